What follows belongs to an exercise in optimizing a design on an open flow for small area, a short achievable clock period and few clock cycles per item; a production flow would make more cautious choices.
Function was checked by simulation only, so behaviour that the tests miss may differ from the original.
Order is by start time. A run may have started before the one above it ended, and the first run may already hold edits.
Not every run is shown, and edits may drop behaviour that the tests do not exercise.

==> flow/design.v <==
`default_nettype none
package rsos_pkg;
   localparam int RSOS_MAX_OBJECTS = 8;
   localparam int RSOS_SINE_BITS   = 16;
   localparam int RANGE_W = 16;
   localparam int ANGLE_W = 8;
   localparam int SUM_W   = 24;
   localparam int TALLY_W = 8;
   localparam int COUNT_W = 4;
   localparam int CHORD_W = 17;
   localparam int CSR_W   = 16;
   localparam int CSR_IDX_W = 2;
   localparam logic [CHORD_W-1:0] CHORD_MAX = '1;
   localparam logic [TALLY_W-1:0] TALLY_MAX = '1;
   localparam int SINE_LAST = 180;
   localparam logic [CSR_IDX_W-1:0] CSR_EDGE_THRESHOLD = 2'd0;
   localparam logic [CSR_IDX_W-1:0] CSR_MIN_WIDTH      = 2'd1;
   localparam logic [CSR_IDX_W-1:0] CSR_OBJECT_LIMIT   = 2'd2;
   typedef enum logic [1:0] {
      KIND_OBJECT   = 2'd0,
      KIND_SMALLEST = 2'd1,
      KIND_NONE     = 2'd2
   } kind_type;
   typedef enum logic [2:0] {
      ST_IDLE,
      ST_EVAL,
      ST_DIV,
      ST_MUL,
      ST_CHORD,
      ST_REC,
      ST_REP
   } state_type;
   typedef struct packed {
      logic capture;
      logic eval;
      logic mul;
      logic chord;
      logic load_rec;
      logic load_rep;
   } cmd_type;
   typedef struct packed {
      logic close_ok;
      logic scan_end;
      logic div_done;
      logic out_full;
   } status_type;
endpackage
`default_nettype wire
`default_nettype none
module rsos_sine_rom (
   input  wire logic [7:0]  k,
   output logic      [16:0] value
);
   always_comb begin
      unique case (k)
         8'd0: value = 17'd0;
         8'd1: value = 17'd572;
         8'd2: value = 17'd1144;
         8'd3: value = 17'd1716;
         8'd4: value = 17'd2287;
         8'd5: value = 17'd2859;
         8'd6: value = 17'd3430;
         8'd7: value = 17'd4001;
         8'd8: value = 17'd4572;
         8'd9: value = 17'd5142;
         8'd10: value = 17'd5712;
         8'd11: value = 17'd6281;
         8'd12: value = 17'd6850;
         8'd13: value = 17'd7419;
         8'd14: value = 17'd7987;
         8'd15: value = 17'd8554;
         8'd16: value = 17'd9121;
         8'd17: value = 17'd9687;
         8'd18: value = 17'd10252;
         8'd19: value = 17'd10817;
         8'd20: value = 17'd11380;
         8'd21: value = 17'd11943;
         8'd22: value = 17'd12505;
         8'd23: value = 17'd13066;
         8'd24: value = 17'd13626;
         8'd25: value = 17'd14185;
         8'd26: value = 17'd14742;
         8'd27: value = 17'd15299;
         8'd28: value = 17'd15855;
         8'd29: value = 17'd16409;
         8'd30: value = 17'd16962;
         8'd31: value = 17'd17514;
         8'd32: value = 17'd18064;
         8'd33: value = 17'd18613;
         8'd34: value = 17'd19161;
         8'd35: value = 17'd19707;
         8'd36: value = 17'd20252;
         8'd37: value = 17'd20795;
         8'd38: value = 17'd21336;
         8'd39: value = 17'd21876;
         8'd40: value = 17'd22415;
         8'd41: value = 17'd22951;
         8'd42: value = 17'd23486;
         8'd43: value = 17'd24019;
         8'd44: value = 17'd24550;
         8'd45: value = 17'd25080;
         8'd46: value = 17'd25607;
         8'd47: value = 17'd26132;
         8'd48: value = 17'd26656;
         8'd49: value = 17'd27177;
         8'd50: value = 17'd27697;
         8'd51: value = 17'd28214;
         8'd52: value = 17'd28729;
         8'd53: value = 17'd29242;
         8'd54: value = 17'd29753;
         8'd55: value = 17'd30261;
         8'd56: value = 17'd30767;
         8'd57: value = 17'd31271;
         8'd58: value = 17'd31772;
         8'd59: value = 17'd32271;
         8'd60: value = 17'd32768;
         8'd61: value = 17'd33262;
         8'd62: value = 17'd33754;
         8'd63: value = 17'd34242;
         8'd64: value = 17'd34729;
         8'd65: value = 17'd35212;
         8'd66: value = 17'd35693;
         8'd67: value = 17'd36172;
         8'd68: value = 17'd36647;
         8'd69: value = 17'd37120;
         8'd70: value = 17'd37590;
         8'd71: value = 17'd38057;
         8'd72: value = 17'd38521;
         8'd73: value = 17'd38982;
         8'd74: value = 17'd39441;
         8'd75: value = 17'd39896;
         8'd76: value = 17'd40348;
         8'd77: value = 17'd40797;
         8'd78: value = 17'd41243;
         8'd79: value = 17'd41686;
         8'd80: value = 17'd42126;
         8'd81: value = 17'd42562;
         8'd82: value = 17'd42995;
         8'd83: value = 17'd43425;
         8'd84: value = 17'd43852;
         8'd85: value = 17'd44275;
         8'd86: value = 17'd44695;
         8'd87: value = 17'd45112;
         8'd88: value = 17'd45525;
         8'd89: value = 17'd45935;
         8'd90: value = 17'd46341;
         8'd91: value = 17'd46744;
         8'd92: value = 17'd47143;
         8'd93: value = 17'd47538;
         8'd94: value = 17'd47930;
         8'd95: value = 17'd48318;
         8'd96: value = 17'd48703;
         8'd97: value = 17'd49084;
         8'd98: value = 17'd49461;
         8'd99: value = 17'd49834;
         8'd100: value = 17'd50203;
         8'd101: value = 17'd50569;
         8'd102: value = 17'd50931;
         8'd103: value = 17'd51289;
         8'd104: value = 17'd51643;
         8'd105: value = 17'd51993;
         8'd106: value = 17'd52339;
         8'd107: value = 17'd52682;
         8'd108: value = 17'd53020;
         8'd109: value = 17'd53354;
         8'd110: value = 17'd53684;
         8'd111: value = 17'd54010;
         8'd112: value = 17'd54332;
         8'd113: value = 17'd54650;
         8'd114: value = 17'd54963;
         8'd115: value = 17'd55273;
         8'd116: value = 17'd55578;
         8'd117: value = 17'd55879;
         8'd118: value = 17'd56175;
         8'd119: value = 17'd56468;
         8'd120: value = 17'd56756;
         8'd121: value = 17'd57040;
         8'd122: value = 17'd57319;
         8'd123: value = 17'd57594;
         8'd124: value = 17'd57865;
         8'd125: value = 17'd58131;
         8'd126: value = 17'd58393;
         8'd127: value = 17'd58650;
         8'd128: value = 17'd58903;
         8'd129: value = 17'd59152;
         8'd130: value = 17'd59396;
         8'd131: value = 17'd59635;
         8'd132: value = 17'd59870;
         8'd133: value = 17'd60100;
         8'd134: value = 17'd60326;
         8'd135: value = 17'd60547;
         8'd136: value = 17'd60764;
         8'd137: value = 17'd60976;
         8'd138: value = 17'd61183;
         8'd139: value = 17'd61386;
         8'd140: value = 17'd61584;
         8'd141: value = 17'd61777;
         8'd142: value = 17'd61966;
         8'd143: value = 17'd62149;
         8'd144: value = 17'd62328;
         8'd145: value = 17'd62503;
         8'd146: value = 17'd62672;
         8'd147: value = 17'd62837;
         8'd148: value = 17'd62997;
         8'd149: value = 17'd63152;
         8'd150: value = 17'd63303;
         8'd151: value = 17'd63449;
         8'd152: value = 17'd63589;
         8'd153: value = 17'd63725;
         8'd154: value = 17'd63856;
         8'd155: value = 17'd63983;
         8'd156: value = 17'd64104;
         8'd157: value = 17'd64220;
         8'd158: value = 17'd64332;
         8'd159: value = 17'd64439;
         8'd160: value = 17'd64540;
         8'd161: value = 17'd64637;
         8'd162: value = 17'd64729;
         8'd163: value = 17'd64816;
         8'd164: value = 17'd64898;
         8'd165: value = 17'd64975;
         8'd166: value = 17'd65048;
         8'd167: value = 17'd65115;
         8'd168: value = 17'd65177;
         8'd169: value = 17'd65234;
         8'd170: value = 17'd65287;
         8'd171: value = 17'd65334;
         8'd172: value = 17'd65376;
         8'd173: value = 17'd65414;
         8'd174: value = 17'd65446;
         8'd175: value = 17'd65474;
         8'd176: value = 17'd65496;
         8'd177: value = 17'd65514;
         8'd178: value = 17'd65526;
         8'd179: value = 17'd65534;
         8'd180: value = 17'd65536;
         default: value = 17'd0;
      endcase
   end
endmodule
`default_nettype wire
`default_nettype none
import rsos_pkg::*;
module rsos_divider (
   input  wire logic                        clock,
   input  wire logic                        reset,
   input  wire logic                        start,
   input  wire logic [rsos_pkg::SUM_W-1:0]   dividend,
   input  wire logic [rsos_pkg::TALLY_W-1:0] divisor,
   output logic                             done,
   output logic [rsos_pkg::SUM_W-1:0]        quotient
);
   localparam int CNT_W = $clog2(SUM_W + 1);
   logic                busy_ff, busy_in;
   logic [CNT_W-1:0]    count_ff, count_in;
   logic [SUM_W-1:0]    quo_ff, quo_in;
   logic [TALLY_W-1:0]  rem_ff, rem_in;
   logic [TALLY_W-1:0]  den_ff, den_in;
   logic [TALLY_W:0]    shifted;
   logic                fits;
   always_comb begin
      shifted  = {rem_ff, quo_ff[SUM_W-1]};
      fits     = shifted >= {1'b0, den_ff};
      busy_in  = busy_ff;
      count_in = count_ff;
      quo_in   = quo_ff;
      rem_in   = rem_ff;
      den_in   = den_ff;
      if (start) begin
         busy_in  = 1'b1;
         count_in = CNT_W'(SUM_W);
         quo_in   = dividend;
         rem_in   = '0;
         den_in   = divisor;
      end else if (busy_ff) begin
         quo_in   = {quo_ff[SUM_W-2:0], fits};
         rem_in   = fits ? TALLY_W'(shifted - {1'b0, den_ff}) : shifted[TALLY_W-1:0];
         count_in = count_ff - CNT_W'(1);
         busy_in  = count_ff != CNT_W'(1);
      end
   end
   always_ff @(posedge clock) begin
      if (reset) begin
         busy_ff  <= 1'b0;
         count_ff <= '0;
      end else begin
         busy_ff  <= busy_in;
         count_ff <= count_in;
      end
      quo_ff <= quo_in;
      rem_ff <= rem_in;
      den_ff <= den_in;
   end
   assign done     = !busy_ff;
   assign quotient = quo_ff;
endmodule
`default_nettype wire
`default_nettype none
import rsos_pkg::*;
module rsos_datapath #(
   parameter int MAX_OBJECTS     = rsos_pkg::RSOS_MAX_OBJECTS,
   parameter int SINE_TABLE_BITS = rsos_pkg::RSOS_SINE_BITS
) (
   input  wire logic                          clock,
   input  wire logic                          reset,
   input  wire rsos_pkg::cmd_type             cmd,
   output rsos_pkg::status_type               status,
   input  wire logic [rsos_pkg::RANGE_W-1:0]   in_range,
   input  wire logic [rsos_pkg::ANGLE_W-1:0]   in_angle,
   input  wire logic                          in_start,
   input  wire logic                          in_end,
   input  wire logic                          csr_we,
   input  wire logic [rsos_pkg::CSR_IDX_W-1:0] csr_index,
   input  wire logic [rsos_pkg::CSR_W-1:0]     csr_wdata,
   output logic                               out_valid,
   input  wire logic                          out_ready,
   output rsos_pkg::kind_type                 out_kind,
   output logic [rsos_pkg::COUNT_W-1:0]        out_id,
   output logic [rsos_pkg::ANGLE_W-1:0]        out_first,
   output logic [rsos_pkg::ANGLE_W-1:0]        out_final,
   output logic [rsos_pkg::ANGLE_W-1:0]        out_centre,
   output logic [rsos_pkg::ANGLE_W-1:0]        out_arc,
   output logic [rsos_pkg::RANGE_W-1:0]        out_mean,
   output logic [rsos_pkg::CHORD_W-1:0]        out_chord,
   output logic                               out_last
);
   localparam int SW = SINE_TABLE_BITS + 1;
   localparam int PW = RANGE_W + SW;
   localparam int CW = PW + 2;
   logic [RANGE_W-1:0] thr_ff;
   logic [ANGLE_W-1:0] min_w_ff;
   logic [COUNT_W-1:0] limit_ff;
   always_ff @(posedge clock) begin
      if (reset) begin
         thr_ff   <= RANGE_W'(40);
         min_w_ff <= ANGLE_W'(4);
         limit_ff <= COUNT_W'(8);
      end else if (csr_we) begin
         unique case (csr_index)
            CSR_EDGE_THRESHOLD: thr_ff   <= csr_wdata[RANGE_W-1:0];
            CSR_MIN_WIDTH:      min_w_ff <= csr_wdata[ANGLE_W-1:0];
            CSR_OBJECT_LIMIT:   limit_ff <= csr_wdata[COUNT_W-1:0];
            default: ;
         endcase
      end
   end
   logic [RANGE_W-1:0] range_ff;
   logic [ANGLE_W-1:0] angle_ff;
   logic               start_ff;
   logic               end_ff;
   always_ff @(posedge clock) begin
      if (cmd.capture) begin
         range_ff <= in_range;
         angle_ff <= in_angle;
         start_ff <= in_start;
         end_ff   <= in_end;
      end
   end
   logic               hist_ff, hist_in;
   logic               inside_ff, inside_in;
   logic [ANGLE_W-1:0] open_ff, open_in;
   logic [ANGLE_W-1:0] last_a_ff;
   logic [RANGE_W-1:0] last_r_ff;
   logic [SUM_W-1:0]   sum_ff, sum_in;
   logic [TALLY_W-1:0] tally_ff, tally_in;
   logic [COUNT_W-1:0] found_ff, found_in;
   logic [CHORD_W-1:0] best_chord_ff, best_chord_in;
   logic [COUNT_W-1:0] best_id_ff, best_id_in;
   logic [ANGLE_W-1:0] best_centre_ff, best_centre_in;
   logic               best_valid_ff, best_valid_in;
   logic [ANGLE_W-1:0] eff_last_a;
   logic [RANGE_W-1:0] eff_last_r;
   logic [RANGE_W:0]   drop, rise;
   logic [ANGLE_W:0]   width;
   logic [COUNT_W-1:0] cap;
   logic               close_ok;
   logic [ANGLE_W:0]   centre_sum;
   logic [ANGLE_W-1:0] job_first_ff, job_final_ff, job_centre_ff, job_w_ff, job_k_ff;
   logic [ANGLE_W-1:0] job_k;
   logic [SW-1:0]      sine_ff;
   logic [PW-1:0]      prod_ff;
   logic [RANGE_W-1:0] mean_ff;
   logic [CHORD_W-1:0] chord_ff;
   logic [CW-1:0]      chord_sum, chord_shr;
   logic [CHORD_W-1:0] chord;
   logic [COUNT_W-1:0] new_id;
   logic               div_done;
   logic [SUM_W-1:0]   quotient;
   logic [TALLY_W-1:0] divisor;
   always_comb begin
      hist_in        = start_ff ? 1'b0 : hist_ff;
      inside_in      = start_ff ? 1'b0 : inside_ff;
      open_in        = start_ff ? '0 : open_ff;
      eff_last_a     = start_ff ? '0 : last_a_ff;
      eff_last_r     = start_ff ? '0 : last_r_ff;
      sum_in         = start_ff ? '0 : sum_ff;
      tally_in       = start_ff ? '0 : tally_ff;
      found_in       = start_ff ? '0 : found_ff;
      best_chord_in  = start_ff ? CHORD_MAX : best_chord_ff;
      best_id_in     = start_ff ? '0 : best_id_ff;
      best_centre_in = start_ff ? '0 : best_centre_ff;
      best_valid_in  = start_ff ? 1'b0 : best_valid_ff;
      drop = {1'b0, eff_last_r} - {1'b0, range_ff};
      rise = {1'b0, range_ff} - {1'b0, eff_last_r};
      width = {1'b0, eff_last_a} - {1'b0, open_in};
      cap = (limit_ff < COUNT_W'(MAX_OBJECTS)) ? limit_ff : COUNT_W'(MAX_OBJECTS);
      centre_sum = {1'b0, open_in} + {1'b0, eff_last_a};
      close_ok = 1'b0;
      if (!hist_in) begin
         hist_in = 1'b1;
      end else if (!inside_in) begin
         if (!drop[RANGE_W] && drop[RANGE_W-1:0] > thr_ff) begin
            inside_in = 1'b1;
            open_in   = angle_ff;
            sum_in    = SUM_W'(range_ff);
            tally_in  = TALLY_W'(1);
         end
      end else if (!rise[RANGE_W] && rise[RANGE_W-1:0] > thr_ff) begin
         inside_in = 1'b0;
         close_ok  = !width[ANGLE_W] && width[ANGLE_W-1:0] >= min_w_ff && found_in < cap;
      end else if (tally_in < TALLY_MAX) begin
         sum_in   = sum_in + SUM_W'(range_ff);
         tally_in = tally_in + TALLY_W'(1);
      end
      divisor = (tally_in == '0) ? TALLY_W'(1) : tally_in;
      job_k = (width[ANGLE_W-1:0] > ANGLE_W'(SINE_LAST))
            ? ANGLE_W'(9'd360 - width) : width[ANGLE_W-1:0];
      chord_sum = CW'({prod_ff, 1'b0}) + (CW'(1) << (SINE_TABLE_BITS - 1));
      chord_shr = chord_sum >> SINE_TABLE_BITS;
      chord = (chord_shr > CW'(CHORD_MAX)) ? CHORD_MAX : chord_shr[CHORD_W-1:0];
      new_id = found_ff + COUNT_W'(1);
   end
   rsos_divider u_divider (
      .clock    (clock),
      .reset    (reset),
      .start    (cmd.eval && close_ok),
      .dividend (sum_in),
      .divisor  (divisor),
      .done     (div_done),
      .quotient (quotient)
   );
   always_ff @(posedge clock) begin
      if (reset) begin
         hist_ff        <= 1'b0;
         inside_ff      <= 1'b0;
         open_ff        <= '0;
         last_a_ff      <= '0;
         last_r_ff      <= '0;
         sum_ff         <= '0;
         tally_ff       <= '0;
         found_ff       <= '0;
         best_chord_ff  <= CHORD_MAX;
         best_id_ff     <= '0;
         best_centre_ff <= '0;
         best_valid_ff  <= 1'b0;
      end else if (cmd.eval) begin
         hist_ff        <= hist_in;
         inside_ff      <= inside_in;
         open_ff        <= open_in;
         last_a_ff      <= angle_ff;
         last_r_ff      <= range_ff;
         sum_ff         <= sum_in;
         tally_ff       <= tally_in;
         found_ff       <= found_in;
         best_chord_ff  <= best_chord_in;
         best_id_ff     <= best_id_in;
         best_centre_ff <= best_centre_in;
         best_valid_ff  <= best_valid_in;
      end else if (cmd.chord) begin
         found_ff <= new_id;
         if (!best_valid_ff || chord < best_chord_ff) begin
            best_valid_ff  <= 1'b1;
            best_chord_ff  <= chord;
            best_id_ff     <= new_id;
            best_centre_ff <= job_centre_ff;
         end
      end
   end
   logic [16:0] sine_value;
   rsos_sine_rom u_sine (
      .k     (job_k_ff),
      .value (sine_value)
   );
   always_ff @(posedge clock) begin
      if (cmd.eval && close_ok) begin
         job_first_ff  <= open_in;
         job_final_ff  <= eff_last_a;
         job_centre_ff <= centre_sum[ANGLE_W:1];
         job_w_ff      <= width[ANGLE_W-1:0];
         job_k_ff      <= job_k;
      end
      sine_ff <= SW'(sine_value);
      if (cmd.mul) begin
         prod_ff <= quotient[RANGE_W-1:0] * sine_ff;
         mean_ff <= quotient[RANGE_W-1:0];
      end
      if (cmd.chord) chord_ff <= chord;
   end
   logic out_valid_ff;
   always_ff @(posedge clock) begin
      if (reset) begin
         out_valid_ff <= 1'b0;
      end else if (cmd.load_rec || cmd.load_rep) begin
         out_valid_ff <= 1'b1;
      end else if (out_ready) begin
         out_valid_ff <= 1'b0;
      end
   end
   always_ff @(posedge clock) begin
      if (cmd.load_rec) begin
         out_kind   <= KIND_OBJECT;
         out_id     <= found_ff;
         out_first  <= job_first_ff;
         out_final  <= job_final_ff;
         out_centre <= job_centre_ff;
         out_arc    <= job_w_ff;
         out_mean   <= mean_ff;
         out_chord  <= chord_ff;
         out_last   <= !end_ff;
      end else if (cmd.load_rep) begin
         out_kind   <= best_valid_ff ? KIND_SMALLEST : KIND_NONE;
         out_id     <= best_valid_ff ? best_id_ff : '0;
         out_first  <= '0;
         out_final  <= '0;
         out_centre <= best_valid_ff ? best_centre_ff : '0;
         out_arc    <= '0;
         out_mean   <= '0;
         out_chord  <= best_valid_ff ? best_chord_ff : '0;
         out_last   <= 1'b1;
      end
   end
   assign out_valid       = out_valid_ff;
   assign status.close_ok = close_ok;
   assign status.scan_end = end_ff;
   assign status.div_done = div_done;
   assign status.out_full = out_valid_ff;
endmodule
`default_nettype wire
`default_nettype none
import rsos_pkg::*;
module rsos_ctrl (
   input  wire logic                 clock,
   input  wire logic                 reset,
   input  wire logic                 in_valid,
   output logic                      in_ready,
   input  wire rsos_pkg::status_type status,
   output rsos_pkg::cmd_type         cmd
);
   rsos_pkg::state_type state_ff, state_in;
   always_ff @(posedge clock) begin
      if (reset) state_ff <= ST_IDLE;
      else state_ff <= state_in;
   end
   always_comb begin
      state_in = state_ff;
      cmd      = '0;
      in_ready = 1'b0;
      unique case (state_ff)
         ST_IDLE: begin
            in_ready    = 1'b1;
            cmd.capture = in_valid;
            if (in_valid) state_in = ST_EVAL;
         end
         ST_EVAL: begin
            cmd.eval = 1'b1;
            if (status.close_ok) state_in = ST_DIV;
            else if (status.scan_end) state_in = ST_REP;
            else state_in = ST_IDLE;
         end
         ST_DIV: begin
            if (status.div_done) state_in = ST_MUL;
         end
         ST_MUL: begin
            cmd.mul  = 1'b1;
            state_in = ST_CHORD;
         end
         ST_CHORD: begin
            cmd.chord = 1'b1;
            state_in  = ST_REC;
         end
         ST_REC: begin
            if (!status.out_full) begin
               cmd.load_rec = 1'b1;
               state_in     = status.scan_end ? ST_REP : ST_IDLE;
            end
         end
         ST_REP: begin
            if (!status.out_full) begin
               cmd.load_rep = 1'b1;
               state_in     = ST_IDLE;
            end
         end
         default: state_in = ST_IDLE;
      endcase
   end
endmodule
`default_nettype wire
`default_nettype none
import rsos_pkg::*;
module range_scan_object_segmenter_core #(
   parameter int MAX_OBJECTS     = rsos_pkg::RSOS_MAX_OBJECTS,
   parameter int SINE_TABLE_BITS = rsos_pkg::RSOS_SINE_BITS
) (
   input  wire logic        clock,
   input  wire logic        reset,
   input  wire logic        req_tvalid,
   output logic             req_tready,
   input  wire logic [23:0] req_tdata,    
   input  wire logic        req_tuser,    
   input  wire logic        req_tlast,    
   output logic             rsp_tvalid,
   input  wire logic        rsp_tready,
   output logic [71:0]      rsp_tdata,
   output logic [1:0]       rsp_tuser,    
   output logic             rsp_tlast,    
   input  wire logic        csr_we,
   input  wire logic [1:0]  csr_index,
   input  wire logic [15:0] csr_wdata
);
   rsos_pkg::cmd_type    cmd;
   rsos_pkg::status_type status;
   rsos_pkg::kind_type   out_kind;
   logic [COUNT_W-1:0] out_id;
   logic [ANGLE_W-1:0] out_first, out_final, out_centre, out_arc;
   logic [RANGE_W-1:0] out_mean;
   logic [CHORD_W-1:0] out_chord;
   rsos_ctrl u_ctrl (
      .clock    (clock),
      .reset    (reset),
      .in_valid (req_tvalid),
      .in_ready (req_tready),
      .status   (status),
      .cmd      (cmd)
   );
   rsos_datapath #(
      .MAX_OBJECTS     (MAX_OBJECTS),
      .SINE_TABLE_BITS (SINE_TABLE_BITS)
   ) u_datapath (
      .clock      (clock),
      .reset      (reset),
      .cmd        (cmd),
      .status     (status),
      .in_range   (req_tdata[15:0]),
      .in_angle   (req_tdata[23:16]),
      .in_start   (req_tuser),
      .in_end     (req_tlast),
      .csr_we     (csr_we),
      .csr_index  (csr_index),
      .csr_wdata  (csr_wdata),
      .out_valid  (rsp_tvalid),
      .out_ready  (rsp_tready),
      .out_kind   (out_kind),
      .out_id     (out_id),
      .out_first  (out_first),
      .out_final  (out_final),
      .out_centre (out_centre),
      .out_arc    (out_arc),
      .out_mean   (out_mean),
      .out_chord  (out_chord),
      .out_last   (rsp_tlast)
   );
   assign rsp_tdata = {3'b000, out_chord, out_mean, out_arc, out_centre,
                       out_final, out_first, out_id};
   assign rsp_tuser = out_kind;
endmodule
`default_nettype wire
==> flow/run.sh <==
#!/bin/bash
# synth_recipe.tcl (not shown) runs the flow's synth.tcl, then flattens the netlist and writes it again
# the make line also repeats each setting of config.mk as NAME=value (left out here)
make -C /OpenROAD-flow-scripts/flow DESIGN_CONFIG=/design/flow/config.mk WORK_HOME=/design/flow/orfs CLKGATE_MAP_FILE= SYNTH_SCRIPT=/design/flow/synth_recipe.tcl finish
==> flow/config.mk <==
export PLATFORM = sky130hd
export DESIGN_NAME = range_scan_object_segmenter_core
export DESIGN_NICKNAME = range_scan_object_segmenter_core
export VERILOG_FILES = /design/flow/design.v
export SDC_FILE = /design/flow/constraint.sdc
export NUM_CORES = 4
export LEC_CHECK = 0
export CAP_MARGIN = 20
export CORE_MARGIN = 2
export CORE_UTILIZATION = 40
export SLEW_MARGIN = 20
export SYNTH_MEMORY_MAX_BITS = 8192
==> flow/constraint.sdc <==
create_clock -name core_clock -period 8.0 [get_ports {clock}]
set_input_delay 1.6000 -clock core_clock [delete_from_list [all_inputs] [get_ports {clock}]]
set_output_delay 1.6000 -clock core_clock [all_outputs]
set_load 0.01 [all_outputs]
==> results of run 1 <==
how the worst max path moves through the flow:
| stage | to | slack (ns) | cells after the start |
|---|---|---|---|
| after floorplan | u_datapath.prod_ff[30] | 1.35 | 23 |
| after global placement | u_datapath.prod_ff[30] | 0.58 | 21 |
| after detailed placement | u_datapath.prod_ff[30] | 0.58 | 21 |
| after CTS | u_datapath.prod_ff[30] | 0.60 | 21 |
| after global routing | u_datapath.prod_ff[30] | 0.20 | 21 |
| final | u_datapath.prod_ff[30] | 0.65 | 21 |
stage by stage:
stage | area, µm² | instances | worst slack (ns) | utilization, % | hold slack (ns)
finish | 35600 | 4714 | 0.646 | 45.1 | 0.449
floorplan | 31900 | 3617 | 1.35 | - | 0.424
global placement | 34000 | 4626 | 0.585 | 43.0 | 0.436
global route | 35600 | 4713 | 0.204 | 45.1 | 0.467
CTS | 35600 | 4713 | 0.597 | 45.0 | 0.450
detailed placement | 34000 | 4627 | 0.582 | 43.1 | 0.440
critical path: cells and delay by family, from the launching register on:
family          cells  cell delay, ns
buf+inv             3            0.15
flops               1            0.77
fa+ha+maj           7            3.48
simple gates        5            0.71
compound gates      6            1.99
routing by layer:
layer  routed length [µm]  vias up  share of wire, %
met5                    0        -                 0
li1                     -    12200                 -
met4                 2120        0               2.4
met1                40500    12200                45
met3                 5430      116               6.0
met2                41700      825                46
area by class of cell:
class / count / area [µm²]
fillers: 7746 / 43400
multi-input cells: 2624 / 19800
flip-flops and latches: 384 / 9880
repair buffers: 167 / 1560
inverters: 402 / 1510
well taps: 1050 / 1310
clock buffers: 58 / 1270
clock inverters: 28 / 303
diodes: 1 / 2.50
Yosys cell counts (13+ instances only):
cell type                  count
sky130_fd_sc_hd__clkbuf_1    156
sky130_fd_sc_hd__o211ai_1     19
sky130_fd_sc_hd__dfxtp_1     165
sky130_fd_sc_hd__mux2i_1      46
sky130_fd_sc_hd__and2_1      172
sky130_fd_sc_hd__buf_1        25
sky130_fd_sc_hd__o21ai_1      29
sky130_fd_sc_hd__nand4_1      19
sky130_fd_sc_hd__ha_1        266
sky130_fd_sc_hd__xor2_1       29
sky130_fd_sc_hd__a31oi_1      23
sky130_fd_sc_hd__nand3_1      65
sky130_fd_sc_hd__a21oi_1     222
sky130_fd_sc_hd__or3_1        13
sky130_fd_sc_hd__a21o_1       26
sky130_fd_sc_hd__nand2b_1     46
sky130_fd_sc_hd__o21a_1       25
sky130_fd_sc_hd__nor2b_1      64
sky130_fd_sc_hd__nor3_1       74
sky130_fd_sc_hd__a41oi_1      22
sky130_fd_sc_hd__fa_1        213
sky130_fd_sc_hd__nand2_1     497
sky130_fd_sc_hd__mux2_2       15
sky130_fd_sc_hd__o22ai_1      17
sky130_fd_sc_hd__edfxtp_1    219
sky130_fd_sc_hd__o31ai_1      14
sky130_fd_sc_hd__o21ai_0     180
sky130_fd_sc_hd__inv_1       400
sky130_fd_sc_hd__buf_2        14
sky130_fd_sc_hd__xnor2_1      64
sky130_fd_sc_hd__nor2_1      236
sky130_fd_sc_hd__a211oi_1     31
registers in the layout, summed over array words and instances, names as in the netlist, 16 cells and up:
register / count
u_datapath.prod_ff: 19
u_datapath.mean_ff: 16
u_datapath.sine_ff: 17
u_datapath.out_chord: 17
u_datapath.chord_ff: 17
u_datapath.best_chord_ff: 17
u_datapath.thr_ff: 16
u_datapath.u_divider.quo_ff: 24
u_datapath.sum_ff: 24
u_datapath.out_mean: 16
u_datapath.last_r_ff: 16
u_datapath.range_ff: 16
cell families after synthesis:
group                      synth area share, %
AOI/OAI and AO/OA                         14.7
xor gates and xnor gates                  2.55
adders and majority gates                 23.8
buffers and inverters                     7.43
DFF                                       30.9
muxes                                     2.36
other                                   0.0117
and+or+nand+nor                           18.2
==> out/results.txt, run 1 <==
Result of the run - finished clean
Worst-case clock buffer depth - 3
Clock tree from TritonCTS - built
Final nets - 4153
Ys async rst share - 0%
Wirelength per Cell - 19.0 µm
Height of the die - 287 µm
Post-Synthesis Cell Area - 31900 µm²
Number of CTS-inserted buffers - 46
Slew of the pin with the lowest slew margin - 1.18 ns
Largest fanout on the critical path - 19
DRC Markers - 0
Max Cap Violations - 0
Setup fix buffers added after clock tree synthesis - 0
Launching point of the worst reg2reg path - u_datapath.u_divider.quo_ff[12]
Critical Path, Cell by Cell - nand2_1 > fa_1 > inv_1 > fa_1 > fa_1 > fa_1 > fa_1 > inv_1 > fa_1 > inv_1 > ha_1 > a211oi_1 > nand2_1 > o32a_1 > a2111oi_0 > nor3_1 > nor2_1 > a21oi_1 > a21o_1 > a211oi_1 > nor3_1
Worst hold path class - reg2reg
Number of cells upsized or downsized after cts - 0
Crit-path max cell delay - 0.85 ns
Synthesized area per cell - 8.83 µm²
Number of port buffers - 122
Worst R2R Setup Slack - 0.65 ns
Worst min-delay path startpoint - u_datapath.best_id_ff[0]
Setup-failing EPs final - 0
Crit path launch type - flip-flop
Slowest cell on the critical path - sky130_fd_sc_hd__a2111oi_0
Top library cells by usage in the layout, fill and taps aside - sky130_fd_sc_hd__nand2_1 (496), sky130_fd_sc_hd__inv_1 (399), sky130_fd_sc_hd__ha_1 (266), sky130_fd_sc_hd__nor2_1 (233), sky130_fd_sc_hd__a21oi_1 (221)
Horizontal die dimension - 287 µm
Setup repair after global routing missed its margin - no
Share of layout cells above drive strength 1 - 5.08%
Most used flip-flop cell after synthesis - sky130_fd_sc_hd__edfxtp_1
Achievable Freq - 136 MHz
Total routing usage reported by global routing - 21.8%
CTS sink cnt - 384
Initial antenna violation count - 2
I/O pin cnt - 126
Final global-route overflow total - 0
Average via count per standard cell - 5.37
First-pass detailed-route iteration total - 6
Standard cell core area - 79000 µm²
Number of placement rows - 103
GRT busiest layer - met2
Insertion delay of the later-clocked pin in the worst-skew pair - 0.63 ns
Unique cell type count in the Yosys netlist - 97
Final count of hold timing violations - 0
Commonest non-fill, non-tap cell in the layout - sky130_fd_sc_hd__nand2_1
Die Area - 82100 µm²
Depth of the worst hold-timing path - 2
Number of buffers added to fix hold violations after cts - 0
Yosys top cell by area - sky130_fd_sc_hd__edfxtp_1
Global-route wire length before repair - 142 mm
Post-detail-place hpwl - 65.5 mm
Post-route clock period utilization - 91.9%
Path depth of the worst reg2reg path - 21
Post-synth top area share - 20.6%
Crit path capture type - flip-flop
Most used cell along the critical path - sky130_fd_sc_hd__fa_1
Critical Path Source - u_datapath.u_divider.quo_ff[12]
EDFF count, synth - 219
Type of the worst setup path - reg2reg
Met3 global-route usage - 3.52%
ANT nets after route - 0
Worst path required time - 8.36 ns
Clock-pin slew on the worst setup and hold paths - 0.06 ns
Pin count of the biggest net entering global routing - 98
Min Clock Period, post-route - 7.35 ns
Worst path arrival time - 7.72 ns
Clock Skew - 0.0540 ns
Worst reg2reg path endpoint - u_datapath.prod_ff[30]
Sequential fraction of the synthesis area - 30.9%
Count of pins over their slew limit - 0
Cell chosen for the clock root - sky130_fd_sc_hd__clkbuf_16
CTS HTree Levels - 2
Met2 track utilization from global routing - 35.5%
Hold EP - u_datapath.best_id_ff[0]
Number of global-route vias before repair - 24800
Via count - 25300
Wire length reported by the detailed router - 89.8 mm
Flops & latches, synth - 384
Ranking of synthesized cells by area - sky130_fd_sc_hd__edfxtp_1 (21%), sky130_fd_sc_hd__fa_1 (13%), sky130_fd_sc_hd__ha_1 (10%)
Worst slew margin - 20.8%
GR Util met1 - 30.0%
DR iter-0 viols - 2225
Synth warnings - 4
GPL Wtd Cong - 0.962
Initial core utilization - 40.4%
Area added between synthesis and finish - 11.5%
TNS Setup - 0 ns
Gate count after technology mapping - 3615
Testbench counts, summed over its fixed seeds: cycles 87,065, words 24,000.
Power of run 1 is not shown: the default activity estimate is doubtful for this run.
==> inputs of run 2 (changes only) <==
==> flow/design.v (replaced) <==
`default_nettype none
package rsos_pkg;
   localparam int RSOS_MAX_OBJECTS = 8;
   localparam int RSOS_SINE_BITS   = 16;
   localparam int RANGE_W = 16;
   localparam int ANGLE_W = 8;
   localparam int SUM_W   = 24;
   localparam int TALLY_W = 8;
   localparam int COUNT_W = 4;
   localparam int CHORD_W = 17;
   localparam int CSR_W   = 16;
   localparam int CSR_IDX_W = 2;
   localparam logic [CHORD_W-1:0] CHORD_MAX = '1;
   localparam logic [TALLY_W-1:0] TALLY_MAX = '1;
   localparam int SINE_LAST = 180;
   localparam logic [CSR_IDX_W-1:0] CSR_EDGE_THRESHOLD = 2'd0;
   localparam logic [CSR_IDX_W-1:0] CSR_MIN_WIDTH      = 2'd1;
   localparam logic [CSR_IDX_W-1:0] CSR_OBJECT_LIMIT   = 2'd2;
   typedef enum logic [1:0] {
      KIND_OBJECT   = 2'd0,
      KIND_SMALLEST = 2'd1,
      KIND_NONE     = 2'd2
   } kind_type;
   typedef enum logic [2:0] {
      ST_IDLE,
      ST_EVAL,
      ST_DIV,
      ST_MUL,
      ST_CHORD,
      ST_REC,
      ST_REP
   } state_type;
   typedef struct packed {
      logic capture;
      logic eval;
      logic mul;
      logic chord;
      logic load_rec;
      logic load_rep;
   } cmd_type;
   typedef struct packed {
      logic close_ok;
      logic scan_end;
      logic div_done;
      logic out_full;
   } status_type;
endpackage
`default_nettype wire
`default_nettype none
module rsos_sine_rom (
   input  wire logic [7:0]  k,
   output logic      [16:0] value
);
   always_comb begin
      unique case (k)
         8'd0: value = 17'd0;
         8'd1: value = 17'd572;
         8'd2: value = 17'd1144;
         8'd3: value = 17'd1716;
         8'd4: value = 17'd2287;
         8'd5: value = 17'd2859;
         8'd6: value = 17'd3430;
         8'd7: value = 17'd4001;
         8'd8: value = 17'd4572;
         8'd9: value = 17'd5142;
         8'd10: value = 17'd5712;
         8'd11: value = 17'd6281;
         8'd12: value = 17'd6850;
         8'd13: value = 17'd7419;
         8'd14: value = 17'd7987;
         8'd15: value = 17'd8554;
         8'd16: value = 17'd9121;
         8'd17: value = 17'd9687;
         8'd18: value = 17'd10252;
         8'd19: value = 17'd10817;
         8'd20: value = 17'd11380;
         8'd21: value = 17'd11943;
         8'd22: value = 17'd12505;
         8'd23: value = 17'd13066;
         8'd24: value = 17'd13626;
         8'd25: value = 17'd14185;
         8'd26: value = 17'd14742;
         8'd27: value = 17'd15299;
         8'd28: value = 17'd15855;
         8'd29: value = 17'd16409;
         8'd30: value = 17'd16962;
         8'd31: value = 17'd17514;
         8'd32: value = 17'd18064;
         8'd33: value = 17'd18613;
         8'd34: value = 17'd19161;
         8'd35: value = 17'd19707;
         8'd36: value = 17'd20252;
         8'd37: value = 17'd20795;
         8'd38: value = 17'd21336;
         8'd39: value = 17'd21876;
         8'd40: value = 17'd22415;
         8'd41: value = 17'd22951;
         8'd42: value = 17'd23486;
         8'd43: value = 17'd24019;
         8'd44: value = 17'd24550;
         8'd45: value = 17'd25080;
         8'd46: value = 17'd25607;
         8'd47: value = 17'd26132;
         8'd48: value = 17'd26656;
         8'd49: value = 17'd27177;
         8'd50: value = 17'd27697;
         8'd51: value = 17'd28214;
         8'd52: value = 17'd28729;
         8'd53: value = 17'd29242;
         8'd54: value = 17'd29753;
         8'd55: value = 17'd30261;
         8'd56: value = 17'd30767;
         8'd57: value = 17'd31271;
         8'd58: value = 17'd31772;
         8'd59: value = 17'd32271;
         8'd60: value = 17'd32768;
         8'd61: value = 17'd33262;
         8'd62: value = 17'd33754;
         8'd63: value = 17'd34242;
         8'd64: value = 17'd34729;
         8'd65: value = 17'd35212;
         8'd66: value = 17'd35693;
         8'd67: value = 17'd36172;
         8'd68: value = 17'd36647;
         8'd69: value = 17'd37120;
         8'd70: value = 17'd37590;
         8'd71: value = 17'd38057;
         8'd72: value = 17'd38521;
         8'd73: value = 17'd38982;
         8'd74: value = 17'd39441;
         8'd75: value = 17'd39896;
         8'd76: value = 17'd40348;
         8'd77: value = 17'd40797;
         8'd78: value = 17'd41243;
         8'd79: value = 17'd41686;
         8'd80: value = 17'd42126;
         8'd81: value = 17'd42562;
         8'd82: value = 17'd42995;
         8'd83: value = 17'd43425;
         8'd84: value = 17'd43852;
         8'd85: value = 17'd44275;
         8'd86: value = 17'd44695;
         8'd87: value = 17'd45112;
         8'd88: value = 17'd45525;
         8'd89: value = 17'd45935;
         8'd90: value = 17'd46341;
         8'd91: value = 17'd46744;
         8'd92: value = 17'd47143;
         8'd93: value = 17'd47538;
         8'd94: value = 17'd47930;
         8'd95: value = 17'd48318;
         8'd96: value = 17'd48703;
         8'd97: value = 17'd49084;
         8'd98: value = 17'd49461;
         8'd99: value = 17'd49834;
         8'd100: value = 17'd50203;
         8'd101: value = 17'd50569;
         8'd102: value = 17'd50931;
         8'd103: value = 17'd51289;
         8'd104: value = 17'd51643;
         8'd105: value = 17'd51993;
         8'd106: value = 17'd52339;
         8'd107: value = 17'd52682;
         8'd108: value = 17'd53020;
         8'd109: value = 17'd53354;
         8'd110: value = 17'd53684;
         8'd111: value = 17'd54010;
         8'd112: value = 17'd54332;
         8'd113: value = 17'd54650;
         8'd114: value = 17'd54963;
         8'd115: value = 17'd55273;
         8'd116: value = 17'd55578;
         8'd117: value = 17'd55879;
         8'd118: value = 17'd56175;
         8'd119: value = 17'd56468;
         8'd120: value = 17'd56756;
         8'd121: value = 17'd57040;
         8'd122: value = 17'd57319;
         8'd123: value = 17'd57594;
         8'd124: value = 17'd57865;
         8'd125: value = 17'd58131;
         8'd126: value = 17'd58393;
         8'd127: value = 17'd58650;
         8'd128: value = 17'd58903;
         8'd129: value = 17'd59152;
         8'd130: value = 17'd59396;
         8'd131: value = 17'd59635;
         8'd132: value = 17'd59870;
         8'd133: value = 17'd60100;
         8'd134: value = 17'd60326;
         8'd135: value = 17'd60547;
         8'd136: value = 17'd60764;
         8'd137: value = 17'd60976;
         8'd138: value = 17'd61183;
         8'd139: value = 17'd61386;
         8'd140: value = 17'd61584;
         8'd141: value = 17'd61777;
         8'd142: value = 17'd61966;
         8'd143: value = 17'd62149;
         8'd144: value = 17'd62328;
         8'd145: value = 17'd62503;
         8'd146: value = 17'd62672;
         8'd147: value = 17'd62837;
         8'd148: value = 17'd62997;
         8'd149: value = 17'd63152;
         8'd150: value = 17'd63303;
         8'd151: value = 17'd63449;
         8'd152: value = 17'd63589;
         8'd153: value = 17'd63725;
         8'd154: value = 17'd63856;
         8'd155: value = 17'd63983;
         8'd156: value = 17'd64104;
         8'd157: value = 17'd64220;
         8'd158: value = 17'd64332;
         8'd159: value = 17'd64439;
         8'd160: value = 17'd64540;
         8'd161: value = 17'd64637;
         8'd162: value = 17'd64729;
         8'd163: value = 17'd64816;
         8'd164: value = 17'd64898;
         8'd165: value = 17'd64975;
         8'd166: value = 17'd65048;
         8'd167: value = 17'd65115;
         8'd168: value = 17'd65177;
         8'd169: value = 17'd65234;
         8'd170: value = 17'd65287;
         8'd171: value = 17'd65334;
         8'd172: value = 17'd65376;
         8'd173: value = 17'd65414;
         8'd174: value = 17'd65446;
         8'd175: value = 17'd65474;
         8'd176: value = 17'd65496;
         8'd177: value = 17'd65514;
         8'd178: value = 17'd65526;
         8'd179: value = 17'd65534;
         8'd180: value = 17'd65536;
         default: value = 17'd0;
      endcase
   end
endmodule
`default_nettype wire
`default_nettype none
module range_scan_object_segmenter_core (
   input  wire logic        clock,
   input  wire logic        reset,
   input  wire logic        req_tvalid,
   output logic             req_tready,
   input  wire logic [23:0] req_tdata,    
   input  wire logic        req_tuser,    
   input  wire logic        req_tlast,    
   output logic             rsp_tvalid,
   input  wire logic        rsp_tready,
   output logic [71:0]      rsp_tdata,
   output logic [1:0]       rsp_tuser,    
   output logic             rsp_tlast,    
   input  wire logic        csr_we,
   input  wire logic [1:0]  csr_index,
   input  wire logic [15:0] csr_wdata
);
   logic [15:0] thr_q;
   logic [7:0]  minw_q;
   logic [3:0]  lim_q;
   wire wr_thr  = csr_we && (csr_index == 2'd0);
   wire wr_minw = csr_we && (csr_index == 2'd1);
   wire wr_lim  = csr_we && (csr_index == 2'd2);
   wire [15:0] thr_e  = wr_thr  ? csr_wdata       : thr_q;
   wire [7:0]  minw_e = wr_minw ? csr_wdata[7:0]  : minw_q;
   wire [3:0]  lim_e  = wr_lim  ? csr_wdata[3:0]  : lim_q;
   always_ff @(posedge clock) begin
      if (reset) begin
         thr_q  <= 16'd40;
         minw_q <= 8'd4;
         lim_q  <= 4'd8;
      end else begin
         if (wr_thr)  thr_q  <= csr_wdata;
         if (wr_minw) minw_q <= csr_wdata[7:0];
         if (wr_lim)  lim_q  <= csr_wdata[3:0];
      end
   end
   logic        rdy_q;
   logic        primed_q, track_q;
   logic [7:0]  open_q, pa_q;
   logic [15:0] pr_q;
   logic [23:0] sum_q;
   logic [7:0]  tal_q;
   logic [3:0]  found_q;
   logic        pend_q;       
   wire        acc = req_tvalid && rdy_q;
   wire [15:0] rng = req_tdata[15:0];
   wire [7:0]  ang = req_tdata[23:16];
   wire        st  = req_tuser;
   wire        en  = req_tlast;
   wire       primed_e = primed_q && !st;
   wire       track_e  = track_q && !st;
   wire [3:0] found_e  = st ? 4'd0 : found_q;
   wire [17:0] dn = {2'b00, pr_q} - {2'b00, rng} - {2'b00, thr_e} - 18'd1;
   wire [17:0] up = {2'b00, rng} - {2'b00, pr_q} - {2'b00, thr_e} - 18'd1;
   wire drop = !dn[17];
   wire rise = !up[17];
   wire [8:0] arc9  = {1'b0, pa_q} - {1'b0, open_q};
   wire [3:0] cap   = (lim_e < 4'd8) ? lim_e : 4'd8;
   wire close_ok    = !arc9[8] && (arc9[7:0] >= minw_e) && (found_q < cap);
   wire do_start = primed_e && !track_e && drop;
   wire do_end   = primed_e && track_e && rise;
   wire do_close = do_end && close_ok;
   wire do_add   = primed_e && track_e && !rise && (tal_q != 8'hff);
   wire track_n = do_start || (track_e && !do_end);
   always_ff @(posedge clock) begin
      if (reset) begin
         primed_q <= 1'b0;
         track_q  <= 1'b0;
         found_q  <= 4'd0;
      end else if (acc) begin
         primed_q <= 1'b1;
         track_q  <= track_n;
         found_q  <= do_close ? found_q + 4'd1 : found_e;
      end
   end
   always_ff @(posedge clock) begin
      if (acc) begin
         pr_q <= rng;
         if (!do_close) pa_q <= ang;
         if (do_start) begin
            open_q <= ang;
            sum_q  <= {8'd0, rng};
            tal_q  <= 8'd1;
         end else if (do_add) begin
            sum_q  <= sum_q + {8'd0, rng};
            tal_q  <= tal_q + 8'd1;
         end
      end
   end
   logic [1:0] tok_q [0:3];
   logic [1:0] wp_q, rp_q;
   logic [2:0] cnt_q;
   wire push_obj = acc && do_close;
   wire push_rep = acc && en;
   wire hb       = do_close || (found_e != 4'd0);
   wire [1:0] obj_tok = en ? 2'd1 : 2'd0;
   wire [1:0] rep_tok = hb ? 2'd3 : 2'd2;
   wire [1:0] head = tok_q[rp_q];
   wire       head_obj = !head[1];
   logic        out_v;
   logic [1:0]  out_kind;
   logic        out_last;
   logic [3:0]  o_id;
   logic [7:0]  o_first, o_final, o_centre, o_arc;
   logic [15:0] o_mean;
   logic [16:0] o_chord;
   logic        u_busy, u_done;
   wire out_free = !out_v || rsp_tready;
   wire pop      = (cnt_q != 3'd0) && out_free && (!head_obj || u_done);
   wire pop_obj  = pop && head_obj;
   logic [3:0]  u_cnt;
   logic [7:0]  u_r;
   logic [15:0] u_q;
   logic [7:0]  u_d;
   logic [7:0]  u_first, u_final;
   logic [3:0]  u_id;
   logic [16:0] u_s;
   logic [33:0] u_a;
   wire u_free = !u_busy && (!u_done || pop_obj);
   wire u_load = u_free && (pend_q || push_obj);
   wire pend_n = (pend_q || push_obj) && !u_free;
   wire [8:0] t1  = {u_r, u_q[15]};
   wire       g1  = t1 >= {1'b0, u_d};
   wire [8:0] t1s = t1 - {1'b0, u_d};
   wire [7:0] r1  = g1 ? t1s[7:0] : t1[7:0];
   wire [8:0] t2  = {r1, u_q[14]};
   wire       g2  = t2 >= {1'b0, u_d};
   wire [8:0] t2s = t2 - {1'b0, u_d};
   wire [7:0] r2  = g2 ? t2s[7:0] : t2[7:0];
   wire [33:0] hsum = u_a + ({32'd0, u_q[1:0]} * {17'd0, u_s});
   wire [7:0] u_w = u_final - u_first;
   wire [7:0] u_k = (u_w > 8'd180) ? 8'(9'd360 - {1'b0, u_w}) : u_w;
   logic [16:0] sine;
   rsos_sine_rom u_sine (.k(u_k), .value(sine));
   always_ff @(posedge clock) begin
      if (reset) begin
         u_busy <= 1'b0;
         u_done <= 1'b0;
         pend_q <= 1'b0;
      end else begin
         pend_q <= pend_n;
         if (u_load) begin
            u_busy <= 1'b1;
            u_done <= 1'b0;
         end else if (u_busy && u_cnt == 4'd8) begin
            u_busy <= 1'b0;
            u_done <= 1'b1;
         end else if (pop_obj) begin
            u_done <= 1'b0;
         end
      end
   end
   always_ff @(posedge clock) begin
      u_s <= sine;
      if (u_free) begin
         u_cnt   <= 4'd0;
         u_r     <= sum_q[23:16];
         u_q     <= sum_q[15:0];
         u_d     <= tal_q;
         u_first <= open_q;
         u_final <= pa_q;
         u_id    <= pend_q ? found_q : found_q + 4'd1;
         u_a     <= 34'd1;
      end else if (u_busy) begin
         u_cnt <= u_cnt + 4'd1;
         if (u_cnt != 4'd8) begin
            u_r <= r2;
            u_q <= {u_q[13:0], g1, g2};
         end
         if (u_cnt != 4'd0) u_a <= {hsum[31:0], 2'b00};
      end
   end
   wire [2:0] npush = {2'b00, push_obj} + {2'b00, push_rep};
   wire [2:0] cnt_n = cnt_q + npush - {2'b00, pop};
   always_ff @(posedge clock) begin
      if (reset) begin
         wp_q  <= 2'd0;
         rp_q  <= 2'd0;
         cnt_q <= 3'd0;
         rdy_q <= 1'b0;
      end else begin
         if (push_obj && push_rep) begin
            tok_q[wp_q]        <= obj_tok;
            tok_q[wp_q + 2'd1] <= rep_tok;
            wp_q <= wp_q + 2'd2;
         end else if (push_obj) begin
            tok_q[wp_q] <= obj_tok;
            wp_q <= wp_q + 2'd1;
         end else if (push_rep) begin
            tok_q[wp_q] <= rep_tok;
            wp_q <= wp_q + 2'd1;
         end
         if (pop) rp_q <= rp_q + 2'd1;
         cnt_q <= cnt_n;
         rdy_q <= !pend_n && ((3'd4 - cnt_n) >= (track_n_next ? 3'd2 : 3'd1));
      end
   end
   wire track_n_next = acc ? track_n : track_q;
   logic [16:0] best_chord;
   logic [3:0]  best_id;
   logic [7:0]  best_centre;
   wire [8:0]  c_sum   = {1'b0, u_first} + {1'b0, u_final};
   wire [7:0]  c_centre = c_sum[8:1];
   wire [16:0] c_chord = u_a[33:17];
   always_ff @(posedge clock) begin
      if (pop_obj && (u_id == 4'd1 || c_chord < best_chord)) begin
         best_chord  <= c_chord;
         best_id     <= u_id;
         best_centre <= c_centre;
      end
   end
   always_ff @(posedge clock) begin
      if (reset) out_v <= 1'b0;
      else if (pop) out_v <= 1'b1;
      else if (rsp_tready) out_v <= 1'b0;
   end
   always_ff @(posedge clock) begin
      if (pop) begin
         if (head_obj) begin
            out_kind <= 2'd0;
            out_last <= !head[0];
            o_id     <= u_id;
            o_first  <= u_first;
            o_final  <= u_final;
            o_centre <= c_centre;
            o_arc    <= u_w;
            o_mean   <= u_q;
            o_chord  <= c_chord;
         end else begin
            out_kind <= head[0] ? 2'd1 : 2'd2;
            out_last <= 1'b1;
            o_id     <= head[0] ? best_id : 4'd0;
            o_first  <= 8'd0;
            o_final  <= 8'd0;
            o_centre <= head[0] ? best_centre : 8'd0;
            o_arc    <= 8'd0;
            o_mean   <= 16'd0;
            o_chord  <= head[0] ? best_chord : 17'd0;
         end
      end
   end
   assign req_tready = rdy_q;
   assign rsp_tvalid = out_v;
   assign rsp_tdata  = {3'b000, o_chord, o_mean, o_arc, o_centre, o_final, o_first, o_id};
   assign rsp_tuser  = out_kind;
   assign rsp_tlast  = out_last;
endmodule
`default_nettype wire
==> out/results.txt, run 2 <==
EDFF count, synth - 221 (+0.91%)
Wire length reported by the detailed router - 72.8 mm (-19%)
Final count of hold timing violations - 0 (unchanged)
CTS sink cnt - 327 (-15%)
Number of buffers added to fix hold violations after cts - 0 (unchanged)
Area added between synthesis and finish - 16.0%
Ranking of synthesized cells by area - sky130_fd_sc_hd__edfxtp_1 (29%), sky130_fd_sc_hd__ha_1 (11%), sky130_fd_sc_hd__dfxtp_1 (9.2%)
Worst hold path class - reg2reg
Most used flip-flop cell after synthesis - sky130_fd_sc_hd__edfxtp_1
Via count - 20000 (-21%)
Top post-synthesis cells by count - sky130_fd_sc_hd__nand2_1 (256), sky130_fd_sc_hd__nor2_1 (251), sky130_fd_sc_hd__edfxtp_1 (221)
Achievable Freq - 134 MHz (-1.6%)
Global-route wire length before repair - 114 mm (-20%)
Height of the die - 245 µm (-15%)
Dominant combinational cell family by area after synthesis - compound AO/OA/AOI/OAI gates
Worst slew margin - 25.3% (+4.5 points)
Share of synthesized area spent on multiplexers - 2.43% (+0.069 points)
GPL Wtd Cong - 0.978 (+1.7%)
Final nets - 2941 (-29%)
Worst-case clock buffer depth - 3 (unchanged)
Post-detail-place hpwl - 52.6 mm (-20%)
Initial core utilization - 40.3% (-0.16 points)
Clock-pin slew on the worst setup and hold paths - 0.06 ns (about the same)
Horizontal die dimension - 245 µm (-15%)
Slew of the pin with the lowest slew margin - 1.12 ns (-0.0590 ns)
Die Area - 59800 µm² (-27%)
Fill count - 5527 (-29%)
Crit path launch type - input port
Commonest non-fill, non-tap cell in the layout - sky130_fd_sc_hd__nand2_1
Unique cell type count in the Yosys netlist - 98 (+1.0%)
Most frequently used cell type in the post-synthesis netlist - sky130_fd_sc_hd__nand2_1
Regs by FF count - u_a x33, sum_q x24
Crit path buffers/inverters - 4 (+1)
Launching point of the worst reg2reg path - u_d[1]
Cell type group with the largest total delay on the critical path - adder cells
Flip-flop count of the largest register after layout - 33
Worst path arrival time - 7.95 ns (+0.23 ns)
Standard cell core area - 57500 µm² (-27%)
Largest fanout on the critical path - 2 (-17)
Worst path required time - 8.47 ns (+0.11 ns)
Share of synthesized cell area in full adder, half adder and majority cells - 13.4% (-10 points)
CTS HTree Levels - 2 (unchanged)
Share of layout cells above drive strength 1 - 8.44% (+3.4 points)
Share of the synthesized area in compound gates (AO/OA/AOI/OAI) - 20.6% (+5.9 points)
DRC Markers - 0 (unchanged)
Setup repair after global routing missed its margin - no
Non-filler cells in the finished layout - 3458 (-27%)
Number of port buffers - 122 (unchanged)
Xor-xnor portion of the synthesized cell area - 4.35% (+1.8 points)
Pin count of the biggest net entering global routing - 84 (-14%)
Flops & latches, synth - 327 (-15%)
I/O pin cnt - 126 (unchanged)
Post-synth top area share - 28.7% (+8.1 points)
DR iter-0 viols - 1772 (-20%)
Result of the run - finished clean
Simple-gate area share of the yosys netlist - 15.5% (-2.8 points)
Path depth of the worst reg2reg path - 24 (+14%)
Synthesized area per cell - 9.06 µm² (+2.6%)
Post-Synthesis Cell Area - 23100 µm² (-28%)
Worst reg2reg path endpoint - u_r[1]
Gate count after technology mapping - 2553 (-29%)
Setup fix buffers added after clock tree synthesis - 0 (unchanged)
Number of placement rows - 88 (-15%)
Max Cap Violations - 0 (unchanged)
Area occupied by multi-input gates - 13200 µm² (-33%)
Initial antenna violation count - 3 (+1)
Setup-failing EPs final - 0 (unchanged)
Number of cells on the critical path - 32 (+52%)
Synth warnings - 2 (-2)
Total routing usage reported by global routing - 24.1% (+2.2 points)
Crit-path max cell delay - 0.53 ns (-0.32 ns)
Cell chosen for the clock root - sky130_fd_sc_hd__clkbuf_16
Largest reg by FF count - u_a
Top library cells by usage in the layout, fill and taps aside - sky130_fd_sc_hd__nand2_1 (256), sky130_fd_sc_hd__nor2_1 (248), sky130_fd_sc_hd__edfxtp_1 (221), sky130_fd_sc_hd__ha_1 (207), sky130_fd_sc_hd__inv_1 (181)
Most used cell along the critical path - sky130_fd_sc_hd__ha_1
Number of CTS-inserted buffers - 41 (-11%)
ANT nets after route - 0 (unchanged)
Clock Skew - 0.0189 ns (-0.0352 ns)
Clock tree from TritonCTS - built
Wirelength per Cell - 21.1 µm (+11%)
Number of placed cells counting well taps - 3380 (-27%)
Sequential fraction of the synthesis area - 37.8% (+6.9 points)
Worst R2R Setup Slack - 1.49 ns (+0.84 ns)
Insertion delay of the later-clocked pin in the worst-skew pair - 0.58 ns (-0.05 ns)
Crit path capture type - flip-flop
Final global-route overflow total - 0 (unchanged)
Average via count per standard cell - 5.77 (+7.4%)
Timing endpoint of the critical path - rdy_q
Ys async rst share - 0% (unchanged)
First-pass detailed-route iteration total - 6 (unchanged)
Min Clock Period, post-route - 7.48 ns (+0.123 ns)
Count of pins over their slew limit - 0 (unchanged)
Post-route clock period utilization - 93.5% (+1.5 points)
Seq. cell area - 8760 µm² (-11%)
Critical Path Source - req_tdata[1]
Number of global-route vias before repair - 19500 (-21%)
Slowest cell on the critical path - sky130_fd_sc_hd__clkdlybuf4s50_1
Yosys top cell by area - sky130_fd_sc_hd__edfxtp_1
Type of the worst setup path - in2reg
run 2: cell types whose count changed after synthesis, moves of 41 or more:
cell and delta:
sky130_fd_sc_hd__clkbuf_1 -70, sky130_fd_sc_hd__and2_1 -136, sky130_fd_sc_hd__inv_1 -217, sky130_fd_sc_hd__dfxtp_1 -59, sky130_fd_sc_hd__nand2_1 -241, sky130_fd_sc_hd__ha_1 -59
sky130_fd_sc_hd__fa_1 -187, sky130_fd_sc_hd__a21oi_1 -41
run 2: cells by family (layout without fill, tap and decap cells):
logic type	count (synthesis)	in the layout
AOI/OAI and AO/OA	714	714
xor gates and xnor gates	112	112
adders and majority gates	233	233
buffers and inverters	331	467
DFF	327	327
muxes	52	52
other	1	5
and+or+nand+nor	783	783
run 2: area by class of cell:
cell class                 count  share of cell area, %
inverter                     187                   2.61
clock buffer                  50                   4.06
timing repair buffer         205                   7.09
tap                          765                   3.56
clock inverter                25                  0.960
sequential                   327                   32.6
multi-input combinational   1897                   49.1
antenna                        2                 0.0186
run 2: through the flow:
stage / instance area, µm² / utilization [%] / worst slack, ns / hold WS, ns / TNS [ns]
finish: 26900 / 46.7 / 0.523 / 0.446 / 0
floorplan: 23200 / - / 0.683 / 0.426 / 0
detailed placement: 25500 / 44.3 / -0.226 / 0.442 / -0.226
global route: 26800 / 46.7 / 0.0621 / 0.459 / 0
CTS: 26800 / 46.7 / 0.366 / 0.445 / 0
global placement: 25400 / 44.3 / -0.122 / 0.437 / -0.122
run 2: worst min path at each step:
| stage | from | end | cells past startpoint |
|---|---|---|---|
| finish | pa_q[0] | u_final[0] | 0 |
| global route | pa_q[0] | u_final[0] | 0 |
| CTS | open_q[2] | u_first[2] | 0 |
| detailed placement | open_q[6] | u_first[6] | 0 |
| global placement | pa_q[5] | u_final[5] | 0 |
| floorplan | pa_q[0] | u_final[0] | 0 |
run 2: metal layers:
| metal | up-vias | share of wire, % | GRT usage [%] |
|---|---|---|---|
| met5 | - | 0.018 | 0 |
| met4 | 2 | 4.0 | 9.47 |
| met3 | 172 | 7.1 | 4.68 |
| met2 | 777 | 45 | 38.3 |
| met1 | 9609 | 44 | 32.1 |
| li1 | 9390 | - | - |
run 2: what timing repair did:
item                                    4_1_cts  5_1_grt
endpoints found under the setup margin        0        1
gates resized for setup                       0        3
endpoints found under the hold margin         0        0
Testbench counts for the RTL of run 2, summed over its fixed seeds: cycles 26,308, words 24,000.
Power of run 2 is not shown: the default activity estimate is doubtful for this run.
==> inputs of run 3 (changes only) <==
--- a/flow/config.mk
+++ b/flow/config.mk
@@ -6,7 +6,10 @@
 export NUM_CORES = 4
 export LEC_CHECK = 0
+export ABC_CLOCK_PERIOD_IN_PS = 4000
 export CAP_MARGIN = 20
 export CORE_MARGIN = 2
 export CORE_UTILIZATION = 40
+export SETUP_SLACK_MARGIN = 4
 export SLEW_MARGIN = 20
 export SYNTH_MEMORY_MAX_BITS = 8192
+export TNS_END_PERCENT = 100
==> out/results.txt, run 3 <==
Result of the run - finished clean
Share of the core filled with cells - 53.1% (+6.4 points)
Worst min-delay path startpoint - pa_q[0]
Most frequently used cell type in the post-synthesis netlist - sky130_fd_sc_hd__nand2_1
DR iter-0 viols - 2131 (+20%)
Cell chosen for the clock root - sky130_fd_sc_hd__clkbuf_16
Regs by FF count - u_a x33, sum_q x24
Via count - 21500 (+7.7%)
Flops & latches, synth - 327 (unchanged)
Global-route wire length before repair - 121 mm (+6.9%)
Worst path arrival time - 7.27 ns (-0.68 ns)
Largest fanout on the critical path - 2 (unchanged)
Achievable Freq - 147 MHz (+9.8%)
Number of CTS-inserted buffers - 38 (-7.3%)
ANT nets after route - 0 (unchanged)
Worst reg2reg path endpoint - rdy_q
Clock-pin slew on the worst setup and hold paths - 0.06 ns (about the same)
Flip-flop count of the largest register after layout - 33 (unchanged)
Min Clock Period, post-route - 6.81 ns (-0.665 ns)
Clock Skew - 0.0296 ns (+0.0108 ns)
Worst-case clock buffer depth - 3 (unchanged)
Hold EP - u_final[0]
Total routing usage reported by global routing - 25.9% (+1.9 points)
Worst hold path class - reg2reg
Final count of hold timing violations - 0 (unchanged)
Yosys top cell by area - sky130_fd_sc_hd__edfxtp_1
Setup-failing EPs final - 0 (unchanged)
Post-route clock period utilization - 85.1% (-8.3 points)
Met2 WL - 36.3 mm (+11%)
GPL Wtd Cong - 0.971 (-0.73%)
Depth of the worst hold-timing path - 0 (unchanged)
Gate count after technology mapping - 2553 (unchanged)
Height of the die - 245 µm (unchanged)
Standard cell core area - 57500 µm² (unchanged)
Final nets - 3125 (+6.3%)
Share of layout cells above drive strength 1 - 22.6% (+14 points)
Horizontal die dimension - 245 µm (unchanged)
DRC Markers - 0 (unchanged)
Number of global-route vias before repair - 20700 (+6.1%)
Average via count per standard cell - 5.91 (+2.4%)
Sequential fraction of the synthesis area - 37.8% (unchanged)
Slew of the pin with the lowest slew margin - 0.916 ns (-0.204 ns)
Clock tree from TritonCTS - built
Number of port buffers - 122 (unchanged)
Wirelength per Cell - 22.3 µm (+6.0%)
Type of the worst setup path - in2reg
Largest reg by FF count - u_a
Worst path required time - 8.46 ns (about the same)
Routed length on met3 - 7.55 mm (+47%)
TNS Setup - 0 ns (unchanged)
Die Area - 59800 µm² (unchanged)
Wire length reported by the detailed router - 81.2 mm (+12%)
Top library cells by usage in the layout, fill and taps aside - sky130_fd_sc_hd__nand2_1 (237), sky130_fd_sc_hd__nor2_1 (232), sky130_fd_sc_hd__edfxtp_1 (221), sky130_fd_sc_hd__buf_4 (184), sky130_fd_sc_hd__ha_1 (175)
Max Cap Violations - 0 (unchanged)
Synth warnings - 2 (unchanged)
I/O pin cnt - 126 (unchanged)
Initial antenna violation count - 6 (+3)
Crit-path max cell delay - 0.44 ns (-0.09 ns)
Ys async rst share - 0% (unchanged)
Worst R2R Setup Slack - 1.84 ns (+0.35 ns)
Slowest cell on the critical path - sky130_fd_sc_hd__fa_2
Initial core utilization - 40.3% (unchanged)
Path depth of the worst reg2reg path - 30 (+25%)
Crit path launch type - input port
Fill count - 5127 (-7.2%)
Count of pins over their slew limit - 0 (unchanged)
Cell type group with the largest total delay on the critical path - adder cells
Area occupied by multi-input gates - 14900 µm² (+13%)
Pin count of the biggest net entering global routing - 63 (-25%)
DRT met1 WL - 33.7 mm (+5.3%)
Highest routed layer - met5
Ranking of synthesized cells by area - sky130_fd_sc_hd__edfxtp_1 (29%), sky130_fd_sc_hd__ha_1 (11%), sky130_fd_sc_hd__dfxtp_1 (9.2%)
First-pass detailed-route iteration total - 7 (+1)
Post-detail-place hpwl - 52.2 mm (-0.70%)
Insertion delay of the later-clocked pin in the worst-skew pair - 0.58 ns (about the same)
Crit path buffers/inverters - 4 (unchanged)
Seq. cell area - 8760 µm² (unchanged)
Crit path capture type - flip-flop
CTS sink cnt - 327 (unchanged)
Most used flip-flop cell after synthesis - sky130_fd_sc_hd__edfxtp_1
Post-synth top area share - 28.7% (unchanged)
Area added between synthesis and finish - 31.9%
Final global-route overflow total - 0 (unchanged)
Synthesized area per cell - 9.06 µm² (unchanged)
Worst slew margin - 37.4% (+12 points)
EDFF count, synth - 221 (unchanged)
Number of placement rows - 88 (unchanged)
Post-Synthesis Cell Area - 23100 µm² (unchanged)
Unique cell type count in the Yosys netlist - 98 (unchanged)
Launching point of the worst reg2reg path - pr_q[1]
Top post-synthesis cells by count - sky130_fd_sc_hd__nand2_1 (256), sky130_fd_sc_hd__nor2_1 (251), sky130_fd_sc_hd__edfxtp_1 (221)
Commonest non-fill, non-tap cell in the layout - sky130_fd_sc_hd__nand2_1
CTS HTree Levels - 2 (unchanged)
Setup repair after global routing missed its margin - yes
Number of cells on the critical path - 32 (unchanged)
run 3: how the worst max path moves through the flow:
stage	start	to	slack, ns
after global routing	req_tdata[1]	rdy_q	0.99
after floorplan	req_tdata[1]	rdy_q	0.90
after global placement	req_tdata[1]	rdy_q	-0.08
after CTS	req_tdata[0]	rdy_q	1.28
final	req_tdata[1]	rdy_q	1.19
after detailed placement	req_tdata[1]	rdy_q	-0.10
run 3: layout make-up:
class,instances,area share [%]
Tap cell,765,3.14
Inverter,187,2.51
Sequential cell,327,28.7
Timing Repair Buffer,384,12.8
Clock inverter,14,0.373
Timing Repair inverter,1,0.0205
Multi-Input combinational cell,1904,48.9
Clock buffer,56,3.51
Antenna cell,2,0.0164
run 3: cells by family after synthesis:
kind of cell / after synthesis / share of synthesized area [%]
compound gates: 714 / 20.6
xor+xnor: 112 / 4.35
fa+ha+maj: 233 / 13.4
buf+inv: 331 / 5.80
flops: 327 / 37.8
mux: 52 / 2.43
other cells: 1 / 0.0162
simple gates: 783 / 15.5
run 3: what timing repair did:
action / CTS / global route
cloned: 13 / 7
hold buffers: 0 / 0
endpoints found under the setup margin: 149 / 184
setup buffers: 121 / 79
resized for setup: 227 / 176
pin swaps: 108 / 127
run 3: through the flow:
step / hold WS [ns] / cell area, µm² / std cells / worst slack (ns)
final: 0.454 / 30500 / 3640 / 1.19
after global routing: 0.466 / 30500 / 3638 / 0.989
after detailed placement: 0.443 / 25700 / 3348 / -0.105
after global placement: 0.438 / 25700 / 3347 / -0.0754
after floorplan: 0.426 / 24000 / 2555 / 0.903
after CTS: 0.452 / 29000 / 3552 / 1.28
run 3: per-layer routing:
layer  GRT usage [%]  vias to the layer above
met5               0                        -
met4            10.4                       10
met3            6.45                      298
met2            41.2                     1084
met1            33.7                    10300
li1                -                     9770
Power of run 3 is not shown: the default activity estimate is doubtful for this run.
==> inputs of run 4 (changes only) <==
--- a/flow/config.mk
+++ b/flow/config.mk
@@ -6,9 +6,9 @@
 export NUM_CORES = 4
 export LEC_CHECK = 0
-export ABC_CLOCK_PERIOD_IN_PS = 4000
+export ABC_CLOCK_PERIOD_IN_PS = 3000
 export CAP_MARGIN = 20
 export CORE_MARGIN = 2
 export CORE_UTILIZATION = 40
-export SETUP_SLACK_MARGIN = 4
+export SETUP_SLACK_MARGIN = 5
 export SLEW_MARGIN = 20
 export SYNTH_MEMORY_MAX_BITS = 8192
==> out/results.txt, run 4 <==
CTS HTree Levels - 2 (unchanged)
Worst R2R Setup Slack - 1.96 ns (+0.12 ns)
Insertion delay of the later-clocked pin in the worst-skew pair - 0.56 ns (-0.02 ns)
Crit path launch type - input port
Wirelength per Cell - 23.7 µm (+6.0%)
Final non-filler cell area - 33100 µm² (+8.4%)
Number of buffers added to fix hold violations after cts - 0 (unchanged)
Number of global-route vias before repair - 22000 (+6.1%)
I/O pin cnt - 126 (unchanged)
Horizontal die dimension - 245 µm (unchanged)
Hold EP - u_final[0]
Initial antenna violation count - 4 (-2)
Worst min-delay path startpoint - pa_q[0]
Slew of the pin with the lowest slew margin - 0.954 ns (+0.0386 ns)
Crit-path max cell delay - 0.47 ns (+0.03 ns)
Die Area - 59800 µm² (unchanged)
Clock tree from TritonCTS - built
Initial core utilization - 40.3% (unchanged)
Global-route wire length before repair - 131 mm (+7.6%)
Clock-pin slew on the worst setup and hold paths - 0.06 ns (about the same)
Post-synth top area share - 28.7% (unchanged)
Area added between synthesis and finish - 42.9%
Setup repair after global routing missed its margin - yes
Regs by FF count - u_a x33, sum_q x24
EDFF count, synth - 221 (unchanged)
Number of placed cells counting well taps - 3346 (-0.060%)
Wire length reported by the detailed router - 88.6 mm (+9.0%)
Gate count after technology mapping - 2553 (unchanged)
Largest fanout on the critical path - 2 (unchanged)
Share of the core filled with cells - 57.5% (+4.5 points)
Top library cells by usage in the layout, fill and taps aside - sky130_fd_sc_hd__edfxtp_1 (221), sky130_fd_sc_hd__nand2_1 (212), sky130_fd_sc_hd__nor2_1 (206), sky130_fd_sc_hd__buf_4 (196), sky130_fd_sc_hd__inv_1 (158)
Largest reg by FF count - u_a
Flops & latches, synth - 327 (unchanged)
Non-filler cells in the finished layout - 3743 (+2.8%)
Launching point of the worst reg2reg path - pr_q[1]
Worst hold path class - reg2reg
Total routing usage reported by global routing - 28.2% (+2.3 points)
Achievable Freq - 149 MHz (+1.3%)
Share of layout cells above drive strength 1 - 30.6% (+8.0 points)
Depth of the worst hold-timing path - 0 (unchanged)
ANT nets after route - 0 (unchanged)
Path depth of the worst reg2reg path - 30 (unchanged)
Slowest cell on the critical path - sky130_fd_sc_hd__fa_2
Crit path capture type - flip-flop
Final nets - 3230 (+3.4%)
Flip-flop count of the largest register after layout - 33 (unchanged)
CTS sink cnt - 327 (unchanged)
Fill count - 4777 (-6.8%)
Standard cell core area - 57500 µm² (unchanged)
Final count of hold timing violations - 0 (unchanged)
Most used cell along the critical path - sky130_fd_sc_hd__ha_4
Yosys top cell by area - sky130_fd_sc_hd__edfxtp_1
Placed standard-cell area - 25800 µm² (+0.24%)
Synth warnings - 2 (unchanged)
Most used flip-flop cell after synthesis - sky130_fd_sc_hd__edfxtp_1
GPL Wtd Cong - 0.945 (-2.7%)
Pin count of the biggest net entering global routing - 52 (-17%)
DRC Markers - 0 (unchanged)
Post-detail-place hpwl - 52.1 mm (-0.18%)
Commonest non-fill, non-tap cell in the layout - sky130_fd_sc_hd__edfxtp_1
Height of the die - 245 µm (unchanged)
Count of pins over their slew limit - 0 (unchanged)
Final global-route overflow total - 0 (unchanged)
Unique cell type count in the Yosys netlist - 98 (unchanged)
Top post-synthesis cells by count - sky130_fd_sc_hd__nand2_1 (256), sky130_fd_sc_hd__nor2_1 (251), sky130_fd_sc_hd__edfxtp_1 (221)
Worst reg2reg path endpoint - rdy_q
Post-Synthesis Cell Area - 23100 µm² (unchanged)
Worst-case clock buffer depth - 3 (unchanged)
Clock Skew - 0.0225 ns (-0.00719 ns)
Min Clock Period, post-route - 6.72 ns (-0.0900 ns)
Synthesized area per cell - 9.06 µm² (unchanged)
Max Cap Violations - 0 (unchanged)
Number of placement rows - 88 (unchanged)
Setup-failing EPs final - 0 (unchanged)
TNS Setup - 0 ns (unchanged)
Type of the worst setup path - in2reg
Sequential fraction of the synthesis area - 37.8% (unchanged)
Most frequently used cell type in the post-synthesis netlist - sky130_fd_sc_hd__nand2_1
Worst slew margin - 36.4% (-0.99 points)
Worst path required time - 8.44 ns (-0.02 ns)
First-pass detailed-route iteration total - 6 (-1)
Via count - 22300 (+3.8%)
Ys async rst share - 0% (unchanged)
Number of port buffers - 122 (unchanged)
Average via count per standard cell - 5.96 (+0.92%)
Post-route clock period utilization - 84.0% (-1.1 points)
Ranking of synthesized cells by area - sky130_fd_sc_hd__edfxtp_1 (29%), sky130_fd_sc_hd__ha_1 (11%), sky130_fd_sc_hd__dfxtp_1 (9.2%)
Worst path arrival time - 7.17 ns (-0.10 ns)
Cell chosen for the clock root - sky130_fd_sc_hd__clkbuf_16
DR iter-0 viols - 2197 (+3.1%)
Number of CTS-inserted buffers - 39 (+2.6%)
Result of the run - finished clean
## run 4: how the worst max path moves through the flow
stage / start / end / slack [ns] / depth (start not counted)
after floorplan: req_tdata[1] / rdy_q / 0.90 / 32
after global placement: req_tdata[1] / rdy_q / 0.004 / 32
after detailed placement: req_tdata[1] / rdy_q / -0.05 / 32
after CTS: req_tdata[0] / rdy_q / 1.26 / 30
after global routing: req_tdata[1] / rdy_q / 1.05 / 32
final: req_tdata[1] / rdy_q / 1.28 / 32
## run 4: layer usage
layer	global-route usage, %	part of all wire, %
met1	36.2	40
met2	44.9	45
met3	8.09	10
met4	11.0	4.5
met5	0	0.045
## run 4: final cells by class
class	instances	area [µm²]	area share (%)
Clock inverter	18	230	0.696
Timing Repair inverter	8	146	0.443
Sequential cell	327	8760	26.5
Tap cell	765	957	2.89
Antenna cell	1	2.50	0.00757
Multi-Input combinational cell	1907	15900	48.2
Clock buffer	52	1080	3.25
Timing Repair Buffer	478	5160	15.6
Inverter	187	795	2.40
## run 4: kinds of logic after synthesis
kind of cell	count (synthesis)	share of synthesized area (%)
AO/OA/AOI/OAI	714	20.6
buffers and inverters	331	5.80
other	1	0.0162
multiplexers	52	2.43
AND/OR/NAND/NOR	783	15.5
flip-flops	327	37.8
XOR/XNOR	112	4.35
adder cells (fa/ha/maj)	233	13.4
## run 4: metrics by stage
step | hold WS [ns] | worst slack, ns
3_3_place_gp | 0.436 | 0.00446
2_1_floorplan | 0.426 | 0.903
6_report | 0.453 | 1.28
4_1_cts | 0.452 | 1.26
3_5_place_dp | 0.432 | -0.0490
5_1_grt | 0.467 | 1.05
## run 4: what timing repair did
action / 4_1_cts / 5_1_grt
resized for setup: 547 / 234
pin swaps: 180 / 151
gates cloned: 31 / 12
setup buffers: 214 / 69
setup endpoints to repair: 415 / 263
## run 4: worst max-delay path: cells and delay by family
kind	cells	cell delay, ns
xor gates and xnor gates	1	0.08
AOI/OAI and AO/OA	12	1.86
buffers and inverters	4	0.28
adders and majority gates	7	2.08
and+or+nand+nor	8	1.21
Power of run 4 is not shown: the default activity estimate is doubtful for this run.
==> inputs of run 5 (changes only) <==
--- a/flow/design.v
+++ b/flow/design.v
@@ -261,10 +261,7 @@
    logic [7:0]  minw_q;
    logic [3:0]  lim_q;
-   wire wr_thr  = csr_we && (csr_index == 2'd0);
-   wire wr_minw = csr_we && (csr_index == 2'd1);
-   wire wr_lim  = csr_we && (csr_index == 2'd2);
-   wire [15:0] thr_e  = wr_thr  ? csr_wdata       : thr_q;
-   wire [7:0]  minw_e = wr_minw ? csr_wdata[7:0]  : minw_q;
-   wire [3:0]  lim_e  = wr_lim  ? csr_wdata[3:0]  : lim_q;
+   logic        thr_new;      
+   wire wr_thr = csr_we && (csr_index == 2'd0);
+   wire [3:0] lim_n = (csr_we && (csr_index == 2'd2)) ? csr_wdata[3:0] : lim_q;
    always_ff @(posedge clock) begin
       if (reset) begin
@@ -272,13 +269,23 @@
          minw_q <= 8'd4;
          lim_q  <= 4'd8;
-      end else begin
-         if (wr_thr)  thr_q  <= csr_wdata;
-         if (wr_minw) minw_q <= csr_wdata[7:0];
-         if (wr_lim)  lim_q  <= csr_wdata[3:0];
+      end else if (csr_we) begin
+         case (csr_index)
+            2'd0: thr_q  <= csr_wdata;
+            2'd1: minw_q <= csr_wdata[7:0];
+            2'd2: lim_q  <= csr_wdata[3:0];
+            default: ;
+         endcase
       end
+      thr_new <= !reset && wr_thr;
    end
    logic        rdy_q;
+   logic        s1v, s1_first, s1_edge;
+   logic [15:0] rng;
+   logic [7:0]  ang;
+   logic        st, en;
+   wire acc = req_tvalid && rdy_q;
    logic        primed_q, track_q;
-   logic [7:0]  open_q, pa_q;
+   logic [7:0]  open_q;
+   logic [8:0]  arc_q;        
    logic [15:0] pr_q;
    logic [23:0] sum_q;
@@ -286,24 +293,32 @@
    logic [3:0]  found_q;
    logic        pend_q;       
-   wire        acc = req_tvalid && rdy_q;
-   wire [15:0] rng = req_tdata[15:0];
-   wire [7:0]  ang = req_tdata[23:16];
-   wire        st  = req_tuser;
-   wire        en  = req_tlast;
+   logic [3:0]  tcnt;         
+   logic [3:0]  cap_q;        
    wire       primed_e = primed_q && !st;
    wire       track_e  = track_q && !st;
    wire [3:0] found_e  = st ? 4'd0 : found_q;
-   wire [17:0] dn = {2'b00, pr_q} - {2'b00, rng} - {2'b00, thr_e} - 18'd1;
-   wire [17:0] up = {2'b00, rng} - {2'b00, pr_q} - {2'b00, thr_e} - 18'd1;
-   wire drop = !dn[17];
-   wire rise = !up[17];
-   wire [8:0] arc9  = {1'b0, pa_q} - {1'b0, open_q};
-   wire [3:0] cap   = (lim_e < 4'd8) ? lim_e : 4'd8;
-   wire close_ok    = !arc9[8] && (arc9[7:0] >= minw_e) && (found_q < cap);
+   logic [17:0] lo_q;
+   logic [16:0] hi_q;
+   wire drop_c = !lo_q[17] && ({1'b0, rng} <= lo_q[16:0]);
+   wire rise_c = {1'b0, rng} >= hi_q;
+   wire cok_c  = !arc_q[8] && (arc_q[7:0] >= minw_q) && (found_q < cap_q);
+   logic drop_l, rise_l, cok_l;
+   wire edge_ok = s1_edge && !thr_new;           
+   wire drop = edge_ok  ? drop_c : drop_l;
+   wire rise = edge_ok  ? rise_c : rise_l;
+   wire cok  = s1_first ? cok_c  : cok_l;
+   wire go = s1v && !pend_q && !tcnt[3] && !(s1_edge && thr_new);
    wire do_start = primed_e && !track_e && drop;
    wire do_end   = primed_e && track_e && rise;
-   wire do_close = do_end && close_ok;
+   wire do_close = do_end && cok;
    wire do_add   = primed_e && track_e && !rise && (tal_q != 8'hff);
-   wire track_n = do_start || (track_e && !do_end);
+   always_ff @(posedge clock) begin
+      if (edge_ok) begin
+         drop_l <= drop_c;
+         rise_l <= rise_c;
+      end
+      if (s1_first) cok_l <= cok_c;
+      cap_q <= reset ? 4'd8 : (lim_n < 4'd8) ? lim_n : 4'd8;
+   end
    always_ff @(posedge clock) begin
       if (reset) begin
@@ -311,21 +326,30 @@
          track_q  <= 1'b0;
          found_q  <= 4'd0;
-      end else if (acc) begin
+      end else if (go) begin
          primed_q <= 1'b1;
-         track_q  <= track_n;
+         track_q  <= do_start || (track_e && !do_end);
          found_q  <= do_close ? found_q + 4'd1 : found_e;
       end
    end
+   wire [15:0] pr_n = go ? rng : pr_q;
    always_ff @(posedge clock) begin
-      if (acc) begin
+      lo_q <= {2'b00, pr_n} - {2'b00, thr_q} - 18'd1;
+      hi_q <= {1'b0, pr_n} + {1'b0, thr_q} + 17'd1;
+   end
+   wire [8:0] arc_new = {1'b0, ang} - {1'b0, open_q};
+   always_ff @(posedge clock) begin
+      if (go) begin
          pr_q <= rng;
-         if (!do_close) pa_q <= ang;
          if (do_start) begin
             open_q <= ang;
+            arc_q  <= 9'd0;
             sum_q  <= {8'd0, rng};
             tal_q  <= 8'd1;
-         end else if (do_add) begin
-            sum_q  <= sum_q + {8'd0, rng};
-            tal_q  <= tal_q + 8'd1;
+         end else begin
+            if (!do_close) arc_q <= arc_new;
+            if (do_add) begin
+               sum_q <= sum_q + {8'd0, rng};
+               tal_q <= tal_q + 8'd1;
+            end
          end
       end
@@ -333,10 +357,7 @@
    logic [1:0] tok_q [0:3];
    logic [1:0] wp_q, rp_q;
-   logic [2:0] cnt_q;
-   wire push_obj = acc && do_close;
-   wire push_rep = acc && en;
-   wire hb       = do_close || (found_e != 4'd0);
-   wire [1:0] obj_tok = en ? 2'd1 : 2'd0;
-   wire [1:0] rep_tok = hb ? 2'd3 : 2'd2;
+   wire push = go && (do_close || en);
+   wire hb   = do_close || (found_e != 4'd0);
+   wire [1:0] ptok = do_close ? {1'b0, en} : {1'b1, hb};
    wire [1:0] head = tok_q[rp_q];
    wire       head_obj = !head[1];
@@ -350,17 +371,19 @@
    logic        u_busy, u_done;
    wire out_free = !out_v || rsp_tready;
-   wire pop      = (cnt_q != 3'd0) && out_free && (!head_obj || u_done);
-   wire pop_obj  = pop && head_obj;
+   wire head_rdy = tcnt[0] && (!head_obj || u_done);
+   wire pop_any  = head_rdy && out_free;
+   wire pop_obj  = pop_any && head_obj;
+   wire pop      = pop_any && (head != 2'd1);
    logic [3:0]  u_cnt;
    logic [7:0]  u_r;
    logic [15:0] u_q;
    logic [7:0]  u_d;
-   logic [7:0]  u_first, u_final;
+   logic [7:0]  u_first, u_arc;
    logic [3:0]  u_id;
    logic [16:0] u_s;
    logic [33:0] u_a;
-   wire u_free = !u_busy && (!u_done || pop_obj);
-   wire u_load = u_free && (pend_q || push_obj);
-   wire pend_n = (pend_q || push_obj) && !u_free;
+   wire u_free = !u_busy && !u_done;
+   wire u_load = u_free && (pend_q || (go && do_close));
+   wire pend_n = (pend_q || (go && do_close)) && !u_free;
    wire [8:0] t1  = {u_r, u_q[15]};
    wire       g1  = t1 >= {1'b0, u_d};
@@ -372,6 +395,5 @@
    wire [7:0] r2  = g2 ? t2s[7:0] : t2[7:0];
    wire [33:0] hsum = u_a + ({32'd0, u_q[1:0]} * {17'd0, u_s});
-   wire [7:0] u_w = u_final - u_first;
-   wire [7:0] u_k = (u_w > 8'd180) ? 8'(9'd360 - {1'b0, u_w}) : u_w;
+   wire [7:0] u_k = (u_arc > 8'd180) ? 8'(9'd360 - {1'b0, u_arc}) : u_arc;
    logic [16:0] sine;
    rsos_sine_rom u_sine (.k(u_k), .value(sine));
@@ -385,5 +407,4 @@
          if (u_load) begin
             u_busy <= 1'b1;
-            u_done <= 1'b0;
          end else if (u_busy && u_cnt == 4'd8) begin
             u_busy <= 1'b0;
@@ -402,5 +423,5 @@
          u_d     <= tal_q;
          u_first <= open_q;
-         u_final <= pa_q;
+         u_arc   <= arc_q[7:0];
          u_id    <= pend_q ? found_q : found_q + 4'd1;
          u_a     <= 34'd1;
@@ -414,36 +435,42 @@
       end
    end
-   wire [2:0] npush = {2'b00, push_obj} + {2'b00, push_rep};
-   wire [2:0] cnt_n = cnt_q + npush - {2'b00, pop};
+   wire inc = push && !pop;
+   wire dec = pop && !push;
+   wire [3:0] tcnt_n = inc ? {tcnt[2:0], 1'b1} : dec ? {1'b0, tcnt[3:1]} : tcnt;
    always_ff @(posedge clock) begin
       if (reset) begin
          wp_q  <= 2'd0;
          rp_q  <= 2'd0;
-         cnt_q <= 3'd0;
+         tcnt  <= 4'd0;
          rdy_q <= 1'b0;
+         s1v   <= 1'b0;
       end else begin
-         if (push_obj && push_rep) begin
-            tok_q[wp_q]        <= obj_tok;
-            tok_q[wp_q + 2'd1] <= rep_tok;
-            wp_q <= wp_q + 2'd2;
-         end else if (push_obj) begin
-            tok_q[wp_q] <= obj_tok;
-            wp_q <= wp_q + 2'd1;
-         end else if (push_rep) begin
-            tok_q[wp_q] <= rep_tok;
+         if (push) begin
+            tok_q[wp_q] <= ptok;
             wp_q <= wp_q + 2'd1;
          end
          if (pop) rp_q <= rp_q + 2'd1;
-         cnt_q <= cnt_n;
-         rdy_q <= !pend_n && ((3'd4 - cnt_n) >= (track_n_next ? 3'd2 : 3'd1));
+         else if (pop_any) tok_q[rp_q] <= 2'd3;
+         tcnt <= tcnt_n;
+         rdy_q <= !pend_n && !tcnt_n[3] && !wr_thr;
+         s1v   <= (s1v && !go) || acc;
+      end
+   end
+   always_ff @(posedge clock) begin
+      if (acc) begin
+         rng <= req_tdata[15:0];
+         ang <= req_tdata[23:16];
+         st  <= req_tuser;
+         en  <= req_tlast;
       end
+      s1_first <= acc;
+      s1_edge  <= acc || (s1_edge && thr_new);
    end
-   wire track_n_next = acc ? track_n : track_q;
    logic [16:0] best_chord;
    logic [3:0]  best_id;
    logic [7:0]  best_centre;
-   wire [8:0]  c_sum   = {1'b0, u_first} + {1'b0, u_final};
-   wire [7:0]  c_centre = c_sum[8:1];
-   wire [16:0] c_chord = u_a[33:17];
+   wire [7:0]  c_final  = u_first + u_arc;
+   wire [7:0]  c_centre = u_first + {1'b0, u_arc[7:1]};
+   wire [16:0] c_chord  = u_a[33:17];
    always_ff @(posedge clock) begin
       if (pop_obj && (u_id == 4'd1 || c_chord < best_chord)) begin
@@ -455,9 +482,8 @@
    always_ff @(posedge clock) begin
       if (reset) out_v <= 1'b0;
-      else if (pop) out_v <= 1'b1;
-      else if (rsp_tready) out_v <= 1'b0;
+      else if (out_free) out_v <= head_rdy;
    end
    always_ff @(posedge clock) begin
-      if (pop) begin
+      if (out_free) begin
          if (head_obj) begin
             out_kind <= 2'd0;
@@ -465,7 +491,7 @@
             o_id     <= u_id;
             o_first  <= u_first;
-            o_final  <= u_final;
+            o_final  <= c_final;
             o_centre <= c_centre;
-            o_arc    <= u_w;
+            o_arc    <= u_arc;
             o_mean   <= u_q;
             o_chord  <= c_chord;
--- a/flow/config.mk
+++ b/flow/config.mk
@@ -6,9 +6,8 @@
 export NUM_CORES = 4
 export LEC_CHECK = 0
-export ABC_CLOCK_PERIOD_IN_PS = 3000
 export CAP_MARGIN = 20
 export CORE_MARGIN = 2
 export CORE_UTILIZATION = 40
-export SETUP_SLACK_MARGIN = 5
+export SETUP_SLACK_MARGIN = 4
 export SLEW_MARGIN = 20
 export SYNTH_MEMORY_MAX_BITS = 8192
==> out/results.txt, run 5 <==
Crit path capture type - flip-flop
Horizontal die dimension - 255 µm (+4.2%)
Ys async rst share - 0% (unchanged)
Synthesized area per cell - 9.25 µm² (+2.1%)
Number of buffers added to fix hold violations after cts - 0 (unchanged)
Setup repair after global routing missed its margin - yes
Ranking of synthesized cells by area - sky130_fd_sc_hd__edfxtp_1 (27%), sky130_fd_sc_hd__dfxtp_1 (14%), sky130_fd_sc_hd__ha_1 (10%)
Worst R2R Setup Slack - 4.08 ns (+2.12 ns)
Result of the run - finished clean
Post-detail-place hpwl - 55.8 mm (+7.1%)
Most frequently used cell type in the post-synthesis netlist - sky130_fd_sc_hd__nand2_1
Number of CTS-inserted buffers - 46 (+18%)
Crit-path max cell delay - 0.45 ns (-0.02 ns)
Worst slew margin - 26.3% (-10 points)
Average via count per standard cell - 5.80 (-2.8%)
Post-Synthesis Cell Area - 25200 µm² (+8.8%)
Worst-case clock buffer depth - 3 (unchanged)
Achievable Freq - 255 MHz (+71%)
Flip-flop count of the largest register after layout - 33 (unchanged)
Ant. Diodes - 0 (-1)
Largest reg by FF count - u_a
GPL Wtd Cong - 0.981 (+3.8%)
Routed length on met3 - 5.36 mm (-40%)
I/O pin cnt - 126 (unchanged)
Slowest cell on the critical path - sky130_fd_sc_hd__edfxtp_1
Final global-route overflow total - 0 (unchanged)
Area added between synthesis and finish - 16.8%
DRT met1 WL - 34.8 mm (-2.4%)
Cell chosen for the clock root - sky130_fd_sc_hd__clkbuf_16
Total routing usage reported by global routing - 24.7% (-3.6 points)
Post-synth top area share - 27.2% (-1.5 points)
Gate count after technology mapping - 2720 (+6.5%)
CTS HTree Levels - 2 (unchanged)
Largest fanout on the critical path - 6 (+4)
Worst path required time - 8.31 ns (-0.13 ns)
Height of the die - 255 µm (+4.2%)
CTS sink cnt - 400 (+22%)
Commonest non-fill, non-tap cell in the layout - sky130_fd_sc_hd__nand2_1
Clock tree from TritonCTS - built
Unique cell type count in the Yosys netlist - 105 (+7.1%)
Setup-failing EPs final - 0 (unchanged)
Critical Path, Cell by Cell - ha_4 > nor2b_4 > o21ai_2 > a21boi_2 > o21ai_2 > a21oi_2 > a21oi_4 > buf_12 > mux2i_4 > ha_4 > nor2b_1 > o21ai_1 > a21boi_1 > o21ai_1 > a21oi_2 > o21a_1 > a311o_2 > mux2i_1 > a21oi_1
Clock-pin slew on the worst setup and hold paths - 0.06 ns (about the same)
Crit path launch type - flip-flop
Number of port buffers - 122 (unchanged)
EDFF count, synth - 228 (+3.2%)
Initial core utilization - 40.6% (+0.37 points)
Worst path arrival time - 4.23 ns (-2.94 ns)
Share of layout cells above drive strength 1 - 9.94% (-21 points)
Synth warnings - 2 (unchanged)
Number of global-route vias before repair - 21100 (-4.2%)
Wirelength per Cell - 21.7 µm (-8.5%)
Yosys top cell by area - sky130_fd_sc_hd__edfxtp_1
Met2 WL - 35.9 mm (-9.9%)
DR iter-0 viols - 1982 (-9.8%)
Area occupied by multi-input gates - 13900 µm² (-13%)
Type of the worst setup path - reg2reg
Sequential fraction of the synthesis area - 40.9% (+3.0 points)
Min Clock Period, post-route - 3.92 ns (-2.80 ns)
Most used flip-flop cell after synthesis - sky130_fd_sc_hd__edfxtp_1
Die Area - 64900 µm² (+8.6%)
Global-route wire length before repair - 124 mm (-4.9%)
Clock Skew - 0.0301 ns (+0.00768 ns)
Flops & latches, synth - 400 (+22%)
Final nets - 3098 (-4.1%)
DRC Markers - 0 (unchanged)
Top library cells by usage in the layout, fill and taps aside - sky130_fd_sc_hd__nand2_1 (296), sky130_fd_sc_hd__edfxtp_1 (228), sky130_fd_sc_hd__nor2_1 (211), sky130_fd_sc_hd__inv_1 (197)
Count of pins over their slew limit - 0 (unchanged)
Via count - 21400 (-4.0%)
Standard cell core area - 61900 µm² (+7.8%)
Pin count of the biggest net entering global routing - 61 (+17%)
Seq. cell area - 10300 µm² (+17%)
Insertion delay of the later-clocked pin in the worst-skew pair - 0.60 ns (+0.04 ns)
Slew of the pin with the lowest slew margin - 1.10 ns (+0.146 ns)
ANT nets after route - 0 (unchanged)
Number of placement rows - 91 (+3.4%)
Max Cap Violations - 0 (unchanged)
Worst hold path class - reg2reg
First-pass detailed-route iteration total - 6 (unchanged)
Highest routed layer - met5
Post-route clock period utilization - 49.0% (-35 points)
Regs by FF count - u_a x33, sum_q x24, lo_q x18
Top post-synthesis cells by count - sky130_fd_sc_hd__nand2_1 (303), sky130_fd_sc_hd__edfxtp_1 (228), sky130_fd_sc_hd__nor2_1 (215)
TNS Setup - 0 ns (unchanged)
Fill count - 5848 (+22%)
Initial antenna violation count - 1 (-3)
Final count of hold timing violations - 0 (unchanged)
Wire length reported by the detailed router - 80.0 mm (-9.7%)
[run 5: cell types whose count changed in the layout (fill, tap and decap cells not counted), sizes merged, moves of 11 or more]
cell	delta
buf	-276
clkdlybuf4s50	+85
nor4	+12
dfxtp	+66
inv	+18
nor2	-35
a22o	+15
dlygate4sd2	-77
nand2	+47
o21ai	+11
[run 5: path summary, 6_finish.rpt]
| path | startpoint | to | cells after the start |
|---|---|---|---|
| setup / recovery | u_r[0] | u_r[7] | 19 |
| hold / removal | open_q[4] | u_first[4] | 0 |
| setup reg to reg | u_r[0] | u_r[7] | 19 |
| hold reg to reg | open_q[4] | u_first[4] | 0 |
[run 5: what timing repair did]
item,in CTS,in global routing
gates resized for setup,43,52
pin swaps,16,16
setup buffers,22,12
endpoints found under the setup margin,42,71
gates cloned,3,0
[run 5: stage by stage]
stage	setup WS, ns	std cells	hold slack [ns]	util, %	area, µm²
final	4.08	3694	0.444	47.4	29400
after global routing	3.89	3694	0.463	47.4	29400
after CTS	3.98	3682	0.446	47.0	29100
after detailed placement	3.39	3571	0.432	43.9	27200
after global placement	3.20	3570	0.439	43.9	27200
after floorplan	4.00	2722	0.426	-	25200
[run 5: final cells by class]
cell class / instances / area share, %
Multi-Input combinational cell: 1968 / 47.4
Sequential cell: 400 / 35.0
Timing Repair Buffer: 196 / 6.22
Clock buffer: 58 / 4.28
Tap cell: 837 / 3.56
Inverter: 206 / 2.68
Clock inverter: 28 / 0.843
Timing Repair inverter: 1 / 0.0170
[run 5: worst max-delay path: cells and delay by family, from the launching register on]
| kind | cells | cell delay [ns] |
|---|---|---|
| multiplexers | 2 | 0.43 |
| AND/OR/NAND/NOR | 2 | 0.24 |
| AO/OA/AOI/OAI | 12 | 1.92 |
| buffers and inverters | 1 | 0.14 |
| flip-flops | 1 | 0.45 |
| adder cells (fa/ha/maj) | 2 | 0.48 |
[run 5: cell families after synthesis]
family / synth area share [%]
AO/OA/AOI/OAI: 20.2
XOR/XNOR: 3.93
adder cells (fa/ha/maj): 12.1
buffers and inverters: 5.74
flip-flops: 40.9
multiplexers: 1.92
other: 0.0149
AND/OR/NAND/NOR: 15.1
[run 5: per-layer routing]
metal	track usage, %	vias to the layer above
met5	0	-
met4	11.6	2
li1	-	10000
met3	3.95	220
met1	33.0	10300
met2	39.1	815
Testbench counts for the RTL of run 5, summed over its fixed seeds: cycles 26,721, words 24,000.
Power of run 5 is not shown: the default activity estimate is doubtful for this run.
==> inputs of run 6 (changes only) <==
--- a/flow/design.v
+++ b/flow/design.v
@@ -53,5 +53,5 @@
 );
    always_comb begin
-      unique case (k)
+      case (k)
          8'd0: value = 17'd0;
          8'd1: value = 17'd572;
@@ -235,4 +235,79 @@
          8'd179: value = 17'd65534;
          8'd180: value = 17'd65536;
+         8'd181: value = 17'd65534;
+         8'd182: value = 17'd65526;
+         8'd183: value = 17'd65514;
+         8'd184: value = 17'd65496;
+         8'd185: value = 17'd65474;
+         8'd186: value = 17'd65446;
+         8'd187: value = 17'd65414;
+         8'd188: value = 17'd65376;
+         8'd189: value = 17'd65334;
+         8'd190: value = 17'd65287;
+         8'd191: value = 17'd65234;
+         8'd192: value = 17'd65177;
+         8'd193: value = 17'd65115;
+         8'd194: value = 17'd65048;
+         8'd195: value = 17'd64975;
+         8'd196: value = 17'd64898;
+         8'd197: value = 17'd64816;
+         8'd198: value = 17'd64729;
+         8'd199: value = 17'd64637;
+         8'd200: value = 17'd64540;
+         8'd201: value = 17'd64439;
+         8'd202: value = 17'd64332;
+         8'd203: value = 17'd64220;
+         8'd204: value = 17'd64104;
+         8'd205: value = 17'd63983;
+         8'd206: value = 17'd63856;
+         8'd207: value = 17'd63725;
+         8'd208: value = 17'd63589;
+         8'd209: value = 17'd63449;
+         8'd210: value = 17'd63303;
+         8'd211: value = 17'd63152;
+         8'd212: value = 17'd62997;
+         8'd213: value = 17'd62837;
+         8'd214: value = 17'd62672;
+         8'd215: value = 17'd62503;
+         8'd216: value = 17'd62328;
+         8'd217: value = 17'd62149;
+         8'd218: value = 17'd61966;
+         8'd219: value = 17'd61777;
+         8'd220: value = 17'd61584;
+         8'd221: value = 17'd61386;
+         8'd222: value = 17'd61183;
+         8'd223: value = 17'd60976;
+         8'd224: value = 17'd60764;
+         8'd225: value = 17'd60547;
+         8'd226: value = 17'd60326;
+         8'd227: value = 17'd60100;
+         8'd228: value = 17'd59870;
+         8'd229: value = 17'd59635;
+         8'd230: value = 17'd59396;
+         8'd231: value = 17'd59152;
+         8'd232: value = 17'd58903;
+         8'd233: value = 17'd58650;
+         8'd234: value = 17'd58393;
+         8'd235: value = 17'd58131;
+         8'd236: value = 17'd57865;
+         8'd237: value = 17'd57594;
+         8'd238: value = 17'd57319;
+         8'd239: value = 17'd57040;
+         8'd240: value = 17'd56756;
+         8'd241: value = 17'd56468;
+         8'd242: value = 17'd56175;
+         8'd243: value = 17'd55879;
+         8'd244: value = 17'd55578;
+         8'd245: value = 17'd55273;
+         8'd246: value = 17'd54963;
+         8'd247: value = 17'd54650;
+         8'd248: value = 17'd54332;
+         8'd249: value = 17'd54010;
+         8'd250: value = 17'd53684;
+         8'd251: value = 17'd53354;
+         8'd252: value = 17'd53020;
+         8'd253: value = 17'd52682;
+         8'd254: value = 17'd52339;
+         8'd255: value = 17'd51993;
          default: value = 17'd0;
       endcase
@@ -383,19 +458,20 @@
    logic [16:0] u_s;
    logic [33:0] u_a;
-   wire u_free = !u_busy && !u_done;
+   wire u_free = !u_busy && (!u_done || (head_obj && tcnt[0] && !out_v));
    wire u_load = u_free && (pend_q || (go && do_close));
    wire pend_n = (pend_q || (go && do_close)) && !u_free;
    wire [8:0] t1  = {u_r, u_q[15]};
-   wire       g1  = t1 >= {1'b0, u_d};
-   wire [8:0] t1s = t1 - {1'b0, u_d};
-   wire [7:0] r1  = g1 ? t1s[7:0] : t1[7:0];
-   wire [8:0] t2  = {r1, u_q[14]};
-   wire       g2  = t2 >= {1'b0, u_d};
-   wire [8:0] t2s = t2 - {1'b0, u_d};
-   wire [7:0] r2  = g2 ? t2s[7:0] : t2[7:0];
+   wire [9:0] t1s = {1'b0, t1} - {2'b00, u_d};
+   wire       g1  = !t1s[9];
+   wire [8:0] ta  = {t1s[7:0], u_q[14]};       
+   wire [8:0] tb  = {t1[7:0], u_q[14]};        
+   wire [9:0] tas = {1'b0, ta} - {2'b00, u_d};
+   wire [9:0] tbs = {1'b0, tb} - {2'b00, u_d};
+   wire       g2  = g1 ? !tas[9] : !tbs[9];
+   wire [7:0] r2  = g1 ? (!tas[9] ? tas[7:0] : ta[7:0])
+                       : (!tbs[9] ? tbs[7:0] : tb[7:0]);
    wire [33:0] hsum = u_a + ({32'd0, u_q[1:0]} * {17'd0, u_s});
-   wire [7:0] u_k = (u_arc > 8'd180) ? 8'(9'd360 - {1'b0, u_arc}) : u_arc;
    logic [16:0] sine;
-   rsos_sine_rom u_sine (.k(u_k), .value(sine));
+   rsos_sine_rom u_sine (.k(u_arc), .value(sine));
    always_ff @(posedge clock) begin
       if (reset) begin
@@ -407,4 +483,5 @@
          if (u_load) begin
             u_busy <= 1'b1;
+            u_done <= 1'b0;
          end else if (u_busy && u_cnt == 4'd8) begin
             u_busy <= 1'b0;
@@ -474,5 +551,5 @@
    wire [16:0] c_chord  = u_a[33:17];
    always_ff @(posedge clock) begin
-      if (pop_obj && (u_id == 4'd1 || c_chord < best_chord)) begin
+      if (u_done && head_obj && tcnt[0] && (u_id == 4'd1 || c_chord < best_chord)) begin
          best_chord  <= c_chord;
          best_id     <= u_id;
--- a/flow/config.mk
+++ b/flow/config.mk
@@ -9,5 +9,5 @@
 export CORE_MARGIN = 2
 export CORE_UTILIZATION = 40
-export SETUP_SLACK_MARGIN = 4
+export SETUP_SLACK_MARGIN = 5
 export SLEW_MARGIN = 20
 export SYNTH_MEMORY_MAX_BITS = 8192
==> out/results.txt, run 6 <==
Result of the run - finished clean
Most frequently used cell type in the post-synthesis netlist - sky130_fd_sc_hd__nand2_1
Post-Synthesis Cell Area - 25800 µm² (+2.7%)
DRC Markers - 0 (unchanged)
CTS sink cnt - 400 (unchanged)
Area occupied by multi-input gates - 15500 µm² (+11%)
Crit path launch type - flip-flop
Final count of hold timing violations - 0 (unchanged)
Worst slew margin - 35.2% (+8.9 points)
Max Cap Violations - 0 (unchanged)
Clock-pin slew on the worst setup and hold paths - 0.06 ns (about the same)
Crit-path max cell delay - 0.41 ns (-0.04 ns)
Post-detail-place hpwl - 56.8 mm (+1.8%)
Launching point of the worst reg2reg path - u_q[15]
CTS HTree Levels - 2 (unchanged)
DRT met1 WL - 35.3 mm (+1.6%)
TNS Setup - 0 ns (unchanged)
Largest fanout on the critical path - 6 (unchanged)
Synthesized area per cell - 9.00 µm² (-2.8%)
Seq. cell area - 10300 µm² (about the same)
Regs by FF count - u_a x33, sum_q x24, lo_q x18
Initial core utilization - 40.3% (-0.33 points)
Type of the worst setup path - reg2reg
Number of placement rows - 93 (+2.2%)
Number of global-route vias before repair - 22100 (+4.8%)
Ys async rst share - 0% (unchanged)
Clock Skew - 0.0285 ns (-0.00160 ns)
Horizontal die dimension - 258 µm (+1.3%)
Fill count - 5883 (+0.60%)
Min Clock Period, post-route - 3.49 ns (-0.431 ns)
Most used flip-flop cell after synthesis - sky130_fd_sc_hd__edfxtp_1
Routed length on met3 - 6.44 mm (+20%)
Wirelength per Cell - 21.8 µm (+0.55%)
Final global-route overflow total - 0 (unchanged)
Initial antenna violation count - 2 (+1)
Pin count of the biggest net entering global routing - 144 (+140%)
Synth warnings - 2 (unchanged)
Count of pins over their slew limit - 0 (unchanged)
Average via count per standard cell - 5.75 (-0.71%)
Worst-case clock buffer depth - 3 (unchanged)
Sequential fraction of the synthesis area - 39.8% (-1.1 points)
Gate count after technology mapping - 2873 (+5.6%)
Number of port buffers - 122 (unchanged)
Number of buffers added to fix hold violations after cts - 0 (unchanged)
Final nets - 3333 (+7.6%)
Global-route wire length before repair - 130 mm (+4.8%)
Top post-synthesis cells by count - sky130_fd_sc_hd__nand2_1 (291), sky130_fd_sc_hd__nor2_1 (249), sky130_fd_sc_hd__a21oi_1 (237)
EDFF count, synth - 228 (unchanged)
GPL Wtd Cong - 0.955 (-2.7%)
Wire length reported by the detailed router - 85.8 mm (+7.3%)
Slew of the pin with the lowest slew margin - 0.972 ns (-0.129 ns)
Flip-flop count of the largest register after layout - 33 (unchanged)
Post-synth top area share - 26.5% (-0.71 points)
Cell chosen for the clock root - sky130_fd_sc_hd__clkbuf_16
Setup repair after global routing missed its margin - yes
Crit path capture type - flip-flop
Ranking of synthesized cells by area - sky130_fd_sc_hd__edfxtp_1 (26%), sky130_fd_sc_hd__dfxtp_1 (13%), sky130_fd_sc_hd__ha_1 (10%)
Total routing usage reported by global routing - 24.9% (+0.25 points)
Setup-failing EPs final - 0 (unchanged)
Critical Path Source - u_q[15]
Flops & latches, synth - 400 (unchanged)
Achievable Freq - 287 MHz (+12%)
Worst hold path class - reg2reg
Commonest non-fill, non-tap cell in the layout - sky130_fd_sc_hd__nand2_1
Standard cell core area - 64100 µm² (+3.5%)
I/O pin cnt - 126 (unchanged)
Height of the die - 258 µm (+1.3%)
Area added between synthesis and finish - 23.7%
Critical Path, Cell by Cell - inv_2 > ha_4 > inv_2 > fa_2 > a21o_1 > a21oi_2 > o21bai_1 > a21oi_2 > xnor2_2 > ha_2 > o21a_1 > o31a_1 > nor2_4 > buf_4 > mux2i_2 > a211oi_1 > a21o_1
Share of layout cells above drive strength 1 - 17.0% (+7.0 points)
Yosys top cell by area - sky130_fd_sc_hd__edfxtp_1
Post-route clock period utilization - 43.6% (-5.4 points)
Crit path buffers/inverters - 3 (+2)
Slowest cell on the critical path - sky130_fd_sc_hd__edfxtp_1
Met2 WL - 40.0 mm (+11%)
Insertion delay of the later-clocked pin in the worst-skew pair - 0.61 ns (about the same)
Worst path arrival time - 3.85 ns (-0.38 ns)
Top library cells by usage in the layout, fill and taps aside - sky130_fd_sc_hd__nand2_1 (265), sky130_fd_sc_hd__edfxtp_1 (228), sky130_fd_sc_hd__nor2_1 (227), sky130_fd_sc_hd__a21oi_1 (212), sky130_fd_sc_hd__inv_1 (207)
Die Area - 66700 µm² (+2.6%)
Worst min-delay path startpoint - open_q[2]
Unique cell type count in the Yosys netlist - 96 (-8.6%)
Largest reg by FF count - u_a
ANT nets after route - 0 (unchanged)
Number of CTS-inserted buffers - 46 (unchanged)
Worst path required time - 8.36 ns (+0.05 ns)
Highest routed layer - met5
DR iter-0 viols - 1965 (-0.86%)
Cell type group with the largest total delay on the critical path - compound AO/OA/AOI/OAI gates
Clock tree from TritonCTS - built
Via count - 22700 (+6.0%)
First-pass detailed-route iteration total - 8 (+2)
## run 6: final timing paths
check	depth (start not counted)	end	slack, ns
worst max-delay path	17	u_r[2]	4.51
worst min-delay path	0	u_first[2]	0.45
worst max register to register	17	u_r[2]	4.51
worst min register to register	0	u_first[2]	0.45
## run 6: cell families (layout without fill, tap and decap cells)
group,count (synthesis),after routing,share of synthesized area [%]
AO/OA/AOI/OAI,844,844,20.9
XOR/XNOR,123,123,4.17
adder cells (fa/ha/maj),235,235,12.1
buffers and inverters,389,598,5.86
flip-flops,400,400,39.8
multiplexers,45,45,2.09
other,1,4,0.0145
AND/OR/NAND/NOR,836,839,15.0
## run 6: layout make-up
type | count | area share, %
clock buffer | 57 | 3.76
tap | 855 | 3.35
timing repair buffer | 288 | 8.60
clock inverter | 29 | 0.904
sequential | 400 | 32.2
antenna | 1 | 0.00783
inverter | 224 | 2.67
multi-input combinational | 2089 | 48.5
## run 6: routing by layer
metal  GRT usage [%]  vias to the layer above
met5               0                        -
met4            10.9                        2
met3            5.02                      238
met2            41.2                      923
met1            31.6                    10900
li1                -                    10600
## run 6: repair_timing
item                                    in CTS  in global routing
gates resized for setup                    225                165
cloned                                       6                  2
setup buffers                               71                 58
pin swaps                                   68                110
endpoints found under the setup margin     307                154
## run 6: stage by stage
step                util (%)  setup slack, ns  hold WS [ns]  std cells  area, µm²
floorplan                  -             4.30         0.426       2875      26200
global placement        43.7             3.94         0.441       3719      28000
detailed placement      43.7             3.89         0.441       3719      28000
CTS                     48.0             4.54         0.447       3882      30800
global route            49.8             4.35         0.448       3942      32000
finish                  49.8             4.51         0.445       3943      32000
Testbench counts for the RTL of run 6, summed over its fixed seeds: cycles 26,163, words 24,000.
Power of run 6 is not shown: the default activity estimate is doubtful for this run.
==> inputs of run 7 (changes only) <==
--- a/flow/design.v
+++ b/flow/design.v
@@ -376,12 +376,12 @@
    logic [16:0] hi_q;
    wire drop_c = !lo_q[17] && ({1'b0, rng} <= lo_q[16:0]);
-   wire rise_c = {1'b0, rng} >= hi_q;
+   wire rise_c = {1'b0, rng} > hi_q;
    wire cok_c  = !arc_q[8] && (arc_q[7:0] >= minw_q) && (found_q < cap_q);
    logic drop_l, rise_l, cok_l;
-   wire edge_ok = s1_edge && !thr_new;           
+   wire edge_ok = s1_edge && !(s1_first && thr_new);
    wire drop = edge_ok  ? drop_c : drop_l;
    wire rise = edge_ok  ? rise_c : rise_l;
    wire cok  = s1_first ? cok_c  : cok_l;
-   wire go = s1v && !pend_q && !tcnt[3] && !(s1_edge && thr_new);
+   wire go = s1v && !pend_q && !tcnt[3] && !(s1_first && thr_new);
    wire do_start = primed_e && !track_e && drop;
    wire do_end   = primed_e && track_e && rise;
@@ -409,6 +409,6 @@
    wire [15:0] pr_n = go ? rng : pr_q;
    always_ff @(posedge clock) begin
-      lo_q <= {2'b00, pr_n} - {2'b00, thr_q} - 18'd1;
-      hi_q <= {1'b0, pr_n} + {1'b0, thr_q} + 17'd1;
+      lo_q <= {2'b00, pr_n} + {2'b11, ~thr_q};
+      hi_q <= {1'b0, pr_n} + {1'b0, thr_q};
    end
    wire [8:0] arc_new = {1'b0, ang} - {1'b0, open_q};
@@ -542,5 +542,5 @@
       end
       s1_first <= acc;
-      s1_edge  <= acc || (s1_edge && thr_new);
+      s1_edge  <= acc || (s1_first && thr_new);
    end
    logic [16:0] best_chord;
--- a/flow/config.mk
+++ b/flow/config.mk
@@ -9,5 +9,5 @@
 export CORE_MARGIN = 2
 export CORE_UTILIZATION = 40
-export SETUP_SLACK_MARGIN = 5
+export SETUP_SLACK_MARGIN = 4.5
 export SLEW_MARGIN = 20
 export SYNTH_MEMORY_MAX_BITS = 8192
==> out/results.txt, run 7 <==
Top post-synthesis cells by count - sky130_fd_sc_hd__nand2_1 (299), sky130_fd_sc_hd__nor2_1 (237), sky130_fd_sc_hd__edfxtp_1 (228)
Yosys top cell by area - sky130_fd_sc_hd__edfxtp_1
Flops & latches, synth - 401 (+0.25%)
Pin count of the biggest net entering global routing - 154 (+6.9%)
DRC Markers - 0 (unchanged)
CTS sink cnt - 401 (+0.25%)
Height of the die - 258 µm (about the same)
Post-detail-place hpwl - 56.7 mm (-0.19%)
Unique cell type count in the Yosys netlist - 81 (-16%)
ANT nets after route - 0 (unchanged)
Final count of hold timing violations - 0 (unchanged)
Number of placed cells counting well taps - 3714 (-0.13%)
Crit path capture type - flip-flop
Share of layout cells above drive strength 1 - 10.3% (-6.7 points)
Setup-failing EPs final - 0 (unchanged)
Ranking of synthesized cells by area - sky130_fd_sc_hd__edfxtp_1 (27%), sky130_fd_sc_hd__dfxtp_1 (13%), sky130_fd_sc_hd__ha_1 (10%)
Largest reg by FF count - u_a
Commonest non-fill, non-tap cell in the layout - sky130_fd_sc_hd__nand2_1
Synth warnings - 2 (unchanged)
Number of port buffers - 122 (unchanged)
Largest fanout on the critical path - 8 (+2)
Number of global-route vias before repair - 21700 (-1.6%)
Type of the worst setup path - reg2reg
Crit path launch type - flip-flop
Number of CTS-inserted buffers - 47 (+2.2%)
Die Area - 66600 µm² (-0.15%)
Final nets - 3251 (-2.5%)
Wire length reported by the detailed router - 82.6 mm (-3.8%)
Non-filler cells in the finished layout - 3861 (-2.1%)
Clock Skew - 0.0465 ns (+0.0180 ns)
Average via count per standard cell - 5.77 (+0.30%)
Flip-flop count of the largest register after layout - 33 (unchanged)
Via count - 22300 (-1.8%)
Gate count after technology mapping - 2873 (unchanged)
TNS Setup - 0 ns (unchanged)
Regs by FF count - u_a x33, sum_q x24, lo_q x18
Ys async rst share - 0% (unchanged)
Global-route wire length before repair - 126 mm (-3.1%)
Clock tree from TritonCTS - built
Post-route clock period utilization - 43.5% (-0.057 points)
Sequential fraction of the synthesis area - 40.0% (+0.14 points)
Achievable Freq - 287 MHz (+0.13%)
Result of the run - finished clean
Worst R2R Setup Slack - 4.52 ns (about the same)
Setup repair after global routing missed its margin - yes
First-pass detailed-route iteration total - 8 (unchanged)
Synthesized area per cell - 8.98 µm² (-0.15%)
Post-Synthesis Cell Area - 25800 µm² (-0.15%)
Min Clock Period, post-route - 3.48 ns (-0.00455 ns)
Post-synth top area share - 26.5% (+0.040 points)
Worst-case clock buffer depth - 3 (unchanged)
Wirelength per Cell - 21.4 µm (-1.7%)
Top library cells by usage in the layout, fill and taps aside - sky130_fd_sc_hd__nand2_1 (289), sky130_fd_sc_hd__nor2_1 (228), sky130_fd_sc_hd__edfxtp_1 (228), sky130_fd_sc_hd__a21oi_1 (200), sky130_fd_sc_hd__inv_1 (200)
Standard cell core area - 64100 µm² (unchanged)
Initial core utilization - 40.2% (-0.060 points)
Cell chosen for the clock root - sky130_fd_sc_hd__clkbuf_16
Horizontal die dimension - 258 µm (about the same)
EDFF count, synth - 228 (unchanged)
Slew of the pin with the lowest slew margin - 1.01 ns (+0.0423 ns)
Number of placement rows - 93 (unchanged)
Number of buffers added to fix hold violations after cts - 0 (unchanged)
Count of pins over their slew limit - 0 (unchanged)
Most used flip-flop cell after synthesis - sky130_fd_sc_hd__edfxtp_1
Worst path required time - 8.45 ns (+0.09 ns)
Worst path arrival time - 3.93 ns (+0.08 ns)
DR iter-0 viols - 1995 (+1.5%)
Final global-route overflow total - 0 (unchanged)
I/O pin cnt - 126 (unchanged)
CTS HTree Levels - 2 (unchanged)
Worst hold path class - reg2reg
Initial antenna violation count - 0 (-2)
Most frequently used cell type in the post-synthesis netlist - sky130_fd_sc_hd__nand2_1
Area added between synthesis and finish - 18.4%
GPL Wtd Cong - 0.991 (+3.8%)
Max Cap Violations - 0 (unchanged)
Clock-pin slew on the worst setup and hold paths - 0.06 ns (about the same)
Insertion delay of the later-clocked pin in the worst-skew pair - 0.62 ns (about the same)
Worst slew margin - 31.0% (-4.3 points)
Total routing usage reported by global routing - 24.1% (-0.82 points)
==> run 7: changes by cell type in the layout (fill, tap and decap cells not counted), sizes merged, moves of 11 or more <==
cell	before	now
xnor2	79	66
nand3	52	75
clkdlybuf4s50	48	122
a21oi	239	209
inv	224	213
nand2b	29	45
dlygate4sd2	74	0
nor2	251	238
o21ai	211	193
buf	158	93
==> run 7: worst max-delay path: stages, from the launching register on <==
cell and delay [ns]:
sky130_fd_sc_hd__edfxtp_1 0.52, sky130_fd_sc_hd__buf_6 0.19, sky130_fd_sc_hd__buf_6 0.10, sky130_fd_sc_hd__nand2_2 0.04, sky130_fd_sc_hd__fa_1 0.51, sky130_fd_sc_hd__inv_2 0.06, sky130_fd_sc_hd__ha_4 0.23, sky130_fd_sc_hd__a211oi_4 0.28
sky130_fd_sc_hd__nor2_4 0.08, sky130_fd_sc_hd__o41ai_4 0.36, sky130_fd_sc_hd__o31ai_4 0.14, sky130_fd_sc_hd__a31o_4 0.29, sky130_fd_sc_hd__buf_6 0.12, sky130_fd_sc_hd__a21oi_4 0.20, sky130_fd_sc_hd__or3_1 0.13, sky130_fd_sc_hd__a31oi_1 0.08
==> run 7: cells by family (layout without fill, tap and decap cells) <==
kind of cell,count (synthesis),in the layout,synth area share [%]
AND/OR/NAND/NOR,885,886,15.9
AO/OA/AOI/OAI,801,802,20.1
flip-flops,401,401,40.0
buffers and inverters,393,519,5.95
adder cells (fa/ha/maj),237,237,12.2
XOR/XNOR,106,106,3.60
multiplexers,49,49,2.24
other,1,6,0.0145
==> run 7: final timing paths <==
kind         cells past startpoint       from    endpoint
max reg2reg                     15     u_q[1]     u_a[28]
min                              0  open_q[6]  u_first[6]
max                             15     u_q[1]     u_a[28]
min reg2reg                      0  open_q[6]  u_first[6]
==> run 7: area by class of cell <==
type	instances	area [µm²]
antenna	3	7.51
clock buffer	61	1280
clock inverter	26	272
fill	6025	33600
inverter	215	828
multi-input combinational	2083	14600
sequential	401	10300
tap	855	1070
timing repair buffer	217	2150
==> run 7: metrics by stage <==
| stage | util (%) | cell area [µm²] | setup slack (ns) | hold slack [ns] |
|---|---|---|---|---|
| after CTS | 46.6 | 29900 | 4.44 | 0.451 |
| after global routing | 47.6 | 30500 | 4.38 | 0.461 |
| after detailed placement | 43.4 | 27800 | 3.81 | 0.435 |
| after global placement | 43.3 | 27800 | 3.87 | 0.435 |
| final | 47.6 | 30500 | 4.52 | 0.446 |
| after floorplan | - | 25900 | 4.32 | 0.426 |
==> run 7: metal layers <==
metal | global-route usage (%) | share of wire, % | wire [µm]
met1 | 32.8 | 44 | 36200
met2 | 39.2 | 46 | 38300
met3 | 2.91 | 6.1 | 5060
met4 | 9.44 | 3.8 | 3120
met5 | 0 | 0 | 0
==> run 7: repair_timing <==
item,4_1_cts,5_1_grt
pin swaps,19,45
cloned,3,2
resized for setup,55,91
setup buffers,30,22
endpoints found under the hold margin,0,0
endpoints found under the setup margin,102,103
Testbench counts for the RTL of run 7, summed over its fixed seeds: cycles 26,163, words 24,000.
Power of run 7 is not shown: the default activity estimate is doubtful for this run.
==> inputs of run 8 (changes only) <==
--- a/flow/config.mk
+++ b/flow/config.mk
@@ -8,6 +8,6 @@
 export CAP_MARGIN = 20
 export CORE_MARGIN = 2
-export CORE_UTILIZATION = 40
-export SETUP_SLACK_MARGIN = 4.5
+export CORE_UTILIZATION = 70
+export SETUP_SLACK_MARGIN = 5
 export SLEW_MARGIN = 20
 export SYNTH_MEMORY_MAX_BITS = 8192
==> out/results.txt, run 8 <==
CTS HTree Levels - 2 (unchanged)
Tool error message - [ERROR GRT-0232] Routing congestion too high. Check the congestion heatmap in the GUI.
Stage reached - global routing
Height of the die - 196 µm (-24%)
Initial core utilization - 70.8% (+31 points)
Most frequently used cell type in the post-synthesis netlist - sky130_fd_sc_hd__nand2_1
Gate count after technology mapping - 2873 (unchanged)
EDFF count, synth - 228 (unchanged)
Unique cell type count in the Yosys netlist - 81 (unchanged)
Ranking of synthesized cells by area - sky130_fd_sc_hd__edfxtp_1 (27%), sky130_fd_sc_hd__dfxtp_1 (13%), sky130_fd_sc_hd__ha_1 (10%)
Number of buffers added to fix hold violations after cts - 0 (unchanged)
Synth warnings - 2 (unchanged)
Ys async rst share - 0% (unchanged)
Final global-route overflow total - 122
Yosys top cell by area - sky130_fd_sc_hd__edfxtp_1
Worst-case clock buffer depth - 3 (unchanged)
Cell chosen for the clock root - sky130_fd_sc_hd__clkbuf_16
Synthesized area per cell - 8.98 µm² (unchanged)
Horizontal die dimension - 196 µm (-24%)
Worst Endpoint after GRT Repair - u_r[3]$_DFFE_PP_/D
Result of the run - did not finish
GPL Wtd Cong - 1.02 (+2.7%)
WEP type - register data pin
Pin count of the biggest net entering global routing - 90
Post-Synthesis Cell Area - 25800 µm² (unchanged)
CTS sink cnt - 401 (unchanged)
Sequential fraction of the synthesis area - 40.0% (unchanged)
Post-synth top area share - 26.5% (unchanged)
Top post-synthesis cells by count - sky130_fd_sc_hd__nand2_1 (299), sky130_fd_sc_hd__nor2_1 (237), sky130_fd_sc_hd__edfxtp_1 (228)
I/O pin cnt - 126 (unchanged)
Number of placement rows - 70 (-25%)
Number of port buffers - 122 (unchanged)
Flops & latches, synth - 401 (unchanged)
Number of CTS-inserted buffers - 43 (-8.5%)
Most used flip-flop cell after synthesis - sky130_fd_sc_hd__edfxtp_1
Total routing usage reported by global routing - 77.1%
Post-detail-place hpwl - 52.5 mm (-7.3%)
==> run 8: worst max-delay path by stage <==
stage                          start        end  cells after the start
after floorplan           rsp_tready    tcnt[2]                     11
after global placement       rng[10]  sum_q[17]                     10
after detailed placement     rng[10]  sum_q[15]                     10
after CTS                    u_q[15]     u_r[3]                     14
==> run 8: routing by layer <==
layer / GRT overflow / track usage, %
met3: 4 / 60.7
met1: 1 / 77.8
met4: 63 / 78.8
met2: 54 / 93.5
met5: 0 / 22.0
==> run 8: kinds of logic after synthesis <==
kind of cell / count (synthesis) / share of synthesized area [%]
compound gates: 801 / 20.1
xor+xnor: 106 / 3.60
fa+ha+maj: 237 / 12.2
buf+inv: 393 / 5.95
flops: 401 / 40.0
mux: 49 / 2.24
other cells: 1 / 0.0145
simple gates: 885 / 15.9
==> run 8: what timing repair did <==
item | 4_1_cts
hold endpoints to repair | 0
cloned | 16
setup buffers | 102
endpoints found under the setup margin | 360
pin swaps | 89
gates resized for setup | 303
==> run 8: through the flow <==
stage | hold slack [ns] | setup slack [ns] | std cells | util (%) | area, µm²
after floorplan | 0.426 | 4.32 | 2875 | - | 26200
after global placement | 0.434 | 3.70 | 3317 | 75.3 | 27400
after detailed placement | 0.444 | 3.53 | 3317 | 75.3 | 27400
after CTS | 0.457 | 4.58 | 3514 | 85.2 | 31000
==> inputs of run 9 (changes only) <==
--- a/flow/design.v
+++ b/flow/design.v
@@ -523,10 +523,6 @@
          s1v   <= 1'b0;
       end else begin
-         if (push) begin
-            tok_q[wp_q] <= ptok;
-            wp_q <= wp_q + 2'd1;
-         end
+         if (push) wp_q <= wp_q + 2'd1;
          if (pop) rp_q <= rp_q + 2'd1;
-         else if (pop_any) tok_q[rp_q] <= 2'd3;
          tcnt <= tcnt_n;
          rdy_q <= !pend_n && !tcnt_n[3] && !wr_thr;
@@ -535,4 +531,8 @@
    end
    always_ff @(posedge clock) begin
+      if (!tcnt[3]) tok_q[wp_q] <= ptok;
+      if (pop_any && !pop) tok_q[rp_q] <= 2'd3;
+   end
+   always_ff @(posedge clock) begin
       if (acc) begin
          rng <= req_tdata[15:0];
--- a/flow/config.mk
+++ b/flow/config.mk
@@ -8,6 +8,6 @@
 export CAP_MARGIN = 20
 export CORE_MARGIN = 2
-export CORE_UTILIZATION = 70
-export SETUP_SLACK_MARGIN = 5
+export CORE_UTILIZATION = 40
+export SETUP_SLACK_MARGIN = 4.5
 export SLEW_MARGIN = 20
 export SYNTH_MEMORY_MAX_BITS = 8192
==> out/results.txt, run 9 <==
Result of the run - finished clean
Worst hold path class - reg2reg
Flip-flop count of the largest register after layout - 33
Total routing usage reported by global routing - 23.1%
Horizontal die dimension - 256 µm (+31%)
Synthesized area per cell - 9.13 µm² (+1.7%)
Initial core utilization - 40.3% (-30 points)
ANT nets after route - 0
Crit path launch type - flip-flop
Gate count after technology mapping - 2781 (-3.2%)
Worst R2R Setup Slack - 4.44 ns
Worst setup slack before clock tree synthesis - 3.90 ns (+0.364 ns)
TNS Setup - 0 ns
Height of the die - 256 µm (+31%)
Commonest non-fill, non-tap cell in the layout - sky130_fd_sc_hd__nand2_1
Worst min-delay path startpoint - open_q[5]
I/O pin cnt - 126 (unchanged)
Achievable Freq - 281 MHz
Area added between synthesis and finish - 17.4%
Pin count of the biggest net entering global routing - 134
Largest reg by FF count - u_a
Number of buffers added to fix hold violations after cts - 0 (unchanged)
Launching point of the worst reg2reg path - u_q[15]
Post-route clock period utilization - 44.5%
Most used flip-flop cell after synthesis - sky130_fd_sc_hd__edfxtp_1
Slew of the pin with the lowest slew margin - 1.02 ns
Flops & latches, synth - 401 (unchanged)
Cell chosen for the clock root - sky130_fd_sc_hd__clkbuf_16
Clock-pin slew on the worst setup and hold paths - 0.06 ns
Number of placement rows - 92 (+31%)
Unique cell type count in the Yosys netlist - 94 (+16%)
Depth of the worst hold-timing path - 0
Sequential fraction of the synthesis area - 40.6% (+0.63 points)
Post-detail-place hpwl - 54.8 mm (+4.3%)
Largest fanout on the critical path - 7
Max Cap Violations - 0
Final non-filler cell area - 29800 µm²
Worst path required time - 8.34 ns
Ranking of synthesized cells by area - sky130_fd_sc_hd__edfxtp_1 (27%), sky130_fd_sc_hd__dfxtp_1 (14%), sky130_fd_sc_hd__ha_1 (10%)
Path depth of the worst reg2reg path - 16
Type of the worst setup path - reg2reg
Average via count per standard cell - 5.75
Synth warnings - 2 (unchanged)
Number of global-route vias before repair - 21100
Post-Synthesis Cell Area - 25400 µm² (-1.6%)
DR iter-0 viols - 2049
Final nets - 3158
Top post-synthesis cells by count - sky130_fd_sc_hd__nand2_1 (300), sky130_fd_sc_hd__edfxtp_1 (228), sky130_fd_sc_hd__nor2_1 (220)
PnR worst setup slack - 4.44 ns
Standard cell core area - 63000 µm²
Initial antenna violation count - 1
Final global-route overflow total - 0
Share of layout cells above drive strength 1 - 10.4%
Number of port buffers - 122 (unchanged)
Via count - 21600
GPL Wtd Cong - 0.988 (-3.0%)
Setup repair after global routing missed its margin - yes
Worst-case clock buffer depth - 3 (unchanged)
Placed standard-cell area - 27400 µm² (-0.26%)
CTS HTree Levels - 2 (unchanged)
Worst reg2reg path endpoint - u_r[5]
Worst slew margin - 31.5%
Insertion delay of the later-clocked pin in the worst-skew pair - 0.61 ns
Wirelength per Cell - 20.9 µm
CTS sink cnt - 401 (unchanged)
EDFF count, synth - 228 (unchanged)
Number of CTS-inserted buffers - 46 (+7.0%)
Clock Skew - 0.0285 ns
Worst path arrival time - 3.90 ns
Ys async rst share - 0% (unchanged)
Clock tree from TritonCTS - built
Wire length reported by the detailed router - 78.5 mm
Post-synth top area share - 27.0% (+0.42 points)
Most frequently used cell type in the post-synthesis netlist - sky130_fd_sc_hd__nand2_1
Count of pins over their slew limit - 0
Fill count - 6007
Final count of hold timing violations - 0
Min Clock Period, post-route - 3.56 ns
Global-route wire length before repair - 121 mm
Die Area - 65500 µm²
Top library cells by usage in the layout, fill and taps aside - sky130_fd_sc_hd__nand2_1 (295), sky130_fd_sc_hd__edfxtp_1 (228), sky130_fd_sc_hd__nor2_1 (212), sky130_fd_sc_hd__inv_1 (200), sky130_fd_sc_hd__ha_1 (193)
Hold EP - u_first[5]
Regs by FF count - u_a x33, sum_q x24, lo_q x18
Yosys top cell by area - sky130_fd_sc_hd__edfxtp_1
Ant. Diodes - 0
Worst hold margin - 0.457 ns
DRC Markers - 0
First-pass detailed-route iteration total - 6
Setup-failing EPs final - 0
Crit path capture type - flip-flop
run 9: cell count changes after synthesis, sizes merged, moves of 6 or more:
cell	before	now
a21o	44	33
o211ai	29	35
nor2	237	220
a21oi	208	194
xnor2	66	58
or2	16	9
clkbuf	119	103
o221ai	11	5
a211oi	48	42
run 9: worst max path at each step:
stage	depth (start not counted)	slack, ns	start	endpoint
after floorplan	11	4.31	rsp_tready	tcnt[1]
after global placement	12	3.88	rsp_tready	tcnt[1]
after detailed placement	12	3.90	rsp_tready	tcnt[2]
after CTS	14	4.44	u_q[15]	u_r[3]
after global routing	15	4.30	u_q[15]	u_r[3]
final	16	4.44	u_q[15]	u_r[5]
run 9: repair_timing:
item / CTS / global route
gates cloned: 1 / 2
setup buffers: 17 / 24
setup endpoints to repair: 113 / 105
gates resized for setup: 46 / 90
pin swaps: 7 / 43
run 9: cells by family (layout without fill, tap and decap cells):
kind of cell    count (synthesis)  after routing  synth area share (%)
buf+inv                       371            497                  5.80
mux                            51             51                  2.58
fa+ha+maj                     237            237                  12.4
simple gates                  855            855                  15.6
other cells                     1              3                0.0148
flops                         401            401                  40.6
compound gates                764            765                  19.5
xor+xnor                      101            101                  3.48
run 9: per-layer routing:
layer  global-route usage, %  vias up  routed length, µm
met5                       0        -                  0
met3                    4.11      184               5520
met2                    37.6      868              35900
li1                        -    10200                  -
met4                    8.28        0               3110
met1                    31.0    10400              34000
run 9: metrics by stage:
| stage | utilization, % | std cells |
|---|---|---|
| after floorplan | - | 2783 |
| after global placement | 43.5 | 3626 |
| after detailed placement | 43.5 | 3626 |
| after CTS | 46.5 | 3730 |
| after global routing | 47.4 | 3756 |
| final | 47.4 | 3756 |
run 9: final cells by class:
class,count,area (µm²),area share [%]
clock buffers,56,1230,4.12
clock inverters,30,307,1.03
inverters,210,800,2.68
multi-input cells,2012,14200,47.5
flip-flops and latches,401,10300,34.6
well taps,846,1060,3.55
repair buffers,200,1950,6.53
repair inverters,1,5.00,0.0168
run 9: critical path, stage by stage, from the launching register on:
cell and delay (ns):
sky130_fd_sc_hd__edfxtp_1 0.45, sky130_fd_sc_hd__inv_2 0.12, sky130_fd_sc_hd__ha_4 0.14, sky130_fd_sc_hd__inv_2 0.04, sky130_fd_sc_hd__fa_2 0.41, sky130_fd_sc_hd__a21o_1 0.18, sky130_fd_sc_hd__a21oi_2 0.20, sky130_fd_sc_hd__o21bai_1 0.10
sky130_fd_sc_hd__a21oi_1 0.18, sky130_fd_sc_hd__xnor2_1 0.18, sky130_fd_sc_hd__ha_2 0.25, sky130_fd_sc_hd__nor2_2 0.06, sky130_fd_sc_hd__mux2i_4 0.27, sky130_fd_sc_hd__or2_4 0.20, sky130_fd_sc_hd__buf_4 0.13, sky130_fd_sc_hd__mux2i_1 0.27
sky130_fd_sc_hd__a21oi_1 0.11
Testbench counts for the RTL of run 9, summed over its fixed seeds: cycles 26,163, words 24,000.
Power of run 9 is not shown: the default activity estimate is doubtful for this run.
==> inputs of run 10 (changes only) <==
--- a/flow/config.mk
+++ b/flow/config.mk
@@ -8,6 +8,6 @@
 export CAP_MARGIN = 20
 export CORE_MARGIN = 2
-export CORE_UTILIZATION = 40
-export SETUP_SLACK_MARGIN = 4.5
+export CORE_UTILIZATION = 50
+export SETUP_SLACK_MARGIN = 5
 export SLEW_MARGIN = 20
 export SYNTH_MEMORY_MAX_BITS = 8192
==> out/results.txt, run 10 <==
Setup-failing EPs final - 0 (unchanged)
Post-route clock period utilization - 44.1% (-0.48 points)
Initial antenna violation count - 0 (-1)
Slew of the pin with the lowest slew margin - 0.940 ns (-0.0834 ns)
Achievable Freq - 284 MHz (+1.1%)
Largest fanout on the critical path - 4 (-3)
Via count - 22400 (+3.5%)
Synthesized area per cell - 9.13 µm² (unchanged)
Clock Skew - 0.0262 ns (-0.00227 ns)
Gate count after technology mapping - 2781 (unchanged)
Number of buffers added to fix hold violations after cts - 0 (unchanged)
Worst path arrival time - 3.86 ns (-0.04 ns)
Most frequently used cell type in the post-synthesis netlist - sky130_fd_sc_hd__nand2_1
Global-route wire length before repair - 125 mm (+3.3%)
Number of port buffers - 122 (unchanged)
I/O pin cnt - 126 (unchanged)
Top library cells by usage in the layout, fill and taps aside - sky130_fd_sc_hd__nand2_1 (279), sky130_fd_sc_hd__edfxtp_1 (228), sky130_fd_sc_hd__nor2_1 (209), sky130_fd_sc_hd__inv_1 (191), sky130_fd_sc_hd__o21ai_0 (174)
Most used flip-flop cell after synthesis - sky130_fd_sc_hd__edfxtp_1
Synth warnings - 2 (unchanged)
Wirelength per Cell - 22.8 µm (+9.0%)
Unique cell type count in the Yosys netlist - 94 (unchanged)
Share of layout cells above drive strength 1 - 16.6% (+6.2 points)
Flops & latches, synth - 401 (unchanged)
Flip-flop count of the largest register after layout - 33 (unchanged)
Post-Synthesis Cell Area - 25400 µm² (unchanged)
Number of global-route vias before repair - 21500 (+2.1%)
Worst hold path class - reg2reg
Sequential fraction of the synthesis area - 40.6% (unchanged)
Largest reg by FF count - u_a
Number of placement rows - 82 (-11%)
Worst path required time - 8.34 ns (about the same)
Max Cap Violations - 0 (unchanged)
Crit path launch type - flip-flop
Ant. Diodes - 0 (unchanged)
Crit path capture type - flip-flop
Top post-synthesis cells by count - sky130_fd_sc_hd__nand2_1 (300), sky130_fd_sc_hd__edfxtp_1 (228), sky130_fd_sc_hd__nor2_1 (220)
Clock-pin slew on the worst setup and hold paths - 0.06 ns (about the same)
DRC Markers - 0 (unchanged)
Clock tree from TritonCTS - built
Cell chosen for the clock root - sky130_fd_sc_hd__clkbuf_16
Ys async rst share - 0% (unchanged)
Count of pins over their slew limit - 0 (unchanged)
Post-synth top area share - 27.0% (unchanged)
Fill count - 4142 (-31%)
CTS HTree Levels - 2 (unchanged)
DR iter-0 viols - 2021 (-1.4%)
First-pass detailed-route iteration total - 6 (unchanged)
Worst slew margin - 37.3% (+5.8 points)
Worst-case clock buffer depth - 3 (unchanged)
Seq. cell area - 10300 µm² (about the same)
Regs by FF count - u_a x33, sum_q x24, lo_q x18
Area added between synthesis and finish - 23.7%
Commonest non-fill, non-tap cell in the layout - sky130_fd_sc_hd__nand2_1
Average via count per standard cell - 6.07 (+5.4%)
Post-detail-place hpwl - 54.9 mm (+0.25%)
Final global-route overflow total - 0 (unchanged)
Number of CTS-inserted buffers - 47 (+2.2%)
EDFF count, synth - 228 (unchanged)
Area occupied by multi-input gates - 15000 µm² (+5.8%)
Horizontal die dimension - 229 µm (-10%)
Total routing usage reported by global routing - 30.5% (+7.3 points)
CTS sink cnt - 401 (unchanged)
Die Area - 52600 µm² (-20%)
Wire length reported by the detailed router - 83.9 mm (+6.9%)
Final nets - 3261 (+3.3%)
Min Clock Period, post-route - 3.53 ns (-0.0388 ns)
Insertion delay of the later-clocked pin in the worst-skew pair - 0.60 ns (about the same)
GPL Wtd Cong - 1.01 (+2.1%)
Initial core utilization - 50.6% (+10 points)
Standard cell core area - 50200 µm² (-20%)
TNS Setup - 0 ns (unchanged)
Pin count of the biggest net entering global routing - 134 (unchanged)
Ranking of synthesized cells by area - sky130_fd_sc_hd__edfxtp_1 (27%), sky130_fd_sc_hd__dfxtp_1 (14%), sky130_fd_sc_hd__ha_1 (10%)
Type of the worst setup path - reg2reg
Final count of hold timing violations - 0 (unchanged)
Result of the run - finished clean
Yosys top cell by area - sky130_fd_sc_hd__edfxtp_1
ANT nets after route - 0 (unchanged)
Setup repair after global routing missed its margin - yes
Height of the die - 229 µm (-10%)
run 10: worst paths after layout:
| check | startpoint | to | slack (ns) | cells after the start |
|---|---|---|---|---|
| hold / removal | open_q[2] | u_first[2] | 0.44 | 0 |
| hold reg to reg | open_q[2] | u_first[2] | 0.44 | 0 |
| setup reg to reg | u_q[15] | u_r[3] | 4.47 | 14 |
| setup / recovery | u_q[15] | u_r[3] | 4.47 | 14 |
run 10: layer usage:
metal  global-route usage [%]  routed length (µm)  up-vias  part of all wire, %
met4                     13.3                3840        0                  4.6
met1                     40.0               35300    10900                   42
met3                     4.93                5570      203                  6.6
met2                     49.7               39200      939                   47
met5                        0                   0        -                    0
li1                         -                   -    10400                    -
run 10: area by class of cell:
cell class | count | share of cell area, %
clock buffers | 63 | 4.20
clock inverters | 24 | 0.589
inverters | 210 | 2.58
multi-input cells | 2013 | 47.7
flip-flops and latches | 401 | 32.8
well taps | 672 | 2.68
repair buffers | 302 | 9.45
run 10: per-stage QoR:
stage               instances  area [µm²]  hold slack (ns)  utilization [%]  worst slack, ns
global route             3685       31400            0.466             62.6             4.34
detailed placement       3450       27300            0.441             54.5             4.06
global placement         3450       27300            0.436             54.5             4.17
finish                   3685       31400            0.443             62.6             4.47
CTS                      3623       30200            0.442             60.3             4.49
floorplan                2783       25700            0.426                -             4.32
run 10: kinds of logic after synthesis:
group / synth area share (%)
XOR/XNOR: 3.48
flip-flops: 40.6
AO/OA/AOI/OAI: 19.5
adder cells (fa/ha/maj): 12.4
AND/OR/NAND/NOR: 15.6
multiplexers: 2.58
buffers and inverters: 5.80
other: 0.0148
run 10: repair_timing:
| action | CTS | global route |
|---|---|---|
| pin swaps | 47 | 90 |
| setup buffers | 81 | 56 |
| resized for setup | 229 | 135 |
| cloned | 5 | 6 |
| setup endpoints to repair | 385 | 235 |
run 10: worst max-delay path, cell delays in order, from the launching register on:
cell and delay (ns):
sky130_fd_sc_hd__edfxtp_1 0.45, sky130_fd_sc_hd__inv_2 0.11, sky130_fd_sc_hd__ha_4 0.14, sky130_fd_sc_hd__inv_2 0.04, sky130_fd_sc_hd__fa_2 0.37, sky130_fd_sc_hd__xor2_2 0.20
sky130_fd_sc_hd__ha_1 0.30, sky130_fd_sc_hd__o21a_1 0.12, sky130_fd_sc_hd__o31a_1 0.13, sky130_fd_sc_hd__o31a_1 0.28, sky130_fd_sc_hd__o21ai_2 0.20, sky130_fd_sc_hd__a21oi_4 0.10
sky130_fd_sc_hd__or2_4 0.24, sky130_fd_sc_hd__or3_1 0.35, sky130_fd_sc_hd__a32o_1 0.25
Power of run 10 is not shown: the default activity estimate is doubtful for this run.
==> inputs of run 11 (changes only) <==
--- a/flow/design.v
+++ b/flow/design.v
@@ -338,5 +338,4 @@
    logic        thr_new;      
    wire wr_thr = csr_we && (csr_index == 2'd0);
-   wire [3:0] lim_n = (csr_we && (csr_index == 2'd2)) ? csr_wdata[3:0] : lim_q;
    always_ff @(posedge clock) begin
       if (reset) begin
@@ -369,5 +368,4 @@
    logic        pend_q;       
    logic [3:0]  tcnt;         
-   logic [3:0]  cap_q;        
    wire       primed_e = primed_q && !st;
    wire       track_e  = track_q && !st;
@@ -377,5 +375,6 @@
    wire drop_c = !lo_q[17] && ({1'b0, rng} <= lo_q[16:0]);
    wire rise_c = {1'b0, rng} > hi_q;
-   wire cok_c  = !arc_q[8] && (arc_q[7:0] >= minw_q) && (found_q < cap_q);
+   wire [3:0] cap = (lim_q < 4'd8) ? lim_q : 4'd8;
+   wire cok_c  = !arc_q[8] && (arc_q[7:0] >= minw_q) && (found_q < cap);
    logic drop_l, rise_l, cok_l;
    wire edge_ok = s1_edge && !(s1_first && thr_new);
@@ -394,5 +393,4 @@
       end
       if (s1_first) cok_l <= cok_c;
-      cap_q <= reset ? 4'd8 : (lim_n < 4'd8) ? lim_n : 4'd8;
    end
    always_ff @(posedge clock) begin
@@ -535,5 +533,5 @@
    end
    always_ff @(posedge clock) begin
-      if (acc) begin
+      if (rdy_q) begin
          rng <= req_tdata[15:0];
          ang <= req_tdata[23:16];
--- a/flow/config.mk
+++ b/flow/config.mk
@@ -8,6 +8,6 @@
 export CAP_MARGIN = 20
 export CORE_MARGIN = 2
-export CORE_UTILIZATION = 50
-export SETUP_SLACK_MARGIN = 5
+export CORE_UTILIZATION = 40
+export SETUP_SLACK_MARGIN = 4.5
 export SLEW_MARGIN = 20
 export SYNTH_MEMORY_MAX_BITS = 8192
==> out/results.txt, run 11 <==
Result of the run - finished clean
Regs by FF count - u_a x33, sum_q x24, lo_q x18
CTS sink cnt - 397 (-1.0%)
Most frequently used cell type in the post-synthesis netlist - sky130_fd_sc_hd__nand2_1
ANT nets after route - 0 (unchanged)
Number of placement rows - 92 (+12%)
Gate count after technology mapping - 2821 (+1.4%)
Area added between synthesis and finish - 17.0%
Most used cell along the critical path - sky130_fd_sc_hd__buf_4
Yosys top cell by area - sky130_fd_sc_hd__edfxtp_1
Synth warnings - 2 (unchanged)
First-pass detailed-route iteration total - 8 (+2)
Horizontal die dimension - 256 µm (+12%)
Share of the core filled with cells - 47.3% (-15 points)
Ranking of synthesized cells by area - sky130_fd_sc_hd__edfxtp_1 (27%), sky130_fd_sc_hd__dfxtp_1 (13%), sky130_fd_sc_hd__ha_1 (10%)
Number of global-route vias before repair - 21300 (-1.0%)
Final global-route overflow total - 0 (unchanged)
Wire length reported by the detailed router - 80.0 mm (-4.7%)
Worst path arrival time - 3.97 ns (+0.11 ns)
Largest fanout on the critical path - 37 (+33)
DR iter-0 viols - 1840 (-9.0%)
Most used flip-flop cell after synthesis - sky130_fd_sc_hd__edfxtp_1
Top library cells by usage in the layout, fill and taps aside - sky130_fd_sc_hd__nand2_1 (281), sky130_fd_sc_hd__edfxtp_1 (228), sky130_fd_sc_hd__nor2_1 (220), sky130_fd_sc_hd__a21oi_1 (210), sky130_fd_sc_hd__inv_1 (201)
Crit path launch type - flip-flop
Min Clock Period, post-route - 3.50 ns (-0.0213 ns)
Number of CTS-inserted buffers - 48 (+2.1%)
Worst slew margin - 39.4% (+2.1 points)
Post-Synthesis Cell Area - 25500 µm² (+0.27%)
Type of the worst setup path - reg2reg
Post-detail-place hpwl - 56.0 mm (+1.9%)
Commonest non-fill, non-tap cell in the layout - sky130_fd_sc_hd__nand2_1
Count of pins over their slew limit - 0 (unchanged)
Height of the die - 256 µm (+12%)
Average via count per standard cell - 5.80 (-4.4%)
Crit-path max cell delay - 0.45 ns (about the same)
Crit path capture type - flip-flop
Ys async rst share - 0% (unchanged)
Final count of hold timing violations - 0 (unchanged)
Number of buffers added to fix hold violations after cts - 0 (unchanged)
Clock Skew - 0.0288 ns (+0.00258 ns)
Initial core utilization - 40.5% (-10 points)
Worst hold margin - 0.458 ns (+0.0151 ns)
Achievable Freq - 285 MHz (+0.61%)
Placed standard-cell area - 27600 µm² (+0.82%)
Final non-filler cell area - 29800 µm² (-5.2%)
I/O pin cnt - 126 (unchanged)
Total routing usage reported by global routing - 23.4% (-7.1 points)
Pin count of the biggest net entering global routing - 167 (+25%)
Slowest cell on the critical path - sky130_fd_sc_hd__a211oi_1
Die Area - 65700 µm² (+25%)
Standard cell core area - 63000 µm² (+26%)
Clock-pin slew on the worst setup and hold paths - 0.06 ns (about the same)
Worst-case clock buffer depth - 3 (unchanged)
Worst path required time - 8.47 ns (+0.13 ns)
Sequential fraction of the synthesis area - 40.2% (-0.42 points)
TNS Setup - 0 ns (unchanged)
EDFF count, synth - 228 (unchanged)
Flip-flop count of the largest register after layout - 33 (unchanged)
Synthesized area per cell - 9.03 µm² (-1.2%)
Post-route clock period utilization - 43.8% (-0.27 points)
Number of port buffers - 122 (unchanged)
Wirelength per Cell - 21.0 µm (-7.6%)
Top post-synthesis cells by count - sky130_fd_sc_hd__nand2_1 (285), sky130_fd_sc_hd__edfxtp_1 (228), sky130_fd_sc_hd__nor2_1 (227)
Setup-failing EPs final - 0 (unchanged)
Flops & latches, synth - 397 (-1.0%)
CTS HTree Levels - 2 (unchanged)
Insertion delay of the later-clocked pin in the worst-skew pair - 0.59 ns (about the same)
DRC Markers - 0 (unchanged)
Post-synth top area share - 26.9% (-0.073 points)
Global-route wire length before repair - 122 mm (-2.3%)
Cell chosen for the clock root - sky130_fd_sc_hd__clkbuf_16
Share of layout cells above drive strength 1 - 9.45% (-7.1 points)
Max Cap Violations - 0 (unchanged)
Slew of the pin with the lowest slew margin - 0.907 ns (-0.0330 ns)
Via count - 22000 (-1.4%)
Unique cell type count in the Yosys netlist - 83 (-12%)
Setup repair after global routing missed its margin - yes
Worst hold path class - reg2reg
Critical Path, Cell by Cell - buf_4 > inv_1 > buf_4 > ha_1 > buf_4 > nor2_1 > nand2_1 > a31oi_1 > a211oi_1 > a211oi_1 > a211oi_2 > a31o_2
Final nets - 3199 (-1.9%)
Clock tree from TritonCTS - built
Initial antenna violation count - 0 (unchanged)
GPL Wtd Cong - 0.969 (-3.9%)
Largest reg by FF count - u_a
==> run 11: cell types whose count changed after synthesis, sizes merged, moves of 8 or more <==
| cell | previous run | this run |
|---|---|---|
| buf | 58 | 42 |
| o22ai | 16 | 8 |
| nand2 | 300 | 285 |
| clkbuf | 103 | 118 |
| or3 | 18 | 8 |
| o211ai | 35 | 44 |
| a21oi | 194 | 219 |
| a211oi | 42 | 59 |
| nor3 | 49 | 59 |
| o21ai | 196 | 169 |
| nand3 | 70 | 84 |
| nor2b | 34 | 44 |
==> run 11: worst max-delay path: cells and delay by family, from the launching register on <==
family	cells	cell delay, ns
AO/OA/AOI/OAI	5	1.16
adder cells (fa/ha/maj)	1	0.22
buffers and inverters	4	1.08
flip-flops	1	0.32
AND/OR/NAND/NOR	2	0.57
==> run 11: repair_timing <==
item	in CTS	in global routing
gates cloned	1	0
setup buffers	11	24
endpoints found under the setup margin	72	85
pin swaps	3	36
resized for setup	23	77
==> run 11: kinds of logic (layout without fill, tap and decap cells) <==
family,Yosys count,count (layout),synth area share [%]
AO/OA/AOI/OAI,809,810,20.9
AND/OR/NAND/NOR,871,871,15.9
other,1,4,0.0147
flip-flops,397,397,40.2
multiplexers,37,37,1.65
XOR/XNOR,99,99,3.40
adder cells (fa/ha/maj),237,237,12.4
buffers and inverters,370,499,5.57
==> run 11: layer usage <==
layer / wire length [µm] / track usage, % / vias to the layer above
li1: - / - / 10300
met1: 34200 / 30.8 / 10600
met2: 36900 / 38.2 / 898
met3: 5670 / 4.30 / 198
met4: 3130 / 8.85 / 0
met5: 0 / 0 / -
==> run 11: final cells by class <==
| class | count | area, µm² |
|---|---|---|
| clock buffer | 66 | 1330 |
| antenna | 1 | 2.50 |
| fill | 6014 | 33200 |
| sequential | 397 | 10200 |
| multi-input combinational | 2057 | 14300 |
| timing repair buffer | 199 | 1840 |
| tap | 846 | 1060 |
| clock inverter | 24 | 249 |
| inverter | 210 | 797 |
==> run 11: path summary, 6_finish.rpt <==
path	start	to	slack, ns	cells past startpoint
setup / recovery	u_arc[1]	u_s[9]	4.50	12
hold / removal	u_a[3]	u_a[3]	0.46	2
setup reg to reg	u_arc[1]	u_s[9]	4.50	12
hold reg to reg	u_a[3]	u_a[3]	0.46	2
==> run 11: metrics by stage <==
stage	setup slack, ns	instances
finish	4.50	3800
CTS	4.50	3775
detailed placement	3.99	3673
global placement	4.08	3673
global route	4.41	3799
floorplan	4.31	2823
Testbench counts for the RTL of run 11, summed over its fixed seeds: cycles 26,163, words 24,000.
Power of run 11 is not shown: the default activity estimate is doubtful for this run.
==> inputs of run 12 (changes only) <==
--- a/flow/config.mk
+++ b/flow/config.mk
@@ -9,4 +9,7 @@
 export CORE_MARGIN = 2
 export CORE_UTILIZATION = 40
+export CTS_BUF_LIST = sky130_fd_sc_hd__clkbuf_16
+export CTS_CLUSTER_DIAMETER = 60
+export CTS_CLUSTER_SIZE = 30
 export SETUP_SLACK_MARGIN = 4.5
 export SLEW_MARGIN = 20
==> out/results.txt, run 12 <==
Result of the run - finished clean
Wire length reported by the detailed router - 79.6 mm (-0.49%)
Crit path launch type - flip-flop
Worst setup slack before clock tree synthesis - 3.99 ns (unchanged)
Clock tree from TritonCTS - built
Largest fanout on the critical path - 37 (unchanged)
Horizontal die dimension - 256 µm (unchanged)
Most used flip-flop cell after synthesis - sky130_fd_sc_hd__edfxtp_1
Share of layout cells above drive strength 1 - 9.63% (+0.18 points)
Ant. Diodes - 0 (-1)
Height of the die - 256 µm (unchanged)
Commonest non-fill, non-tap cell in the layout - sky130_fd_sc_hd__nand2_1
CTS sink cnt - 397 (unchanged)
Flip-flop count of the largest register after layout - 33 (unchanged)
Path depth of the worst reg2reg path - 11 (-1)
Worst-case clock buffer depth - 3 (unchanged)
Largest reg by FF count - u_a
First-pass detailed-route iteration total - 6 (-2)
ANT nets after route - 0 (unchanged)
TNS Setup - 0 ns (unchanged)
Number of global-route vias before repair - 21200 (-0.63%)
Worst slew margin - 40.0% (+0.60 points)
Number of CTS-inserted buffers - 39 (-19%)
DR iter-0 viols - 1861 (+1.1%)
Post-route clock period utilization - 44.1% (+0.33 points)
Share of the synthesized area in compound gates (AO/OA/AOI/OAI) - 20.9% (unchanged)
Initial core utilization - 40.5% (unchanged)
Final count of hold timing violations - 0 (unchanged)
Top post-synthesis cells by count - sky130_fd_sc_hd__nand2_1 (285), sky130_fd_sc_hd__edfxtp_1 (228), sky130_fd_sc_hd__nor2_1 (227)
Clock Skew - 0.0200 ns (-0.00879 ns)
Type of the worst setup path - reg2reg
Synth warnings - 2 (unchanged)
Synthesized area per cell - 9.03 µm² (unchanged)
GPL Wtd Cong - 0.969 (unchanged)
Achievable Freq - 283 MHz (-0.75%)
Gate count after technology mapping - 2821 (unchanged)
Most frequently used cell type in the post-synthesis netlist - sky130_fd_sc_hd__nand2_1
Fill count - 6005 (-0.15%)
Ranking of synthesized cells by area - sky130_fd_sc_hd__edfxtp_1 (27%), sky130_fd_sc_hd__dfxtp_1 (13%), sky130_fd_sc_hd__ha_1 (10%)
Share of synthesized area spent on multiplexers - 1.65% (unchanged)
Cell chosen for the clock root - sky130_fd_sc_hd__clkbuf_16
Worst path required time - 8.46 ns (about the same)
Top library cells by usage in the layout, fill and taps aside - sky130_fd_sc_hd__nand2_1 (277), sky130_fd_sc_hd__edfxtp_1 (228), sky130_fd_sc_hd__nor2_1 (219), sky130_fd_sc_hd__a21oi_1 (208), sky130_fd_sc_hd__inv_1 (201)
Max Cap Violations - 0 (unchanged)
Count of pins over their slew limit - 0 (unchanged)
Final nets - 3195 (-0.13%)
Simple-gate area share of the yosys netlist - 15.9% (unchanged)
Min Clock Period, post-route - 3.53 ns (+0.0264 ns)
Post-detail-place hpwl - 56.0 mm (unchanged)
Flops & latches, synth - 397 (unchanged)
Worst hold path class - reg2reg
Share of synthesized cell area in full adder, half adder and majority cells - 12.4% (unchanged)
I/O pin cnt - 126 (unchanged)
Standard cell core area - 63000 µm² (unchanged)
Dominant combinational cell family by area after synthesis - compound AO/OA/AOI/OAI gates
Crit path capture type - flip-flop
Post-synth top area share - 26.9% (unchanged)
Wirelength per Cell - 21.0 µm (about the same)
Insertion delay of the later-clocked pin in the worst-skew pair - 0.58 ns (about the same)
Pin count of the biggest net entering global routing - 167 (unchanged)
Average via count per standard cell - 5.82 (+0.36%)
DRC Markers - 0 (unchanged)
Yosys top cell by area - sky130_fd_sc_hd__edfxtp_1
Slew of the pin with the lowest slew margin - 0.899 ns (-0.00833 ns)
Regs by FF count - u_a x33, sum_q x24, lo_q x18
Setup repair after global routing missed its margin - yes
Global-route wire length before repair - 121 mm (-0.62%)
Via count - 22000 (-0.041%)
Setup-failing EPs final - 0 (unchanged)
EDFF count, synth - 228 (unchanged)
Post-Synthesis Cell Area - 25500 µm² (unchanged)
Total routing usage reported by global routing - 23.2% (-0.17 points)
Initial antenna violation count - 0 (unchanged)
CTS HTree Levels - 2 (unchanged)
Number of placement rows - 92 (unchanged)
Sequential fraction of the synthesis area - 40.2% (unchanged)
Area added between synthesis and finish - 16.7%
Die Area - 65700 µm² (unchanged)
Xor-xnor portion of the synthesized cell area - 3.40% (unchanged)
Worst path arrival time - 3.99 ns (+0.02 ns)
Number of port buffers - 122 (unchanged)
PnR worst setup slack - 4.47 ns (-0.0264 ns)
Unique cell type count in the Yosys netlist - 83 (unchanged)
Worst hold margin - 0.459 ns (+0.000186 ns)
Final global-route overflow total - 0 (unchanged)
Clock-pin slew on the worst setup and hold paths - 0.08 ns (+0.02 ns)
Ys async rst share - 0% (unchanged)
Depth of the worst hold-timing path - 1 (-1)
==> run 12: cell counts after synthesis <==
Identical to the previous run, type by type.
==> run 12: path summary, 6_finish.rpt <==
path / startpoint / endpoint / slack [ns]
max reg2reg: u_arc[1] / u_s[3] / 4.47
max: u_arc[1] / u_s[3] / 4.47
min reg2reg: lo_q[17] / drop_l / 0.46
min: lo_q[17] / drop_l / 0.46
==> run 12: layer usage <==
metal  up-vias  wire, µm  share of wire (%)  track usage, %
met5         -         0                  0               0
met4         0      2910                3.7            8.43
met3       190      6150                7.7            4.22
met2       894     36700                 46            38.1
met1     10600     33800                 43            30.6
li1      10300         -                  -               -
==> run 12: critical path: stages (launching register included) <==
cell                       delay, ns
sky130_fd_sc_hd__edfxtp_1       0.39
sky130_fd_sc_hd__buf_6          0.24
sky130_fd_sc_hd__inv_1          0.12
sky130_fd_sc_hd__buf_4          0.34
sky130_fd_sc_hd__ha_1           0.52
sky130_fd_sc_hd__nor2b_2        0.42
sky130_fd_sc_hd__a21oi_1        0.10
sky130_fd_sc_hd__a211oi_1       0.51
sky130_fd_sc_hd__a311o_1        0.19
sky130_fd_sc_hd__o21ai_0        0.20
sky130_fd_sc_hd__a21oi_1        0.28
sky130_fd_sc_hd__a21oi_1        0.06
==> run 12: cell families after synthesis <==
family                     after synthesis
other                                    1
and+or+nand+nor                        871
xor gates and xnor gates                99
muxes                                   37
adders and majority gates              237
AOI/OAI and AO/OA                      809
DFF                                    397
buffers and inverters                  370
==> run 12: repair_timing <==
| action | CTS | global route |
|---|---|---|
| pin swaps | 4 | 50 |
| setup endpoints to repair | 73 | 95 |
| hold buffers | 0 | 0 |
| setup buffers | 12 | 29 |
| resized for setup | 24 | 94 |
==> run 12: layout make-up <==
type	instances	area (µm²)	share of cell area, %
sequential	397	10200	34.4
inverter	210	800	2.69
clock buffer	39	976	3.28
tap	846	1060	3.56
clock inverter	32	430	1.45
multi-input combinational	2056	14300	48.2
timing repair buffer	205	1920	6.45
==> run 12: metrics by stage <==
step | std cells | cell area (µm²) | util [%]
detailed placement | 3673 | 27600 | 43.8
floorplan | 2823 | 25500 | -
global placement | 3673 | 27600 | 43.8
CTS | 3756 | 29100 | 46.3
finish | 3785 | 29700 | 47.2
global route | 3785 | 29700 | 47.2
Power of run 12 is not shown: the default activity estimate is doubtful for this run.
==> inputs of run 13 (changes only) <==
--- a/flow/design.v
+++ b/flow/design.v
@@ -452,4 +452,5 @@
    logic [15:0] u_q;
    logic [7:0]  u_d;
+   logic [9:0]  u_d3;         
    logic [7:0]  u_first, u_arc;
    logic [3:0]  u_id;
@@ -459,14 +460,10 @@
    wire u_load = u_free && (pend_q || (go && do_close));
    wire pend_n = (pend_q || (go && do_close)) && !u_free;
-   wire [8:0] t1  = {u_r, u_q[15]};
-   wire [9:0] t1s = {1'b0, t1} - {2'b00, u_d};
-   wire       g1  = !t1s[9];
-   wire [8:0] ta  = {t1s[7:0], u_q[14]};       
-   wire [8:0] tb  = {t1[7:0], u_q[14]};        
-   wire [9:0] tas = {1'b0, ta} - {2'b00, u_d};
-   wire [9:0] tbs = {1'b0, tb} - {2'b00, u_d};
-   wire       g2  = g1 ? !tas[9] : !tbs[9];
-   wire [7:0] r2  = g1 ? (!tas[9] ? tas[7:0] : ta[7:0])
-                       : (!tbs[9] ? tbs[7:0] : tb[7:0]);
+   wire [9:0]  dx = {u_r, u_q[15:14]};
+   wire [10:0] s1 = {1'b0, dx} - {3'b000, u_d};
+   wire [10:0] s2 = {1'b0, dx} - {2'b00, u_d, 1'b0};
+   wire [10:0] s3 = {1'b0, dx} - {1'b0, u_d3};
+   wire [1:0]  dq = !s3[10] ? 2'd3 : !s2[10] ? 2'd2 : !s1[10] ? 2'd1 : 2'd0;
+   wire [7:0]  r2 = !s3[10] ? s3[7:0] : !s2[10] ? s2[7:0] : !s1[10] ? s1[7:0] : dx[7:0];
    wire [33:0] hsum = u_a + ({32'd0, u_q[1:0]} * {17'd0, u_s});
    logic [16:0] sine;
@@ -497,4 +494,5 @@
          u_q     <= sum_q[15:0];
          u_d     <= tal_q;
+         u_d3    <= {2'b00, tal_q} + {1'b0, tal_q, 1'b0};
          u_first <= open_q;
          u_arc   <= arc_q[7:0];
@@ -505,5 +503,5 @@
          if (u_cnt != 4'd8) begin
             u_r <= r2;
-            u_q <= {u_q[13:0], g1, g2};
+            u_q <= {u_q[13:0], dq};
          end
          if (u_cnt != 4'd0) u_a <= {hsum[31:0], 2'b00};
--- a/flow/config.mk
+++ b/flow/config.mk
@@ -9,7 +9,4 @@
 export CORE_MARGIN = 2
 export CORE_UTILIZATION = 40
-export CTS_BUF_LIST = sky130_fd_sc_hd__clkbuf_16
-export CTS_CLUSTER_DIAMETER = 60
-export CTS_CLUSTER_SIZE = 30
 export SETUP_SLACK_MARGIN = 4.5
 export SLEW_MARGIN = 20
==> out/results.txt, run 13 <==
Cell type group with the largest total delay on the critical path - simple AND/OR/NAND/NOR gates
Share of synthesized cell area in full adder, half adder and majority cells - 12.8% (+0.38 points)
Initial antenna violation count - 0 (unchanged)
Wirelength per Cell - 20.3 µm (-3.5%)
Initial core utilization - 40.6% (+0.13 points)
Final count of hold timing violations - 0 (unchanged)
Synthesized area per cell - 9.05 µm² (+0.22%)
Standard cell core area - 63200 µm² (+0.37%)
Critical Path, Cell by Cell - buf_4 > inv_1 > ha_4 > buf_4 > nor2_1 > nand2_1 > mux4_2 > nor2b_1 > o32ai_1
Type of the worst setup path - reg2reg
Largest reg by FF count - u_a
Die Area - 66200 µm² (+0.67%)
Post-synth top area share - 27.8% (+0.87 points)
Height of the die - 257 µm (+0.34%)
First-pass detailed-route iteration total - 6 (unchanged)
Post-Synthesis Cell Area - 25600 µm² (+0.68%)
CTS HTree Levels - 2 (unchanged)
Via count - 21400 (-2.8%)
Crit path capture type - flip-flop
DRT met1 WL - 34.0 mm (+0.49%)
Launching point of the worst reg2reg path - u_arc[0]
Area added between synthesis and finish - 17.8%
Slowest cell on the critical path - sky130_fd_sc_hd__mux4_2
Number of CTS-inserted buffers - 47 (+21%)
Most used cell along the critical path - sky130_fd_sc_hd__buf_4
Number of global-route vias before repair - 20800 (-1.6%)
Share of the synthesized area in compound gates (AO/OA/AOI/OAI) - 19.0% (-1.9 points)
Max Cap Violations - 0 (unchanged)
Number of placement rows - 92 (unchanged)
Sequential fraction of the synthesis area - 40.9% (+0.78 points)
Worst reg2reg path endpoint - u_s[13]
Top post-synthesis cells by count - sky130_fd_sc_hd__nand2_1 (324), sky130_fd_sc_hd__nor2_1 (239), sky130_fd_sc_hd__edfxtp_1 (237)
Cell chosen for the clock root - sky130_fd_sc_hd__clkbuf_16
I/O pin cnt - 126 (unchanged)
Synth warnings - 2 (unchanged)
Number of port buffers - 122 (unchanged)
Critical Path Source - u_arc[0]
Pin count of the biggest net entering global routing - 176 (+5.4%)
Yosys top cell by area - sky130_fd_sc_hd__edfxtp_1
Ys async rst share - 0% (unchanged)
Simple-gate area share of the yosys netlist - 15.2% (-0.70 points)
Insertion delay of the later-clocked pin in the worst-skew pair - 0.61 ns (+0.03 ns)
Wire length reported by the detailed router - 77.4 mm (-2.7%)
Met2 WL - 35.3 mm (-3.9%)
Crit path launch type - flip-flop
Ranking of synthesized cells by area - sky130_fd_sc_hd__edfxtp_1 (28%), sky130_fd_sc_hd__dfxtp_1 (13%), sky130_fd_sc_hd__ha_1 (11%)
Highest routed layer - met4
ANT nets after route - 0 (unchanged)
Min Clock Period, post-route - 3.46 ns (-0.0728 ns)
Regs by FF count - u_a x33, sum_q x24, lo_q x18
Xor-xnor portion of the synthesized cell area - 4.20% (+0.80 points)
Post-detail-place hpwl - 54.0 mm (-3.6%)
DRC Markers - 0 (unchanged)
Share of layout cells above drive strength 1 - 9.74% (+0.11 points)
Largest fanout on the critical path - 28 (-24%)
Global-route wire length before repair - 119 mm (-1.8%)
GPL Wtd Cong - 0.974 (+0.50%)
Worst slew margin - 34.2% (-5.8 points)
Flip-flop count of the largest register after layout - 33 (unchanged)
Worst R2R Setup Slack - 4.54 ns (+0.07 ns)
Final nets - 3226 (+0.97%)
Depth of the worst hold-timing path - 0 (-1)
Clock Skew - 0.0314 ns (+0.0113 ns)
Result of the run - finished clean
Achievable Freq - 289 MHz (+2.1%)
Count of pins over their slew limit - 0 (unchanged)
CTS sink cnt - 406 (+2.3%)
EDFF count, synth - 237 (+3.9%)
Most frequently used cell type in the post-synthesis netlist - sky130_fd_sc_hd__nand2_1
Most used flip-flop cell after synthesis - sky130_fd_sc_hd__edfxtp_1
Path depth of the worst reg2reg path - 9 (-2)
Gate count after technology mapping - 2834 (+0.46%)
Dominant combinational cell family by area after synthesis - compound AO/OA/AOI/OAI gates
Top library cells by usage in the layout, fill and taps aside - sky130_fd_sc_hd__nand2_1 (316), sky130_fd_sc_hd__edfxtp_1 (237), sky130_fd_sc_hd__nor2_1 (229), sky130_fd_sc_hd__inv_1 (214), sky130_fd_sc_hd__a21oi_1 (212)
Routed length on met3 - 5.13 mm (-17%)
Final global-route overflow total - 0 (unchanged)
TNS Setup - 0 ns (unchanged)
Unique cell type count in the Yosys netlist - 84 (+1.2%)
Hold EP - u_arc[0]
Worst min-delay path startpoint - arc_q[0]
Setup-failing EPs final - 0 (unchanged)
Setup repair after global routing missed its margin - yes
Crit-path max cell delay - 0.54 ns (+0.02 ns)
Worst-case clock buffer depth - 3 (unchanged)
Horizontal die dimension - 257 µm (+0.34%)
Post-route clock period utilization - 43.2% (-0.91 points)
Crit path buffers/inverters - 3 (unchanged)
Flops & latches, synth - 406 (+2.3%)
Average via count per standard cell - 5.61 (-3.6%)
Clock tree from TritonCTS - built
Number of placed cells counting well taps - 3676 (+0.082%)
Commonest non-fill, non-tap cell in the layout - sky130_fd_sc_hd__nand2_1
Worst path required time - 8.50 ns (+0.04 ns)
Share of synthesized area spent on multiplexers - 2.09% (+0.45 points)
Non-filler cells in the finished layout - 3816 (+0.82%)
Worst path arrival time - 3.96 ns (-0.03 ns)
Worst hold path class - reg2reg
Share of the core filled with cells - 47.8% (+0.57 points)
DR iter-0 viols - 1987 (+6.8%)
Total routing usage reported by global routing - 22.7% (-0.54 points)
Clock-pin slew on the worst setup and hold paths - 0.06 ns (-0.02 ns)
Slew of the pin with the lowest slew margin - 0.983 ns (+0.0837 ns)
==> run 13: changes by cell type in the layout (fill, tap and decap cells not counted), moves of 11 or more <==
cell,change
sky130_fd_sc_hd__nand2_1,+39
sky130_fd_sc_hd__o21ai_0,+33
sky130_fd_sc_hd__nand3_1,-26
sky130_fd_sc_hd__a211oi_1,-24
sky130_fd_sc_hd__xnor2_1,+18
sky130_fd_sc_hd__o211ai_1,-17
sky130_fd_sc_hd__a31oi_1,-14
sky130_fd_sc_hd__and3_1,-13
sky130_fd_sc_hd__inv_1,+13
sky130_fd_sc_hd__o21a_1,-12
sky130_fd_sc_hd__clkbuf_16,+11
sky130_fd_sc_hd__nor3_1,-11
==> run 13: timing repair <==
item,in CTS,in global routing
gates resized for setup,42,86
setup endpoints to repair,93,89
cloned,2,2
setup buffers,21,27
pin swaps,13,39
hold buffers,0,0
==> run 13: per-stage QoR <==
stage	hold slack (ns)	setup WS (ns)	instance area (µm²)
finish	0.447	4.54	30200
global route	0.460	4.45	30200
CTS	0.447	4.47	29600
detailed placement	0.437	3.75	27600
global placement	0.436	3.42	27600
floorplan	0.425	4.32	25700
==> run 13: worst max path at each step <==
stage	endpoint	cells after the start
finish	u_s[13]	9
global route	u_s[8]	9
CTS	u_a[30]	14
detailed placement	lo_q[14]	15
global placement	lo_q[14]	14
floorplan	tcnt[1]	11
==> run 13: logic make-up (layout without fill, tap and decap cells) <==
logic type,after synthesis,count (layout)
and+or+nand+nor,862,865
xor gates and xnor gates,123,123
AOI/OAI and AO/OA,773,773
muxes,42,42
DFF,406,406
other,1,5
buffers and inverters,381,510
adders and majority gates,246,246
==> run 13: layer usage <==
layer,global-route usage (%),up-vias
li1,-,10200
met1,30.3,10200
met2,36.7,788
met3,3.62,169
met4,9.04,0
met5,0,-
==> run 13: worst reg2reg max path, stage by stage, from the launching register on <==
cell,delay [ns]
sky130_fd_sc_hd__edfxtp_1,0.32
sky130_fd_sc_hd__buf_4,0.36
sky130_fd_sc_hd__inv_1,0.37
sky130_fd_sc_hd__ha_4,0.32
sky130_fd_sc_hd__buf_4,0.19
sky130_fd_sc_hd__nor2_1,0.46
sky130_fd_sc_hd__nand2_1,0.31
sky130_fd_sc_hd__mux4_2,0.54
sky130_fd_sc_hd__nor2b_1,0.15
sky130_fd_sc_hd__o32ai_1,0.34
==> run 13: area by class of cell <==
class                   count  area, µm²
diodes                      2       5.00
clock buffers              60       1290
clock inverters            26        339
fillers                  5936      33000
inverters                 223        841
multi-input cells        2052      14200
flip-flops and latches    406      10500
well taps                 846       1060
repair buffers            201       1960
Testbench counts for the RTL of run 13, summed over its fixed seeds: cycles 26,163, words 24,000.
Power of run 13 is not shown: the default activity estimate is doubtful for this run.
==> inputs of run 14 (changes only) <==
--- a/flow/config.mk
+++ b/flow/config.mk
@@ -9,5 +9,5 @@
 export CORE_MARGIN = 2
 export CORE_UTILIZATION = 40
-export SETUP_SLACK_MARGIN = 4.5
+export SETUP_SLACK_MARGIN = 5
 export SLEW_MARGIN = 20
 export SYNTH_MEMORY_MAX_BITS = 8192
==> out/results.txt, run 14 <==
Result of the run - finished clean
Worst-case clock buffer depth - 3 (unchanged)
Total routing usage reported by global routing - 23.8% (+1.1 points)
Final global-route overflow total - 0 (unchanged)
Share of synthesized cell area in full adder, half adder and majority cells - 12.8% (unchanged)
CTS HTree Levels - 2 (unchanged)
GPL Wtd Cong - 0.963 (-1.1%)
Final nets - 3303 (+2.4%)
Crit path launch type - flip-flop
Worst slew margin - 40.8% (+6.6 points)
Count of pins over their slew limit - 0 (unchanged)
Number of placed cells counting well taps - 3675 (-0.027%)
Launching point of the worst reg2reg path - u_q[1]
Ys async rst share - 0% (unchanged)
Most frequently used cell type in the post-synthesis netlist - sky130_fd_sc_hd__nand2_1
Top library cells by usage in the layout, fill and taps aside - sky130_fd_sc_hd__nand2_1 (294), sky130_fd_sc_hd__edfxtp_1 (237), sky130_fd_sc_hd__nor2_1 (221), sky130_fd_sc_hd__inv_1 (207), sky130_fd_sc_hd__a21oi_1 (190)
Largest reg by FF count - u_a
Setup-failing EPs final - 0 (unchanged)
Synth warnings - 2 (unchanged)
ANT nets after route - 0 (unchanged)
Horizontal die dimension - 257 µm (unchanged)
Worst hold path class - reg2reg
TNS Setup - 0 ns (unchanged)
Worst setup slack before clock tree synthesis - 3.95 ns (+0.200 ns)
Top post-synthesis cells by count - sky130_fd_sc_hd__nand2_1 (324), sky130_fd_sc_hd__nor2_1 (239), sky130_fd_sc_hd__edfxtp_1 (237)
Standard cell core area - 63200 µm² (unchanged)
Share of synthesized area spent on multiplexers - 2.09% (unchanged)
First-pass detailed-route iteration total - 6 (unchanged)
Type of the worst setup path - reg2reg
Cell chosen for the clock root - sky130_fd_sc_hd__clkbuf_16
Insertion delay of the later-clocked pin in the worst-skew pair - 0.62 ns (about the same)
Number of buffers added to fix hold violations after cts - 0 (unchanged)
I/O pin cnt - 126 (unchanged)
Setup repair after global routing missed its margin - yes
Die Area - 66200 µm² (unchanged)
Post-Synthesis Cell Area - 25600 µm² (unchanged)
Fill count - 5816 (-2.0%)
CTS sink cnt - 406 (unchanged)
Slew of the pin with the lowest slew margin - 0.888 ns (-0.0950 ns)
Sequential fraction of the synthesis area - 40.9% (unchanged)
Worst path required time - 8.49 ns (about the same)
Regs by FF count - u_a x33, sum_q x24, lo_q x18
Ranking of synthesized cells by area - sky130_fd_sc_hd__edfxtp_1 (28%), sky130_fd_sc_hd__dfxtp_1 (13%), sky130_fd_sc_hd__ha_1 (11%)
Achievable Freq - 312 MHz (+8.0%)
Synthesized area per cell - 9.05 µm² (unchanged)
Unique cell type count in the Yosys netlist - 84 (unchanged)
DRC Markers - 0 (unchanged)
Share of the synthesized area in compound gates (AO/OA/AOI/OAI) - 19.0% (unchanged)
Simple-gate area share of the yosys netlist - 15.2% (unchanged)
Slowest cell on the critical path - sky130_fd_sc_hd__fa_1
Clock-pin slew on the worst setup and hold paths - 0.06 ns (about the same)
Worst path arrival time - 3.69 ns (-0.27 ns)
Gate count after technology mapping - 2834 (unchanged)
Max Cap Violations - 0 (unchanged)
Clock Skew - 0.0427 ns (+0.0113 ns)
Commonest non-fill, non-tap cell in the layout - sky130_fd_sc_hd__nand2_1
PnR worst setup slack - 4.80 ns (+0.256 ns)
Flip-flop count of the largest register after layout - 33 (unchanged)
Number of CTS-inserted buffers - 48 (+2.1%)
DR iter-0 viols - 1887 (-5.0%)
Number of port buffers - 122 (unchanged)
Crit path capture type - flip-flop
Wire length reported by the detailed router - 81.9 mm (+5.8%)
Initial antenna violation count - 2 (+2)
Crit-path max cell delay - 0.49 ns (-0.05 ns)
Post-synth top area share - 27.8% (unchanged)
Min Clock Period, post-route - 3.20 ns (-0.256 ns)
Pin count of the biggest net entering global routing - 165 (-6.3%)
Number of placement rows - 92 (unchanged)
Dominant combinational cell family by area after synthesis - compound AO/OA/AOI/OAI gates
Share of layout cells above drive strength 1 - 17.0% (+7.3 points)
Final count of hold timing violations - 0 (unchanged)
Via count - 22000 (+2.9%)
Largest fanout on the critical path - 7 (-75%)
Post-detail-place hpwl - 54.2 mm (+0.34%)
Xor-xnor portion of the synthesized cell area - 4.20% (unchanged)
Most used flip-flop cell after synthesis - sky130_fd_sc_hd__edfxtp_1
Critical Path, Cell by Cell - buf_6 > nand2_4 > fa_1 > inv_2 > ha_4 > o211ai_1 > o21ai_2 > o311ai_2 > nand4b_1 > a31o_2 > a41o_4 > o21ai_4 > xor2_1 > o21ai_1
Clock tree from TritonCTS - built
Height of the die - 257 µm (unchanged)
Worst min-delay path startpoint - arc_q[6]
Area added between synthesis and finish - 23.9%
Number of global-route vias before repair - 21400 (+2.7%)
Critical Path Source - u_q[1]
Average via count per standard cell - 5.65 (+0.83%)
Initial core utilization - 40.6% (unchanged)
Flops & latches, synth - 406 (unchanged)
Yosys top cell by area - sky130_fd_sc_hd__edfxtp_1
Wirelength per Cell - 21.0 µm (+3.6%)
Non-filler cells in the finished layout - 3895 (+2.1%)
EDFF count, synth - 237 (unchanged)
Post-route clock period utilization - 40.0% (-3.2 points)
Global-route wire length before repair - 124 mm (+4.5%)
==> run 14: final cells by class <==
type / count / area, µm² / share of cell area (%)
multi-input cells: 2053 / 15200 / 47.7
flip-flops and latches: 406 / 10500 / 33.1
repair buffers: 276 / 2600 / 8.19
clock buffers: 53 / 1220 / 3.84
well taps: 846 / 1060 / 3.33
inverters: 223 / 858 / 2.70
clock inverters: 36 / 362 / 1.14
diodes: 2 / 5.00 / 0.0157
==> run 14: stage by stage <==
step	util, %	hold WS [ns]	instance area, µm²
floorplan	-	0.425	25900
global placement	43.9	0.435	27800
detailed placement	43.9	0.438	27800
CTS	48.4	0.443	30600
global route	50.3	0.461	31800
finish	50.3	0.438	31800
==> run 14: cells by family after synthesis <==
group	after synthesis
adder cells (fa/ha/maj)	246
AND/OR/NAND/NOR	862
buffers and inverters	381
XOR/XNOR	123
AO/OA/AOI/OAI	773
other	1
multiplexers	42
flip-flops	406
==> run 14: worst paths after layout <==
path	end	slack [ns]	cells past startpoint
setup / recovery	u_a[28]	4.80	14
setup reg to reg	u_a[28]	4.80	14
hold reg to reg	u_arc[6]	0.44	0
hold / removal	u_arc[6]	0.44	0
==> run 14: critical path: cells and delay by family, from the launching register on <==
family	cells	cell delay, ns
buffers and inverters	2	0.20
AND/OR/NAND/NOR	2	0.22
flip-flops	1	0.37
XOR/XNOR	1	0.18
adder cells (fa/ha/maj)	2	0.71
AO/OA/AOI/OAI	7	1.40
==> run 14: what timing repair did <==
action,4_1_cts,5_1_grt
gates resized for setup,247,151
pin swaps,62,73
setup buffers,61,58
endpoints found under the setup margin,361,143
cloned,6,4
==> run 14: metal layers <==
layer | vias up | track usage (%) | routed length [µm]
met5 | - | 0 | 25
met4 | 4 | 9.72 | 3340
met3 | 192 | 3.05 | 5250
met2 | 822 | 39.0 | 38200
met1 | 10600 | 31.8 | 35100
li1 | 10400 | - | -
Power of run 14 is not shown: the default activity estimate is doubtful for this run.
==> inputs of run 15 (changes only) <==
--- a/flow/design.v
+++ b/flow/design.v
@@ -443,5 +443,5 @@
    logic [16:0] o_chord;
    logic        u_busy, u_done;
-   wire out_free = !out_v || rsp_tready;
+   wire out_free = !out_v;
    wire head_rdy = tcnt[0] && (!head_obj || u_done);
    wire pop_any  = head_rdy && out_free;
@@ -556,4 +556,5 @@
       if (reset) out_v <= 1'b0;
       else if (out_free) out_v <= head_rdy;
+      else if (rsp_tready) out_v <= 1'b0;
    end
    always_ff @(posedge clock) begin
==> out/results.txt, run 15 <==
Path depth of the worst reg2reg path - 15 (+1)
CTS sink cnt - 406 (unchanged)
Max Cap Violations - 0 (unchanged)
EDFF count, synth - 237 (unchanged)
Seq. cell area - 10500 µm² (about the same)
Standard cell core area - 64200 µm² (+1.6%)
Top library cells by usage in the layout, fill and taps aside - sky130_fd_sc_hd__nand2_1 (290), sky130_fd_sc_hd__edfxtp_1 (237), sky130_fd_sc_hd__nor2_1 (227), sky130_fd_sc_hd__a21oi_1 (222), sky130_fd_sc_hd__inv_1 (206)
Slew of the pin with the lowest slew margin - 1.10 ns (+0.209 ns)
Clock tree from TritonCTS - built
Wirelength per Cell - 21.0 µm (-0.23%)
Worst slew margin - 26.9% (-14 points)
CTS HTree Levels - 2 (unchanged)
Number of CTS-inserted buffers - 45 (-6.3%)
Average via count per standard cell - 5.71 (+1.0%)
Post-synth top area share - 27.5% (-0.30 points)
Largest reg by FF count - u_a
Regs by FF count - u_a x33, sum_q x24, lo_q x18
Wire length reported by the detailed router - 83.1 mm (+1.5%)
Initial antenna violation count - 1 (-1)
Horizontal die dimension - 259 µm (+0.53%)
Flip-flop count of the largest register after layout - 33 (unchanged)
Post-route clock period utilization - 43.6% (+3.5 points)
Crit path capture type - flip-flop
Pin count of the biggest net entering global routing - 77 (-53%)
Most frequently used cell type in the post-synthesis netlist - sky130_fd_sc_hd__nand2_1
Routed length on met3 - 6.14 mm (+17%)
Depth of the worst hold-timing path - 2 (+2)
Setup repair after global routing missed its margin - yes
Most used flip-flop cell after synthesis - sky130_fd_sc_hd__edfxtp_1
Final nets - 3366 (+1.9%)
Insertion delay of the later-clocked pin in the worst-skew pair - 0.60 ns (-0.02 ns)
Worst path arrival time - 3.99 ns (+0.30 ns)
Initial core utilization - 40.4% (-0.22 points)
Via count - 22600 (+2.8%)
TNS Setup - 0 ns (unchanged)
Type of the worst setup path - reg2reg
Flops & latches, synth - 406 (unchanged)
Met2 WL - 38.4 mm (+0.58%)
Ys async rst share - 0% (unchanged)
Worst R2R Setup Slack - 4.52 ns (-0.28 ns)
Highest routed layer - met4
Yosys top cell by area - sky130_fd_sc_hd__edfxtp_1
Worst hold path class - reg2reg
DRT met1 WL - 35.5 mm (+1.2%)
GPL Wtd Cong - 1.01 (+4.8%)
Synth warnings - 2 (unchanged)
Post-detail-place hpwl - 55.4 mm (+2.2%)
ANT nets after route - 0 (unchanged)
Final non-filler cell area - 31900 µm² (+0.28%)
Unique cell type count in the Yosys netlist - 80 (-4.8%)
Height of the die - 259 µm (+0.53%)
Post-Synthesis Cell Area - 25900 µm² (+1.1%)
Commonest non-fill, non-tap cell in the layout - sky130_fd_sc_hd__nand2_1
Worst-case clock buffer depth - 3 (unchanged)
Achievable Freq - 287 MHz (-8.1%)
Synthesized area per cell - 9.02 µm² (-0.29%)
I/O pin cnt - 126 (unchanged)
Number of port buffers - 122 (unchanged)
Placed standard-cell area - 27900 µm² (+0.63%)
Total routing usage reported by global routing - 23.6% (-0.20 points)
Die Area - 66900 µm² (+1.1%)
Count of pins over their slew limit - 0 (unchanged)
Ant. Diodes - 0 (-2)
Area occupied by multi-input gates - 15100 µm² (-0.22%)
Top post-synthesis cells by count - sky130_fd_sc_hd__nand2_1 (316), sky130_fd_sc_hd__nor2_1 (238), sky130_fd_sc_hd__edfxtp_1 (237)
Fill count - 5906 (+1.5%)
Crit path launch type - flip-flop
Number of placement rows - 93 (+1.1%)
Global-route wire length before repair - 124 mm (+0.15%)
Gate count after technology mapping - 2873 (+1.4%)
Share of layout cells above drive strength 1 - 15.4% (-1.6 points)
Number of global-route vias before repair - 21800 (+1.9%)
First-pass detailed-route iteration total - 10 (+4)
Clock Skew - 0.0296 ns (-0.0131 ns)
Result of the run - finished clean
Setup-failing EPs final - 0 (unchanged)
Sequential fraction of the synthesis area - 40.5% (-0.44 points)
Worst path required time - 8.50 ns (about the same)
Cell chosen for the clock root - sky130_fd_sc_hd__clkbuf_16
Min Clock Period, post-route - 3.48 ns (+0.283 ns)
Final count of hold timing violations - 0 (unchanged)
Area added between synthesis and finish - 22.9%
Clock-pin slew on the worst setup and hold paths - 0.06 ns (about the same)
DRC Markers - 0 (unchanged)
Ranking of synthesized cells by area - sky130_fd_sc_hd__edfxtp_1 (27%), sky130_fd_sc_hd__dfxtp_1 (13%), sky130_fd_sc_hd__ha_1 (11%)
Final global-route overflow total - 0 (unchanged)
Largest fanout on the critical path - 6 (-1)
DR iter-0 viols - 2058 (+9.1%)
run 15: cell families after synthesis:
| group | after synthesis | share of synthesized area [%] |
|---|---|---|
| xor gates and xnor gates | 118 | 3.99 |
| buffers and inverters | 387 | 5.75 |
| DFF | 406 | 40.5 |
| muxes | 41 | 2.09 |
| and+or+nand+nor | 898 | 16.0 |
| AOI/OAI and AO/OA | 776 | 19.1 |
| adders and majority gates | 246 | 12.6 |
| other | 1 | 0.0145 |
run 15: worst paths after layout:
check | from | to
setup / recovery | u_q[0] | u_a[29]
hold / removal | u_a[3] | u_a[3]
hold reg to reg | u_a[3] | u_a[3]
setup reg to reg | u_q[0] | u_a[29]
run 15: layer usage:
| layer | global-route usage, % | vias up |
|---|---|---|
| met5 | 0 | - |
| met4 | 8.46 | 0 |
| met3 | 4.24 | 195 |
| met2 | 38.2 | 962 |
| met1 | 31.7 | 10900 |
| li1 | - | 10600 |
run 15: repair_timing:
item | CTS | global route
resized for setup | 234 | 140
pin swaps | 62 | 91
cloned | 7 | 3
setup buffers | 63 | 88
hold buffers | 0 | 0
setup endpoints to repair | 298 | 107
run 15: layout make-up:
cell class	instances	area share, %
Multi-Input combinational cell	2088	47.5
Tap cell	855	3.36
Timing Repair Buffer	307	8.94
Clock buffer	55	3.78
Clock inverter	28	0.734
Inverter	223	2.74
Sequential cell	406	33.0
run 15: through the flow:
stage / instances / hold slack, ns / utilization, % / setup slack (ns)
6_report: 3962 / 0.458 / 49.6 / 4.52
5_1_grt: 3962 / 0.458 / 49.6 / 4.43
4_1_cts: 3871 / 0.458 / 47.5 / 4.58
3_5_place_dp: 3718 / 0.447 / 43.5 / 4.12
3_3_place_gp: 3718 / 0.437 / 43.5 / 4.22
2_1_floorplan: 2875 / 0.426 / - / 4.62
run 15: worst max-delay path, cell delays in order (launching register included):
cell,delay (ns)
sky130_fd_sc_hd__edfxtp_1,0.42
sky130_fd_sc_hd__buf_6,0.16
sky130_fd_sc_hd__buf_6,0.11
sky130_fd_sc_hd__and2_4,0.13
sky130_fd_sc_hd__ha_4,0.22
sky130_fd_sc_hd__ha_4,0.16
sky130_fd_sc_hd__fa_2,0.38
sky130_fd_sc_hd__a21o_1,0.24
sky130_fd_sc_hd__a31oi_4,0.21
sky130_fd_sc_hd__o21ai_2,0.09
sky130_fd_sc_hd__a2111o_1,0.42
sky130_fd_sc_hd__a311oi_4,0.23
sky130_fd_sc_hd__buf_6,0.17
sky130_fd_sc_hd__nor3b_4,0.05
sky130_fd_sc_hd__xnor2_2,0.15
sky130_fd_sc_hd__a211oi_2,0.23
Testbench counts for the RTL of run 15, summed over its fixed seeds: cycles 26,174, words 24,000.
Power of run 15 is not shown: the default activity estimate is doubtful for this run.
==> inputs of run 16 (changes only) <==
--- a/flow/config.mk
+++ b/flow/config.mk
@@ -6,4 +6,5 @@
 export NUM_CORES = 4
 export LEC_CHECK = 0
+export ABC_AREA = 1
 export CAP_MARGIN = 20
 export CORE_MARGIN = 2
==> out/results.txt, run 16 <==
Final count of hold timing violations - 0 (unchanged)
Number of placement rows - 93 (unchanged)
Synth warnings - 2 (unchanged)
GPL Wtd Cong - 1.07 (+5.6%)
DRC Markers - 0 (unchanged)
Worst-case clock buffer depth - 3 (unchanged)
Ys async rst share - 0% (unchanged)
Synthesized area per cell - 7.93 µm² (-12%)
Clock Skew - 0.0256 ns (-0.00405 ns)
PnR worst setup slack - 5.03 ns (+0.517 ns)
EDFF count, synth - 237 (unchanged)
Number of placed cells counting well taps - 4176 (+12%)
Top post-synthesis cells by count - sky130_fd_sc_hd__nand2_1 (690), sky130_fd_sc_hd__inv_1 (470), sky130_fd_sc_hd__o21ai_0 (286)
Die Area - 67000 µm² (+0.19%)
Initial core utilization - 40.4% (about the same)
Average via count per standard cell - 5.44 (-4.7%)
Via count - 23500 (+3.9%)
Sequential fraction of the synthesis area - 40.4% (-0.076 points)
Pin count of the biggest net entering global routing - 92 (+19%)
Largest reg by FF count - u_a
Unique cell type count in the Yosys netlist - 58 (-28%)
Post-route clock period utilization - 37.1% (-6.5 points)
Initial antenna violation count - 1 (unchanged)
Worst slew margin - 36.7% (+9.8 points)
Insertion delay of the later-clocked pin in the worst-skew pair - 0.62 ns (+0.02 ns)
Gate count after technology mapping - 3273 (+14%)
ANT nets after route - 0 (unchanged)
Post-synth top area share - 27.4% (-0.052 points)
Most used flip-flop cell after synthesis - sky130_fd_sc_hd__edfxtp_1
Result of the run - finished clean
Worst hold margin - 0.450 ns (-0.00788 ns)
Achievable Freq - 337 MHz (+17%)
Ranking of synthesized cells by area - sky130_fd_sc_hd__edfxtp_1 (27%), sky130_fd_sc_hd__dfxtp_1 (13%), sky130_fd_sc_hd__ha_1 (11%)
Final nets - 3719 (+10%)
Most frequently used cell type in the post-synthesis netlist - sky130_fd_sc_hd__nand2_1
Global-route wire length before repair - 133 mm (+7.0%)
Type of the worst setup path - reg2reg
Number of CTS-inserted buffers - 48 (+6.7%)
Crit path capture type - flip-flop
First-pass detailed-route iteration total - 6 (-4)
Regs by FF count - u_a x33, sum_q x24, lo_q x18
Clock-pin slew on the worst setup and hold paths - 0.07 ns (about the same)
Final global-route overflow total - 0 (unchanged)
CTS sink cnt - 406 (unchanged)
Standard cell core area - 64300 µm² (+0.18%)
Number of port buffers - 122 (unchanged)
Worst path required time - 8.56 ns (+0.06 ns)
Number of buffers added to fix hold violations after cts - 0 (unchanged)
Max Cap Violations - 0 (unchanged)
TNS Setup - 0 ns (unchanged)
Wirelength per Cell - 20.4 µm (-3.0%)
Post-detail-place hpwl - 63.8 mm (+15%)
Area added between synthesis and finish - 18.5%
Flops & latches, synth - 406 (unchanged)
Min Clock Period, post-route - 2.97 ns (-0.517 ns)
Worst setup slack before clock tree synthesis - 3.99 ns (-0.126 ns)
Clock tree from TritonCTS - built
Flip-flop count of the largest register after layout - 33 (unchanged)
Post-Synthesis Cell Area - 26000 µm² (+0.19%)
Setup repair after global routing missed its margin - yes
Slew of the pin with the lowest slew margin - 0.946 ns (-0.151 ns)
Largest fanout on the critical path - 31 (+25)
Count of pins over their slew limit - 0 (unchanged)
Number of global-route vias before repair - 22700 (+4.3%)
Non-filler cells in the finished layout - 4320 (+9.0%)
Worst path arrival time - 3.52 ns (-0.47 ns)
Cell chosen for the clock root - sky130_fd_sc_hd__clkbuf_16
I/O pin cnt - 126 (unchanged)
Horizontal die dimension - 259 µm (about the same)
Yosys top cell by area - sky130_fd_sc_hd__edfxtp_1
Worst hold path class - reg2reg
Setup-failing EPs final - 0 (unchanged)
Share of layout cells above drive strength 1 - 9.15% (-6.3 points)
Wire length reported by the detailed router - 87.9 mm (+5.8%)
Crit path launch type - flip-flop
Height of the die - 259 µm (about the same)
DR iter-0 viols - 2093 (+1.7%)
Top library cells by usage in the layout, fill and taps aside - sky130_fd_sc_hd__nand2_1 (674), sky130_fd_sc_hd__inv_1 (459), sky130_fd_sc_hd__o21ai_0 (253), sky130_fd_sc_hd__nor2_1 (247), sky130_fd_sc_hd__edfxtp_1 (237)
CTS HTree Levels - 2 (unchanged)
Total routing usage reported by global routing - 25.8% (+2.2 points)
Commonest non-fill, non-tap cell in the layout - sky130_fd_sc_hd__nand2_1
==> run 16: cell types whose count changed after synthesis, sizes merged, moves of 37 or more <==
cell / previous run / this run
o21ai: 193 / 289
clkbuf: 117 / 63
nand2b: 44 / 0
nand3: 64 / 164
nand2: 316 / 693
nor2b: 37 / 0
xnor2: 70 / 24
a22o: 44 / 7
inv: 221 / 475
and2: 46 / 5
==> run 16: final cells by class <==
| cell class | instances | area, µm² |
|---|---|---|
| fillers | 6355 | 33600 |
| multi-input cells | 2284 | 13800 |
| flip-flops and latches | 406 | 10500 |
| repair buffers | 204 | 1970 |
| inverters | 479 | 1830 |
| clock buffers | 70 | 1360 |
| well taps | 855 | 1070 |
| clock inverters | 20 | 196 |
| repair inverters | 1 | 5.00 |
| diodes | 1 | 2.50 |
==> run 16: layer usage <==
layer  share of wire, %  global-route usage (%)
met5                  0                       0
met4                4.9                    11.3
met3                8.0                    5.80
met2                 44                    41.0
met1                 43                    33.7
==> run 16: worst max-delay path: stages (launching register included) <==
cell                       delay [ns]
sky130_fd_sc_hd__edfxtp_1        0.37
sky130_fd_sc_hd__buf_4           0.24
sky130_fd_sc_hd__inv_1           0.10
sky130_fd_sc_hd__buf_6           0.26
sky130_fd_sc_hd__buf_8           0.28
sky130_fd_sc_hd__nand2_1         0.32
sky130_fd_sc_hd__nand2_2         0.27
sky130_fd_sc_hd__inv_1           0.15
sky130_fd_sc_hd__o21ai_1         0.36
sky130_fd_sc_hd__nand2_1         0.10
sky130_fd_sc_hd__a21oi_1         0.15
sky130_fd_sc_hd__o21ai_0         0.10
sky130_fd_sc_hd__nand2_1         0.07
sky130_fd_sc_hd__nand2_1         0.09
sky130_fd_sc_hd__inv_1           0.06
==> run 16: path summary, 6_finish.rpt <==
path / from / to / slack [ns] / cells past startpoint
hold reg to reg: u_id[2] / best_id[2] / 0.45 / 0
setup / recovery: u_arc[3] / u_s[0] / 5.03 / 14
setup reg to reg: u_arc[3] / u_s[0] / 5.03 / 14
hold / removal: u_id[2] / best_id[2] / 0.45 / 0
==> run 16: cell families (layout without fill, tap and decap cells) <==
family / after synthesis / count (layout) / synth area share (%)
and+or+nand+nor: 1210 / 1210 / 19.1
AOI/OAI and AO/OA: 736 / 737 / 16.2
buffers and inverters: 586 / 774 / 8.68
DFF: 406 / 406 / 40.4
adders and majority gates: 246 / 246 / 12.6
xor gates and xnor gates: 88 / 88 / 2.97
other: 1 / 4 / 0.0144
==> run 16: metrics by stage <==
| step | util (%) | area, µm² |
|---|---|---|
| after global placement | 43.6 | 28100 |
| after CTS | 46.6 | 30000 |
| after floorplan | - | 26000 |
| after detailed placement | 43.7 | 28100 |
| after global routing | 47.8 | 30800 |
| final | 47.8 | 30800 |
==> run 16: what timing repair did <==
action                     4_1_cts  5_1_grt
setup buffers                   19       29
gates cloned                     4        1
pin swaps                       15       38
setup endpoints to repair      279      199
gates resized for setup        147      134
Power of run 16 is not shown: the default activity estimate is doubtful for this run.
==> inputs of run 17 (changes only) <==
--- a/flow/config.mk
+++ b/flow/config.mk
@@ -9,5 +9,5 @@
 export CAP_MARGIN = 20
 export CORE_MARGIN = 2
-export CORE_UTILIZATION = 40
+export CORE_UTILIZATION = 50
 export SETUP_SLACK_MARGIN = 5
 export SLEW_MARGIN = 20
==> out/results.txt, run 17 <==
Synth warnings - 2 (unchanged)
Most used flip-flop cell after synthesis - sky130_fd_sc_hd__edfxtp_1
Clock tree from TritonCTS - built
Fill count - 4577 (-28%)
Initial antenna violation count - 2 (+1)
Via count - 24200 (+2.9%)
Ys async rst share - 0% (unchanged)
Area occupied by multi-input gates - 13900 µm² (+0.43%)
Regs by FF count - u_a x33, sum_q x24, lo_q x18
Post-detail-place hpwl - 65.3 mm (+2.3%)
Area added between synthesis and finish - 17.4%
Max Cap Violations - 0 (unchanged)
First-pass detailed-route iteration total - 9 (+3)
Count of pins over their slew limit - 0 (unchanged)
Final global-route overflow total - 0 (unchanged)
EDFF count, synth - 237 (unchanged)
Number of CTS-inserted buffers - 45 (-6.3%)
Most frequently used cell type in the post-synthesis netlist - sky130_fd_sc_hd__nand2_1
Height of the die - 232 µm (-10%)
Worst slew margin - 31.3% (-5.4 points)
ANT nets after route - 0 (unchanged)
Crit path capture type - flip-flop
Achievable Freq - 324 MHz (-3.9%)
Yosys top cell by area - sky130_fd_sc_hd__edfxtp_1
Min Clock Period, post-route - 3.09 ns (+0.121 ns)
Number of port buffers - 122 (unchanged)
Total routing usage reported by global routing - 33.0% (+7.2 points)
Critical Path, Cell by Cell - buf_4 > inv_1 > buf_4 > ha_1 > inv_1 > nand2_1 > inv_1 > nor2_2 > inv_1 > o21ai_0 > o21ai_0 > nand3_1 > a21oi_1 > a31oi_1
TNS Setup - 0 ns (unchanged)
Top post-synthesis cells by count - sky130_fd_sc_hd__nand2_1 (690), sky130_fd_sc_hd__inv_1 (470), sky130_fd_sc_hd__o21ai_0 (286)
CTS HTree Levels - 2 (unchanged)
Seq. cell area - 10500 µm² (about the same)
Initial core utilization - 50.6% (+10 points)
Wire length reported by the detailed router - 89.8 mm (+2.1%)
Number of placement rows - 83 (-11%)
Global-route wire length before repair - 136 mm (+2.4%)
Clock Skew - 0.0198 ns (-0.00578 ns)
Worst R2R Setup Slack - 4.91 ns (-0.12 ns)
I/O pin cnt - 126 (unchanged)
Top library cells by usage in the layout, fill and taps aside - sky130_fd_sc_hd__nand2_1 (672), sky130_fd_sc_hd__inv_1 (460), sky130_fd_sc_hd__o21ai_0 (257), sky130_fd_sc_hd__nor2_1 (245), sky130_fd_sc_hd__edfxtp_1 (237)
Post-Synthesis Cell Area - 26000 µm² (unchanged)
Setup repair after global routing missed its margin - yes
Largest reg by FF count - u_a
DR iter-0 viols - 2943 (+41%)
Horizontal die dimension - 232 µm (-10%)
Wirelength per Cell - 21.7 µm (+6.5%)
Worst hold path class - reg2reg
Setup-failing EPs final - 0 (unchanged)
Die Area - 53800 µm² (-20%)
Clock-pin slew on the worst setup and hold paths - 0.08 ns (about the same)
Pin count of the biggest net entering global routing - 74 (-20%)
Synthesized area per cell - 7.93 µm² (unchanged)
Crit path launch type - flip-flop
Final nets - 3721 (+0.054%)
Average via count per standard cell - 5.84 (+7.3%)
Worst-case clock buffer depth - 3 (unchanged)
Ranking of synthesized cells by area - sky130_fd_sc_hd__edfxtp_1 (27%), sky130_fd_sc_hd__dfxtp_1 (13%), sky130_fd_sc_hd__ha_1 (11%)
Slew of the pin with the lowest slew margin - 1.03 ns (+0.0840 ns)
Flops & latches, synth - 406 (unchanged)
Flip-flop count of the largest register after layout - 33 (unchanged)
GPL Wtd Cong - 1.07 (+0.80%)
Number of global-route vias before repair - 23600 (+3.7%)
DRC Markers - 0 (unchanged)
Post-route clock period utilization - 38.6% (+1.5 points)
Type of the worst setup path - reg2reg
Worst path required time - 8.49 ns (-0.07 ns)
Final count of hold timing violations - 0 (unchanged)
CTS sink cnt - 406 (unchanged)
Gate count after technology mapping - 3273 (unchanged)
Standard cell core area - 51300 µm² (-20%)
Largest fanout on the critical path - 16 (-48%)
Insertion delay of the later-clocked pin in the worst-skew pair - 0.60 ns (-0.02 ns)
Commonest non-fill, non-tap cell in the layout - sky130_fd_sc_hd__nand2_1
Unique cell type count in the Yosys netlist - 58 (unchanged)
Cell chosen for the clock root - sky130_fd_sc_hd__clkbuf_16
Result of the run - finished clean
Slowest cell on the critical path - sky130_fd_sc_hd__ha_1
Most used cell along the critical path - sky130_fd_sc_hd__inv_1
Sequential fraction of the synthesis area - 40.4% (unchanged)
Crit-path max cell delay - 0.39 ns (+0.02 ns)
Share of layout cells above drive strength 1 - 9.21% (+0.063 points)
Number of buffers added to fix hold violations after cts - 0 (unchanged)
Post-synth top area share - 27.4% (unchanged)
Worst path arrival time - 3.57 ns (+0.05 ns)
==> run 17: cells by family after synthesis <==
group                    count (synthesis)  share of synthesized area (%)
other                                    1                         0.0144
XOR/XNOR                                88                           2.97
AND/OR/NAND/NOR                       1210                           19.1
AO/OA/AOI/OAI                          736                           16.2
buffers and inverters                  586                           8.68
adder cells (fa/ha/maj)                246                           12.6
flip-flops                             406                           40.4
==> run 17: timing repair <==
action	CTS	global route
setup endpoints to repair	317	185
resized for setup	147	132
setup buffers	18	39
pin swaps	7	32
cloned	3	2
==> run 17: area by class of cell <==
| class | count | share of cell area, % |
|---|---|---|
| Multi-Input combinational cell | 2284 | 45.5 |
| Antenna cell | 1 | 0.00821 |
| Timing Repair Buffer | 209 | 6.43 |
| Inverter | 479 | 6.00 |
| Tap cell | 680 | 2.79 |
| Clock buffer | 59 | 4.08 |
| Timing Repair inverter | 1 | 0.0164 |
| Clock inverter | 24 | 0.698 |
| Sequential cell | 406 | 34.5 |
==> run 17: routing by layer <==
metal	track usage (%)	up-vias	share of wire (%)
met5	0	-	0.014
met3	6.11	286	7.8
met4	14.7	2	4.9
met2	53.9	1088	46
li1	-	11300	-
met1	42.7	11500	41
==> run 17: per-stage QoR <==
step	util (%)	instance area (µm²)	hold WS [ns]	setup slack [ns]	std cells
2_1_floorplan	-	26000	0.423	4.99	3275
3_3_place_gp	54.2	27800	0.432	4.25	3996
3_5_place_dp	54.3	27800	0.439	4.16	3997
4_1_cts	57.8	29600	0.453	4.96	4101
5_1_grt	59.4	30500	0.458	4.74	4142
6_report	59.4	30500	0.452	4.91	4143
==> run 17: worst paths after layout <==
check | from | end | depth (start not counted)
setup / recovery | u_arc[1] | u_s[2] | 14
hold / removal | u_id[3] | best_id[3] | 0
setup reg to reg | u_arc[1] | u_s[2] | 14
hold reg to reg | u_id[3] | best_id[3] | 0
==> run 17: worst max-delay path, delay by kind of cell (launching register included) <==
family	cells	cell delay, ns
and+or+nand+nor	3	0.61
adders and majority gates	1	0.39
DFF	1	0.35
buffers and inverters	6	0.98
AOI/OAI and AO/OA	4	0.62
Power of run 17 is not shown: the default activity estimate is doubtful for this run.
==> inputs of run 18 (changes only) <==
--- a/flow/config.mk
+++ b/flow/config.mk
@@ -9,7 +9,7 @@
 export CAP_MARGIN = 20
 export CORE_MARGIN = 2
-export CORE_UTILIZATION = 50
+export CORE_UTILIZATION = 40
 export SETUP_SLACK_MARGIN = 5
 export SLEW_MARGIN = 20
 export SYNTH_MEMORY_MAX_BITS = 8192
-export TNS_END_PERCENT = 100
+export TNS_END_PERCENT = 5
==> out/results.txt, run 18 <==
Count of pins over their slew limit - 0 (unchanged)
Worst min-delay path startpoint - open_q[6]
Worst-case clock buffer depth - 3 (unchanged)
Worst slew margin - 40.8% (+9.4 points)
Wire length reported by the detailed router - 86.3 mm (-3.9%)
Wirelength per Cell - 20.1 µm (-7.2%)
Final nets - 3693 (-0.75%)
Max Cap Violations - 0 (unchanged)
Share of synthesized cell area in full adder, half adder and majority cells - 12.6% (unchanged)
Most used cell along the critical path - sky130_fd_sc_hd__nand2_1
CTS sink cnt - 406 (unchanged)
Regs by FF count - u_a x33, sum_q x24, lo_q x18
Ant. Diodes - 0 (-1)
Worst path required time - 8.51 ns (+0.02 ns)
Placed standard-cell area - 28100 µm² (+0.79%)
I/O pin cnt - 126 (unchanged)
Achievable Freq - 309 MHz (-4.6%)
Pin count of the biggest net entering global routing - 92 (+24%)
Number of buffers added to fix hold violations after cts - 0 (unchanged)
Synthesized area per cell - 7.93 µm² (unchanged)
Min Clock Period, post-route - 3.24 ns (+0.149 ns)
Final count of hold timing violations - 0 (unchanged)
Most used flip-flop cell after synthesis - sky130_fd_sc_hd__edfxtp_1
Worst path arrival time - 3.75 ns (+0.18 ns)
Yosys top cell by area - sky130_fd_sc_hd__edfxtp_1
Slowest cell on the critical path - sky130_fd_sc_hd__buf_6
Clock-pin slew on the worst setup and hold paths - 0.06 ns (-0.02 ns)
Post-synth top area share - 27.4% (unchanged)
Setup-failing EPs final - 0 (unchanged)
ANT nets after route - 0 (unchanged)
Unique cell type count in the Yosys netlist - 58 (unchanged)
Largest reg by FF count - u_a
Final non-filler cell area - 30100 µm² (-1.2%)
TNS Setup - 0 ns (unchanged)
Cell chosen for the clock root - sky130_fd_sc_hd__clkbuf_16
Critical Path, Cell by Cell - buf_4 > inv_1 > buf_6 > nand2_1 > nand2_1 > inv_1 > o21ai_1 > nand2_1 > a21oi_1 > o21ai_0 > nand2_1 > nand2_1 > inv_1
Xor-xnor portion of the synthesized cell area - 2.97% (unchanged)
Top post-synthesis cells by count - sky130_fd_sc_hd__nand2_1 (690), sky130_fd_sc_hd__inv_1 (470), sky130_fd_sc_hd__o21ai_0 (286)
Top library cells by usage in the layout, fill and taps aside - sky130_fd_sc_hd__nand2_1 (683), sky130_fd_sc_hd__inv_1 (467), sky130_fd_sc_hd__o21ai_0 (275), sky130_fd_sc_hd__nor2_1 (255), sky130_fd_sc_hd__a21oi_1 (240)
Initial antenna violation count - 1 (-1)
Share of the synthesized area in compound gates (AO/OA/AOI/OAI) - 16.2% (unchanged)
Dominant combinational cell family by area after synthesis - simple AND/OR/NAND/NOR gates
Height of the die - 259 µm (+12%)
Number of placement rows - 93 (+12%)
Die Area - 67000 µm² (+25%)
Post-route clock period utilization - 40.5% (+1.9 points)
Crit-path max cell delay - 0.43 ns (+0.04 ns)
Horizontal die dimension - 259 µm (+12%)
Clock tree from TritonCTS - built
EDFF count, synth - 237 (unchanged)
Gate count after technology mapping - 3273 (unchanged)
Average via count per standard cell - 5.41 (-7.3%)
Share of synthesized area spent on multiplexers - 0% (unchanged)
Commonest non-fill, non-tap cell in the layout - sky130_fd_sc_hd__nand2_1
Number of port buffers - 122 (unchanged)
Slew of the pin with the lowest slew margin - 0.885 ns (-0.145 ns)
Most frequently used cell type in the post-synthesis netlist - sky130_fd_sc_hd__nand2_1
Number of CTS-inserted buffers - 48 (+6.7%)
Ranking of synthesized cells by area - sky130_fd_sc_hd__edfxtp_1 (27%), sky130_fd_sc_hd__dfxtp_1 (13%), sky130_fd_sc_hd__ha_1 (11%)
Result of the run - finished clean
Initial core utilization - 40.4% (-10 points)
Global-route wire length before repair - 133 mm (-2.3%)
Total routing usage reported by global routing - 25.6% (-7.4 points)
Launching point of the worst reg2reg path - u_arc[3]
Number of global-route vias before repair - 22600 (-3.9%)
Insertion delay of the later-clocked pin in the worst-skew pair - 0.60 ns (about the same)
GPL Wtd Cong - 1.09 (+1.6%)
Clock Skew - 0.0261 ns (+0.00636 ns)
Post-Synthesis Cell Area - 26000 µm² (unchanged)
Area added between synthesis and finish - 16.1%
DR iter-0 viols - 2047 (-30%)
Setup repair after global routing missed its margin - yes
Simple-gate area share of the yosys netlist - 19.1% (unchanged)
Crit path launch type - flip-flop
Worst hold path class - reg2reg
Synth warnings - 2 (unchanged)
DRC Markers - 0 (unchanged)
Crit path capture type - flip-flop
Share of layout cells above drive strength 1 - 5.88% (-3.3 points)
Type of the worst setup path - reg2reg
CTS HTree Levels - 2 (unchanged)
Sequential fraction of the synthesis area - 40.4% (unchanged)
Largest fanout on the critical path - 60 (+44)
Standard cell core area - 64300 µm² (+25%)
Via count - 23200 (-4.0%)
Post-detail-place hpwl - 63.5 mm (-2.9%)
Flops & latches, synth - 406 (unchanged)
Flip-flop count of the largest register after layout - 33 (unchanged)
Ys async rst share - 0% (unchanged)
Final global-route overflow total - 0 (unchanged)
Critical Path Source - u_arc[3]
First-pass detailed-route iteration total - 6 (-3)
## run 18: cell families after synthesis
| kind of cell | Yosys count |
|---|---|
| AND/OR/NAND/NOR | 1210 |
| AO/OA/AOI/OAI | 736 |
| buffers and inverters | 586 |
| flip-flops | 406 |
| adder cells (fa/ha/maj) | 246 |
| XOR/XNOR | 88 |
| other | 1 |
## run 18: what timing repair did
item                                    CTS  global route
endpoints found under the setup margin  282           296
setup buffers                            11            16
pin swaps                                 4             3
resized for setup                        36            46
cloned                                    2             1
## run 18: area by class of cell
class / instances / area, µm²
timing repair inverter: 1 / 5.00
inverter: 479 / 1820
tap: 855 / 1070
clock inverter: 23 / 186
fill: 6440 / 34200
clock buffer: 66 / 1360
sequential: 406 / 10500
timing repair buffer: 178 / 1770
multi-input combinational: 2284 / 13400
## run 18: final timing paths
check | endpoint | slack, ns | cells after the start
setup / recovery | u_s[0] | 4.76 | 13
setup reg to reg | u_s[0] | 4.76 | 13
hold reg to reg | u_first[6] | 0.45 | 0
hold / removal | u_first[6] | 0.45 | 0
## run 18: worst max-delay path: cells and delay by family, from the launching register on
family | cells | cell delay, ns
flops | 1 | 0.35
buf+inv | 5 | 1.15
simple gates | 5 | 1.02
compound gates | 3 | 0.64
## run 18: layer usage
layer / GRT usage, % / routed length [µm]
met5: 0 / 0
met3: 5.20 / 6640
met1: 34.0 / 37500
met2: 40.9 / 38500
met4: 10.1 / 3720
## run 18: stage by stage
stage	instances	hold WS (ns)	util [%]	worst slack (ns)
finish	4292	0.446	46.8	4.76
global route	4292	0.453	46.8	4.63
CTS	4275	0.450	46.4	4.72
detailed placement	4173	0.435	43.6	4.14
global placement	4173	0.436	43.6	4.16
floorplan	3275	0.423	-	4.89
Power of run 18 is not shown: the default activity estimate is doubtful for this run.
==> inputs of run 19 (changes only) <==
--- a/flow/config.mk
+++ b/flow/config.mk
@@ -10,6 +10,6 @@
 export CORE_MARGIN = 2
 export CORE_UTILIZATION = 40
-export SETUP_SLACK_MARGIN = 5
+export SETUP_SLACK_MARGIN = 4.5
 export SLEW_MARGIN = 20
 export SYNTH_MEMORY_MAX_BITS = 8192
-export TNS_END_PERCENT = 5
+export TNS_END_PERCENT = 100
==> out/results.txt, run 19 <==
Result of the run - finished clean
First-pass detailed-route iteration total - 9 (+3)
Number of placement rows - 93 (unchanged)
Area added between synthesis and finish - 14.9%
Post-Synthesis Cell Area - 26000 µm² (unchanged)
Cell type group with the largest total delay on the critical path - simple AND/OR/NAND/NOR gates
Max Cap Violations - 0 (unchanged)
Ranking of synthesized cells by area - sky130_fd_sc_hd__edfxtp_1 (27%), sky130_fd_sc_hd__dfxtp_1 (13%), sky130_fd_sc_hd__ha_1 (11%)
Min Clock Period, post-route - 3.46 ns (+0.222 ns)
Pin count of the biggest net entering global routing - 92 (unchanged)
Post-route clock period utilization - 43.2% (+2.8 points)
Number of cells on the critical path - 12 (-1)
Final count of hold timing violations - 0 (unchanged)
Slowest cell on the critical path - sky130_fd_sc_hd__nand2_1
Most frequently used cell type in the post-synthesis netlist - sky130_fd_sc_hd__nand2_1
Via count - 23200 (-0.23%)
ANT nets after route - 0 (unchanged)
Largest reg by FF count - u_a
Height of the die - 259 µm (unchanged)
Clock-pin slew on the worst setup and hold paths - 0.06 ns (about the same)
Sequential fraction of the synthesis area - 40.4% (unchanged)
Post-synth top area share - 27.4% (unchanged)
Global-route wire length before repair - 131 mm (-1.5%)
Path depth of the worst reg2reg path - 12 (-1)
Crit path capture type - flip-flop
Ys async rst share - 0% (unchanged)
Worst slew margin - 37.2% (-3.5 points)
Horizontal die dimension - 259 µm (unchanged)
Total routing usage reported by global routing - 25.3% (-0.31 points)
Top library cells by usage in the layout, fill and taps aside - sky130_fd_sc_hd__nand2_1 (689), sky130_fd_sc_hd__inv_1 (469), sky130_fd_sc_hd__o21ai_0 (281), sky130_fd_sc_hd__nor2_1 (260), sky130_fd_sc_hd__a21oi_1 (247)
Standard cell core area - 64300 µm² (unchanged)
CTS sink cnt - 406 (unchanged)
Worst path required time - 8.54 ns (+0.03 ns)
Number of port buffers - 122 (unchanged)
Number of global-route vias before repair - 22600 (-0.27%)
Number of placed cells counting well taps - 4174 (+0.024%)
DRC Markers - 0 (unchanged)
Non-filler cells in the finished layout - 4277 (-0.35%)
Most used flip-flop cell after synthesis - sky130_fd_sc_hd__edfxtp_1
Clock tree from TritonCTS - built
Commonest non-fill, non-tap cell in the layout - sky130_fd_sc_hd__nand2_1
Number of buffers added to fix hold violations after cts - 0 (unchanged)
Number of CTS-inserted buffers - 48 (unchanged)
Initial core utilization - 40.4% (unchanged)
Most used cell along the critical path - sky130_fd_sc_hd__nand2_1
Critical Path, Cell by Cell - buf_4 > buf_4 > inv_2 > nand2_1 > nand2_1 > a21oi_1 > a21oi_1 > o21ai_0 > o21ai_0 > nand2_1 > nand2_1 > inv_1
DR iter-0 viols - 2103 (+2.7%)
Flops & latches, synth - 406 (unchanged)
Gate count after technology mapping - 3273 (unchanged)
Average via count per standard cell - 5.42 (+0.12%)
TNS Setup - 0 ns (unchanged)
Setup-failing EPs final - 0 (unchanged)
Cell chosen for the clock root - sky130_fd_sc_hd__clkbuf_16
Worst-case clock buffer depth - 3 (unchanged)
Depth of the worst hold-timing path - 2 (+2)
Crit path launch type - flip-flop
Crit path buffers/inverters - 4 (-1)
Post-detail-place hpwl - 63.8 mm (+0.53%)
Wire length reported by the detailed router - 86.0 mm (-0.39%)
Slew of the pin with the lowest slew margin - 0.938 ns (+0.0529 ns)
Achievable Freq - 289 MHz (-6.4%)
Largest fanout on the critical path - 26 (-57%)
CTS HTree Levels - 2 (unchanged)
Synthesized area per cell - 7.93 µm² (unchanged)
Flip-flop count of the largest register after layout - 33 (unchanged)
Count of pins over their slew limit - 0 (unchanged)
GPL Wtd Cong - 1.05 (-3.5%)
Final nets - 3676 (-0.46%)
EDFF count, synth - 237 (unchanged)
I/O pin cnt - 126 (unchanged)
Regs by FF count - u_a x33, sum_q x24, lo_q x18
Share of layout cells above drive strength 1 - 4.53% (-1.3 points)
Worst hold path class - reg2reg
Type of the worst setup path - reg2reg
Synth warnings - 2 (unchanged)
Wirelength per Cell - 20.1 µm (about the same)
Initial antenna violation count - 2 (+1)
Crit-path max cell delay - 0.61 ns (+0.18 ns)
Clock Skew - 0.0266 ns (+0.000499 ns)
Yosys top cell by area - sky130_fd_sc_hd__edfxtp_1
Unique cell type count in the Yosys netlist - 58 (unchanged)
Top post-synthesis cells by count - sky130_fd_sc_hd__nand2_1 (690), sky130_fd_sc_hd__inv_1 (470), sky130_fd_sc_hd__o21ai_0 (286)
Worst path arrival time - 4.00 ns (+0.25 ns)
Insertion delay of the later-clocked pin in the worst-skew pair - 0.62 ns (+0.02 ns)
Final global-route overflow total - 0 (unchanged)
Setup repair after global routing missed its margin - no
Die Area - 67000 µm² (unchanged)
## run 19: timing repair
item,CTS,global route
pin swaps,2,3
cloned,1,1
setup buffers,3,6
endpoints found under the setup margin,64,87
gates resized for setup,8,14
## run 19: final timing paths
kind	start	endpoint	slack, ns
worst min-delay path	tok_q[0][1]	tok_q[0][1]	0.45
worst max register to register	u_arc[2]	u_s[0]	4.54
worst max-delay path	u_arc[2]	u_s[0]	4.54
worst min register to register	tok_q[0][1]	tok_q[0][1]	0.45
## run 19: logic make-up (layout without fill, tap and decap cells)
kind of cell / after synthesis / in the layout / share of synthesized area (%)
adders and majority gates: 246 / 246 / 12.6
other: 1 / 5 / 0.0144
xor gates and xnor gates: 88 / 88 / 2.97
AOI/OAI and AO/OA: 736 / 737 / 16.2
DFF: 406 / 406 / 40.4
and+or+nand+nor: 1210 / 1210 / 19.1
buffers and inverters: 586 / 730 / 8.68
## run 19: per-stage QoR
stage	utilization, %	setup WS, ns	area, µm²	hold slack, ns
after floorplan	-	4.66	26000	0.423
after global placement	43.6	4.14	28100	0.435
after detailed placement	43.6	4.07	28100	0.439
after CTS	46.2	4.49	29700	0.452
after global routing	46.4	4.52	29800	0.464
final	46.4	4.54	29800	0.454
## run 19: final cells by class
cell class | instances | area (µm²)
clock inverters | 22 | 174
well taps | 855 | 1070
inverters | 479 | 1800
fillers | 6438 | 34500
diodes | 2 | 5.00
clock buffers | 67 | 1410
repair buffers | 162 | 1600
multi-input cells | 2284 | 13300
flip-flops and latches | 406 | 10500
## run 19: per-layer routing
| layer | global-route usage, % | wire length [µm] |
|---|---|---|
| met4 | 11.0 | 3760 |
| met3 | 5.43 | 6860 |
| met1 | 33.1 | 37000 |
| met2 | 40.3 | 38400 |
| met5 | 0 | 20 |
## run 19: worst register-to-register path: stages (launching register included)
cell and delay, ns:
sky130_fd_sc_hd__edfxtp_1 0.32, sky130_fd_sc_hd__buf_4 0.33, sky130_fd_sc_hd__buf_4 0.34, sky130_fd_sc_hd__inv_2 0.30
sky130_fd_sc_hd__nand2_1 0.62, sky130_fd_sc_hd__nand2_1 0.33, sky130_fd_sc_hd__a21oi_1 0.30, sky130_fd_sc_hd__a21oi_1 0.11
sky130_fd_sc_hd__o21ai_0 0.32, sky130_fd_sc_hd__o21ai_0 0.15, sky130_fd_sc_hd__nand2_1 0.08, sky130_fd_sc_hd__nand2_1 0.13
sky130_fd_sc_hd__inv_1 0.07
Power of run 19 is not shown: the default activity estimate is doubtful for this run.
==> inputs of run 20 (changes only) <==
--- a/flow/design.v
+++ b/flow/design.v
@@ -443,5 +443,5 @@
    logic [16:0] o_chord;
    logic        u_busy, u_done;
-   wire out_free = !out_v;
+   wire out_free = !out_v || rsp_tready;
    wire head_rdy = tcnt[0] && (!head_obj || u_done);
    wire pop_any  = head_rdy && out_free;
@@ -556,5 +556,4 @@
       if (reset) out_v <= 1'b0;
       else if (out_free) out_v <= head_rdy;
-      else if (rsp_tready) out_v <= 1'b0;
    end
    always_ff @(posedge clock) begin
--- a/flow/config.mk
+++ b/flow/config.mk
@@ -10,5 +10,5 @@
 export CORE_MARGIN = 2
 export CORE_UTILIZATION = 40
-export SETUP_SLACK_MARGIN = 4.5
+export SETUP_SLACK_MARGIN = 5
 export SLEW_MARGIN = 20
 export SYNTH_MEMORY_MAX_BITS = 8192
==> out/results.txt, run 20 <==
Result of the run - finished clean
Pin count of the biggest net entering global routing - 73 (-21%)
Ant. Diodes - 0 (-2)
Total routing usage reported by global routing - 24.7% (-0.63 points)
Final count of hold timing violations - 0 (unchanged)
Setup repair after global routing missed its margin - yes
Number of global-route vias before repair - 22100 (-2.2%)
Worst-case clock buffer depth - 3 (unchanged)
Number of placement rows - 93 (unchanged)
ANT nets after route - 0 (unchanged)
DRC Markers - 0 (unchanged)
Worst slew margin - 28.7% (-8.6 points)
Depth of the worst hold-timing path - 0 (-2)
Standard cell core area - 64100 µm² (-0.36%)
Sequential fraction of the synthesis area - 40.8% (+0.32 points)
Commonest non-fill, non-tap cell in the layout - sky130_fd_sc_hd__nand2_1
TNS Setup - 0 ns (unchanged)
Synthesized area per cell - 8.01 µm² (+0.96%)
Final nets - 3676 (unchanged)
Unique cell type count in the Yosys netlist - 57 (-1.7%)
Top library cells by usage in the layout, fill and taps aside - sky130_fd_sc_hd__nand2_1 (609), sky130_fd_sc_hd__inv_1 (459), sky130_fd_sc_hd__o21ai_0 (250), sky130_fd_sc_hd__a21oi_1 (247), sky130_fd_sc_hd__nor2_1 (238)
Number of port buffers - 122 (unchanged)
Average via count per standard cell - 5.40 (-0.41%)
Share of layout cells above drive strength 1 - 10.1% (+5.5 points)
Gate count after technology mapping - 3216 (-1.7%)
Achievable Freq - 324 MHz (+12%)
Final global-route overflow total - 0 (unchanged)
Wire length reported by the detailed router - 84.7 mm (-1.5%)
Regs by FF count - u_a x33, sum_q x24, lo_q x18
Insertion delay of the later-clocked pin in the worst-skew pair - 0.61 ns (about the same)
Worst hold margin - 0.449 ns (-0.00443 ns)
Crit path launch type - flip-flop
Clock-pin slew on the worst setup and hold paths - 0.06 ns (about the same)
Yosys top cell by area - sky130_fd_sc_hd__edfxtp_1
Largest reg by FF count - u_a
Worst R2R Setup Slack - 4.92 ns (+0.38 ns)
CTS sink cnt - 406 (unchanged)
Slew of the pin with the lowest slew margin - 1.07 ns (+0.128 ns)
GPL Wtd Cong - 1.05 (about the same)
Number of CTS-inserted buffers - 47 (-2.1%)
Flops & latches, synth - 406 (unchanged)
Area added between synthesis and finish - 19.8%
Critical Path Source - u_arc[3]
Clock tree from TritonCTS - built
Path depth of the worst reg2reg path - 9 (-3)
Number of buffers added to fix hold violations after cts - 0 (unchanged)
Crit path capture type - flip-flop
Type of the worst setup path - reg2reg
EDFF count, synth - 237 (unchanged)
Worst reg2reg path endpoint - u_s[6]
Via count - 23100 (-0.45%)
Clock Skew - 0.0252 ns (-0.00143 ns)
Horizontal die dimension - 258 µm (-0.39%)
Cell chosen for the clock root - sky130_fd_sc_hd__clkbuf_16
Worst hold path class - reg2reg
Count of pins over their slew limit - 0 (unchanged)
Post-synth top area share - 27.6% (+0.22 points)
Worst min-delay path startpoint - open_q[2]
DR iter-0 viols - 2151 (+2.3%)
Final non-filler cell area - 30900 µm² (+3.4%)
Placed standard-cell area - 27900 µm² (-0.54%)
Global-route wire length before repair - 128 mm (-2.3%)
Launching point of the worst reg2reg path - u_arc[3]
Post-route clock period utilization - 38.5% (-4.7 points)
CTS HTree Levels - 2 (unchanged)
Die Area - 66500 µm² (-0.78%)
Worst path required time - 8.54 ns (about the same)
First-pass detailed-route iteration total - 6 (-3)
Flip-flop count of the largest register after layout - 33 (unchanged)
Setup-failing EPs final - 0 (unchanged)
Min Clock Period, post-route - 3.08 ns (-0.375 ns)
Worst path arrival time - 3.62 ns (-0.38 ns)
Max Cap Violations - 0 (unchanged)
Post-Synthesis Cell Area - 25800 µm² (-0.79%)
Wirelength per Cell - 19.8 µm (-1.5%)
Initial core utilization - 40.2% (-0.18 points)
Timing endpoint of the critical path - u_s[6]
I/O pin cnt - 126 (unchanged)
Ranking of synthesized cells by area - sky130_fd_sc_hd__edfxtp_1 (28%), sky130_fd_sc_hd__dfxtp_1 (13%), sky130_fd_sc_hd__ha_1 (11%)
Most frequently used cell type in the post-synthesis netlist - sky130_fd_sc_hd__nand2_1
Most used flip-flop cell after synthesis - sky130_fd_sc_hd__edfxtp_1
Ys async rst share - 0% (unchanged)
Initial antenna violation count - 1 (-1)
Height of the die - 258 µm (-0.39%)
Synth warnings - 2 (unchanged)
Largest fanout on the critical path - 33 (+27%)
Top post-synthesis cells by count - sky130_fd_sc_hd__nand2_1 (636), sky130_fd_sc_hd__inv_1 (472), sky130_fd_sc_hd__o21ai_0 (280)
Post-detail-place hpwl - 60.9 mm (-4.5%)
-- run 20: worst max-delay path, cell delays in order, from the launching register on --
cell and delay, ns:
sky130_fd_sc_hd__edfxtp_1 0.51, sky130_fd_sc_hd__buf_4 0.33, sky130_fd_sc_hd__nor2_2 0.42, sky130_fd_sc_hd__buf_4 0.29, sky130_fd_sc_hd__clkinvlp_4 0.40, sky130_fd_sc_hd__o22ai_1 0.45, sky130_fd_sc_hd__o21ai_0 0.27, sky130_fd_sc_hd__nand4_1 0.21
sky130_fd_sc_hd__nand2_1 0.07, sky130_fd_sc_hd__inv_1 0.05
-- run 20: stage by stage --
step,cells,worst slack [ns],utilization (%)
final,4275,4.92,48.2
after global routing,4275,4.76,48.2
after CTS,4230,4.89,46.5
after detailed placement,4123,3.88,43.5
after global placement,4122,4.03,43.5
after floorplan,3218,4.86,-
-- run 20: metal layers --
metal / part of all wire [%] / GRT usage, %
met1: 44 / 33.8
met2: 45 / 38.9
met3: 8.1 / 4.78
met4: 3.6 / 8.70
met5: 0 / 0
-- run 20: worst min path at each step --
stage	endpoint	slack, ns
after floorplan	drop_l	0.42
after global placement	u_first[3]	0.43
after detailed placement	best_id[3]	0.44
after CTS	best_id[3]	0.45
after global routing	u_first[7]	0.48
final	u_first[2]	0.45
-- run 20: cells by family (layout without fill, tap and decap cells) --
kind of cell / Yosys count / in the layout / synth area share, %
fa+ha+maj: 246 / 246 / 12.7
flops: 406 / 406 / 40.8
other cells: 1 / 3 / 0.0146
xor+xnor: 87 / 87 / 2.96
compound gates: 753 / 754 / 16.6
simple gates: 1136 / 1136 / 18.1
buf+inv: 587 / 788 / 8.82
-- run 20: layout make-up --
type,instances,area [µm²]
Fill cell,6241,33200
Multi-Input combinational cell,2226,13800
Sequential cell,406,10500
Timing Repair Buffer,216,2120
Inverter,484,1860
Clock buffer,74,1410
Tap cell,855,1070
Clock inverter,14,134
-- run 20: what timing repair did --
item / 4_1_cts / 5_1_grt
setup endpoints to repair: 294 / 126
pin swaps: 9 / 49
gates cloned: 3 / 2
resized for setup: 161 / 178
setup buffers: 16 / 43
Testbench counts for the RTL of run 20, summed over its fixed seeds: cycles 26,163, words 24,000.
Power of run 20 is not shown: the default activity estimate is doubtful for this run.
==> inputs of run 21 (changes only) <==
--- a/flow/design.v
+++ b/flow/design.v
@@ -443,5 +443,5 @@
    logic [16:0] o_chord;
    logic        u_busy, u_done;
-   wire out_free = !out_v || rsp_tready;
+   wire out_free = !out_v;
    wire head_rdy = tcnt[0] && (!head_obj || u_done);
    wire pop_any  = head_rdy && out_free;
@@ -556,4 +556,5 @@
       if (reset) out_v <= 1'b0;
       else if (out_free) out_v <= head_rdy;
+      else if (rsp_tready) out_v <= 1'b0;
    end
    always_ff @(posedge clock) begin
--- a/flow/config.mk
+++ b/flow/config.mk
@@ -9,5 +9,5 @@
 export CAP_MARGIN = 20
 export CORE_MARGIN = 2
-export CORE_UTILIZATION = 40
+export CORE_UTILIZATION = 45
 export SETUP_SLACK_MARGIN = 5
 export SLEW_MARGIN = 20
==> out/results.txt, run 21 <==
Depth of the worst hold-timing path - 0 (unchanged)
Post-Synthesis Cell Area - 26000 µm² (+0.80%)
Worst path arrival time - 3.57 ns (-0.05 ns)
Worst min-delay path startpoint - open_q[2]
Final count of hold timing violations - 0 (unchanged)
Final nets - 3703 (+0.73%)
Clock-pin slew on the worst setup and hold paths - 0.07 ns (about the same)
Worst reg2reg path endpoint - u_s[0]
Cell chosen for the clock root - sky130_fd_sc_hd__clkbuf_16
Crit path launch type - flip-flop
Horizontal die dimension - 244 µm (-5.3%)
Yosys top cell by area - sky130_fd_sc_hd__edfxtp_1
Type of the worst setup path - reg2reg
First-pass detailed-route iteration total - 6 (unchanged)
Most frequently used cell type in the post-synthesis netlist - sky130_fd_sc_hd__nand2_1
Max Cap Violations - 0 (unchanged)
Top post-synthesis cells by count - sky130_fd_sc_hd__nand2_1 (690), sky130_fd_sc_hd__inv_1 (470), sky130_fd_sc_hd__o21ai_0 (286)
Worst slew margin - 30.5% (+1.8 points)
Flops & latches, synth - 406 (unchanged)
Slew of the pin with the lowest slew margin - 1.04 ns (-0.0229 ns)
Result of the run - finished clean
Regs by FF count - u_a x33, sum_q x24, lo_q x18
Worst hold path class - reg2reg
TNS Setup - 0 ns (unchanged)
DR iter-0 viols - 2151 (unchanged)
Ys async rst share - 0% (unchanged)
Launching point of the worst reg2reg path - u_arc[3]
Clock tree from TritonCTS - built
DRC Markers - 0 (unchanged)
GPL Wtd Cong - 1.05 (about the same)
Number of global-route vias before repair - 23200 (+4.9%)
Pin count of the biggest net entering global routing - 74 (+1.4%)
Post-detail-place hpwl - 66.5 mm (+9.2%)
Insertion delay of the later-clocked pin in the worst-skew pair - 0.61 ns (about the same)
Top library cells by usage in the layout, fill and taps aside - sky130_fd_sc_hd__nand2_1 (670), sky130_fd_sc_hd__inv_1 (458), sky130_fd_sc_hd__o21ai_0 (253), sky130_fd_sc_hd__nor2_1 (246), sky130_fd_sc_hd__edfxtp_1 (237)
Ranking of synthesized cells by area - sky130_fd_sc_hd__edfxtp_1 (27%), sky130_fd_sc_hd__dfxtp_1 (13%), sky130_fd_sc_hd__ha_1 (11%)
Synthesized area per cell - 7.93 µm² (-0.95%)
Path depth of the worst reg2reg path - 13 (+4)
Clock Skew - 0.0289 ns (+0.00366 ns)
Via count - 23800 (+3.2%)
Hold EP - u_first[2]
I/O pin cnt - 126 (unchanged)
Unique cell type count in the Yosys netlist - 58 (+1.8%)
Worst-case clock buffer depth - 3 (unchanged)
Initial antenna violation count - 1 (unchanged)
Global-route wire length before repair - 137 mm (+7.0%)
Number of buffers added to fix hold violations after cts - 0 (unchanged)
CTS HTree Levels - 2 (unchanged)
Worst R2R Setup Slack - 5.00 ns (+0.08 ns)
Final non-filler cell area - 30300 µm² (-1.7%)
Height of the die - 244 µm (-5.3%)
Setup repair after global routing missed its margin - yes
Setup-failing EPs final - 0 (unchanged)
Flip-flop count of the largest register after layout - 33 (unchanged)
Post-synth top area share - 27.4% (-0.22 points)
Post-route clock period utilization - 37.5% (-0.99 points)
Crit path capture type - flip-flop
Number of port buffers - 122 (unchanged)
Wire length reported by the detailed router - 90.4 mm (+6.8%)
Average via count per standard cell - 5.65 (+4.7%)
Share of the core filled with cells - 52.9% (+4.7 points)
Most used flip-flop cell after synthesis - sky130_fd_sc_hd__edfxtp_1
Worst path required time - 8.56 ns (+0.02 ns)
Initial core utilization - 45.3% (+5.1 points)
Min Clock Period, post-route - 3.00 ns (-0.0789 ns)
Largest fanout on the critical path - 60 (+82%)
Die Area - 59700 µm² (-10%)
Final global-route overflow total - 0 (unchanged)
Number of placement rows - 88 (-5.4%)
Share of layout cells above drive strength 1 - 8.56% (-1.5 points)
Sequential fraction of the synthesis area - 40.4% (-0.32 points)
Placed standard-cell area - 27900 µm² (+0.12%)
Gate count after technology mapping - 3273 (+1.8%)
Achievable Freq - 333 MHz (+2.6%)
Area added between synthesis and finish - 16.8%
Standard cell core area - 57400 µm² (-11%)
Count of pins over their slew limit - 0 (unchanged)
CTS sink cnt - 406 (unchanged)
Largest reg by FF count - u_a
Number of CTS-inserted buffers - 47 (unchanged)
Synth warnings - 2 (unchanged)
ANT nets after route - 0 (unchanged)
EDFF count, synth - 237 (unchanged)
Total routing usage reported by global routing - 29.8% (+5.1 points)
Wirelength per Cell - 21.5 µm (+8.3%)
Commonest non-fill, non-tap cell in the layout - sky130_fd_sc_hd__nand2_1
## run 21: changes by cell type in the layout (fill, tap and decap cells not counted), sizes merged, moves of 6 or more
cell    change
nand2      +56
buf        -21
a21oi      -18
clkbuf     -16
nand3      +14
nor3       +11
clkinv      +9
nor2        +7
xnor2       +6
## run 21: kinds of logic (layout without fill, tap and decap cells)
family          Yosys count  after routing  share of synthesized area (%)
simple gates           1210           1210                           19.1
compound gates          736            736                           16.2
buf+inv                 586            758                           8.68
flops                   406            406                           40.4
fa+ha+maj               246            246                           12.6
xor+xnor                 88             88                           2.97
other cells               1              4                         0.0144
## run 21: per-stage QoR
stage          std cells  worst slack, ns  hold slack (ns)
6_report            4213             5.00            0.450
5_1_grt             4212             4.93            0.466
4_1_cts             4190             4.99            0.457
3_5_place_dp        4084             4.15            0.439
3_3_place_gp        4084             4.27            0.437
2_1_floorplan       3275             4.99            0.423
## run 21: worst max path at each step
stage / start / endpoint / cells after the start
final: u_arc[3] / u_s[0] / 13
after global routing: u_q[0] / u_a[27] / 17
after CTS: u_q[0] / u_a[32] / 16
after detailed placement: pend_q / lo_q[12] / 15
after global placement: pend_q / lo_q[12] / 15
after floorplan: rng[4] / sum_q[0] / 12
## run 21: final cells by class
class                   count  area (µm²)
multi-input cells        2283       13800
repair buffers            191        1780
well taps                 765         957
clock inverters            29         258
clock buffers              59        1240
flip-flops and latches    406       10500
inverters                 479        1840
fillers                  5436       27000
diodes                      1        2.50
## run 21: layer usage
| layer | up-vias | wire (µm) | track usage, % |
|---|---|---|---|
| met2 | 963 | 40900 | 47.8 |
| li1 | 11300 | - | - |
| met3 | 254 | 6930 | 5.98 |
| met1 | 11300 | 38600 | 39.4 |
| met5 | - | 0 | 0 |
| met4 | 0 | 3980 | 11.9 |
## run 21: what timing repair did
action | in CTS | in global routing
gates cloned | 1 | 1
hold endpoints to repair | 0 | 0
pin swaps | 6 | 26
setup buffers | 17 | 21
gates resized for setup | 153 | 129
endpoints found under the setup margin | 270 | 161
## run 21: worst max-delay path, stage by stage (launching register included)
cell                       delay [ns]
sky130_fd_sc_hd__edfxtp_1        0.37
sky130_fd_sc_hd__buf_4           0.25
sky130_fd_sc_hd__inv_1           0.11
sky130_fd_sc_hd__buf_6           0.43
sky130_fd_sc_hd__nand2_1         0.34
sky130_fd_sc_hd__nand2_2         0.32
sky130_fd_sc_hd__inv_1           0.20
sky130_fd_sc_hd__o21ai_1         0.35
sky130_fd_sc_hd__nand2_1         0.10
sky130_fd_sc_hd__a21oi_1         0.16
sky130_fd_sc_hd__o21ai_0         0.10
sky130_fd_sc_hd__nand2_1         0.07
sky130_fd_sc_hd__nand2_1         0.05
sky130_fd_sc_hd__inv_1           0.05
Testbench counts for the RTL of run 21, summed over its fixed seeds: cycles 26,174, words 24,000.
Power of run 21 is not shown: the default activity estimate is doubtful for this run.
==> inputs of run 22 (changes only) <==
--- a/flow/config.mk
+++ b/flow/config.mk
@@ -9,5 +9,5 @@
 export CAP_MARGIN = 20
 export CORE_MARGIN = 2
-export CORE_UTILIZATION = 45
+export CORE_UTILIZATION = 35
 export SETUP_SLACK_MARGIN = 5
 export SLEW_MARGIN = 20
==> out/results.txt, run 22 <==
Hold EP - open_q[5]
CTS HTree Levels - 2 (unchanged)
Die Area - 76400 µm² (+28%)
Number of port buffers - 122 (unchanged)
Yosys top cell by area - sky130_fd_sc_hd__edfxtp_1
Number of placement rows - 99 (+13%)
Number of buffers added to fix hold violations after cts - 0 (unchanged)
Standard cell core area - 73200 µm² (+28%)
Worst reg2reg path endpoint - u_s[2]
Worst-case clock buffer depth - 3 (unchanged)
CTS sink cnt - 406 (unchanged)
DR iter-0 viols - 1921 (-11%)
Max Cap Violations - 0 (unchanged)
Horizontal die dimension - 276 µm (+13%)
Via count - 23300 (-1.9%)
Most used flip-flop cell after synthesis - sky130_fd_sc_hd__edfxtp_1
Count of pins over their slew limit - 0 (unchanged)
Crit path launch type - flip-flop
First-pass detailed-route iteration total - 8 (+2)
Share of synthesized area spent on multiplexers - 0% (unchanged)
TNS Setup - 0 ns (unchanged)
Flip-flop count of the largest register after layout - 33 (unchanged)
Clock tree from TritonCTS - built
EDFF count, synth - 237 (unchanged)
Dominant combinational cell family by area after synthesis - simple AND/OR/NAND/NOR gates
Clock-pin slew on the worst setup and hold paths - 0.06 ns (about the same)
Flops & latches, synth - 406 (unchanged)
Worst slew margin - 23.3% (-7.2 points)
Cell chosen for the clock root - sky130_fd_sc_hd__clkbuf_16
Sequential fraction of the synthesis area - 40.4% (unchanged)
Initial core utilization - 35.5% (-9.8 points)
Top library cells by usage in the layout, fill and taps aside - sky130_fd_sc_hd__nand2_1 (665), sky130_fd_sc_hd__inv_1 (457), sky130_fd_sc_hd__o21ai_0 (257), sky130_fd_sc_hd__nor2_1 (250), sky130_fd_sc_hd__edfxtp_1 (237)
Height of the die - 276 µm (+13%)
Area added between synthesis and finish - 18.5%
Simple-gate area share of the yosys netlist - 19.1% (unchanged)
Setup repair after global routing missed its margin - yes
I/O pin cnt - 126 (unchanged)
Worst path arrival time - 3.44 ns (-0.13 ns)
Share of the synthesized area in compound gates (AO/OA/AOI/OAI) - 16.2% (unchanged)
Wirelength per Cell - 19.9 µm (-7.5%)
Slew of the pin with the lowest slew margin - 1.15 ns (+0.103 ns)
Commonest non-fill, non-tap cell in the layout - sky130_fd_sc_hd__nand2_1
Ys async rst share - 0% (unchanged)
Share of synthesized cell area in full adder, half adder and majority cells - 12.6% (unchanged)
Ranking of synthesized cells by area - sky130_fd_sc_hd__edfxtp_1 (27%), sky130_fd_sc_hd__dfxtp_1 (13%), sky130_fd_sc_hd__ha_1 (11%)
Post-Synthesis Cell Area - 26000 µm² (unchanged)
DRC Markers - 0 (unchanged)
Total routing usage reported by global routing - 22.4% (-7.4 points)
Worst min-delay path startpoint - ang[5]
Insertion delay of the later-clocked pin in the worst-skew pair - 0.62 ns (about the same)
Worst path required time - 8.47 ns (-0.09 ns)
Wire length reported by the detailed router - 87.7 mm (-3.0%)
ANT nets after route - 0 (unchanged)
Pin count of the biggest net entering global routing - 88 (+19%)
Type of the worst setup path - reg2reg
Number of global-route vias before repair - 23000 (-0.92%)
Top post-synthesis cells by count - sky130_fd_sc_hd__nand2_1 (690), sky130_fd_sc_hd__inv_1 (470), sky130_fd_sc_hd__o21ai_0 (286)
Min Clock Period, post-route - 2.97 ns (-0.0297 ns)
Clock Skew - 0.0448 ns (+0.0159 ns)
Regs by FF count - u_a x33, sum_q x24, lo_q x18
Largest fanout on the critical path - 16 (-73%)
Achievable Freq - 336 MHz (+1.0%)
Largest reg by FF count - u_a
Number of CTS-inserted buffers - 49 (+4.3%)
Post-synth top area share - 27.4% (unchanged)
Post-detail-place hpwl - 62.8 mm (-5.5%)
Gate count after technology mapping - 3273 (unchanged)
GPL Wtd Cong - 1.06 (+0.11%)
Crit path capture type - flip-flop
Path depth of the worst reg2reg path - 11 (-2)
Final count of hold timing violations - 0 (unchanged)
Synthesized area per cell - 7.93 µm² (unchanged)
Synth warnings - 2 (unchanged)
Depth of the worst hold-timing path - 0 (unchanged)
Launching point of the worst reg2reg path - u_arc[1]
Average via count per standard cell - 5.29 (-6.4%)
Setup-failing EPs final - 0 (unchanged)
Worst hold path class - reg2reg
Worst R2R Setup Slack - 5.03 ns (+0.03 ns)
Xor-xnor portion of the synthesized cell area - 2.97% (unchanged)
Post-route clock period utilization - 37.2% (-0.37 points)
Initial antenna violation count - 2 (+1)
Most frequently used cell type in the post-synthesis netlist - sky130_fd_sc_hd__nand2_1
Result of the run - finished clean
Unique cell type count in the Yosys netlist - 58 (unchanged)
Share of layout cells above drive strength 1 - 8.60% (+0.038 points)
Final nets - 3710 (+0.19%)
Final global-route overflow total - 0 (unchanged)
Global-route wire length before repair - 134 mm (-2.1%)
[run 22: metal layers]
layer  routed length, µm  global-route usage, %  vias to the layer above
li1                    -                      -                    11300
met1               37000                   28.8                    10800
met2               39400                   36.1                      977
met3                7120                   4.92                      240
met4                4080                   9.81                        2
met5                  23                      0                        -
[run 22: through the flow]
step                      worst slack, ns  hold WS, ns  cell area [µm²]  utilization (%)  std cells
after global routing                 4.91        0.466            30800             42.0       4414
after CTS                            4.98        0.455            30000             41.0       4389
after global placement               4.15        0.433            28200             38.5       4274
final                                5.03        0.454            30800             42.0       4415
after detailed placement             4.13        0.440            28200             38.5       4274
after floorplan                      4.99        0.423            26000                -       3275
[run 22: worst max path at each step]
stage | start | to | slack, ns | cells after the start
3_3_place_gp | reset | thr_q[3] | 4.15 | 5
4_1_cts | s1_first | lo_q[12] | 4.98 | 16
3_5_place_dp | reset | thr_q[3] | 4.13 | 5
6_report | u_arc[1] | u_s[2] | 5.03 | 11
2_1_floorplan | rng[4] | sum_q[0] | 4.99 | 12
5_1_grt | rng[14] | rdy_q | 4.91 | 20
[run 22: area by class of cell]
class,count,area [µm²]
Clock buffer,63,1290
Clock inverter,28,274
Tap cell,959,1200
Timing Repair Buffer,195,1850
Antenna cell,1,2.50
Sequential cell,406,10500
Fill cell,7362,42400
Multi-Input combinational cell,2284,13800
Inverter,479,1820
[run 22: logic make-up after synthesis]
group,after synthesis
AOI/OAI and AO/OA,736
and+or+nand+nor,1210
adders and majority gates,246
DFF,406
other,1
xor gates and xnor gates,88
buffers and inverters,586
[run 22: timing repair]
| action | 4_1_cts | 5_1_grt |
|---|---|---|
| setup buffers | 22 | 23 |
| pin swaps | 6 | 33 |
| gates cloned | 2 | 2 |
| resized for setup | 140 | 146 |
| endpoints found under the setup margin | 287 | 159 |
[run 22: worst max-delay path, stage by stage, from the launching register on]
cell and delay (ns):
sky130_fd_sc_hd__edfxtp_1 0.32, sky130_fd_sc_hd__buf_4 0.29, sky130_fd_sc_hd__clkinvlp_4 0.28, sky130_fd_sc_hd__ha_1 0.32, sky130_fd_sc_hd__nand2_1 0.20, sky130_fd_sc_hd__nand2_1 0.17
sky130_fd_sc_hd__o21ai_0 0.42, sky130_fd_sc_hd__nand3_1 0.14, sky130_fd_sc_hd__nand3_1 0.10, sky130_fd_sc_hd__a21oi_1 0.07, sky130_fd_sc_hd__a31oi_1 0.36, sky130_fd_sc_hd__a31oi_1 0.17
Power of run 22 is not shown: the default activity estimate is doubtful for this run.

==> what the ideal ports hide <==
How much do the figures lean on ideal ports? The routed layouts below were timed once more, with nothing changed but the port constraints. Step 1, drivers: a clkbuf_16 drives clock and a buf_2 each remaining input, both assumed. Step 2 adds t to the input delays and takes it off the output delays; t is the mean of the earliest and latest rising clock arrival at the registers after step 1. Input paths then give back, and output paths get back, about the clock's delay inside the block. a / b / c = ideal ports / drivers / drivers and shift; a / b = the first two.
run | t (ns) | setup slack, ns | hold WS [ns]
run 1 | 0.657 | 0.646 / 0.646 / 0.646 | 0.449 / 0.449 / 0.449
run 2 | 0.625 | 0.523 / 0.556 / -0.070 | 0.446 / 0.446 / 0.446
run 3 | 0.619 | 1.188 / 1.193 / 0.574 | 0.454 / 0.454 / 0.454
run 4 | 0.611 | 1.278 / 1.287 / 0.676 | 0.453 / 0.453 / 0.453
run 5 | 0.638 | 4.080 / 4.080 / 3.859 | 0.444 / 0.444 / 0.444
run 6 | 0.649 | 4.512 / 4.512 / 4.512 | 0.445 / 0.445 / 0.445
run 7 | 0.651 | 4.516 / 4.516 / 4.202 | 0.446 / 0.446 / 0.446
run 9 | 0.653 | 4.436 / 4.436 / 4.355 | 0.457 / 0.457 / 0.457
run 10 | 0.645 | 4.475 / 4.475 / 4.475 | 0.443 / 0.443 / 0.443
run 11 | 0.637 | 4.496 / 4.496 / 4.288 | 0.458 / 0.458 / 0.458
run 12 | 0.633 | 4.470 / 4.470 / 4.285 | 0.459 / 0.459 / 0.459
run 13 | 0.655 | 4.543 / 4.516 / 4.276 | 0.447 / 0.447 / 0.447
run 14 | 0.657 | 4.799 / 4.799 / 4.551 | 0.438 / 0.438 / 0.438
run 15 | 0.641 | 4.516 / 4.516 / 4.516 | 0.458 / 0.458 / 0.458
run 16 | 0.666 | 5.033 / 4.989 / 4.500 | 0.450 / 0.450 / 0.450
run 17 | 0.648 | 4.912 / 4.912 / 4.588 | 0.452 / 0.452 / 0.452
run 18 | 0.650 | 4.763 / 4.729 / 4.456 | 0.446 / 0.446 / 0.446
run 19 | 0.666 | 4.542 / 4.542 / 4.468 | 0.454 / 0.454 / 0.454
run 20 | 0.657 | 4.917 / 4.917 / 4.501 | 0.449 / 0.449 / 0.449
run 21 | 0.659 | 4.996 / 4.975 / 4.541 | 0.450 / 0.450 / 0.450
run 22 | 0.665 | 5.026 / 4.986 / 4.460 | 0.454 / 0.454 / 0.454
With both steps, setup timing fails in run 2, where it was met with ideal ports. The setup slack of run 3, which loses most, moves by +0.005 ns with the drivers and by -0.614 ns with both steps.
